This design comes from an exercise in tuning for small area, a short achievable clock period and few clock cycles on the open sky130 flow, not from production work. In this exercise RTL edits were held to simulation tests only and were not proved equivalent to the original. Runs are listed by start time; runs that overlapped did not see each other's results, and the first one shown may already differ from the original design. Not every run is shown, and edits may drop behaviour that the tests do not exercise.

==> design/flow/design.v <==
`default_nettype none
package bba_pkg;
    localparam int ENTRIES    = 256;
    localparam int UNIT_BYTES = 32;
    localparam int HEAP_BYTES = ENTRIES * UNIT_BYTES;
    localparam int IDX_W      = $clog2(ENTRIES);
    localparam int CNT_W      = IDX_W + 1;
    localparam int UNIT_SH    = $clog2(UNIT_BYTES);
    localparam int ENTRY_W    = $clog2(HEAP_BYTES) + 2;
    localparam int REQ_W      = 15;
    localparam int SIZE_W     = REQ_W + 1;
    localparam int ADDR_W     = 32;
    localparam logic [31:0] HEAP_BASE_RESET = 32'h2000_1000;
    localparam logic CMD_ALLOC = 1'b0;
    localparam logic CMD_FREE  = 1'b1;
    localparam logic [1:0] ST_OK       = 2'd0;
    localparam logic [1:0] ST_NOSPACE  = 2'd1;
    localparam logic [1:0] ST_RANGE    = 2'd2;
    localparam logic [1:0] ST_NOTALLOC = 2'd3;
    typedef struct packed {
        logic              valid;
        logic [1:0]        status;
        logic [ADDR_W-1:0] addr;
    } res_t;
endpackage
`default_nettype wire
`default_nettype none
module bba_ram #(
    parameter int WIDTH = 16,
    parameter int DEPTH = 512
) (
    input  wire logic                     clk,
    input  wire logic                     we,
    input  wire logic [$clog2(DEPTH)-1:0] addr,
    input  wire logic [WIDTH-1:0]         wdata,
    output logic      [WIDTH-1:0]         rdata
);
    logic [WIDTH-1:0] mem [DEPTH];
    always_ff @(posedge clk)
    begin
        if (we)
        begin
            mem[addr] <= wdata;
        end
        rdata <= mem[addr];
    end
endmodule
`default_nettype wire
`default_nettype none
module bba_engine (
    input  wire logic                  clk,
    input  wire logic                  rst_n,
    input  wire logic [31:0]           heap_base,
    input  wire logic                  in_valid,
    output logic                       in_ready,
    input  wire logic                  cmd,
    input  wire logic [bba_pkg::REQ_W-1:0] req_size,
    input  wire logic [31:0]           free_addr,
    input  wire logic                  res_take,
    output bba_pkg::res_t              res
);
    localparam int ENTRIES = bba_pkg::ENTRIES;
    localparam int UNIT_BYTES = bba_pkg::UNIT_BYTES;
    localparam int HEAP_BYTES = bba_pkg::HEAP_BYTES;
    localparam int IDX_W = bba_pkg::IDX_W;
    localparam int CNT_W = bba_pkg::CNT_W;
    localparam int UNIT_SH = bba_pkg::UNIT_SH;
    localparam int ENTRY_W = bba_pkg::ENTRY_W;
    localparam int REQ_W = bba_pkg::REQ_W;
    localparam int SIZE_W = bba_pkg::SIZE_W;
    localparam logic CMD_ALLOC = bba_pkg::CMD_ALLOC;
    localparam logic [1:0] ST_OK = bba_pkg::ST_OK;
    localparam logic [1:0] ST_NOSPACE = bba_pkg::ST_NOSPACE;
    localparam logic [1:0] ST_RANGE = bba_pkg::ST_RANGE;
    localparam logic [1:0] ST_NOTALLOC = bba_pkg::ST_NOTALLOC;
    localparam logic [3:0] S_CLEAR  = 4'd0;
    localparam logic [3:0] S_IDLE   = 4'd1;
    localparam logic [3:0] S_LEVEL  = 4'd2;
    localparam logic [3:0] S_ARD    = 4'd3;
    localparam logic [3:0] S_ACHK   = 4'd4;
    localparam logic [3:0] S_ASPL   = 4'd5;
    localparam logic [3:0] S_AMW    = 4'd6;
    localparam logic [3:0] S_FRD    = 4'd7;
    localparam logic [3:0] S_FCHK   = 4'd8;
    localparam logic [3:0] S_MWR    = 4'd9;
    localparam logic [3:0] S_MBRD   = 4'd10;
    localparam logic [3:0] S_MBCHK  = 4'd11;
    localparam logic [3:0] S_MW2    = 4'd12;
    localparam logic [3:0] S_FIN    = 4'd13;
    logic [3:0]         state_reg, state_next;
    logic [IDX_W-1:0]   clr_reg, clr_next;
    logic [IDX_W-1:0]   idx_reg, idx_next;
    logic [IDX_W-1:0]   bud_reg, bud_next;
    logic [CNT_W-1:0]   cnt_reg, cnt_next;
    logic [SIZE_W-1:0]  size_reg, size_next;
    logic [ENTRY_W-1:0] cur_reg, cur_next;
    logic               even_reg, even_next;
    logic [31:0]        faddr_reg, faddr_next;
    logic [1:0]         status_reg, status_next;
    logic [31:0]        addr_reg, addr_next;
    logic               ram_we;
    logic [IDX_W-1:0]   ram_addr;
    logic [ENTRY_W-1:0] ram_wdata;
    logic [ENTRY_W-1:0] ram_rdata;
    logic [SIZE_W-1:0]  size_in;
    logic [31:0]        offset;
    logic [31:0]        half_bytes;
    logic [ENTRY_W-1:0] cnt_bytes;
    logic [CNT_W-1:0]   scan_next;
    logic [IDX_W-1:0]   cnt_lo;
    logic [IDX_W-1:0]   mid;
    logic [ENTRY_W-1:0] disp;
    logic [ENTRY_W-1:0] bud_sum;
    logic               even;
    bba_ram #(
        .WIDTH(ENTRY_W),
        .DEPTH(ENTRIES)
    ) u_table (
        .clk  (clk),
        .we   (ram_we),
        .addr (ram_addr),
        .wdata(ram_wdata),
        .rdata(ram_rdata)
    );
    assign size_in    = (req_size < REQ_W'(UNIT_BYTES)) ? SIZE_W'(UNIT_BYTES)
                                                        : SIZE_W'(req_size);
    assign offset     = free_addr - heap_base;
    assign half_bytes = 32'(cnt_reg >> 1) << UNIT_SH;
    assign cnt_bytes  = ENTRY_W'(cnt_reg) << UNIT_SH;
    assign scan_next  = CNT_W'(idx_reg) + cnt_reg;
    assign cnt_lo     = cnt_reg[IDX_W-1:0];
    assign mid        = (idx_reg & ~(cnt_lo - IDX_W'(1))) | cnt_lo;
    assign disp       = cur_reg >> UNIT_SH;
    assign bud_sum    = ENTRY_W'(idx_reg) + disp;
    assign even       = (disp >= ENTRY_W'(ENTRIES)) || ((idx_reg & disp[IDX_W-1:0]) == '0);
    assign in_ready   = (state_reg == S_IDLE);
    assign res.valid  = (state_reg == S_FIN);
    assign res.status = status_reg;
    assign res.addr   = addr_reg;
    always_comb
    begin
        state_next  = state_reg;
        clr_next    = clr_reg;
        idx_next    = idx_reg;
        bud_next    = bud_reg;
        cnt_next    = cnt_reg;
        size_next   = size_reg;
        cur_next    = cur_reg;
        even_next   = even_reg;
        faddr_next  = faddr_reg;
        status_next = status_reg;
        addr_next   = addr_reg;
        ram_we      = 1'b0;
        ram_addr    = idx_reg;
        ram_wdata   = '0;
        case (state_reg)
            S_CLEAR:
            begin
                ram_we    = 1'b1;
                ram_addr  = clr_reg;
                ram_wdata = (clr_reg == '0) ? ENTRY_W'(HEAP_BYTES) : '0;
                clr_next  = clr_reg + IDX_W'(1);
                if (clr_reg == IDX_W'(ENTRIES - 1))
                begin
                    state_next = S_IDLE;
                end
            end
            S_IDLE:
            begin
                if (in_valid)
                begin
                    faddr_next = free_addr;
                    addr_next  = '0;
                    if (cmd == CMD_ALLOC)
                    begin
                        size_next = size_in;
                        cnt_next  = CNT_W'(ENTRIES);
                        if (32'(size_in) > 32'(HEAP_BYTES))
                        begin
                            status_next = ST_NOSPACE;
                            state_next  = S_FIN;
                        end
                        else
                        begin
                            state_next = S_LEVEL;
                        end
                    end
                    else
                    begin
                        idx_next = offset[UNIT_SH +: IDX_W];
                        if (offset >= 32'(HEAP_BYTES))
                        begin
                            status_next = ST_RANGE;
                            state_next  = S_FIN;
                        end
                        else
                        begin
                            state_next = S_FRD;
                        end
                    end
                end
            end
            S_LEVEL:
            begin
                if (cnt_reg > CNT_W'(1) && 32'(size_reg) <= half_bytes)
                begin
                    cnt_next = cnt_reg >> 1;
                end
                else
                begin
                    idx_next   = '0;
                    state_next = S_ARD;
                end
            end
            S_ARD:
            begin
                state_next = S_ACHK;
            end
            S_ACHK:
            begin
                if (!ram_rdata[0] && ram_rdata >= cnt_bytes)
                begin
                    ram_we     = 1'b1;
                    ram_wdata  = cnt_bytes | ENTRY_W'(1);
                    state_next = S_ASPL;
                end
                else if (scan_next >= CNT_W'(ENTRIES))
                begin
                    status_next = ST_NOSPACE;
                    state_next  = S_FIN;
                end
                else
                begin
                    idx_next   = scan_next[IDX_W-1:0];
                    state_next = S_ARD;
                end
            end
            S_ASPL:
            begin
                if (cnt_reg >= CNT_W'(ENTRIES))
                begin
                    status_next = ST_OK;
                    addr_next   = heap_base + (32'(idx_reg) << UNIT_SH);
                    state_next  = S_FIN;
                end
                else if ((idx_reg & cnt_lo) == '0)
                begin
                    ram_addr   = mid;
                    bud_next   = mid;
                    state_next = S_AMW;
                end
                else
                begin
                    cnt_next = cnt_reg << 1;
                end
            end
            S_AMW:
            begin
                ram_addr = bud_reg;
                if (ram_rdata == '0)
                begin
                    ram_we    = 1'b1;
                    ram_wdata = cnt_bytes;
                end
                cnt_next   = cnt_reg << 1;
                state_next = S_ASPL;
            end
            S_FRD:
            begin
                state_next = S_FCHK;
            end
            S_FCHK:
            begin
                if (!ram_rdata[0])
                begin
                    status_next = ST_NOTALLOC;
                    state_next  = S_FIN;
                end
                else
                begin
                    cur_next   = ram_rdata & ~(ENTRY_W'(1));
                    state_next = S_MWR;
                end
            end
            S_MWR:
            begin
                ram_we    = 1'b1;
                ram_wdata = cur_reg;
                even_next = even;
                status_next = ST_OK;
                addr_next   = faddr_reg;
                if (disp == '0)
                begin
                    state_next = S_FIN;
                end
                else if (even)
                begin
                    if (bud_sum >= ENTRY_W'(ENTRIES))
                    begin
                        state_next = S_FIN;
                    end
                    else
                    begin
                        bud_next   = bud_sum[IDX_W-1:0];
                        state_next = S_MBRD;
                    end
                end
                else if (ENTRY_W'(idx_reg) < disp)
                begin
                    state_next = S_FIN;
                end
                else
                begin
                    bud_next   = idx_reg - disp[IDX_W-1:0];
                    state_next = S_MBRD;
                end
            end
            S_MBRD:
            begin
                ram_addr   = bud_reg;
                state_next = S_MBCHK;
            end
            S_MBCHK:
            begin
                if (ram_rdata != cur_reg)
                begin
                    state_next = S_FIN;
                end
                else
                begin
                    ram_we     = 1'b1;
                    ram_addr   = even_reg ? bud_reg : idx_reg;
                    state_next = S_MW2;
                end
            end
            S_MW2:
            begin
                ram_we    = 1'b1;
                ram_addr  = even_reg ? idx_reg : bud_reg;
                ram_wdata = cur_reg << 1;
                cur_next  = cur_reg << 1;
                if (!even_reg)
                begin
                    idx_next = bud_reg;
                end
                state_next = S_MWR;
            end
            S_FIN:
            begin
                if (res_take)
                begin
                    state_next = S_IDLE;
                end
            end
            default:
            begin
                state_next = S_IDLE;
            end
        endcase
    end
    always_ff @(posedge clk or negedge rst_n)
    begin
        if (!rst_n)
        begin
            state_reg <= S_CLEAR;
            clr_reg   <= '0;
        end
        else
        begin
            state_reg <= state_next;
            clr_reg   <= clr_next;
        end
    end
    always_ff @(posedge clk)
    begin
        idx_reg    <= idx_next;
        bud_reg    <= bud_next;
        cnt_reg    <= cnt_next;
        size_reg   <= size_next;
        cur_reg    <= cur_next;
        even_reg   <= even_next;
        faddr_reg  <= faddr_next;
        status_reg <= status_next;
        addr_reg   <= addr_next;
    end
endmodule
`default_nettype wire
`default_nettype none
module buddy_block_allocator_unit (
    input  wire logic                      clk,
    input  wire logic                      rst_n,
    input  wire logic                      cfg_we,
    input  wire logic [31:0]               cfg_wdata,
    input  wire logic                      in_valid,
    output logic                           in_ready,
    input  wire logic                      cmd,
    input  wire logic [bba_pkg::REQ_W-1:0] req_size,
    input  wire logic [31:0]               free_addr,
    output logic                           out_valid,
    input  wire logic                      out_ready,
    output logic [1:0]                     status,
    output logic [31:0]                    result_addr
);
    localparam logic [31:0] HEAP_BASE_RESET = bba_pkg::HEAP_BASE_RESET;
    logic [31:0] heap_base_reg;
    logic        out_valid_reg;
    logic [1:0]  status_reg;
    logic [31:0] addr_reg;
    logic        res_take;
    bba_pkg::res_t        res;
    assign res_take = !out_valid_reg || out_ready;
    bba_engine u_engine (
        .clk      (clk),
        .rst_n    (rst_n),
        .heap_base(heap_base_reg),
        .in_valid (in_valid),
        .in_ready (in_ready),
        .cmd      (cmd),
        .req_size (req_size),
        .free_addr(free_addr),
        .res_take (res_take),
        .res      (res)
    );
    always_ff @(posedge clk or negedge rst_n)
    begin
        if (!rst_n)
        begin
            heap_base_reg <= HEAP_BASE_RESET;
            out_valid_reg <= 1'b0;
        end
        else
        begin
            if (cfg_we)
            begin
                heap_base_reg <= cfg_wdata;
            end
            if (res_take)
            begin
                out_valid_reg <= res.valid;
            end
        end
    end
    always_ff @(posedge clk)
    begin
        if (res_take && res.valid)
        begin
            status_reg <= res.status;
            addr_reg   <= res.addr;
        end
    end
    assign out_valid   = out_valid_reg;
    assign status      = status_reg;
    assign result_addr = addr_reg;
endmodule
`default_nettype wire
==> design/flow/run.sh <==
#!/bin/bash
# synth_recipe.tcl (not shown) runs the flow's synth.tcl, then flattens the netlist and writes it again
# the make line also repeats each setting of config.mk as NAME=value (left out here)
make -C /OpenROAD-flow-scripts/flow DESIGN_CONFIG=/design/flow/config.mk WORK_HOME=/design/flow/orfs CLKGATE_MAP_FILE= SYNTH_SCRIPT=/design/flow/synth_recipe.tcl finish
==> design/flow/config.mk <==
export PLATFORM = sky130hd
export DESIGN_NAME = buddy_block_allocator_unit
export DESIGN_NICKNAME = buddy_block_allocator_unit
export VERILOG_FILES = /design/flow/design.v
export SDC_FILE = /design/flow/constraint.sdc
export NUM_CORES = 4
export LEC_CHECK = 0
export CAP_MARGIN = 20
export CORE_MARGIN = 2
export CORE_UTILIZATION = 35
export PLACE_DENSITY = 0.5
export SLEW_MARGIN = 20
==> design/flow/constraint.sdc <==
create_clock -name core_clock -period 9.0 [get_ports {clk}]
set_input_delay 1.8000 -clock core_clock [delete_from_list [all_inputs] [get_ports {clk}]]
set_output_delay 1.8000 -clock core_clock [all_outputs]
set_load 0.01 [all_outputs]
==> impl_results.md, run 1 <==
- Initial antenna violation count: 17
- Hold_buf cts: 0
- CP Class: flop to flop
- Starting Density: 35.1%
- DP Area: 0.170 mm^2
- Peak Freq: 132 MHz
- Crit path DAT: 8360 ps
- Routed via count: 83000
- Worst-margin pin slew: 1290 ps
- Drt drc: 0
- Yosys warnings: 3
- RePlAce Congestion: 0.849
- Max-Cap Viols: 0
- Worst Setup SP: u_engine.state_reg[0]
- Die Width: 677 um
- Rows: 247
- Number of synthesized flops with an enable pin: 3995
- Seq cells post-synth: 4055
- Crit-path max FO: 90
- Layout Skew: 86.7 ps
- Min-delay src: u_engine.addr_reg[0]
- Number of clock sinks: 4055
- Mean Syn Cell Area: 18.9 um^2
- Status: complete, no violations
- RSZ-0062 raised after global routing: no
- Slowest-stage cell, CP: dfrtp_1
- Post-route ant nets: 0
- Total die area: 0.458 mm^2
- Syn nets: 8537
- Max incr delay on CP: 870 ps
- Vias per cell: 5.45
- Setup violators final: 0
- Iter 0 DRT Violations: 9139
- Post-synthesis cell type count: 81
- Layout cell share with drive strength beyond 1: 17.9%
- Worst path cell trace: inv_1 > nor3_2 > nand2_1 > mux2_2 > nand3_4 > buf_12 > buf_4 > mux2i_1 > o22ai_1 > nor4_1 > o22ai_1 > nor4_1 > buf_4 > nand3_1
- Vias in the first global route: 83600
- CTS HTree Levels: 5
- Post-CTS setup buffers: 0
- Clock slew at reported path FFs: 60 ps
- Area of the core: 0.452 mm^2
- Post-route cell area: 0.183 mm^2
- Final TNS setup: 0 ps
- Capturing element type of the critical path: flop
- FF-to-FF Start: u_engine.state_reg[0]
- Bufs on Longest Clock Path: 4
- Final WL: 460000 um
- Hpwl dp: 275000 um
- Nets: 9073
- Final Hold Violating Endpoints: 0
- Required time worst endpoint: 9780 ps
- Largest net degree at the start of global routing: 191
- HP Class: flop to flop
- Synth-to-Final Area Change: 15.6%
- PortBufs: 120
- Post-synth top flop: edfxtp_1
- Worst relative slew slack: 13.9%
- Syn Inst Count: 8363
- Tot GR Track Use: 19.5%
- Seq/Total Area, Yosys: 76.6%
- GRT overflow: 0
- TritonRoute pass-1 iters: 7
- Root buf cell: clkbuf_16
- Post-CTS sizing: 0
- Routed WL per cell: 30.2 um
- Asr flop ratio synth: 1.11%
- CTS tree: done
- Ports: 121
- Cell Area, Synth: 0.158 mm^2
- Max-slew violations: 0
- Period utilization: 84.2%
- Inserted Clock Buffers: 427
- Max reg flops: 3840
- DIE HEIGHT: 677 um
- Most flop-heavy register: u_engine.u_table.mem
- First-pass GRT wire length: 647000 um
- Tmin final: 7580 ps
- Startpoint types: flop
- Clock Latency Late Sink: 1000 ps
==> layer usage <==
metal / GRT usage (%) / vias to the layer above / wire (um)
li1: - / 35600 / -
met1: 26.9 / 44400 / 198000
met2: 32.4 / 2507 / 223000
met3: 2.73 / 608 / 25600
met4: 5.26 / 10 / 12700
met5: 0 / - / 72
==> cell type report <==
cell class / count / area [um^2]
clock inverter: 239 / 2240
fill: 40300 / 269000
antenna: 10 / 25.0
clock buffer: 549 / 11300
multi-input combinational: 3732 / 35300
sequential: 4055 / 121000
tap: 5976 / 7480
timing repair buffer: 584 / 5120
inverter: 99 / 432
==> cells in the mapped netlist (16+ instances only) <==
cell	number	area share, %
edfxtp_1	3995	76
mux2i_1	980	6.2
o22ai_1	544	2.1
mux4_2	480	6.8
clkbuf_1	326	0.77
nor2_1	325	0.77
a22oi_1	242	1.1
nand2_1	173	0.41
nor4_1	163	0.64
o21ai_0	150	0.47
inv_1	99	0.23
buf_2	97	0.31
ha_1	84	0.66
nand4_1	72	0.28
a21oi_1	69	0.22
buf_1	52	0.12
xnor2_1	49	0.27
nand3_1	45	0.14
dfrtp_1	43	0.68
nor3_1	38	0.12
a21o_1	29	0.14
xor2_1	25	0.14
o21bai_1	19	0.090
and2_1	16	0.063
==> cell families after synthesis <==
logic type	count (synthesis)	share of synthesized area, %
multiplexers	1467	13.1
adder cells (fa/ha/maj)	89	0.726
buffers and inverters	576	1.45
XOR/XNOR	74	0.409
flip-flops	4055	76.6
AO/OA/AOI/OAI	1182	4.92
AND/OR/NAND/NOR	920	2.84
==> final timing paths <==
path,end,slack [ps],depth (start not counted)
max,u_engine.u_table.rdata[1],1420,14
min,addr_reg[0],410,0
max reg2reg,u_engine.u_table.rdata[1],1420,14
min reg2reg,addr_reg[0],410,0
max in group asynchronous,heap_base_reg[22],7530,2
min in group asynchronous,u_engine.state_reg[2],950,2
==> placed cells by master, fill, tap and decap left out, types with 11 or more instances in the layout <==
cell type           n
bufinv_16          34
nand4_1            72
o21ai_0           147
edfxtp_1         3995
nor4_1            149
buf_4             425
clkinv_2           77
mux2i_1           980
nor3_1             27
clkdlybuf4s50_1   118
and2_1             16
nor2_1            290
nand3_1            38
o21bai_1           19
clkbuf_1          113
nor2_2             28
o21a_1             12
xnor2_1            49
ha_1               84
nor4_2             14
a21oi_1            69
buf_12             32
dfxtp_1            15
inv_1              91
dfrtp_1            43
o22ai_1           544
clkinv_1           94
a22oi_1           242
clkbuf_16         433
a21o_1             29
mux4_2            480
nand2_1           159
xor2_1             25
nor3_2             11
and3_1             13
nand2_2            13
a22o_1             11
==> worst max-delay path: cells and delay by family, from the launching register on <==
| family | cells | cell delay, ps |
|---|---|---|
| AND/OR/NAND/NOR | 6 | 2880 |
| flip-flops | 1 | 870 |
| AO/OA/AOI/OAI | 2 | 600 |
| multiplexers | 2 | 790 |
| buffers and inverters | 4 | 1890 |
==> per-stage QoR <==
step,utilization (%),worst slack (ps),hold WS (ps),instances
5_1_grt,40.6,1160,429,15200
3_3_place_gp,37.5,1560,407,14400
6_report,40.6,1420,407,15200
4_1_cts,40.5,1490,406,15200
2_1_floorplan,-,100,400,8363
3_5_place_dp,37.5,1540,405,14400
Testbench counts, summed over its fixed seeds: cycles 107,876.
Power of run 1 is not shown: the default activity estimate is doubtful for this run.
==> run 2, diff against run 1 <==
==> design/flow/design.v (replaced) <==
`default_nettype none
package bba_pkg;
    localparam int ENTRIES    = 256;
    localparam int UNIT_BYTES = 32;
    localparam int HEAP_BYTES = ENTRIES * UNIT_BYTES;
    localparam int IDX_W      = $clog2(ENTRIES);
    localparam int CNT_W      = IDX_W + 1;
    localparam int UNIT_SH    = $clog2(UNIT_BYTES);
    localparam int ENTRY_W    = $clog2(HEAP_BYTES) + 2;
    localparam int REQ_W      = 15;
    localparam int SIZE_W     = REQ_W + 1;
    localparam int ADDR_W     = 32;
    localparam logic [31:0] HEAP_BASE_RESET = 32'h2000_1000;
    localparam logic CMD_ALLOC = 1'b0;
    localparam logic CMD_FREE  = 1'b1;
    localparam logic [1:0] ST_OK       = 2'd0;
    localparam logic [1:0] ST_NOSPACE  = 2'd1;
    localparam logic [1:0] ST_RANGE    = 2'd2;
    localparam logic [1:0] ST_NOTALLOC = 2'd3;
    typedef struct packed {
        logic              valid;
        logic [1:0]        status;
        logic [ADDR_W-1:0] addr;
    } res_t;
endpackage
`default_nettype wire
`default_nettype none
module bba_engine (
    input  wire logic        clk,
    input  wire logic        clr_all,    
    input  wire logic        a_go,       
    input  wire logic        f_go,       
    input  wire logic [8:0]  lvl_oh,     
    input  wire logic [7:0]  unit,       
    output logic             a_ok,       
    output logic [7:0]       a_unit,     
    output logic             f_ok        
);
    localparam int NN = 511;
    logic [NN-1:0] r_q;
    logic [NN-1:0] d;         
    logic [9*NN-1:0] t;      
    logic [NN-1:0] s;         
    logic [NN-1:0] g;         
    logic [NN-1:0] dm;        
    logic [NN-1:0] fm;        
    logic [NN-1:0] set_v;
    logic [8:0]    th;        
    logic [8:0]    z;         
    always_comb
    begin
        th[8] = lvl_oh[8];
        for (int j = 7; j >= 0; j--)
            th[j] = th[j+1] | lvl_oh[j];
        z[0] = 1'b1;
        for (int j = 1; j < 9; j++)
            z[j] = z[j-1] & !unit[j-1];
    end
    genvar j, i, k;
    generate
        for (j = 0; j < 9; j++) begin : g_lvl
            for (i = 0; i < (256 >> j); i++) begin : g_node
                localparam int N = 512 - (512 >> j) + i;
                if (j == 0) begin : g_leaf
                    assign d[N] = r_q[N];
                    assign t[9*N +: 9] = {8'b0, !r_q[N]};
                    assign s[N] = 1'b1;
                end
                else begin : g_inner
                    localparam int L = 512 - (512 >> (j-1)) + 2*i;
                    localparam int R = L + 1;
                    assign d[N] = r_q[N] | d[L] | d[R];
                    for (k = 0; k < 9; k++) begin : g_k
                        if (k < j) begin : g_lo
                            assign t[9*N+k] = !r_q[N] & (t[9*L+k] | t[9*R+k]);
                        end
                        else if (k == j) begin : g_eq
                            assign t[9*N+k] = !d[N];
                        end
                        else begin : g_hi
                            assign t[9*N+k] = 1'b0;
                        end
                    end
                    assign s[N] = th[j] | (|(t[9*L +: 9] & lvl_oh));
                    assign g[L] = g[N] & s[N];
                    assign g[R] = g[N] & !s[N];
                    assign dm[L] = dm[N] & !unit[j-1];
                    assign dm[R] = dm[N] & unit[j-1];
                end
                assign fm[N] = dm[N] & z[j];
                assign set_v[N] = a_go & lvl_oh[j] & g[N];
            end
        end
    endgenerate
    assign g[NN-1]  = |(t[9*(NN-1) +: 9] & lvl_oh);
    assign dm[NN-1] = 1'b1;
    assign a_ok     = g[NN-1];
    assign f_ok     = |(r_q & fm);
    always_comb
    begin
        for (int b = 0; b < 8; b++)
        begin
            a_unit[b] = 1'b0;
            for (int m = 0; m < (128 >> b); m++)
                a_unit[b] = a_unit[b] | g[512 - (512 >> b) + 2*m + 1];
        end
    end
    always_ff @(posedge clk)
    begin
        if (clr_all)
            r_q <= '0;
        else
            r_q <= (r_q & ~({NN{f_go}} & fm)) | set_v;
    end
endmodule
`default_nettype wire
`default_nettype none
module buddy_block_allocator_unit (
    input  wire logic                      clk,
    input  wire logic                      rst_n,
    input  wire logic                      cfg_we,
    input  wire logic [31:0]               cfg_wdata,
    input  wire logic                      in_valid,
    output logic                           in_ready,
    input  wire logic                      cmd,
    input  wire logic [bba_pkg::REQ_W-1:0] req_size,
    input  wire logic [31:0]               free_addr,
    output logic                           out_valid,
    input  wire logic                      out_ready,
    output logic [1:0]                     status,
    output logic [31:0]                    result_addr
);
    localparam logic [31:0] HEAP_BASE_RESET = bba_pkg::HEAP_BASE_RESET;
    logic [31:0] heap_base_reg;
    logic        init_reg;
    logic        s1_valid;
    logic        s1_cmd;
    logic        s1_bad;
    logic [8:0]  s1_lvl;
    logic [7:0]  s1_unit;
    logic [4:0]  s1_low;
    logic        out_valid_reg;
    logic [1:0]  status_reg;
    logic [12:0] off_reg;
    logic        adv;
    logic        go;
    logic [31:0] offset;
    logic [8:0]  th_in;
    logic [8:0]  lvl_in;
    logic        a_ok;
    logic [7:0]  a_unit;
    logic        f_ok;
    assign adv      = !out_valid_reg || out_ready;
    assign in_ready = !s1_valid || adv;
    assign go       = s1_valid && adv;
    assign offset = free_addr - heap_base_reg;
    always_comb
    begin
        th_in[0] = 1'b1;
        for (int m = 1; m < 9; m++)
            th_in[m] = 32'(req_size) > (32'd32 << (m - 1));
        for (int m = 0; m < 8; m++)
            lvl_in[m] = th_in[m] & !th_in[m+1];
        lvl_in[8] = th_in[8];
    end
    bba_engine u_engine (
        .clk    (clk),
        .clr_all(init_reg),
        .a_go   (go && s1_cmd == bba_pkg::CMD_ALLOC && !s1_bad),
        .f_go   (go && s1_cmd == bba_pkg::CMD_FREE && !s1_bad),
        .lvl_oh (s1_lvl),
        .unit   (s1_unit),
        .a_ok   (a_ok),
        .a_unit (a_unit),
        .f_ok   (f_ok)
    );
    always_ff @(posedge clk or negedge rst_n)
    begin
        if (!rst_n)
        begin
            heap_base_reg <= HEAP_BASE_RESET;
            init_reg      <= 1'b1;
            s1_valid      <= 1'b0;
            out_valid_reg <= 1'b0;
        end
        else
        begin
            init_reg <= 1'b0;
            if (cfg_we)
                heap_base_reg <= cfg_wdata;
            if (in_ready)
                s1_valid <= in_valid;
            if (adv)
                out_valid_reg <= s1_valid;
        end
    end
    always_ff @(posedge clk)
    begin
        if (in_ready)
        begin
            s1_cmd  <= cmd;
            s1_bad  <= (cmd == bba_pkg::CMD_ALLOC) ? (32'(req_size) > 32'(bba_pkg::HEAP_BYTES))
                                                   : (offset >= 32'(bba_pkg::HEAP_BYTES));
            s1_lvl  <= lvl_in;
            s1_unit <= offset[12:5];
            s1_low  <= offset[4:0];
        end
        if (go)
        begin
            if (s1_cmd == bba_pkg::CMD_ALLOC)
            begin
                status_reg <= (s1_bad || !a_ok) ? bba_pkg::ST_NOSPACE : bba_pkg::ST_OK;
                off_reg    <= {a_unit, 5'b0};
            end
            else
            begin
                status_reg <= s1_bad ? bba_pkg::ST_RANGE
                                     : (f_ok ? bba_pkg::ST_OK : bba_pkg::ST_NOTALLOC);
                off_reg    <= {s1_unit, s1_low};
            end
        end
    end
    assign out_valid   = out_valid_reg;
    assign status      = status_reg;
    assign result_addr = (status_reg == bba_pkg::ST_OK) ? heap_base_reg + 32'(off_reg) : 32'd0;
endmodule
`default_nettype wire
==> run 2 against run 1 <==
Still clean. Largest cell class is now multi-input combinational cells. Non-clock buffer count is 257 lower. Final cell count is 52% lower. Critical path depth is 1 higher. Routed wire length is 29% lower. Clock-buffer cell count is 430 lower. Register-to-register slack worse by 390 ps. Final area is 74% lower. Critical path type unchanged.
==> impl_results.md, run 2 <==
- Vias in the first global route: 47500
- Inserted Clock Buffers: 79
- GRT overflow: 0
- CTS HTree Levels: 3
- Largest family of logic cells by synthesized area: compound AO/OA/AOI/OAI gates
- Mean Syn Cell Area: 7.12 um^2
- Routed via count: 54200
- Ports: 121
- Worst reg2reg path depth: 15
- Vias per cell: 7.42
- Largest net degree at the start of global routing: 172
- M2 GR Usage: 70.7%
- TritonRoute pass-1 iters: 10
- Initial antenna violation count: 62
- Worst-margin pin slew: 1420 ps
- Synth-to-Final Area Change: 16.7%
- Seq cells post-synth: 585
- Area of the core: 0.114 mm^2
- Final TNS setup: 0 ps
- Post-synthesis cell type count: 100
- Rows: 124
- Starting Density: 35.2%
- Startpoint types: flop
- Layout cell share with drive strength beyond 1: 8.84%
- Hold_buf cts: 0
- Worst Setup SP: u_engine.r_q[35]
- Final Hold Violating Endpoints: 0
- Cell Area, Synth: 0.0400 mm^2
- Hpwl dp: 238000 um
- CTS tree: done
- Max-Cap Viols: 0
- PortBufs: 120
- Drt drc: 0
- Syn nets: 5758
- Seq/Total Area, Yosys: 30.7%
- CP Class: flop to flop
- Die Width: 342 um
- XOR/XNOR Fraction of Synth Area: 0.875%
- Crit-path max FO: 9
- Asr flop ratio synth: 5.98%
- Synth top area share: 25.5%
- RSZ-0062 raised after global routing: no
- Post-synthesis simple-gate area fraction: 29.1%
- Root buf cell: clkbuf_16
- Post-synth top area cell: dfxtp_1
- Clock Latency Late Sink: 760 ps
- GR met3 Demand/Resource: 27.7%
- First-pass GRT wire length: 427000 um
- Gr busiest metal: met2
- Number of synthesized flops with an enable pin: 39
- Synth top area cells: dfxtp_1 (26%), a21oi_1 (7.9%), nor2_1 (6.8%), o21ai_0 (5.9%), nand2_1 (4.6%)
- Worst relative slew slack: 5.39%
- Crit path DAT: 8420 ps
- Compound-cell area share of the yosys netlist: 32.4%
- Tmin final: 7970 ps
- Clock slew at reported path FFs: 60 ps
- Number of clock sinks: 585
- Nets: 5826
- Post-synth top flop: dfxtp_1
- Capturing element type of the critical path: flop
- Required time worst endpoint: 9450 ps
- Worst R2R End: off_reg[5]
- Post-synth top cells: nor2_1 (727), a21oi_1 (633), dfxtp_1 (511), nand2_1 (492), o21ai_0 (471)
- Max reg flops: 511
- RePlAce Congestion: 1.21
- Setup violators final: 0
- Routed WL per cell: 44.4 um
- Period utilization: 88.5%
- Post-synthesis mux area share: 0.566%
- Post-CTS setup buffers: 0
- Commonest non-fill, non-tap cell in the layout: nor2_1
- Iter 0 DRT Violations: 10600
- FF-to-FF Start: u_engine.r_q[35]
- Post-route ant nets: 0
- Layout Skew: 45.9 ps
- Total die area: 0.117 mm^2
- Yosys warnings: 2
- HP Class: flop to flop
- Final WL: 324000 um
- CP endpoint: off_reg[5]
- Hold path depth: 1
- Most frequent cells in the layout: nor2_1 (714), a21oi_1 (631), dfxtp_1 (511)
- Bufs on Longest Clock Path: 3
- DP Area: 0.0438 mm^2
- Syn Inst Count: 5627
- Tot GR Track Use: 53.4%
- Post-route cell area: 0.0467 mm^2
- Peak Freq: 125 MHz
- Post-CTS sizing: 0
- Top-count cell post-synth: nor2_1
- Status: complete, no violations
- Adder-cell area share of the yosys netlist: 1.47%
- Max-slew violations: 0
- FF-to-FF setup slack: 1030 ps
- Met1 usage: 63.6%
- Final Util: 41.0%
- DIE HEIGHT: 342 um
-- run 2: cell count changes in the layout (fill, tap and decap cells not counted), sizes merged, moves of 402 or more --
cell / before / now
clkbuf: 550 / 122
edfxtp: 3995 / 39
mux2i: 980 / 17
dfxtp: 15 / 511
o22ai: 544 / 80
a21oi: 69 / 634
mux4: 480 / 0
nor2: 326 / 728
-- run 2: per-stage QoR --
stage	hold slack, ps	setup WS [ps]	instances
floorplan	457	4070	5627
global placement	478	2030	7112
detailed placement	496	2100	7118
CTS	482	2080	7261
global route	502	1360	7274
finish	473	1030	7310
-- run 2: worst max-delay path: stages (launching register included) --
cell and delay, ps:
dfxtp_1 390, nor4_1 730, a22oi_1 270, o22ai_1 370, a221oi_1 130, o32ai_1 1090
a21boi_0 240, nand4_1 380, or2_2 410, nand2b_1 820, or4_1 480, nor4_1 190
a21oi_1 680, o2111ai_1 430, a2111oi_0 810, a32oi_1 210
-- run 2: area by class of cell --
class / instances / area, um^2
Clock inverter: 24 / 375
Antenna cell: 41 / 103
Fill cell: 11900 / 67100
Multi-Input combinational cell: 4526 / 26300
Sequential cell: 585 / 12300
Timing Repair Buffer: 327 / 2860
Tap cell: 1512 / 1890
Inverter: 176 / 666
Clock buffer: 119 / 2310
-- run 2: metal layers --
metal / up-vias / part of all wire [%] / wire [um]
met5: - / 0.14 / 462
met4: 54 / 10 / 33500
met3: 1529 / 16 / 52400
met2: 5226 / 38 / 122000
met1: 26000 / 36 / 116000
li1: 21400 / - / -
-- run 2: cells by family (layout without fill, tap and decap cells) --
family / Yosys count / after routing
AND/OR/NAND/NOR: 2369 / 2369
AO/OA/AOI/OAI: 2048 / 2048
flip-flops: 585 / 585
buffers and inverters: 516 / 646
adder cells (fa/ha/maj): 46 / 46
XOR/XNOR: 40 / 40
multiplexers: 22 / 22
other: 1 / 42
-- run 2: worst min path at each step --
stage,to,slack (ps),start
CTS,out_valid_reg,480,s1_valid
detailed placement,u_engine.r_q[15],500,u_engine.r_q[15]
floorplan,out_valid_reg,460,s1_valid
global placement,out_valid_reg,480,s1_valid
finish,out_valid_reg,470,s1_valid
global route,out_valid_reg,500,s1_valid
Testbench counts for the RTL of run 2, summed over its fixed seeds: cycles 4,816.
Power of run 2 is not shown: the default activity estimate is doubtful for this run.
==> run 3, diff against run 2 <==
--- a/design/flow/design.v
+++ b/design/flow/design.v
@@ -28,33 +28,57 @@
 module bba_engine (
     input  wire logic        clk,
     input  wire logic        clr_all,    
+    input  wire logic        is_free,    
     input  wire logic        a_go,       
     input  wire logic        f_go,       
     input  wire logic [8:0]  lvl_oh,     
     input  wire logic [7:0]  unit,       
     output logic             a_ok,       
-    output logic [7:0]       a_unit,     
+    output logic [7:0]       p_unit,     
     output logic             f_ok        
 );
     localparam int NN = 511;
-    logic [NN-1:0] r_q;
-    logic [NN-1:0] d;         
-    logic [9*NN-1:0] t;      
-    logic [NN-1:0] s;         
-    logic [NN-1:0] g;         
-    logic [NN-1:0] dm;        
-    logic [NN-1:0] fm;        
-    logic [NN-1:0] set_v;
-    logic [8:0]    th;        
-    logic [8:0]    z;         
-    always_comb
-    begin
+    localparam int SL = 4;
+    localparam int NS = 256 >> SL;
+    logic [NN-1:0]   r_q;
+    logic [NN-1:0]   d;         
+    logic [9*NN-1:0] t;         
+    logic [NN-1:0]   s;         
+    logic [NN-1:0]   dm;        
+    logic [NN-1:0]   p;         
+    logic [NN-1:0]   lp;        
+    logic [NN-1:0]   set_v;
+    logic [NN-1:0]   clr_v;
+    logic [8:0]      oh;        
+    logic [8:0]      th;        
+    logic [8:0]      fl;        
+    logic [8:0]      z;         
+    logic [8:0]      a_set;
+    logic [8:0]      f_clr;
+    logic [NS-1:0]   u_s;       
+    logic [9*NS-1:0] a_s;       
+    logic [9*NS-1:0] c_s;       
+    logic [8*NS-1:0] lu_s;      
+    logic            p_root;
+    logic [NN-1:0]   hit;       
+    logic [NS-1:0]   hit_s;     
+    always_comb
+    begin
+        oh = is_free ? 9'b0 : lvl_oh;
         th[8] = lvl_oh[8];
         for (int j = 7; j >= 0; j--)
             th[j] = th[j+1] | lvl_oh[j];
         z[0] = 1'b1;
         for (int j = 1; j < 9; j++)
             z[j] = z[j-1] & !unit[j-1];
+        fl[0] = 1'b1;
+        for (int j = 1; j < 9; j++)
+            fl[j] = is_free ? !unit[j-1] : th[j];
+        for (int j = 0; j < 9; j++)
+        begin
+            a_set[j] = a_go & lvl_oh[j];
+            f_clr[j] = f_go & z[j];
+        end
     end
     genvar j, i, k;
     generate
@@ -81,28 +105,92 @@
                             assign t[9*N+k] = 1'b0;
                         end
                     end
-                    assign s[N] = th[j] | (|(t[9*L +: 9] & lvl_oh));
-                    assign g[L] = g[N] & s[N];
-                    assign g[R] = g[N] & !s[N];
-                    assign dm[L] = dm[N] & !unit[j-1];
-                    assign dm[R] = dm[N] & unit[j-1];
-                end
-                assign fm[N] = dm[N] & z[j];
-                assign set_v[N] = a_go & lvl_oh[j] & g[N];
+                    assign s[N]  = fl[j] | (|(t[9*L +: 9] & oh));
+                    assign dm[L] = s[N];
+                    assign dm[R] = !s[N];
+                end
+                if (j >= SL) begin : g_up
+                    logic [8-j:0] x;
+                    assign x[0] = 1'b1;
+                    for (k = j; k < 8; k++) begin : g_anc
+                        assign x[k-j+1] = x[k-j] & dm[512 - (512 >> k) + (i >> (k-j))];
+                    end
+                    assign p[N]     = x[8-j] & p_root;
+                    assign hit[N]   = z[j] & r_q[N] & ((9'(unit) >> j) == 9'(i));
+                    assign set_v[N] = a_set[j] & p[N];
+                    assign clr_v[N] = f_clr[j] & p[N];
+                end
+                if (j == SL) begin : g_sroot
+                    assign lp[N] = 1'b1;
+                    assign u_s[i] = p[N];
+                end
+                if (j < SL) begin : g_low
+                    localparam int S = i >> (SL - j);
+                    localparam int PA = 512 - (512 >> (j+1)) + (i >> 1);
+                    assign lp[N]    = lp[PA] & dm[N];
+                    assign set_v[N] = a_s[9*S+j] & lp[N];
+                    assign clr_v[N] = c_s[9*S+j] & lp[N];
+                    assign hit[N]   = z[j] & lp[N] & r_q[N];
+                end
+                if (j > SL) begin : g_nolp
+                    assign lp[N] = 1'b0;
+                end
+                if (j < SL) begin : g_nop
+                    assign p[N] = 1'b0;
+                end
+            end
+        end
+        for (i = 0; i < NS; i++) begin : g_sub
+            logic [30:0] hs;
+            for (j = 0; j < SL; j++) begin : g_hl
+                for (k = 0; k < (1 << (SL-j)); k++) begin : g_hn
+                    assign hs[32 - (32 >> j) + k] = hit[512 - (512 >> j) + (i << (SL-j)) + k];
+                end
+            end
+            assign hs[30] = 1'b0;
+            assign hit_s[i] = ((9'(unit) >> SL) == 9'(i)) & (|hs);
+            for (k = 0; k < 9; k++) begin : g_op
+                assign a_s[9*i+k] = a_set[k] & u_s[i];
+                assign c_s[9*i+k] = f_clr[k] & u_s[i];
+            end
+            for (k = 0; k < 8; k++) begin : g_ub
+                if (k < SL) begin : g_lo
+                    logic [(1 << (SL-k-1))-1:0] rc;
+                    for (j = 0; j < (1 << (SL-k-1)); j++) begin : g_rc
+                        assign rc[j] = lp[512 - (512 >> k) + (i << (SL-k)) + 2*j + 1];
+                    end
+                    assign lu_s[8*i+k] = u_s[i] & (|rc);
+                end
+                else begin : g_hi
+                    assign lu_s[8*i+k] = 1'b0;
+                end
             end
         end
     endgenerate
-    assign g[NN-1]  = |(t[9*(NN-1) +: 9] & lvl_oh);
+    assign a_ok   = |(t[9*(NN-1) +: 9] & lvl_oh);
+    assign p_root = is_free | a_ok;
     assign dm[NN-1] = 1'b1;
-    assign a_ok     = g[NN-1];
-    assign f_ok     = |(r_q & fm);
+    always_comb
+    begin
+        f_ok = |hit_s;
+        for (int n = 512 - (512 >> SL); n < NN; n++)
+            f_ok = f_ok | hit[n];
+    end
     always_comb
     begin
         for (int b = 0; b < 8; b++)
         begin
-            a_unit[b] = 1'b0;
-            for (int m = 0; m < (128 >> b); m++)
-                a_unit[b] = a_unit[b] | g[512 - (512 >> b) + 2*m + 1];
+            p_unit[b] = 1'b0;
+            if (b >= SL)
+            begin
+                for (int m = 0; m < (128 >> b); m++)
+                    p_unit[b] = p_unit[b] | p[512 - (512 >> b) + 2*m + 1];
+            end
+            else
+            begin
+                for (int m = 0; m < NS; m++)
+                    p_unit[b] = p_unit[b] | lu_s[8*m+b];
+            end
         end
     end
     always_ff @(posedge clk)
@@ -110,7 +198,7 @@
         if (clr_all)
             r_q <= '0;
         else
-            r_q <= (r_q & ~({NN{f_go}} & fm)) | set_v;
+            r_q <= (r_q & ~clr_v) | set_v;
     end
 endmodule
 `default_nettype wire
@@ -139,21 +227,32 @@
     logic [8:0]  s1_lvl;
     logic [7:0]  s1_unit;
     logic [4:0]  s1_low;
-    logic        out_valid_reg;
-    logic [1:0]  status_reg;
-    logic [12:0] off_reg;
-    logic        adv;
+    logic        hd_valid;      
+    logic [1:0]  hd_status;
+    logic [12:0] hd_off;
+    logic        tl_valid;      
+    logic [1:0]  tl_status;
+    logic [12:0] tl_off;
     logic        go;
-    logic [31:0] offset;
+    logic        pop;
+    logic [1:0]  res_status;
+    logic [12:0] res_off;
+    logic [13:0] off_lo;
+    logic [18:0] base_hi_p1;
+    logic        f_bad;
     logic [8:0]  th_in;
     logic [8:0]  lvl_in;
     logic        a_ok;
-    logic [7:0]  a_unit;
+    logic [7:0]  p_unit;
     logic        f_ok;
-    assign adv      = !out_valid_reg || out_ready;
-    assign in_ready = !s1_valid || adv;
-    assign go       = s1_valid && adv;
-    assign offset = free_addr - heap_base_reg;
+    logic [13:0] res_lo;
+    assign go       = s1_valid && !(hd_valid && tl_valid);
+    assign in_ready = !s1_valid || go;
+    assign pop      = hd_valid && out_ready;
+    assign off_lo     = {1'b0, free_addr[12:0]} - {1'b0, heap_base_reg[12:0]};
+    assign base_hi_p1 = heap_base_reg[31:13] + 19'd1;
+    assign f_bad      = off_lo[13] ? (free_addr[31:13] != base_hi_p1)
+                                   : (free_addr[31:13] != heap_base_reg[31:13]);
     always_comb
     begin
         th_in[0] = 1'b1;
@@ -166,14 +265,29 @@
     bba_engine u_engine (
         .clk    (clk),
         .clr_all(init_reg),
+        .is_free(s1_cmd == bba_pkg::CMD_FREE),
         .a_go   (go && s1_cmd == bba_pkg::CMD_ALLOC && !s1_bad),
         .f_go   (go && s1_cmd == bba_pkg::CMD_FREE && !s1_bad),
         .lvl_oh (s1_lvl),
         .unit   (s1_unit),
         .a_ok   (a_ok),
-        .a_unit (a_unit),
+        .p_unit (p_unit),
         .f_ok   (f_ok)
     );
+    always_comb
+    begin
+        if (s1_cmd == bba_pkg::CMD_ALLOC)
+        begin
+            res_status = (s1_bad || !a_ok) ? bba_pkg::ST_NOSPACE : bba_pkg::ST_OK;
+            res_off    = {p_unit, 5'b0};
+        end
+        else
+        begin
+            res_status = s1_bad ? bba_pkg::ST_RANGE
+                                : (f_ok ? bba_pkg::ST_OK : bba_pkg::ST_NOTALLOC);
+            res_off    = {s1_unit, s1_low};
+        end
+    end
     always_ff @(posedge clk or negedge rst_n)
     begin
         if (!rst_n)
@@ -181,7 +295,8 @@
             heap_base_reg <= HEAP_BASE_RESET;
             init_reg      <= 1'b1;
             s1_valid      <= 1'b0;
-            out_valid_reg <= 1'b0;
+            hd_valid      <= 1'b0;
+            tl_valid      <= 1'b0;
         end
         else
         begin
@@ -190,8 +305,12 @@
                 heap_base_reg <= cfg_wdata;
             if (in_ready)
                 s1_valid <= in_valid;
-            if (adv)
-                out_valid_reg <= s1_valid;
+            if (!hd_valid || pop)
+                hd_valid <= tl_valid || go;
+            if (tl_valid)
+                tl_valid <= !pop;
+            else
+                tl_valid <= hd_valid && !pop && go;
         end
     end
     always_ff @(posedge clk)
@@ -200,28 +319,27 @@
         begin
             s1_cmd  <= cmd;
             s1_bad  <= (cmd == bba_pkg::CMD_ALLOC) ? (32'(req_size) > 32'(bba_pkg::HEAP_BYTES))
-                                                   : (offset >= 32'(bba_pkg::HEAP_BYTES));
+                                                   : f_bad;
             s1_lvl  <= lvl_in;
-            s1_unit <= offset[12:5];
-            s1_low  <= offset[4:0];
-        end
-        if (go)
-        begin
-            if (s1_cmd == bba_pkg::CMD_ALLOC)
-            begin
-                status_reg <= (s1_bad || !a_ok) ? bba_pkg::ST_NOSPACE : bba_pkg::ST_OK;
-                off_reg    <= {a_unit, 5'b0};
-            end
-            else
-            begin
-                status_reg <= s1_bad ? bba_pkg::ST_RANGE
-                                     : (f_ok ? bba_pkg::ST_OK : bba_pkg::ST_NOTALLOC);
-                off_reg    <= {s1_unit, s1_low};
-            end
-        end
-    end
-    assign out_valid   = out_valid_reg;
-    assign status      = status_reg;
-    assign result_addr = (status_reg == bba_pkg::ST_OK) ? heap_base_reg + 32'(off_reg) : 32'd0;
+            s1_unit <= off_lo[12:5];
+            s1_low  <= off_lo[4:0];
+        end
+        if (!hd_valid || pop)
+        begin
+            hd_status <= tl_valid ? tl_status : res_status;
+            hd_off    <= tl_valid ? tl_off : res_off;
+        end
+        if (!tl_valid)
+        begin
+            tl_status <= res_status;
+            tl_off    <= res_off;
+        end
+    end
+    assign res_lo      = {1'b0, heap_base_reg[12:0]} + {1'b0, hd_off};
+    assign out_valid   = hd_valid;
+    assign status      = hd_status;
+    assign result_addr = (hd_status == bba_pkg::ST_OK)
+                         ? {res_lo[13] ? base_hi_p1 : heap_base_reg[31:13], res_lo[12:0]}
+                         : 32'd0;
 endmodule
 `default_nettype wire
==> run 3 against run 2 <==
Routed wire length down 31%. Synthesized cell count increased by 4.1%. Synthesized area is 6.7% higher. Fmax grew 11%.
==> impl_results.md, run 3 <==
- Asr flop ratio synth: 5.99%
- Mean Syn Cell Area: 7.29 um^2
- Most frequent cells in the layout: nor2_1 (723), a21oi_1 (590), dfxtp_1 (526)
- Synth top area share: 24.7%
- Crit path DAT: 7650 ps
- CTS HTree Levels: 3
- Synth-to-Final Area Change: 13.2%
- Post-route ant nets: 0
- Setup violators final: 0
- Die Width: 353 um
- Layout cell share with drive strength beyond 1: 7.58%
- CP Class: flop to flop
- Worst reg2reg path depth: 15
- Routed WL per cell: 29.8 um
- Required time worst endpoint: 9470 ps
- Total die area: 0.125 mm^2
- Hold path depth: 2
- CP most frequent cell: nand2_1
- TritonRoute pass-1 iters: 8
- Final WL: 223000 um
- Final Hold Violating Endpoints: 0
- Post-synthesis cell type count: 104
- Starting Density: 35.2%
- Max-slew violations: 0
- Capturing element type of the critical path: flop
- Number of clock sinks: 601
- Hold_buf cts: 0
- Commonest non-fill, non-tap cell in the layout: nor2_1
- FF-to-FF setup slack: 1820 ps
- Area of the core: 0.121 mm^2
- Tot GR Track Use: 34.0%
- RePlAce Congestion: 1.01
- Max-Cap Viols: 0
- Max reg flops: 511
- Iter 0 DRT Violations: 6210
- Largest net degree at the start of global routing: 160
- Syn Inst Count: 5857
- Crit-path max FO: 55
- Clock slew at reported path FFs: 60 ps
- Period utilization: 79.8%
- GRT overflow: 0
- Vias in the first global route: 46300
- Cell Area, Synth: 0.0427 mm^2
- Slowest-stage cell, CP: buf_4
- Worst path cell trace: buf_4 > nand2_1 > o31a_1 > buf_4 > nor4b_1 > nand2_1 > nand2_1 > a2bb2oi_1 > a31oi_1 > a2111oi_0 > a221oi_1 > buf_2 > a31oi_1 > o2111ai_1 > o41ai_1
- CP bufs+invs: 3
- Ports: 121
- Final TNS setup: 0 ps
- Bufs on Longest Clock Path: 3
- Post-CTS setup buffers: 0
- Post-synth top cells: nor2_1 (729), a21oi_1 (590), dfxtp_1 (526), nand2_1 (471), o21ai_0 (393)
- HP Class: flop to flop
- Worst relative slew slack: 13.1%
- Root buf cell: clkbuf_16
- Max incr delay on CP: 790 ps
- RSZ-0062 raised after global routing: no
- Post-synth top flop: dfxtp_1
- First-pass GRT wire length: 322000 um
- Post-CTS sizing: 0
- PortBufs: 120
- FF-to-FF Start: s1_cmd
- Clock Latency Late Sink: 710 ps
- Peak Freq: 139 MHz
- Number of synthesized flops with an enable pin: 39
- DIE HEIGHT: 353 um
- Post-synth top area cell: dfxtp_1
- Tmin final: 7180 ps
- Layout Skew: 35.6 ps
- WHS Endpoint: tl_off[9]
- Routed via count: 50200
- Seq/Total Area, Yosys: 29.5%
- Hpwl dp: 155000 um
- Worst R2R End: hd_status[0]
- Nets: 5898
- Rows: 128
- Status: complete, no violations
- Top-count cell post-synth: nor2_1
- Syn nets: 5971
- Delay-heaviest family, CP: compound AO/OA/AOI/OAI gates
- Drt drc: 0
- Seq cells post-synth: 601
- Synth top area cells: dfxtp_1 (25%), a21oi_1 (6.9%), nor2_1 (6.4%), o21ai_0 (4.6%), nand2_1 (4.1%)
- Initial antenna violation count: 10
- CTS tree: done
- Min-delay src: tl_off[9]
- Worst-margin pin slew: 1300 ps
- Startpoint types: flop
- Inserted Clock Buffers: 79
- Yosys warnings: 2
- Vias per cell: 6.71
[run 3: metrics by stage]
stage                     cells  setup WS, ps  hold WS [ps]  cell area [um^2]  util [%]
after floorplan            5857          4050           423             42700         -
after CTS                  7468          2070           467             48300      39.8
after detailed placement   7327          2130           448             45700      37.6
after global routing       7469          1520           479             48300      39.8
final                      7478          1820           458             48400      39.8
after global placement     7325          2110           442             45700      37.6
[run 3: logic make-up (layout without fill, tap and decap cells)]
| logic type | Yosys count | in the layout | synth area share (%) |
|---|---|---|---|
| xor gates and xnor gates | 63 | 63 | 1.29 |
| muxes | 104 | 104 | 2.63 |
| DFF | 601 | 601 | 29.5 |
| buffers and inverters | 570 | 557 | 5.16 |
| other | 1 | 10 | 0.00878 |
| AOI/OAI and AO/OA | 2119 | 2119 | 33.2 |
| and+or+nand+nor | 2370 | 2370 | 27.3 |
| adders and majority gates | 29 | 29 | 0.885 |
[run 3: worst max-delay path by stage]
stage,from,end,slack [ps],cells past startpoint
6_report,s1_cmd,hd_status[0],1820,15
5_1_grt,s1_cmd,hd_status[0],1520,15
4_1_cts,s1_cmd,hd_status[1],2070,14
3_5_place_dp,s1_cmd,hd_status[1],2130,14
3_3_place_gp,s1_cmd,hd_status[1],2110,14
2_1_floorplan,heap_base_reg[1],result_addr[27],4050,16
[run 3: cell type report]
class                      instances  area (um^2)
antenna                            9         22.5
multi-input combinational       4686        28200
sequential                       601        12600
fill                           12800        73000
clock buffer                     113         2280
timing repair buffer             255         2300
inverter                         161          604
tap                             1625         2030
clock inverter                    28          334
[run 3: per-layer routing]
layer / share of wire (%) / routed length [um] / vias up / global-route usage [%]
met5: 0.0076 / 17 / - / 0.528
li1: - / - / 22300 / -
met4: 5.7 / 12800 / 2 / 18.4
met2: 43 / 95500 / 2896 / 51.5
met1: 42 / 92800 / 24400 / 45.0
met3: 9.7 / 21500 / 570 / 7.44
[run 3: tightest hold or removal path, stage by stage, from the launching register on]
cell and delay [ps]:
dfxtp_1 290, inv_1 40, a21oi_1 70
Testbench counts for the RTL of run 3, summed over its fixed seeds: cycles 4,816.
Power of run 3 is not shown: the default activity estimate is doubtful for this run.
==> run 4, diff against run 3 <==
--- a/design/flow/design.v
+++ b/design/flow/design.v
@@ -25,6 +25,50 @@
 endpackage
 `default_nettype wire
 `default_nettype none
+module bba_padd #(
+    parameter int W = 13
+) (
+    input  wire logic [W-1:0] a,
+    input  wire logic [W-1:0] b,
+    input  wire logic         cin,
+    output logic      [W-1:0] sum,
+    output logic              cout
+);
+    localparam int LV = $clog2(W + 1);
+    logic [W:0] g [LV+1];
+    logic [W:0] p [LV+1];
+    always_comb
+    begin
+        g[0][0] = cin;
+        p[0][0] = 1'b0;
+        for (int i = 0; i < W; i++)
+        begin
+            g[0][i+1] = a[i] & b[i];
+            p[0][i+1] = a[i] ^ b[i];
+        end
+        for (int l = 0; l < LV; l++)
+        begin
+            for (int i = 0; i <= W; i++)
+            begin
+                if (i >= (1 << l))
+                begin
+                    g[l+1][i] = g[l][i] | (p[l][i] & g[l][i - (1 << l)]);
+                    p[l+1][i] = p[l][i] & p[l][i - (1 << l)];
+                end
+                else
+                begin
+                    g[l+1][i] = g[l][i];
+                    p[l+1][i] = p[l][i];
+                end
+            end
+        end
+        for (int i = 0; i < W; i++)
+            sum[i] = a[i] ^ b[i] ^ g[LV][i];
+        cout = g[LV][W];
+    end
+endmodule
+`default_nettype wire
+`default_nettype none
 module bba_engine (
     input  wire logic        clk,
     input  wire logic        clr_all,    
@@ -223,16 +267,21 @@
     logic        init_reg;
     logic        s1_valid;
     logic        s1_cmd;
-    logic        s1_bad;
+    logic        s1_abad;       
+    logic        s1_eq0;        
+    logic        s1_eq1;        
+    logic [12:0] s1_fa;         
     logic [8:0]  s1_lvl;
+    logic        s1_bad;
     logic [7:0]  s1_unit;
     logic [4:0]  s1_low;
     logic        hd_valid;      
     logic [1:0]  hd_status;
     logic [12:0] hd_off;
-    logic        tl_valid;      
-    logic [1:0]  tl_status;
-    logic [12:0] tl_off;
+    logic        o_valid;       
+    logic [1:0]  o_status;
+    logic [31:0] o_addr;
+    logic        adv3;
     logic        go;
     logic        pop;
     logic [1:0]  res_status;
@@ -246,13 +295,25 @@
     logic [7:0]  p_unit;
     logic        f_ok;
     logic [13:0] res_lo;
-    assign go       = s1_valid && !(hd_valid && tl_valid);
-    assign in_ready = !s1_valid || go;
-    assign pop      = hd_valid && out_ready;
-    assign off_lo     = {1'b0, free_addr[12:0]} - {1'b0, heap_base_reg[12:0]};
-    assign base_hi_p1 = heap_base_reg[31:13] + 19'd1;
-    assign f_bad      = off_lo[13] ? (free_addr[31:13] != base_hi_p1)
-                                   : (free_addr[31:13] != heap_base_reg[31:13]);
+    assign adv3     = !o_valid || out_ready;
+    assign pop      = !hd_valid || adv3;
+    assign go       = s1_valid && pop;
+    assign in_ready = !s1_valid || pop;
+    logic        off_c;
+    logic        res_c;
+    bba_padd #(.W(19)) u_inc (
+        .a(heap_base_reg[31:13]), .b(19'd0), .cin(1'b1),
+        .sum(base_hi_p1), .cout()
+    );
+    bba_padd #(.W(13)) u_sub (
+        .a(s1_fa), .b(~heap_base_reg[12:0]), .cin(1'b1),
+        .sum(off_lo[12:0]), .cout(off_c)
+    );
+    assign off_lo[13] = !off_c;
+    assign f_bad      = off_lo[13] ? !s1_eq1 : !s1_eq0;
+    assign s1_bad     = (s1_cmd == bba_pkg::CMD_ALLOC) ? s1_abad : f_bad;
+    assign s1_unit    = off_lo[12:5];
+    assign s1_low     = off_lo[4:0];
     always_comb
     begin
         th_in[0] = 1'b1;
@@ -296,7 +357,7 @@
             init_reg      <= 1'b1;
             s1_valid      <= 1'b0;
             hd_valid      <= 1'b0;
-            tl_valid      <= 1'b0;
+            o_valid       <= 1'b0;
         end
         else
         begin
@@ -305,12 +366,10 @@
                 heap_base_reg <= cfg_wdata;
             if (in_ready)
                 s1_valid <= in_valid;
-            if (!hd_valid || pop)
-                hd_valid <= tl_valid || go;
-            if (tl_valid)
-                tl_valid <= !pop;
-            else
-                tl_valid <= hd_valid && !pop && go;
+            if (pop)
+                hd_valid <= s1_valid;
+            if (adv3)
+                o_valid <= hd_valid;
         end
     end
     always_ff @(posedge clk)
@@ -318,28 +377,32 @@
         if (in_ready)
         begin
             s1_cmd  <= cmd;
-            s1_bad  <= (cmd == bba_pkg::CMD_ALLOC) ? (32'(req_size) > 32'(bba_pkg::HEAP_BYTES))
-                                                   : f_bad;
+            s1_abad <= 32'(req_size) > 32'(bba_pkg::HEAP_BYTES);
+            s1_eq0  <= free_addr[31:13] == heap_base_reg[31:13];
+            s1_eq1  <= free_addr[31:13] == base_hi_p1;
+            s1_fa   <= free_addr[12:0];
             s1_lvl  <= lvl_in;
-            s1_unit <= off_lo[12:5];
-            s1_low  <= off_lo[4:0];
         end
-        if (!hd_valid || pop)
+        if (go)
         begin
-            hd_status <= tl_valid ? tl_status : res_status;
-            hd_off    <= tl_valid ? tl_off : res_off;
+            hd_status <= res_status;
+            hd_off    <= res_off;
         end
-        if (!tl_valid)
+        if (adv3 && hd_valid)
         begin
-            tl_status <= res_status;
-            tl_off    <= res_off;
+            o_status <= hd_status;
+            o_addr   <= (hd_status == bba_pkg::ST_OK)
+                        ? {res_lo[13] ? base_hi_p1 : heap_base_reg[31:13], res_lo[12:0]}
+                        : 32'd0;
         end
     end
-    assign res_lo      = {1'b0, heap_base_reg[12:0]} + {1'b0, hd_off};
-    assign out_valid   = hd_valid;
-    assign status      = hd_status;
-    assign result_addr = (hd_status == bba_pkg::ST_OK)
-                         ? {res_lo[13] ? base_hi_p1 : heap_base_reg[31:13], res_lo[12:0]}
-                         : 32'd0;
+    bba_padd #(.W(13)) u_add (
+        .a(heap_base_reg[12:0]), .b(hd_off), .cin(1'b0),
+        .sum(res_lo[12:0]), .cout(res_c)
+    );
+    assign res_lo[13] = res_c;
+    assign out_valid   = o_valid;
+    assign status      = o_status;
+    assign result_addr = o_addr;
 endmodule
 `default_nettype wire
--- a/design/flow/config.mk
+++ b/design/flow/config.mk
@@ -9,4 +9,5 @@
 export CORE_MARGIN = 2
 export CORE_UTILIZATION = 35
 export PLACE_DENSITY = 0.5
+export SETUP_SLACK_MARGIN = 5
 export SLEW_MARGIN = 20
==> run 4 against run 3 <==
Still clean on timing, DRC and antenna. Final cell count grew 5.5%. Die area is 0.15% higher. Clock-buffer cell count grew 15. Non-clock buffer count rose by 576. Final area grew 30%.
==> impl_results.md, run 4 <==
- Worst path cell trace: buf_6 > nor2b_4 > buf_6 > nor3_2 > buf_4 > or2_4 > buf_4 > o221a_2 > a311oi_2 > o211ai_1 > or4b_4 > a2111oi_4 > nand4_1 > o41ai_4
- Capturing element type of the critical path: flop
- CP Class: flop to flop
- Synth top area share: 23.9%
- Root buf cell: clkbuf_16
- Final WL: 288000 um
- Worst reg2reg path depth: 14
- Clock Latency Late Sink: 760 ps
- Crit path DAT: 5440 ps
- Setup violators final: 0
- First-pass GRT wire length: 396000 um
- Status: complete, no violations
- Routed WL per cell: 36.6 um
- PortBufs: 120
- Initial antenna violation count: 20
- Drt drc: 0
- Startpoint types: flop
- Post-synth top flop: dfxtp_1
- Worst relative slew slack: 20.2%
- Final Hold Violating Endpoints: 0
- Worst R2R End: hd_status[0]
- Min-delay src: u_engine.r_q[410]
- Synth-to-Final Area Change: 46.7%
- Number of clock sinks: 622
- Max reg flops: 511
- Slowest-stage cell, CP: or4b_4
- Vias per cell: 7.07
- Yosys warnings: 8
- Post-synth top cells: nand2_1 (535), nor2_1 (526), dfxtp_1 (511), a21oi_1 (404), o21ai_0 (398)
- Vias in the first global route: 51500
- Routed via count: 55800
- Period utilization: 54.0%
- TritonRoute pass-1 iters: 9
- HP Class: flop to flop
- Cell Area, Synth: 0.0428 mm^2
- Number of synthesized flops with an enable pin: 75
- Layout Skew: 46.6 ps
- Hpwl dp: 183000 um
- Tmin final: 4860 ps
- Syn Inst Count: 5605
- Nets: 6295
- WHS Endpoint: u_engine.r_q[410]
- Required time worst endpoint: 9580 ps
- Synth top area cells: dfxtp_1 (24%), edfxtp_1 (5.3%), a21oi_1 (4.7%), nand2_1 (4.7%), o21ai_0 (4.7%)
- Die Width: 354 um
- Area of the core: 0.122 mm^2
- Asr flop ratio synth: 5.79%
- Crit-path max FO: 17
- Largest net degree at the start of global routing: 64
- Layout cell share with drive strength beyond 1: 31.2%
- Clock slew at reported path FFs: 60 ps
- GRT overflow: 0
- Total die area: 0.125 mm^2
- Seq cells post-synth: 622
- CTS HTree Levels: 3
- Post-synth top area cell: dfxtp_1
- Final TNS setup: 0 ps
- Starting Density: 35.2%
- FF-to-FF setup slack: 4140 ps
- Ports: 121
- Tot GR Track Use: 43.6%
- Hold path depth: 2
- Peak Freq: 206 MHz
- Max-Cap Viols: 0
- Inserted Clock Buffers: 84
- Seq/Total Area, Yosys: 31.3%
- Worst-margin pin slew: 1200 ps
- Bufs on Longest Clock Path: 3
- CTS tree: done
- DIE HEIGHT: 354 um
- Rows: 128
- Max incr delay on CP: 650 ps
- Mean Syn Cell Area: 7.63 um^2
- Max-slew violations: 0
- FF-to-FF Start: s1_lvl[0]
- RePlAce Congestion: 1.03
- Most frequent cells in the layout: dfxtp_1 (489), nor2_1 (438), nand2_1 (432)
- Commonest non-fill, non-tap cell in the layout: dfxtp_1
- RSZ-0062 raised after global routing: yes
- Iter 0 DRT Violations: 7986
- Post-route ant nets: 0
- Top-count cell post-synth: nand2_1
- Syn nets: 5719
- Post-synthesis cell type count: 117
==> run 4: changes by cell type after synthesis, moves of 29 or more <==
| cell | before | now |
|---|---|---|
| a31oi_1 | 59 | 94 |
| o31ai_1 | 166 | 56 |
| nor2_1 | 729 | 526 |
| nand2_1 | 471 | 535 |
| a21oi_1 | 590 | 404 |
| a22o_1 | 24 | 87 |
| o41ai_1 | 50 | 21 |
| o22ai_1 | 62 | 110 |
| a32oi_1 | 72 | 25 |
| or3_1 | 135 | 89 |
| o211ai_1 | 43 | 78 |
| a32o_1 | 42 | 124 |
| clkbuf_1 | 355 | 258 |
| edfxtp_1 | 39 | 75 |
==> run 4: cell type report <==
| cell class | count | area (um^2) |
|---|---|---|
| Fill cell | 11600 | 58800 |
| Timing Repair Buffer | 831 | 9360 |
| Antenna cell | 16 | 40.0 |
| Multi-Input combinational cell | 4473 | 34400 |
| Tap cell | 1625 | 2030 |
| Clock inverter | 25 | 323 |
| Sequential cell | 622 | 13400 |
| Clock buffer | 128 | 2510 |
| Inverter | 169 | 647 |
==> run 4: kinds of logic after synthesis <==
| kind of cell | count (synthesis) | synth area share, % |
|---|---|---|
| XOR/XNOR | 60 | 1.23 |
| other | 1 | 0.00877 |
| flip-flops | 622 | 31.3 |
| AND/OR/NAND/NOR | 2197 | 25.5 |
| buffers and inverters | 522 | 4.85 |
| AO/OA/AOI/OAI | 2077 | 33.8 |
| multiplexers | 97 | 2.43 |
| adder cells (fa/ha/maj) | 29 | 0.866 |
==> run 4: worst max-delay path by stage <==
stage,start,endpoint,cells after the start
after detailed placement,s1_cmd,hd_off[5],15
final,s1_lvl[0],hd_status[0],14
after floorplan,out_ready,in_ready,1
after global routing,s1_fa[4],hd_status[0],16
after CTS,s1_fa[4],hd_status[0],19
after global placement,s1_cmd,hd_off[5],15
==> run 4: worst max-delay path: cells and delay by family, from the launching register on <==
family / cells / cell delay, ps
flops: 1 / 340
compound gates: 5 / 1350
simple gates: 5 / 1730
buf+inv: 4 / 1220
==> run 4: through the flow <==
stage                     util, %  area, um^2  std cells  worst slack, ps  hold slack (ps)
after floorplan                 -       43100       5605             4470              417
after global placement       38.2       46400       7158             1920              468
after detailed placement     38.2       46400       7159             2410              481
after CTS                    48.5       59000       7736             4290              488
after global routing         51.6       62700       7875             4020              515
final                        51.6       62700       7889             4140              487
==> run 4: what timing repair did <==
item / in CTS / in global routing
setup buffers: 377 / 128
gates resized for setup: 1273 / 562
gates cloned: 47 / 9
hold buffers: 0 / 0
endpoints found under the setup margin: 538 / 540
pin swaps: 353 / 329
==> run 4: per-layer routing <==
layer	global-route usage, %	wire length [um]	up-vias	part of all wire (%)
met3	14.0	35800	1355	12
met4	35.6	27600	12	9.6
li1	-	-	23000	-
met2	62.5	118000	4221	41
met1	53.3	107000	27200	37
met5	0.189	81	-	0.028
Testbench counts for the RTL of run 4, summed over its fixed seeds: cycles 4,824.
Power of run 4 is not shown: the default activity estimate is doubtful for this run.
==> run 5, diff against run 4 <==
--- a/design/flow/design.v
+++ b/design/flow/design.v
@@ -270,7 +270,7 @@
     logic        s1_abad;       
     logic        s1_eq0;        
     logic        s1_eq1;        
-    logic [12:0] s1_fa;         
+    logic        s1_borrow;     
     logic [8:0]  s1_lvl;
     logic        s1_bad;
     logic [7:0]  s1_unit;
@@ -306,14 +306,12 @@
         .sum(base_hi_p1), .cout()
     );
     bba_padd #(.W(13)) u_sub (
-        .a(s1_fa), .b(~heap_base_reg[12:0]), .cin(1'b1),
+        .a(free_addr[12:0]), .b(~heap_base_reg[12:0]), .cin(1'b1),
         .sum(off_lo[12:0]), .cout(off_c)
     );
     assign off_lo[13] = !off_c;
-    assign f_bad      = off_lo[13] ? !s1_eq1 : !s1_eq0;
+    assign f_bad      = s1_borrow ? !s1_eq1 : !s1_eq0;
     assign s1_bad     = (s1_cmd == bba_pkg::CMD_ALLOC) ? s1_abad : f_bad;
-    assign s1_unit    = off_lo[12:5];
-    assign s1_low     = off_lo[4:0];
     always_comb
     begin
         th_in[0] = 1'b1;
@@ -380,7 +378,9 @@
             s1_abad <= 32'(req_size) > 32'(bba_pkg::HEAP_BYTES);
             s1_eq0  <= free_addr[31:13] == heap_base_reg[31:13];
             s1_eq1  <= free_addr[31:13] == base_hi_p1;
-            s1_fa   <= free_addr[12:0];
+            s1_borrow <= off_lo[13];
+            s1_unit <= off_lo[12:5];
+            s1_low  <= off_lo[4:0];
             s1_lvl  <= lvl_in;
         end
         if (go)
--- a/design/flow/config.mk
+++ b/design/flow/config.mk
@@ -8,6 +8,7 @@
 export CAP_MARGIN = 20
 export CORE_MARGIN = 2
 export CORE_UTILIZATION = 35
+export CTS_BUF_LIST = sky130_fd_sc_hd__clkbuf_8
 export PLACE_DENSITY = 0.5
 export SETUP_SLACK_MARGIN = 5
 export SLEW_MARGIN = 20
==> run 5 against run 4 <==
Now fails the layout checks on max-slew violations. First-iteration DRC count increased by 9.2%. Routed wire length fell by 12%. Final area down 2.1%. Via count down 3.4%. Hold slack got worse by 44 ps. Highest routed layer unchanged. Sequential share of layout area rose by 0.70 points. Die area is 1.4% lower. Register-to-register slack improved by 250 ps. Sequential cell count is 1 higher.
==> impl_results.md, run 5 <==
- Status: finished with violations
- Layout check faults: max-slew violations
- Vias in the first global route: 49300
- Hold path depth: 0
- Routed WL per cell: 32.7 um
- Tot GR Track Use: 38.5%
- Period utilization: 51.3%
- HP Class: flop to flop
- Clock slew at reported path FFs: 70 ps
- Seq/Total Area, Yosys: 31.8%
- CTS tree: done
- Mean Syn Cell Area: 7.69 um^2
- Die Width: 351 um
- Post-synthesis cell type count: 113
- Clock Latency Late Sink: 930 ps
- TritonRoute pass-1 iters: 8
- Inserted Clock Buffers: 119
- Syn Inst Count: 5486
- Hold_buf cts: 0
- Tmin final: 4610 ps
- Cell Area, Synth: 0.0422 mm^2
- Top-count cell post-synth: nor2_1
- Max-slew violations: 57
- Layout Skew: 78.2 ps
- CP Class: flop to flop
- Largest net degree at the start of global routing: 135
- Total die area: 0.123 mm^2
- Iter 0 DRT Violations: 8723
- Final Hold Violating Endpoints: 0
- Max reg flops: 511
- Vias per cell: 6.95
- Worst-margin pin slew: 1680 ps
- Post-synth top cells: nor2_1 (547), dfxtp_1 (511), nand2_1 (455), o21ai_0 (452), a21oi_1 (367)
- Crit path DAT: 5400 ps
- Worst relative slew slack: -11.7%
- Rows: 127
- DIE HEIGHT: 351 um
- Post-synth top area cell: dfxtp_1
- Synth top area share: 24.3%
- Startpoint types: flop
- Required time worst endpoint: 9790 ps
- RSZ-0062 raised after global routing: yes
- Setup violators final: 0
- Starting Density: 35.2%
- Number of clock sinks: 623
- Ports: 121
- Seq cells post-synth: 623
- Worst reg2reg path depth: 17
- PortBufs: 120
- Routed via count: 53900
- Synth-to-Final Area Change: 45.7%
- Hpwl dp: 159000 um
- Peak Freq: 217 MHz
- Number of fill cells: 11300
- Final TNS setup: 0 ps
- GRT overflow: 0
- Final WL: 254000 um
- Asr flop ratio synth: 5.78%
- Synth top area cells: dfxtp_1 (24%), edfxtp_1 (5.4%), o21ai_0 (5.4%), nor2_1 (4.9%), a21oi_1 (4.4%)
- Area of the core: 0.120 mm^2
- Max-Cap Viols: 0
- Commonest non-fill, non-tap cell in the layout: nor2_1
- Capturing element type of the critical path: flop
- RePlAce Congestion: 1.04
- Drt drc: 0
- Root buf cell: clkbuf_8
- Nets: 6144
- Post-route ant nets: 0
- Most frequent cells in the layout: nor2_1 (465), dfxtp_1 (426), nand2_1 (387)
- Yosys warnings: 8
- CTS HTree Levels: 3
- Post-synth top flop: dfxtp_1
- Number of synthesized flops with an enable pin: 76
- Syn nets: 5600
- Initial antenna violation count: 17
- Crit-path max FO: 6
- Bufs on Longest Clock Path: 3
- First-pass GRT wire length: 350000 um
- Layout cell share with drive strength beyond 1: 32.3%
-- run 5: cell types whose count changed after synthesis, moves of 49 or more --
cell | before | now
o22ai_1 | 110 | 47
nand2_1 | 535 | 455
o21ai_0 | 398 | 452
nand3_1 | 209 | 160
-- run 5: logic make-up after synthesis --
logic type | count (synthesis) | share of synthesized area (%)
buffers and inverters | 518 | 4.80
other | 1 | 0.00889
flip-flops | 623 | 31.8
adder cells (fa/ha/maj) | 29 | 0.878
AO/OA/AOI/OAI | 2059 | 33.9
AND/OR/NAND/NOR | 2087 | 24.6
multiplexers | 108 | 2.72
XOR/XNOR | 61 | 1.27
-- run 5: metrics by stage --
| step | setup slack, ps | std cells | util, % | instance area, um^2 | hold slack, ps |
|---|---|---|---|---|---|
| floorplan | 4450 | 5486 | - | 42300 | 417 |
| global placement | 2420 | 6970 | 37.7 | 45200 | 437 |
| detailed placement | 2580 | 6970 | 37.7 | 45200 | 432 |
| CTS | 4590 | 7564 | 46.9 | 56200 | 441 |
| global route | 4410 | 7739 | 51.2 | 61400 | 449 |
| finish | 4390 | 7753 | 51.3 | 61400 | 443 |
-- run 5: final cells by class --
type	count	area (um^2)	share of cell area, %
Antenna cell	17	42.5	0.0692
Clock buffer	149	2050	3.34
Clock inverter	66	387	0.629
Inverter	151	606	0.986
Multi-Input combinational cell	4363	34200	55.7
Sequential cell	623	13600	22.1
Tap cell	1612	2020	3.28
Timing Repair Buffer	771	8490	13.8
Timing Repair inverter	1	16.3	0.0265
-- run 5: final timing paths --
kind,from,end,slack (ps)
max in group asynchronous,rst_n,heap_base_reg[23],7350
max reg2reg,s1_lvl[7],hd_off[6],4390
min in group asynchronous,rst_n,s1_valid,1010
min reg2reg,hd_status[1],o_status[1],440
min,hd_status[1],o_status[1],440
max,s1_lvl[7],hd_off[6],4390
-- run 5: what timing repair did --
action,CTS,global route
pin swaps,336,400
endpoints found under the setup margin,535,542
setup buffers,348,155
cloned,31,16
gates resized for setup,1184,768
-- run 5: routing by layer --
layer	wire, um	vias up	part of all wire (%)	global-route usage [%]
met5	53	-	0.021	0
met4	21300	8	8.4	27.4
met3	33300	1161	13	12.1
met2	104000	4127	41	55.6
met1	95100	26100	37	48.3
li1	-	22500	-	-
-- run 5: worst max-delay path: stages (launching register included) --
cell	delay, ps
edfxtp_1	420
or4_4	640
o31ai_4	260
buf_4	160
buf_6	140
buf_16	160
o31ai_4	90
a2111oi_4	350
buf_4	230
nand2_1	140
nor2_1	300
nor2_1	120
a41oi_2	390
mux2i_2	220
a211oi_1	310
a21oi_1	70
o22ai_1	290
or4_1	170
Testbench counts for the RTL of run 5, summed over its fixed seeds: cycles 4,824.
Power of run 5 is not shown: the default activity estimate is doubtful for this run.
==> run 6, diff against run 5 <==
--- a/design/flow/design.v
+++ b/design/flow/design.v
@@ -73,9 +73,11 @@
     input  wire logic        clk,
     input  wire logic        clr_all,    
     input  wire logic        is_free,    
-    input  wire logic        a_go,       
-    input  wire logic        f_go,       
-    input  wire logic [8:0]  lvl_oh,     
+    input  wire logic        go,         
+    input  wire logic [8:0]  oh,         
+    input  wire logic [8:0]  fl,         
+    input  wire logic [8:0]  a_lvl,      
+    input  wire logic [8:0]  c_lvl,      
     input  wire logic [7:0]  unit,       
     output logic             a_ok,       
     output logic [7:0]       p_unit,     
@@ -93,10 +95,6 @@
     logic [NN-1:0]   lp;        
     logic [NN-1:0]   set_v;
     logic [NN-1:0]   clr_v;
-    logic [8:0]      oh;        
-    logic [8:0]      th;        
-    logic [8:0]      fl;        
-    logic [8:0]      z;         
     logic [8:0]      a_set;
     logic [8:0]      f_clr;
     logic [NS-1:0]   u_s;       
@@ -104,24 +102,13 @@
     logic [9*NS-1:0] c_s;       
     logic [8*NS-1:0] lu_s;      
     logic            p_root;
-    logic [NN-1:0]   hit;       
-    logic [NS-1:0]   hit_s;     
+    logic [8:0]      hit;       
     always_comb
     begin
-        oh = is_free ? 9'b0 : lvl_oh;
-        th[8] = lvl_oh[8];
-        for (int j = 7; j >= 0; j--)
-            th[j] = th[j+1] | lvl_oh[j];
-        z[0] = 1'b1;
-        for (int j = 1; j < 9; j++)
-            z[j] = z[j-1] & !unit[j-1];
-        fl[0] = 1'b1;
-        for (int j = 1; j < 9; j++)
-            fl[j] = is_free ? !unit[j-1] : th[j];
         for (int j = 0; j < 9; j++)
         begin
-            a_set[j] = a_go & lvl_oh[j];
-            f_clr[j] = f_go & z[j];
+            a_set[j] = go & a_lvl[j];
+            f_clr[j] = go & c_lvl[j];
         end
     end
     genvar j, i, k;
@@ -160,7 +147,6 @@
                         assign x[k-j+1] = x[k-j] & dm[512 - (512 >> k) + (i >> (k-j))];
                     end
                     assign p[N]     = x[8-j] & p_root;
-                    assign hit[N]   = z[j] & r_q[N] & ((9'(unit) >> j) == 9'(i));
                     assign set_v[N] = a_set[j] & p[N];
                     assign clr_v[N] = f_clr[j] & p[N];
                 end
@@ -174,7 +160,6 @@
                     assign lp[N]    = lp[PA] & dm[N];
                     assign set_v[N] = a_s[9*S+j] & lp[N];
                     assign clr_v[N] = c_s[9*S+j] & lp[N];
-                    assign hit[N]   = z[j] & lp[N] & r_q[N];
                 end
                 if (j > SL) begin : g_nolp
                     assign lp[N] = 1'b0;
@@ -185,14 +170,6 @@
             end
         end
         for (i = 0; i < NS; i++) begin : g_sub
-            logic [30:0] hs;
-            for (j = 0; j < SL; j++) begin : g_hl
-                for (k = 0; k < (1 << (SL-j)); k++) begin : g_hn
-                    assign hs[32 - (32 >> j) + k] = hit[512 - (512 >> j) + (i << (SL-j)) + k];
-                end
-            end
-            assign hs[30] = 1'b0;
-            assign hit_s[i] = ((9'(unit) >> SL) == 9'(i)) & (|hs);
             for (k = 0; k < 9; k++) begin : g_op
                 assign a_s[9*i+k] = a_set[k] & u_s[i];
                 assign c_s[9*i+k] = f_clr[k] & u_s[i];
@@ -211,15 +188,15 @@
             end
         end
     endgenerate
-    assign a_ok   = |(t[9*(NN-1) +: 9] & lvl_oh);
+    assign a_ok   = |(t[9*(NN-1) +: 9] & oh);
     assign p_root = is_free | a_ok;
     assign dm[NN-1] = 1'b1;
     always_comb
     begin
-        f_ok = |hit_s;
-        for (int n = 512 - (512 >> SL); n < NN; n++)
-            f_ok = f_ok | hit[n];
+        for (int j = 0; j < 9; j++)
+            hit[j] = c_lvl[j] & r_q[(512 - (512 >> j)) + (32'(unit) >> j)];
     end
+    assign f_ok = |hit;
     always_comb
     begin
         for (int b = 0; b < 8; b++)
@@ -267,12 +244,11 @@
     logic        init_reg;
     logic        s1_valid;
     logic        s1_cmd;
-    logic        s1_abad;       
-    logic        s1_eq0;        
-    logic        s1_eq1;        
-    logic        s1_borrow;     
-    logic [8:0]  s1_lvl;
-    logic        s1_bad;
+    logic        s1_bad;        
+    logic [8:0]  s1_oh;         
+    logic [8:0]  s1_fl;         
+    logic [8:0]  s1_al;         
+    logic [8:0]  s1_cl;         
     logic [7:0]  s1_unit;
     logic [4:0]  s1_low;
     logic        hd_valid;      
@@ -310,8 +286,11 @@
         .sum(off_lo[12:0]), .cout(off_c)
     );
     assign off_lo[13] = !off_c;
-    assign f_bad      = s1_borrow ? !s1_eq1 : !s1_eq0;
-    assign s1_bad     = (s1_cmd == bba_pkg::CMD_ALLOC) ? s1_abad : f_bad;
+    assign f_bad      = off_lo[13] ? (free_addr[31:13] != base_hi_p1)
+                                   : (free_addr[31:13] != heap_base_reg[31:13]);
+    logic       a_bad;
+    logic [8:0] z_in;
+    assign a_bad = 32'(req_size) > 32'(bba_pkg::HEAP_BYTES);
     always_comb
     begin
         th_in[0] = 1'b1;
@@ -320,14 +299,19 @@
         for (int m = 0; m < 8; m++)
             lvl_in[m] = th_in[m] & !th_in[m+1];
         lvl_in[8] = th_in[8];
+        z_in[0] = 1'b1;
+        for (int m = 1; m < 9; m++)
+            z_in[m] = z_in[m-1] & !off_lo[m+4];
     end
     bba_engine u_engine (
         .clk    (clk),
         .clr_all(init_reg),
         .is_free(s1_cmd == bba_pkg::CMD_FREE),
-        .a_go   (go && s1_cmd == bba_pkg::CMD_ALLOC && !s1_bad),
-        .f_go   (go && s1_cmd == bba_pkg::CMD_FREE && !s1_bad),
-        .lvl_oh (s1_lvl),
+        .go     (go),
+        .oh     (s1_oh),
+        .fl     (s1_fl),
+        .a_lvl  (s1_al),
+        .c_lvl  (s1_cl),
         .unit   (s1_unit),
         .a_ok   (a_ok),
         .p_unit (p_unit),
@@ -375,13 +359,23 @@
         if (in_ready)
         begin
             s1_cmd  <= cmd;
-            s1_abad <= 32'(req_size) > 32'(bba_pkg::HEAP_BYTES);
-            s1_eq0  <= free_addr[31:13] == heap_base_reg[31:13];
-            s1_eq1  <= free_addr[31:13] == base_hi_p1;
-            s1_borrow <= off_lo[13];
+            s1_bad  <= (cmd == bba_pkg::CMD_ALLOC) ? a_bad : f_bad;
             s1_unit <= off_lo[12:5];
             s1_low  <= off_lo[4:0];
-            s1_lvl  <= lvl_in;
+            if (cmd == bba_pkg::CMD_ALLOC)
+            begin
+                s1_oh <= lvl_in;
+                s1_fl <= th_in;
+                s1_al <= a_bad ? 9'b0 : lvl_in;
+                s1_cl <= 9'b0;
+            end
+            else
+            begin
+                s1_oh <= 9'b0;
+                s1_fl <= {~off_lo[12:5], 1'b1};
+                s1_al <= 9'b0;
+                s1_cl <= f_bad ? 9'b0 : z_in;
+            end
         end
         if (go)
         begin
--- a/design/flow/config.mk
+++ b/design/flow/config.mk
@@ -10,5 +10,5 @@
 export CORE_UTILIZATION = 35
 export CTS_BUF_LIST = sky130_fd_sc_hd__clkbuf_8
 export PLACE_DENSITY = 0.5
-export SETUP_SLACK_MARGIN = 5
+export SETUP_SLACK_MARGIN = 3.5
 export SLEW_MARGIN = 20
==> run 6 against run 5 <==
Highest routed layer unchanged. Sequential cell count up 23. Fmax fell by 16%. Sequential share of layout area is 6.6 points higher. Routed wire length fell by 20%. Utilization is 12 points lower. Setup slack got worse by 910 ps. Global-route usage down 7.5 points. Now clean on timing, DRC and antenna. Hold slack gained 41 ps. Synthesized area rose by 3.5%. Non-clock buffer count fell by 549. Final cell count shrank 9.7%.
==> impl_results.md, run 6 <==
- Status: complete, no violations
- Most frequent cells in the layout: dfxtp_1 (511), nor2_1 (456), a21oi_1 (447)
- Starting Density: 35.3%
- Initial antenna violation count: 12
- Worst relative slew slack: 18.4%
- Drt drc: 0
- Routed via count: 46400
- Post-synthesis simple-gate area fraction: 22.2%
- Bufs on Longest Clock Path: 3
- GRT overflow: 0
- Post-route ant nets: 0
- Root buf cell: clkbuf_8
- XOR/XNOR Fraction of Synth Area: 1.08%
- Number of fill cells: 12700
- CTS tree: done
- Capturing element type of the critical path: flop
- Inserted Clock Buffers: 131
- Syn nets: 5407
- Commonest non-fill, non-tap cell in the layout: dfxtp_1
- Post-synth top cells: dfxtp_1 (511), nor2_1 (465), a21oi_1 (447), nand2_1 (428), clkbuf_1 (311)
- FF-to-FF Start: u_engine.r_q[424]
- Final WL: 203000 um
- Peak Freq: 181 MHz
- RePlAce Congestion: 0.986
- Crit path DAT: 6140 ps
- Clock slew at reported path FFs: 60 ps
- Post-synth top flop: dfxtp_1
- HP Class: flop to flop
- PortBufs: 120
- Setup WS pre-CTS: 3000 ps
- DIE HEIGHT: 357 um
- Mean Syn Cell Area: 8.25 um^2
- Number of clock sinks: 646
- Period utilization: 61.3%
- Layout cell share with drive strength beyond 1: 11.6%
- Required time worst endpoint: 9620 ps
- Ports: 121
- Crit-path max FO: 8
- Final TNS setup: 0 ps
- Post-synthesis mux area share: 9.71%
- Hpwl dp: 136000 um
- Min-delay src: u_engine.r_q[465]
- Synth top area share: 23.4%
- Compound-cell area share of the yosys netlist: 28.9%
- Asr flop ratio synth: 5.57%
- TritonRoute pass-1 iters: 6
- Final Hold Violating Endpoints: 0
- Worst-margin pin slew: 1220 ps
- Iter 0 DRT Violations: 5966
- Cell Area, Synth: 0.0437 mm^2
- Number of synthesized flops with an enable pin: 99
- Synth-to-Final Area Change: 12.7%
- RSZ-0062 raised after global routing: no
- Startpoint types: flop
- Post-synthesis cell type count: 109
- Max-Cap Viols: 0
- Max reg flops: 511
- Worst Setup SP: u_engine.r_q[424]
- Total die area: 0.128 mm^2
- Hold_buf cts: 0
- Top-count cell post-synth: dfxtp_1
- Largest family of logic cells by synthesized area: compound AO/OA/AOI/OAI gates
- Largest net degree at the start of global routing: 157
- CP Class: flop to flop
- Tot GR Track Use: 31.0%
- Yosys warnings: 8
- Rows: 129
- Syn Inst Count: 5293
- Post-synth top area cell: dfxtp_1
- Routed WL per cell: 29.0 um
- Layout Skew: 56.2 ps
- Adder-cell area share of the yosys netlist: 0.871%
- Clock Latency Late Sink: 910 ps
- Die Width: 357 um
- First-pass GRT wire length: 297000 um
- Vias per cell: 6.63
- Setup WS post-layout: 3480 ps
- Nets: 5367
- Synth top area cells: dfxtp_1 (23%), mux4_2 (8.6%), edfxtp_1 (6.8%), a21oi_1 (5.1%), nor2_1 (4.0%)
- Seq/Total Area, Yosys: 32.3%
- Vias in the first global route: 43600
- Max-slew violations: 0
- FF-to-FF setup slack: 3480 ps
- Tmin final: 5520 ps
- Area of the core: 0.124 mm^2
- Seq cells post-synth: 646
- CTS HTree Levels: 4
- Setup violators final: 0
==> run 6: changes by cell type after synthesis, moves of 60 or more <==
| cell | delta |
|---|---|
| a21oi_1 | +80 |
| a22o_1 | -95 |
| mux4_2 | +165 |
| nand3_1 | +61 |
| nor2_1 | -82 |
| nor3_1 | -79 |
| o21a_1 | +60 |
| o21ai_0 | -143 |
==> run 6: cells by family after synthesis <==
family                   count (synthesis)
AO/OA/AOI/OAI                         1850
AND/OR/NAND/NOR                       1943
multiplexers                           213
adder cells (fa/ha/maj)                 30
XOR/XNOR                                54
other                                    1
buffers and inverters                  556
flip-flops                             646
==> run 6: final cells by class <==
| class | count | area, um^2 | share of cell area [%] |
|---|---|---|---|
| Tap cell | 1637 | 2050 | 4.16 |
| Clock buffer | 156 | 2150 | 4.36 |
| Clock inverter | 82 | 592 | 1.20 |
| Timing Repair Buffer | 222 | 2040 | 4.15 |
| Inverter | 161 | 618 | 1.26 |
| Antenna cell | 6 | 15.0 | 0.0305 |
| Sequential cell | 646 | 14100 | 28.7 |
| Multi-Input combinational cell | 4091 | 27600 | 56.2 |
==> run 6: what timing repair did <==
action	in CTS	in global routing
setup buffers	0	4
pin swaps	0	2
gates resized for setup	16	23
endpoints found under the setup margin	184	270
==> run 6: path summary, 6_finish.rpt <==
| kind | cells after the start | end |
|---|---|---|
| min in group asynchronous | 1 | heap_base_reg[27] |
| setup / recovery | 12 | hd_off[6] |
| max in group asynchronous | 1 | hd_valid |
| setup reg to reg | 12 | hd_off[6] |
| hold reg to reg | 2 | u_engine.r_q[465] |
| hold / removal | 2 | u_engine.r_q[465] |
==> run 6: critical path, stage by stage (launching register included) <==
cell and delay [ps]:
dfxtp_1 470, nor4_1 150, nor4_1 500, nand2b_1 200, nand4_1 90, a22oi_1 500
o32ai_1 240, o41a_1 580, o41a_2 670, nor4b_4 730, o32ai_1 340, a211o_1 370
o32a_1 400
==> run 6: metal layers <==
layer	routed length, um	vias to the layer above	track usage, %
met5	64	-	0
met4	10200	10	15.2
met3	19900	554	7.28
met2	90100	2492	47.9
met1	82900	22700	40.5
li1	-	20700	-
==> run 6: stage by stage <==
step	instance area (um^2)	util (%)	hold WS [ps]	std cells
5_1_grt	49200	39.7	499	6997
6_report	49200	39.7	484	7001
3_3_place_gp	46200	37.4	468	6751
4_1_cts	49000	39.6	481	6990
3_5_place_dp	46300	37.4	473	6752
2_1_floorplan	43700	-	417	5293
Testbench counts for the RTL of run 6, summed over its fixed seeds: cycles 4,824.
Power of run 6 is not shown: the default activity estimate is doubtful for this run.
==> run 7, diff against run 6 <==
--- a/design/flow/design.v
+++ b/design/flow/design.v
@@ -75,9 +75,7 @@
     input  wire logic        is_free,    
     input  wire logic        go,         
     input  wire logic [8:0]  oh,         
-    input  wire logic [8:0]  fl,         
-    input  wire logic [8:0]  a_lvl,      
-    input  wire logic [8:0]  c_lvl,      
+    input  wire logic [8:0]  th,         
     input  wire logic [7:0]  unit,       
     output logic             a_ok,       
     output logic [7:0]       p_unit,     
@@ -95,6 +93,9 @@
     logic [NN-1:0]   lp;        
     logic [NN-1:0]   set_v;
     logic [NN-1:0]   clr_v;
+    logic [8:0]      fl;        
+    logic [8:0]      z;         
+    logic [8:0]      c_lvl;     
     logic [8:0]      a_set;
     logic [8:0]      f_clr;
     logic [NS-1:0]   u_s;       
@@ -105,9 +106,16 @@
     logic [8:0]      hit;       
     always_comb
     begin
+        z[0] = 1'b1;
+        for (int j = 1; j < 9; j++)
+            z[j] = z[j-1] & !unit[j-1];
+        fl[0] = 1'b1;
+        for (int j = 1; j < 9; j++)
+            fl[j] = is_free ? !unit[j-1] : th[j];
         for (int j = 0; j < 9; j++)
         begin
-            a_set[j] = go & a_lvl[j];
+            c_lvl[j] = is_free & z[j];
+            a_set[j] = go & oh[j];
             f_clr[j] = go & c_lvl[j];
         end
     end
@@ -246,9 +254,7 @@
     logic        s1_cmd;
     logic        s1_bad;        
     logic [8:0]  s1_oh;         
-    logic [8:0]  s1_fl;         
-    logic [8:0]  s1_al;         
-    logic [8:0]  s1_cl;         
+    logic [8:0]  s1_th;         
     logic [7:0]  s1_unit;
     logic [4:0]  s1_low;
     logic        hd_valid;      
@@ -289,7 +295,6 @@
     assign f_bad      = off_lo[13] ? (free_addr[31:13] != base_hi_p1)
                                    : (free_addr[31:13] != heap_base_reg[31:13]);
     logic       a_bad;
-    logic [8:0] z_in;
     assign a_bad = 32'(req_size) > 32'(bba_pkg::HEAP_BYTES);
     always_comb
     begin
@@ -299,19 +304,14 @@
         for (int m = 0; m < 8; m++)
             lvl_in[m] = th_in[m] & !th_in[m+1];
         lvl_in[8] = th_in[8];
-        z_in[0] = 1'b1;
-        for (int m = 1; m < 9; m++)
-            z_in[m] = z_in[m-1] & !off_lo[m+4];
     end
     bba_engine u_engine (
         .clk    (clk),
         .clr_all(init_reg),
         .is_free(s1_cmd == bba_pkg::CMD_FREE),
-        .go     (go),
+        .go     (go && !s1_bad),
         .oh     (s1_oh),
-        .fl     (s1_fl),
-        .a_lvl  (s1_al),
-        .c_lvl  (s1_cl),
+        .th     (s1_th),
         .unit   (s1_unit),
         .a_ok   (a_ok),
         .p_unit (p_unit),
@@ -362,20 +362,8 @@
             s1_bad  <= (cmd == bba_pkg::CMD_ALLOC) ? a_bad : f_bad;
             s1_unit <= off_lo[12:5];
             s1_low  <= off_lo[4:0];
-            if (cmd == bba_pkg::CMD_ALLOC)
-            begin
-                s1_oh <= lvl_in;
-                s1_fl <= th_in;
-                s1_al <= a_bad ? 9'b0 : lvl_in;
-                s1_cl <= 9'b0;
-            end
-            else
-            begin
-                s1_oh <= 9'b0;
-                s1_fl <= {~off_lo[12:5], 1'b1};
-                s1_al <= 9'b0;
-                s1_cl <= f_bad ? 9'b0 : z_in;
-            end
+            s1_oh   <= (cmd == bba_pkg::CMD_ALLOC) ? lvl_in : 9'b0;
+            s1_th   <= th_in;
         end
         if (go)
         begin
--- a/design/flow/config.mk
+++ b/design/flow/config.mk
@@ -10,5 +10,5 @@
 export CORE_UTILIZATION = 35
 export CTS_BUF_LIST = sky130_fd_sc_hd__clkbuf_8
 export PLACE_DENSITY = 0.5
-export SETUP_SLACK_MARGIN = 3.5
+export SETUP_SLACK_MARGIN = 4
 export SLEW_MARGIN = 20
==> run 7 against run 6 <==
Die area is 2.8% lower. Clock skew is 8.3 ps lower. Sequential cell count is 18 lower.
==> impl_results.md, run 7 <==
- Clock Latency Late Sink: 860 ps
- Asr flop ratio synth: 5.73%
- RePlAce Congestion: 0.986
- Final Hold Violating Endpoints: 0
- Setup WS post-layout: 4010 ps
- Clock slew at reported path FFs: 60 ps
- Setup violators final: 0
- Capturing element type of the critical path: flop
- Hpwl dp: 132000 um
- Layout cell share with drive strength beyond 1: 13.5%
- Period utilization: 55.4%
- Iter 0 DRT Violations: 5242
- Routed via count: 45500
- Crit-path max FO: 34
- FF-to-FF Start: s1_unit[1]
- Post-synth top area cell: dfxtp_1
- Bufs on Longest Clock Path: 3
- Max-Cap Viols: 0
- Post-synth top flop: dfxtp_1
- Top-count cell post-synth: dfxtp_1
- WHS Endpoint: u_engine.r_q[469]
- Syn Inst Count: 5157
- Max reg flops: 511
- Number of clock sinks: 628
- Area of the core: 0.120 mm^2
- Dpl cells: 6645
- Yosys warnings: 8
- Total die area: 0.124 mm^2
- Synth top area share: 24.1%
- RSZ-0062 raised after global routing: yes
- Required time worst endpoint: 9550 ps
- Final WL: 195000 um
- Largest net degree at the start of global routing: 126
- FF-to-FF setup slack: 4010 ps
- Die Width: 352 um
- Initial antenna violation count: 9
- Rows: 127
- Final TNS setup: 0 ps
- Post-synthesis cell type count: 98
- Inserted Clock Buffers: 120
- First-pass GRT wire length: 286000 um
- Hold path depth: 2
- CP Class: flop to flop
- CTS HTree Levels: 3
- Vias per cell: 6.61
- Tmin final: 4990 ps
- Worst-margin pin slew: 1280 ps
- Synth-to-Final Area Change: 14.5%
- Synth top area cells: dfxtp_1 (24%), mux4_2 (8.5%), edfxtp_1 (5.7%), o21ai_0 (5.6%), a21oi_1 (5.2%)
- Startpoint types: flop
- DIE HEIGHT: 352 um
- Max-slew violations: 0
- Root buf cell: clkbuf_8
- Ports: 121
- Crit path DAT: 5540 ps
- Seq/Total Area, Yosys: 32.0%
- Most frequent cells in the layout: dfxtp_1 (511), o21ai_0 (468), a21oi_1 (437)
- Seq cells post-synth: 628
- Post-synth top cells: dfxtp_1 (511), o21ai_0 (472), a21oi_1 (440), nand2_1 (410), nor2_1 (376)
- Status: complete, no violations
- Commonest non-fill, non-tap cell in the layout: dfxtp_1
- Nets: 5285
- Setup WS pre-CTS: 3010 ps
- GRT overflow: 0
- Worst R2R End: hd_off[5]
- Layout Skew: 47.9 ps
- HP Class: flop to flop
- TritonRoute pass-1 iters: 6
- Starting Density: 35.3%
- CTS tree: done
- Drt drc: 0
- Mean Syn Cell Area: 8.23 um^2
- PortBufs: 120
- Worst relative slew slack: 14.5%
- Post-route ant nets: 0
- Routed WL per cell: 28.3 um
- Number of synthesized flops with an enable pin: 81
- Finished Layout Cells: 6887
- Tot GR Track Use: 30.1%
- Syn nets: 5271
- Peak Freq: 201 MHz
- Min-delay src: u_engine.r_q[469]
- Vias in the first global route: 42400
- Worst reg2reg path depth: 13
- Hold_buf cts: 0
- Cell Area, Synth: 0.0424 mm^2
run 7: layout make-up:
| type | instances | area [um^2] |
|---|---|---|
| diodes | 7 | 17.5 |
| clock buffers | 157 | 2160 |
| inverters | 181 | 696 |
| flip-flops and latches | 628 | 13600 |
| well taps | 1612 | 2020 |
| fillers | 12300 | 71600 |
| repair buffers | 241 | 2250 |
| multi-input cells | 3999 | 27500 |
| clock inverters | 62 | 380 |
run 7: routing by layer:
| metal | global-route usage (%) | part of all wire (%) | wire, um |
|---|---|---|---|
| met1 | 39.9 | 41 | 80600 |
| met2 | 46.8 | 44 | 86500 |
| met3 | 5.83 | 9.1 | 17700 |
| met4 | 14.6 | 5.3 | 10200 |
| met5 | 0 | 0.042 | 81 |
run 7: logic make-up after synthesis:
family | count (synthesis) | share of synthesized area, %
multiplexers | 213 | 9.82
adder cells (fa/ha/maj) | 29 | 0.873
XOR/XNOR | 56 | 1.16
AO/OA/AOI/OAI | 1912 | 29.8
buffers and inverters | 531 | 4.85
flip-flops | 628 | 32.0
AND/OR/NAND/NOR | 1787 | 21.5
other | 1 | 0.00884
run 7: how the worst max path moves through the flow:
stage                      start         end  slack, ps
2_1_floorplan       free_addr[1]      s1_bad       4180
3_3_place_gp        free_addr[1]      s1_bad       2990
3_5_place_dp        free_addr[1]      s1_bad       3010
4_1_cts        u_engine.r_q[115]  hd_off[10]       3980
5_1_grt        u_engine.r_q[420]   hd_off[9]       3960
6_report              s1_unit[1]   hd_off[5]       4010
run 7: what timing repair did:
action | in CTS | in global routing
gates resized for setup | 47 | 62
endpoints found under the setup margin | 392 | 344
cloned | 2 | 0
pin swaps | 1 | 9
setup buffers | 7 | 7
run 7: metrics by stage:
step                      hold slack, ps  utilization (%)  area (um^2)
final                                485             40.4        48600
after global routing                 493             40.4        48600
after CTS                            486             40.1        48200
after detailed placement             474             37.7        45300
after global placement               470             37.7        45300
after floorplan                      417                -        42400
run 7: worst max-delay path, cell delays in order, from the launching register on:
cell and delay, ps:
edfxtp_1 320, buf_4 290, inv_1 240, nand2_1 410
a21boi_4 240, buf_4 650, o21ai_0 270, and2_1 280
and3_1 210, nor4_1 350, nand2_1 150, o211ai_1 600
nand4_1 170, o31a_1 410
Testbench counts for the RTL of run 7, summed over its fixed seeds: cycles 4,824.
Power of run 7 is not shown: the default activity estimate is doubtful for this run.
==> run 8, diff against run 7 <==
--- a/design/flow/config.mk
+++ b/design/flow/config.mk
@@ -7,8 +7,8 @@
 export LEC_CHECK = 0
 export CAP_MARGIN = 20
 export CORE_MARGIN = 2
-export CORE_UTILIZATION = 35
+export CORE_UTILIZATION = 45
 export CTS_BUF_LIST = sky130_fd_sc_hd__clkbuf_8
-export PLACE_DENSITY = 0.5
+export PLACE_DENSITY = 0.62
 export SETUP_SLACK_MARGIN = 4
 export SLEW_MARGIN = 20
==> run 8 against run 7 <==
Largest cell class unchanged. Critical path type unchanged. Hold slack got worse by 42 ps. Routed wire length is 7.8% lower. First-iteration DRC count increased by 21%.
==> impl_results.md, run 8 <==
- RePlAce Congestion: 0.989
- Iter 0 DRT Violations: 6356
- Starting Density: 45.5%
- CP Class: flop to flop
- RSZ-0062 raised after global routing: no
- Post-synth top flop: dfxtp_1
- Max-Cap Viols: 0
- Setup WS pre-CTS: 2990 ps
- Layout Skew: 60.6 ps
- FF-to-FF Start: s1_cmd
- Cell Area, Synth: 0.0424 mm^2
- Seq/Total Area, Yosys: 32.0%
- First-pass GRT wire length: 269000 um
- Startpoint types: flop
- Vias per cell: 7.02
- Period utilization: 55.1%
- Status: complete, no violations
- Slowest-stage cell, CP: o311ai_0
- Nets: 5273
- Worst Hold Margin: 443 ps
- Commonest non-fill, non-tap cell in the layout: dfxtp_1
- Syn Inst Count: 5157
- Drt drc: 0
- Peak Freq: 202 MHz
- Most frequent cells in the layout: dfxtp_1 (511), o21ai_0 (469), a21oi_1 (438)
- Post-synthesis cell type count: 98
- Initial antenna violation count: 16
- CTS tree: done
- Final Hold Violating Endpoints: 0
- Worst-margin pin slew: 1210 ps
- FF-to-FF setup slack: 4040 ps
- Synth-to-Final Area Change: 12.7%
- Number of clock sinks: 628
- Post-synth top cells: dfxtp_1 (511), o21ai_0 (472), a21oi_1 (440), nand2_1 (410), nor2_1 (376)
- HP Class: flop to flop
- Final WL: 180000 um
- Final TNS setup: 0 ps
- Vias in the first global route: 42100
- Max incr delay on CP: 630 ps
- Top-count cell post-synth: dfxtp_1
- CTS HTree Levels: 3
- Mean Syn Cell Area: 8.23 um^2
- Capturing element type of the critical path: flop
- Post-route ant nets: 0
- Crit path DAT: 5500 ps
- CP endpoint: hd_off[5]
- Clock Latency Late Sink: 830 ps
- Tmin final: 4960 ps
- Layout cell share with drive strength beyond 1: 13.2%
- Area of the core: 0.0933 mm^2
- Yosys warnings: 8
- Worst relative slew slack: 18.1%
- Worst R2R End: hd_off[5]
- Worst Setup SP: s1_cmd
- CP most frequent cell: buf_4
- Synth top area cells: dfxtp_1 (24%), mux4_2 (8.5%), edfxtp_1 (5.7%), o21ai_0 (5.6%), a21oi_1 (5.2%)
- Required time worst endpoint: 9550 ps
- GRT overflow: 0
- Routed WL per cell: 27.6 um
- Setup WS post-layout: 4040 ps
- Asr flop ratio synth: 5.73%
- PortBufs: 120
- Inserted Clock Buffers: 114
- Routed via count: 45800
- Worst reg2reg path depth: 13
- Root buf cell: clkbuf_8
- Rows: 112
- Max-slew violations: 0
- TritonRoute pass-1 iters: 6
- Syn nets: 5271
- Die Width: 311 um
- Hpwl dp: 122000 um
- Hold_buf cts: 0
- DIE HEIGHT: 311 um
- Seq cells post-synth: 628
- Setup violators final: 0
- Ports: 121
- Clock slew at reported path FFs: 60 ps
- Worst path cell trace: buf_4 > buf_4 > nand2b_1 > o21ai_2 > buf_4 > a21oi_1 > nand2_1 > nor3_1 > and3_1 > or3_1 > o311ai_0 > o211ai_1 > o31a_1
- Crit-path max FO: 18
- Post-synth top area cell: dfxtp_1
- Max reg flops: 511
- Bufs on Longest Clock Path: 3
- Tot GR Track Use: 35.7%
- Synth top area share: 24.1%
- Largest net degree at the start of global routing: 112
- Total die area: 0.0968 mm^2
- Number of synthesized flops with an enable pin: 81
- Hold path depth: 0
-- run 8: layout make-up --
cell class                 count  area [um^2]
timing repair buffer         236         2150
fill                        9041        45500
tap                         1254         1570
clock buffer                 142         1950
sequential                   628        13600
multi-input combinational   3998        27500
inverter                     181          692
clock inverter                68          435
antenna                        8         20.0
-- run 8: worst min-delay path by stage --
stage | startpoint | end | slack [ps]
6_report | hd_status[1] | o_status[1] | 440
5_1_grt | hd_status[1] | o_status[1] | 450
4_1_cts | hd_status[1] | o_status[1] | 440
3_5_place_dp | hd_status[1] | o_status[1] | 430
3_3_place_gp | hd_status[0] | o_status[0] | 430
2_1_floorplan | hd_status[0] | o_status[0] | 420
-- run 8: repair_timing --
| item | CTS | global route |
|---|---|---|
| setup buffers | 13 | 6 |
| endpoints found under the hold margin | 0 | 0 |
| setup endpoints to repair | 317 | 418 |
| pin swaps | 4 | 4 |
| gates resized for setup | 39 | 67 |
-- run 8: per-layer routing --
layer	GRT usage, %	up-vias	share of wire (%)
met4	18.5	20	5.7
met1	47.1	22000	39
met3	9.67	614	12
met2	53.6	3026	43
met5	0	-	0.085
li1	-	20100	-
-- run 8: cells by family after synthesis --
| logic type | count (synthesis) | share of synthesized area [%] |
|---|---|---|
| mux | 213 | 9.82 |
| compound gates | 1912 | 29.8 |
| fa+ha+maj | 29 | 0.873 |
| xor+xnor | 56 | 1.16 |
| buf+inv | 531 | 4.85 |
| simple gates | 1787 | 21.5 |
| flops | 628 | 32.0 |
| other cells | 1 | 0.00884 |
-- run 8: critical path: cells and delay by family (launching register included) --
family,cells,cell delay [ps]
flops,1,440
buf+inv,3,900
compound gates,5,2000
simple gates,5,1360
-- run 8: stage by stage --
step	instances	area [um^2]	utilization, %
after detailed placement	6276	44700	47.9
final	6515	47800	51.3
after global placement	6276	44700	47.9
after CTS	6499	47400	50.8
after floorplan	5157	42400	-
after global routing	6511	47800	51.2
Power of run 8 is not shown: the default activity estimate is doubtful for this run.
==> run 9, diff against run 8 <==
--- a/design/flow/config.mk
+++ b/design/flow/config.mk
@@ -10,5 +10,5 @@
 export CORE_UTILIZATION = 45
 export CTS_BUF_LIST = sky130_fd_sc_hd__clkbuf_8
 export PLACE_DENSITY = 0.62
-export SETUP_SLACK_MARGIN = 4
+export SETUP_SLACK_MARGIN = 4.4
 export SLEW_MARGIN = 20
==> run 9 against run 8 <==
Die area stayed put. Routed wire length up 1.4%. Sequential share of layout area shrank 0.62 points. Via count increased by 1.2%. First-iteration DRC count is 2.3% higher. Still clean on timing, DRC and antenna.
==> impl_results.md, run 9 <==
- Seq/Total Area, Yosys: 32.0%
- Adder-cell area share of the yosys netlist: 0.873%
- Final TNS setup: 0 ps
- Delay-heaviest family, CP: simple AND/OR/NAND/NOR gates
- Syn Inst Count: 5157
- Max incr delay on CP: 970 ps
- Post-synthesis cell type count: 98
- Routed via count: 46300
- Initial antenna violation count: 9
- Iter 0 DRT Violations: 6500
- CTS HTree Levels: 3
- Clock slew at reported path FFs: 70 ps
- CP Class: primary input to flop
- Die Width: 311 um
- Setup WS post-layout: 4310 ps
- TritonRoute pass-1 iters: 9
- Worst-margin pin slew: 1210 ps
- Layout cell share with drive strength beyond 1: 15.9%
- Nets: 5319
- Commonest non-fill, non-tap cell in the layout: dfxtp_1
- PortBufs: 120
- Clock Latency Late Sink: 840 ps
- Largest family of logic cells by synthesized area: compound AO/OA/AOI/OAI gates
- Number of synthesized flops with an enable pin: 81
- Routed WL per cell: 27.8 um
- Period utilization: 52.1%
- Tmin final: 4690 ps
- Max reg flops: 511
- Synth top area share: 24.1%
- Slowest-stage cell, CP: nor3_2
- Startpoint types: primary input
- Starting Density: 45.5%
- Cell Area, Synth: 0.0424 mm^2
- Max-Cap Viols: 0
- Crit path DAT: 5420 ps
- Capturing element type of the critical path: flop
- Peak Freq: 213 MHz
- Hpwl dp: 123000 um
- Tot GR Track Use: 36.0%
- Post-synth top area cell: dfxtp_1
- Worst path cell trace: clkdlybuf4s50_1 > nand3b_1 > nand2_1 > nor3_2 > nand2_1 > nor2_1 > a32o_1
- Hold_buf cts: 0
- Root buf cell: clkbuf_8
- CP bufs+invs: 1
- Vias in the first global route: 42500
- Setup violators final: 0
- Top-count cell post-synth: dfxtp_1
- Synth-to-Final Area Change: 15.4%
- Mean Syn Cell Area: 8.23 um^2
- Final Hold Violating Endpoints: 0
- Final WL: 182000 um
- Number of clock sinks: 628
- Post-route ant nets: 0
- Post-route cell area: 0.0490 mm^2
- HP Class: flop to flop
- Setup WS pre-CTS: 3010 ps
- Bufs on Longest Clock Path: 3
- Post-synth top flop: dfxtp_1
- Finished Layout Cells: 6562
- Compound-cell area share of the yosys netlist: 29.8%
- DP Area: 0.0448 mm^2
- GRT overflow: 0
- XOR/XNOR Fraction of Synth Area: 1.16%
- Vias per cell: 7.06
- RSZ-0062 raised after global routing: yes
- Total die area: 0.0968 mm^2
- Post-synthesis mux area share: 9.82%
- Dpl cells: 6282
- Yosys warnings: 8
- Largest net degree at the start of global routing: 82
- Drt drc: 0
- Rows: 112
- RePlAce Congestion: 1.06
- Syn nets: 5271
- First-pass GRT wire length: 271000 um
- Synth top area cells: dfxtp_1 (24%), mux4_2 (8.5%), edfxtp_1 (5.7%), o21ai_0 (5.6%), a21oi_1 (5.2%)
- Ports: 121
- Required time worst endpoint: 9730 ps
- Status: complete, no violations
- Seq cells post-synth: 628
- Asr flop ratio synth: 5.73%
- Post-synthesis simple-gate area fraction: 21.5%
- Max-slew violations: 0
- Area of the core: 0.0933 mm^2
- CP most frequent cell: nand2_1
- CTS tree: done
- Most frequent cells in the layout: dfxtp_1 (499), o21ai_0 (465), a21oi_1 (436)
- Inserted Clock Buffers: 116
- Crit-path max FO: 10
- Post-synth top cells: dfxtp_1 (511), o21ai_0 (472), a21oi_1 (440), nand2_1 (410), nor2_1 (376)
- Worst relative slew slack: 19.3%
- DIE HEIGHT: 311 um
- Layout Skew: 58.6 ps
[run 9: final cells by class]
type | instances | area [um^2]
multi-input cells | 3999 | 28100
clock inverters | 66 | 322
flip-flops and latches | 628 | 13600
inverters | 181 | 698
clock buffers | 149 | 2050
fillers | 8951 | 44400
well taps | 1254 | 1570
diodes | 6 | 15.0
repair buffers | 279 | 2580
[run 9: routing by layer]
layer	part of all wire (%)	track usage (%)
met2	43	53.9
met1	38	45.9
met4	6.9	21.9
met5	0.039	0
met3	12	10.3
[run 9: cells by family after synthesis]
| group | Yosys count |
|---|---|
| xor gates and xnor gates | 56 |
| DFF | 628 |
| other | 1 |
| muxes | 213 |
| buffers and inverters | 531 |
| adders and majority gates | 29 |
| AOI/OAI and AO/OA | 1912 |
| and+or+nand+nor | 1787 |
[run 9: timing repair]
item / CTS / global route
resized for setup: 139 / 138
cloned: 1 / 3
endpoints found under the setup margin: 484 / 406
setup buffers: 36 / 19
hold endpoints to repair: 0 / 0
pin swaps: 15 / 34
[run 9: worst paths after layout]
| check | slack [ps] | depth (start not counted) | endpoint | startpoint |
|---|---|---|---|---|
| min reg2reg | 450 | 0 | o_status[1] | hd_status[1] |
| max | 4310 | 7 | u_engine.r_q[417] | out_ready |
| max reg2reg | 4310 | 15 | hd_off[5] | u_engine.r_q[244] |
| max in group asynchronous | 7290 | 1 | o_valid | rst_n |
| min in group asynchronous | 1100 | 1 | heap_base_reg[22] | rst_n |
| min | 450 | 0 | o_status[1] | hd_status[1] |
[run 9: worst reg2reg max path, stage by stage, from the launching register on]
cell	delay (ps)
dfxtp_1	370
or4_4	580
nor4_4	380
nor4b_4	410
nand4b_1	220
nor4_4	380
o21ai_0	170
o2111ai_2	150
nor4_4	90
buf_12	180
a2111oi_4	340
buf_6	200
buf_4	140
o211ai_1	320
nand4_1	190
o31a_1	360
[run 9: through the flow]
step	hold WS [ps]	utilization [%]
after floorplan	417	-
after global placement	428	48.0
after detailed placement	443	48.0
after CTS	452	51.6
after global routing	455	52.5
final	454	52.5
Power of run 9 is not shown: the default activity estimate is doubtful for this run.
==> run 10, diff against run 9 <==
--- a/design/flow/config.mk
+++ b/design/flow/config.mk
@@ -5,10 +5,10 @@
 export SDC_FILE = /design/flow/constraint.sdc
 export NUM_CORES = 4
 export LEC_CHECK = 0
-export CAP_MARGIN = 20
+export CAP_MARGIN = 30
 export CORE_MARGIN = 2
 export CORE_UTILIZATION = 45
 export CTS_BUF_LIST = sky130_fd_sc_hd__clkbuf_8
 export PLACE_DENSITY = 0.62
-export SETUP_SLACK_MARGIN = 4.4
+export SETUP_SLACK_MARGIN = 4.3
 export SLEW_MARGIN = 20
==> run 10 against run 9 <==
Critical path depth rose by 7. Utilization shrank 0.39 points. Critical path type is now flop to flop. Hold slack worse by 11 ps. Clock-buffer cell count is 5 lower. Final area is 0.75% lower. Clock skew decreased by 8.7 ps. Die area unchanged.
==> impl_results.md, run 10 <==
- Worst Hold Margin: 443 ps
- Setup violators final: 0
- Post-synth top flop: dfxtp_1
- Bufs on Longest Clock Path: 3
- Largest net degree at the start of global routing: 82
- Hold path depth: 0
- Startpoint types: flop
- Worst R2R End: hd_off[6]
- Hold_buf cts: 0
- Number of clock sinks: 628
- Root buf cell: clkbuf_8
- Final TNS setup: 0 ps
- RePlAce Congestion: 1.06
- HP Class: flop to flop
- Worst reg2reg path depth: 14
- Vias in the first global route: 42400
- CP Class: flop to flop
- Crit path DAT: 5330 ps
- Hpwl dp: 123000 um
- Drt drc: 0
- Clock Latency Late Sink: 830 ps
- Capturing element type of the critical path: flop
- Routed via count: 46200
- Worst-margin pin slew: 1170 ps
- Initial antenna violation count: 11
- Slowest-stage cell, CP: or4_1
- Vias per cell: 7.05
- Status: complete, no violations
- Routed WL per cell: 27.6 um
- Yosys warnings: 8
- Tot GR Track Use: 35.7%
- FF-to-FF setup slack: 4210 ps
- Clock slew at reported path FFs: 70 ps
- Rows: 112
- Ports: 121
- Post-synth top cells: dfxtp_1 (511), o21ai_0 (472), a21oi_1 (440), nand2_1 (410), nor2_1 (376)
- Iter 0 DRT Violations: 6592
- Seq cells post-synth: 628
- Total die area: 0.0968 mm^2
- Asr flop ratio synth: 5.73%
- Max-Cap Viols: 0
- Layout cell share with drive strength beyond 1: 14.7%
- Top layer in use: met5
- Required time worst endpoint: 9540 ps
- Peak Freq: 209 MHz
- RSZ-0062 raised after global routing: yes
- CTS tree: done
- Layout Skew: 49.9 ps
- Synth top area cells: dfxtp_1 (24%), mux4_2 (8.5%), edfxtp_1 (5.7%), o21ai_0 (5.6%), a21oi_1 (5.2%)
- Crit-path max FO: 28
- Synth top area share: 24.1%
- Post-synth top area cell: dfxtp_1
- Commonest non-fill, non-tap cell in the layout: dfxtp_1
- GRT overflow: 0
- Most frequent cells in the layout: dfxtp_1 (504), o21ai_0 (466), a21oi_1 (436)
- Top-count cell post-synth: dfxtp_1
- Max-slew violations: 0
- Syn nets: 5271
- Tmin final: 4790 ps
- Post-synthesis cell type count: 98
- Area of the core: 0.0933 mm^2
- Finished Layout Cells: 6551
- Max incr delay on CP: 640 ps
- Max reg flops: 511
- Mean Syn Cell Area: 8.23 um^2
- WL met3: 21200 um
- Period utilization: 53.2%
- Inserted Clock Buffers: 114
- FF-to-FF Start: u_engine.r_q[244]
- Nets: 5304
- Cell Area, Synth: 0.0424 mm^2
- Worst path cell trace: or4_1 > a41o_1 > a21oi_1 > o21ai_0 > a21boi_0 > a2111oi_2 > o2111ai_2 > nor4_4 > buf_12 > or3b_4 > buf_6 > o22a_2 > nand4_1 > o31a_1
- Syn Inst Count: 5157
- Worst relative slew slack: 21.9%
- Routed met1 length: 69200 um
- Dpl cells: 6288
- Starting Density: 45.5%
- PortBufs: 120
- Seq/Total Area, Yosys: 32.0%
- First-pass GRT wire length: 269000 um
- Number of synthesized flops with an enable pin: 81
- Final Hold Violating Endpoints: 0
- CTS HTree Levels: 3
- Post-route ant nets: 0
- Met2 Wirelength: 77600 um
- Final WL: 181000 um
- Die Width: 311 um
- DIE HEIGHT: 311 um
- TritonRoute pass-1 iters: 9
- Synth-to-Final Area Change: 14.5%
- Min-delay src: hd_status[0]
- WHS Endpoint: o_status[0]
- Final Util: 52.1%
run 10: cell counts after synthesis:
Identical to the previous run, type by type.
run 10: worst max-delay path by stage:
stage / startpoint / endpoint / slack, ps / cells after the start
after floorplan: out_ready / in_ready / 4310 / 1
after global placement: u_engine.r_q[162] / u_engine.r_q[119] / 2930 / 13
after detailed placement: u_engine.r_q[162] / u_engine.r_q[117] / 2970 / 13
after CTS: u_engine.r_q[154] / hd_off[6] / 4300 / 14
after global routing: u_engine.r_q[424] / hd_off[8] / 4180 / 15
final: u_engine.r_q[244] / hd_off[6] / 4210 / 14
run 10: repair_timing:
item,in CTS,in global routing
resized for setup,97,103
endpoints found under the hold margin,0,0
setup endpoints to repair,453,361
setup buffers,18,18
pin swaps,8,16
run 10: layer usage:
layer	up-vias	track usage, %
met1	22000	46.1
li1	20200	-
met2	3102	53.7
met5	-	0
met3	798	8.82
met4	12	21.8
run 10: kinds of logic after synthesis:
kind of cell | share of synthesized area [%]
compound gates | 29.8
simple gates | 21.5
flops | 32.0
buf+inv | 4.85
mux | 9.82
xor+xnor | 1.16
fa+ha+maj | 0.873
other cells | 0.00884
run 10: critical path: cells and delay by family (launching register included):
| kind | cells | cell delay, ps |
|---|---|---|
| flip-flops | 1 | 370 |
| AO/OA/AOI/OAI | 8 | 2390 |
| AND/OR/NAND/NOR | 4 | 1320 |
| buffers and inverters | 2 | 390 |
run 10: per-stage QoR:
stage | instance area (um^2) | setup slack, ps
4_1_cts | 47800 | 4300
3_3_place_gp | 44800 | 2930
6_report | 48600 | 4210
3_5_place_dp | 44800 | 2970
2_1_floorplan | 42400 | 4310
5_1_grt | 48600 | 4180
run 10: area by class of cell:
class | count | area [um^2]
multi-input cells | 3998 | 27800
clock inverters | 72 | 439
inverters | 181 | 698
flip-flops and latches | 628 | 13600
diodes | 7 | 17.5
fillers | 8896 | 44700
repair buffers | 267 | 2490
clock buffers | 144 | 1980
well taps | 1254 | 1570
Power of run 10 is not shown: the default activity estimate is doubtful for this run.
==> run 11, diff against run 10 <==
==> design/flow/config.mk (replaced) <==
export PLATFORM = sky130hd
export DESIGN_NAME = buddy_block_allocator_unit
export DESIGN_NICKNAME = buddy_block_allocator_unit
export VERILOG_FILES = /design/flow/design.v
export SDC_FILE = /design/flow/constraint.sdc
export NUM_CORES = 4
export LEC_CHECK = 0
export CAP_MARGIN = 20
export CORE_MARGIN = 2
export CORE_UTILIZATION = 52
export CTS_BUF_LIST = sky130_fd_sc_hd__clkbuf_8
export PLACE_DENSITY = 0.7
export SETUP_SLACK_MARGIN = 4.4
export SLEW_MARGIN = 20
==> run 11 against run 10 <==
Final area up 0.20%. Critical path depth is 4 lower. Via count up 1.5%. Routed wire length fell by 1.4%. Sequential cell count unchanged. Utilization grew 8.3 points.
==> impl_results.md, run 11 <==
- Total die area: 0.0839 mm^2
- Die Width: 290 um
- Seq cells post-synth: 628
- Final Hold Violating Endpoints: 0
- Vias in the first global route: 42800
- Worst-margin pin slew: 1220 ps
- Routed WL per cell: 28.0 um
- Post-route cell area: 0.0487 mm^2
- Post-synth top area cell: dfxtp_1
- Setup violators final: 0
- Vias per cell: 7.35
- Most frequent cells in the layout: dfxtp_1 (489), o21ai_0 (459), a21oi_1 (436)
- RSZ-0062 raised after global routing: yes
- Post-synth top flop: dfxtp_1
- Period utilization: 51.9%
- Gr busiest metal: met2
- Syn nets: 5271
- Crit path DAT: 5220 ps
- Startpoint types: flop
- Mean Syn Cell Area: 8.23 um^2
- Tot GR Track Use: 40.6%
- Worst relative slew slack: 17.6%
- Initial antenna violation count: 13
- CP Class: flop to flop
- Required time worst endpoint: 9550 ps
- Area of the core: 0.0807 mm^2
- HP Class: flop to flop
- Nets: 5320
- Starting Density: 52.6%
- Iter 0 DRT Violations: 7198
- Drt drc: 0
- PortBufs: 120
- Ports: 121
- GRT overflow: 0
- Met1 usage: 52.5%
- Final WL: 178000 um
- Hold_buf cts: 0
- DP Area: 0.0445 mm^2
- Commonest non-fill, non-tap cell in the layout: dfxtp_1
- CTS HTree Levels: 3
- Status: complete, no violations
- Post-synthesis cell type count: 98
- Layout cell share with drive strength beyond 1: 15.9%
- Max-Cap Viols: 0
- Hpwl dp: 117000 um
- Clock slew at reported path FFs: 60 ps
- Largest net degree at the start of global routing: 166
- DIE HEIGHT: 290 um
- M2 GR Usage: 58.9%
- Number of fill cells: 7229
- Number of clock sinks: 628
- GR met3 Demand/Resource: 13.1%
- Seq/Total Area, Yosys: 32.0%
- Post-route ant nets: 0
- Synth-to-Final Area Change: 14.7%
- TritonRoute pass-1 iters: 8
- Bufs on Longest Clock Path: 3
- Final TNS setup: 0 ps
- Crit-path max FO: 25
- Synth top area cells: dfxtp_1 (24%), mux4_2 (8.5%), edfxtp_1 (5.7%), o21ai_0 (5.6%), a21oi_1 (5.2%)
- Post-synth top cells: dfxtp_1 (511), o21ai_0 (472), a21oi_1 (440), nand2_1 (410), nor2_1 (376)
- Layout Skew: 45.2 ps
- Capturing element type of the critical path: flop
- Peak Freq: 214 MHz
- Cell Area, Synth: 0.0424 mm^2
- Syn Inst Count: 5157
- Max reg flops: 511
- Root buf cell: clkbuf_8
- CTS tree: done
- First-pass GRT wire length: 263000 um
- Inserted Clock Buffers: 113
- Tmin final: 4670 ps
- Max-slew violations: 0
- Number of synthesized flops with an enable pin: 81
- Clock Latency Late Sink: 800 ps
- Asr flop ratio synth: 5.73%
- Yosys warnings: 8
- RePlAce Congestion: 1.07
- Top-count cell post-synth: dfxtp_1
- Routed via count: 46800
- Synth top area share: 24.1%
- Rows: 104
## run 11: kinds of logic (layout without fill, tap and decap cells)
| logic type | after synthesis | count (layout) | synth area share (%) |
|---|---|---|---|
| compound gates | 1912 | 1912 | 29.8 |
| xor+xnor | 56 | 56 | 1.16 |
| fa+ha+maj | 29 | 29 | 0.873 |
| buf+inv | 531 | 674 | 4.85 |
| flops | 628 | 628 | 32.0 |
| mux | 213 | 213 | 9.82 |
| other cells | 1 | 6 | 0.00884 |
| simple gates | 1787 | 1790 | 21.5 |
## run 11: metal layers
metal / up-vias / part of all wire (%)
met5: - / 0.047
met4: 14 / 7.1
met3: 818 / 14
met2: 3606 / 42
met1: 22200 / 37
li1: 20200 / -
## run 11: worst max-delay path: stages (launching register included)
cell and delay (ps):
edfxtp_1 540, inv_1 450, buf_4 600, o32ai_1 210, nor3_2 480, nor2b_1 190
and2_1 200, nor4_1 1030, o22a_1 320, nand4_1 100, o31a_1 280
## run 11: layout make-up
cell class	count	area (um^2)	share of cell area, %
Inverter	181	707	1.45
Sequential cell	628	13600	27.9
Timing Repair Buffer	281	2640	5.42
Antenna cell	5	12.5	0.0257
Tap cell	1060	1330	2.72
Clock buffer	143	1970	4.04
Clock inverter	69	445	0.915
Multi-Input combinational cell	4001	28000	57.5
## run 11: timing repair
| action | in CTS | in global routing |
|---|---|---|
| pin swaps | 21 | 28 |
| setup buffers | 24 | 46 |
| gates cloned | 1 | 8 |
| resized for setup | 156 | 123 |
| setup endpoints to repair | 504 | 481 |
## run 11: final timing paths
path,cells after the start,end,slack [ps],from
max,10,hd_off[6],4330,s1_oh[1]
min,0,o_status[0],440,hd_status[0]
max reg2reg,10,hd_off[6],4330,s1_oh[1]
min reg2reg,0,o_status[0],440,hd_status[0]
max in group asynchronous,1,heap_base_reg[9],7260,rst_n
min in group asynchronous,1,heap_base_reg[22],1160,rst_n
## run 11: per-stage QoR
step	instances	hold slack (ps)	setup slack [ps]	util, %
2_1_floorplan	5157	417	4310	-
3_3_place_gp	6071	422	3390	55.1
3_5_place_dp	6072	430	3310	55.1
4_1_cts	6309	444	4360	59.2
5_1_grt	6364	465	4340	60.3
6_report	6368	441	4330	60.4
Power of run 11 is not shown: the default activity estimate is doubtful for this run.
==> run 12, diff against run 11 <==
--- a/design/flow/design.v
+++ b/design/flow/design.v
@@ -75,7 +75,6 @@
     input  wire logic        is_free,    
     input  wire logic        go,         
     input  wire logic [8:0]  oh,         
-    input  wire logic [8:0]  th,         
     input  wire logic [7:0]  unit,       
     output logic             a_ok,       
     output logic [7:0]       p_unit,     
@@ -93,6 +92,7 @@
     logic [NN-1:0]   lp;        
     logic [NN-1:0]   set_v;
     logic [NN-1:0]   clr_v;
+    logic [8:0]      th;        
     logic [8:0]      fl;        
     logic [8:0]      z;         
     logic [8:0]      c_lvl;     
@@ -106,6 +106,9 @@
     logic [8:0]      hit;       
     always_comb
     begin
+        th[8] = oh[8];
+        for (int j = 7; j >= 0; j--)
+            th[j] = th[j+1] | oh[j];
         z[0] = 1'b1;
         for (int j = 1; j < 9; j++)
             z[j] = z[j-1] & !unit[j-1];
@@ -254,7 +257,6 @@
     logic        s1_cmd;
     logic        s1_bad;        
     logic [8:0]  s1_oh;         
-    logic [8:0]  s1_th;         
     logic [7:0]  s1_unit;
     logic [4:0]  s1_low;
     logic        hd_valid;      
@@ -311,7 +313,6 @@
         .is_free(s1_cmd == bba_pkg::CMD_FREE),
         .go     (go && !s1_bad),
         .oh     (s1_oh),
-        .th     (s1_th),
         .unit   (s1_unit),
         .a_ok   (a_ok),
         .p_unit (p_unit),
@@ -363,7 +364,6 @@
             s1_unit <= off_lo[12:5];
             s1_low  <= off_lo[4:0];
             s1_oh   <= (cmd == bba_pkg::CMD_ALLOC) ? lvl_in : 9'b0;
-            s1_th   <= th_in;
         end
         if (go)
         begin
--- a/design/flow/config.mk
+++ b/design/flow/config.mk
@@ -5,10 +5,10 @@
 export SDC_FILE = /design/flow/constraint.sdc
 export NUM_CORES = 4
 export LEC_CHECK = 0
-export CAP_MARGIN = 20
+export CAP_MARGIN = 30
 export CORE_MARGIN = 2
-export CORE_UTILIZATION = 52
+export CORE_UTILIZATION = 45
 export CTS_BUF_LIST = sky130_fd_sc_hd__clkbuf_8
-export PLACE_DENSITY = 0.7
+export PLACE_DENSITY = 0.62
 export SETUP_SLACK_MARGIN = 4.4
 export SLEW_MARGIN = 20
==> run 12 against run 11 <==
Still clean. Synthesized area shrank 1.2%. Final cell count grew 3.1%. Register-to-register slack lost 150 ps. Sequential cell count shrank 8. Clock-buffer cell count fell by 9. Clock skew rose by 9.4 ps. Via count grew 0.96%. Critical path type unchanged. Critical endpoint is now hd_off[5]. Largest cell class unchanged. Highest routed layer unchanged.
==> impl_results.md, run 12 <==
- Inserted Clock Buffers: 114
- Root buf cell: clkbuf_8
- Cell Area, Synth: 0.0419 mm^2
- Post-route ant nets: 0
- RSZ-0062 raised after global routing: yes
- Max-slew violations: 0
- Peak Freq: 207 MHz
- Required time worst endpoint: 9550 ps
- DP Area: 0.0443 mm^2
- Post-synth top area cell: dfxtp_1
- Syn Inst Count: 5082
- Drt drc: 0
- Vias per cell: 7.20
- Routed via count: 47300
- Routed WL per cell: 28.6 um
- Nets: 5334
- Seq/Total Area, Yosys: 31.8%
- Worst R2R End: hd_off[5]
- Crit path DAT: 5370 ps
- Layout cell share with drive strength beyond 1: 19.6%
- RePlAce Congestion: 1.04
- Rows: 111
- Period utilization: 53.6%
- Post-synthesis cell type count: 101
- Initial antenna violation count: 14
- Yosys warnings: 8
- Max incr delay on CP: 580 ps
- Delay-heaviest family, CP: simple AND/OR/NAND/NOR gates
- Final WL: 188000 um
- Hold_buf cts: 0
- FF-to-FF setup slack: 4180 ps
- Clock slew at reported path FFs: 70 ps
- HP Class: flop to flop
- CP bufs+invs: 2
- Crit-path max FO: 8
- Starting Density: 45.5%
- M2 GR Usage: 54.8%
- Vias in the first global route: 42300
- Final TNS setup: 0 ps
- Iter 0 DRT Violations: 7378
- CP Class: flop to flop
- Mean Syn Cell Area: 8.25 um^2
- Startpoint types: flop
- Asr flop ratio synth: 5.81%
- Die Width: 309 um
- Number of clock sinks: 620
- GR met3 Demand/Resource: 10.2%
- Worst-margin pin slew: 1210 ps
- Final Hold Violating Endpoints: 0
- Post-route cell area: 0.0510 mm^2
- Worst Hold Margin: 473 ps
- Max-Cap Viols: 0
- Commonest non-fill, non-tap cell in the layout: dfxtp_1
- Worst relative slew slack: 19.0%
- Worst path cell trace: or4_4 > o31ai_4 > buf_12 > buf_4 > o21ai_0 > nor4_4 > nor3_1 > o211a_1 > or4_1 > nor4b_4 > a2bb2oi_2 > nand4b_1 > o32a_1
- Top-count cell post-synth: dfxtp_1
- Post-synth top flop: dfxtp_1
- TritonRoute pass-1 iters: 8
- Max reg flops: 511
- Status: complete, no violations
- Largest net degree at the start of global routing: 88
- Area of the core: 0.0921 mm^2
- Synth top area share: 24.4%
- Hpwl dp: 124000 um
- CTS HTree Levels: 3
- FF-to-FF Start: s1_oh[7]
- Most frequent cells in the layout: dfxtp_1 (506), a21oi_1 (424), nor2_1 (390)
- Seq cells post-synth: 620
- Capturing element type of the critical path: flop
- Bufs on Longest Clock Path: 3
- Tot GR Track Use: 37.3%
- Slowest-stage cell, CP: or4_1
- Worst reg2reg path depth: 13
- WP depth: 13
- Clock Latency Late Sink: 820 ps
- Synth-to-Final Area Change: 21.6%
- GRT overflow: 0
- Met1 usage: 49.3%
- Setup WS pre-CTS: 2920 ps
- Post-synth top cells: dfxtp_1 (511), a21oi_1 (454), nor2_1 (420), o21ai_0 (417), nand2_1 (355)
- DIE HEIGHT: 309 um
- Synth top area cells: dfxtp_1 (24%), mux4_2 (8.8%), a21oi_1 (5.4%), edfxtp_1 (5.2%), o21ai_0 (5.0%)
- First-pass GRT wire length: 273000 um
- CTS tree: done
- Setup violators final: 0
- Ports: 121
- Setup WS post-layout: 4180 ps
- Worst Setup SP: s1_oh[7]
- Gr busiest metal: met2
- Number of synthesized flops with an enable pin: 73
- Layout Skew: 54.6 ps
- CP endpoint: hd_off[5]
- PortBufs: 120
- Syn nets: 5196
- Tmin final: 4820 ps
- Total die area: 0.0957 mm^2
==> run 12: logic make-up after synthesis <==
| group | after synthesis | share of synthesized area (%) |
|---|---|---|
| adders and majority gates | 29 | 0.883 |
| other | 1 | 0.00894 |
| buffers and inverters | 505 | 4.57 |
| xor gates and xnor gates | 56 | 1.17 |
| and+or+nand+nor | 1771 | 21.4 |
| AOI/OAI and AO/OA | 1889 | 30.2 |
| DFF | 620 | 31.8 |
| muxes | 211 | 9.99 |
==> run 12: worst min-delay path by stage <==
stage / from / endpoint / slack, ps / cells after the start
3_3_place_gp: hd_status[1] / o_status[1] / 460 / 0
4_1_cts: hd_status[1] / o_status[1] / 470 / 0
2_1_floorplan: hd_status[0] / o_status[0] / 420 / 0
5_1_grt: hd_status[1] / o_status[1] / 500 / 0
6_report: hd_status[1] / o_status[1] / 470 / 0
3_5_place_dp: hd_status[1] / o_status[1] / 450 / 0
==> run 12: area by class of cell <==
cell class	instances	area, um^2
well taps	1243	1560
flip-flops and latches	620	13300
clock buffers	134	1840
inverters	153	586
multi-input cells	3968	29300
fillers	8434	41100
clock inverters	73	579
repair buffers	363	3740
diodes	13	32.5
==> run 12: worst reg2reg max path: stages (launching register included) <==
cell       delay [ps]
edfxtp_1          530
or4_4             560
o31ai_4           320
buf_12            160
buf_4             200
o21ai_0           210
nor4_4            400
nor3_1            210
o211a_1           210
or4_1             580
nor4b_4           330
a2bb2oi_2         290
nand4b_1          200
o32a_1            370
==> run 12: per-stage QoR <==
step                utilization [%]  std cells
finish                         55.4       6567
global route                   55.4       6556
CTS                            52.2       6452
detailed placement             48.2       6193
global placement               48.1       6189
floorplan                         -       5082
==> run 12: per-layer routing <==
layer | wire length, um | vias to the layer above
li1 | - | 20200
met1 | 71200 | 22500
met2 | 79400 | 3703
met3 | 24400 | 876
met4 | 12900 | 12
met5 | 83 | -
==> run 12: repair_timing <==
action,4_1_cts,5_1_grt
gates resized for setup,170,482
cloned,9,20
pin swaps,35,159
setup endpoints to repair,519,446
setup buffers,43,77
Testbench counts for the RTL of run 12, summed over its fixed seeds: cycles 4,824.
Power of run 12 is not shown: the default activity estimate is doubtful for this run.
==> run 13, diff against run 12 <==
--- a/design/flow/config.mk
+++ b/design/flow/config.mk
@@ -7,8 +7,8 @@
 export LEC_CHECK = 0
 export CAP_MARGIN = 30
 export CORE_MARGIN = 2
-export CORE_UTILIZATION = 45
+export CORE_UTILIZATION = 52
 export CTS_BUF_LIST = sky130_fd_sc_hd__clkbuf_8
-export PLACE_DENSITY = 0.62
+export PLACE_DENSITY = 0.7
 export SETUP_SLACK_MARGIN = 4.4
 export SLEW_MARGIN = 20
==> run 13 against run 12 <==
Hold slack got worse by 30 ps. Sequential cell count did not move. Utilization rose by 6.7 points. Setup slack got worse by 34 ps. Sequential share of layout area rose by 0.65 points. Clock-buffer cell count did not move. Die area fell by 13%. First-iteration DRC count fell by 4.0%. Critical path type unchanged. Critical path depth rose by 1. Fmax fell by 0.71%. Still clean.
==> impl_results.md, run 13 <==
- Syn nets: 5196
- Final Util: 62.1%
- Synth top area cells: dfxtp_1 (24%), mux4_2 (8.8%), a21oi_1 (5.4%), edfxtp_1 (5.2%), o21ai_0 (5.0%)
- HP Class: flop to flop
- Inserted Clock Buffers: 113
- Iter 0 DRT Violations: 7086
- Post-route ant nets: 0
- Post-synth top cells: dfxtp_1 (511), a21oi_1 (454), nor2_1 (420), o21ai_0 (417), nand2_1 (355)
- Slowest-stage cell, CP: a211oi_1
- Die Width: 288 um
- Seq/Total Area, Yosys: 31.8%
- GRT overflow: 0
- Clock Latency Late Sink: 790 ps
- Post-synth top area cell: dfxtp_1
- Largest net degree at the start of global routing: 88
- Routed WL per cell: 29.0 um
- Max reg flops: 511
- Crit path DAT: 5500 ps
- Commonest non-fill, non-tap cell in the layout: dfxtp_1
- PortBufs: 120
- Most frequent cells in the layout: dfxtp_1 (505), a21oi_1 (428), nor2_1 (392)
- Status: complete, no violations
- Worst Hold Margin: 442 ps
- Tot GR Track Use: 42.3%
- Routed via count: 47200
- Worst-margin pin slew: 1410 ps
- Asr flop ratio synth: 5.81%
- Ports: 121
- M2 GR Usage: 62.3%
- Layout cell share with drive strength beyond 1: 17.7%
- Max incr delay on CP: 740 ps
- Nets: 5311
- Bufs on Longest Clock Path: 3
- Top-count cell post-synth: dfxtp_1
- Max-Cap Viols: 0
- TritonRoute pass-1 iters: 8
- RSZ-0062 raised after global routing: yes
- Root buf cell: clkbuf_8
- Max-slew violations: 0
- Starting Density: 52.3%
- First-pass GRT wire length: 269000 um
- Tmin final: 4860 ps
- Drt drc: 0
- CTS tree: done
- Yosys warnings: 8
- Synth-to-Final Area Change: 18.6%
- Setup violators final: 0
- Vias per cell: 7.43
- Synth top area share: 24.4%
- Seq cells post-synth: 620
- Final TNS setup: 0 ps
- Worst relative slew slack: 5.37%
- CTS HTree Levels: 3
- Hpwl dp: 122000 um
- Worst path cell trace: buf_4 > inv_1 > buf_4 > a21boi_4 > buf_4 > nor3_1 > a211oi_1 > o211a_1 > a221o_1 > nand2_1 > a2111oi_0 > a311oi_2 > nand4b_1 > o32a_1
- Setup WS pre-CTS: 3060 ps
- Setup WS post-layout: 4140 ps
- Met1 usage: 54.3%
- Peak Freq: 206 MHz
- Vias in the first global route: 42600
- Gr busiest metal: met2
- CP most frequent cell: buf_4
- Final Hold Violating Endpoints: 0
- GR met3 Demand/Resource: 12.6%
- Clock slew at reported path FFs: 70 ps
- Area of the core: 0.0802 mm^2
- Cell Area, Synth: 0.0419 mm^2
- CP Class: flop to flop
- Number of synthesized flops with an enable pin: 73
- RePlAce Congestion: 1.05
- Rows: 104
- Final WL: 184000 um
- Post-synthesis cell type count: 101
- Total die area: 0.0829 mm^2
- Crit-path max FO: 27
- Syn Inst Count: 5082
- DIE HEIGHT: 288 um
- Capturing element type of the critical path: flop
- Number of clock sinks: 620
- Mean Syn Cell Area: 8.25 um^2
- Initial antenna violation count: 12
- Layout Skew: 50.3 ps
- Required time worst endpoint: 9650 ps
- Post-synth top flop: dfxtp_1
- Hold_buf cts: 0
- Startpoint types: flop
- Period utilization: 53.9%
[run 13: logic make-up (layout without fill, tap and decap cells)]
group / Yosys count / count (layout) / share of synthesized area, %
compound gates: 1889 / 1891 / 30.2
other cells: 1 / 6 / 0.00894
simple gates: 1771 / 1781 / 21.4
fa+ha+maj: 29 / 29 / 0.883
flops: 620 / 620 / 31.8
buf+inv: 505 / 700 / 4.57
mux: 211 / 211 / 9.99
xor+xnor: 56 / 56 / 1.17
[run 13: cell type report]
| type | count | area, um^2 |
|---|---|---|
| clock buffer | 134 | 1840 |
| timing repair buffer | 340 | 3420 |
| sequential | 620 | 13300 |
| tap | 1060 | 1330 |
| fill | 6988 | 30400 |
| inverter | 153 | 593 |
| multi-input combinational | 3969 | 28700 |
| clock inverter | 73 | 502 |
| antenna | 5 | 12.5 |
[run 13: worst max-delay path: cells and delay by family (launching register included)]
kind	cells	cell delay, ps
buffers and inverters	4	1180
DFF	1	320
and+or+nand+nor	3	510
AOI/OAI and AO/OA	7	2650
[run 13: timing repair]
action                                  in CTS  in global routing
pin swaps                                   34                114
hold endpoints to repair                     0                  0
endpoints found under the setup margin     516                471
gates resized for setup                    169                366
cloned                                       5                 19
setup buffers                               52                 57
[run 13: per-stage QoR]
step | instances | instance area [um^2]
floorplan | 5082 | 41900
global placement | 6003 | 44000
detailed placement | 6005 | 44100
CTS | 6269 | 47700
global route | 6351 | 49700
finish | 6354 | 49800
[run 13: metal layers]
metal	vias up	wire length, um
met4	16	13500
met2	3740	77600
li1	20200	-
met5	-	117
met1	22400	67000
met3	882	26200
[run 13: path summary, 6_finish.rpt]
check | startpoint | to | slack [ps] | cells after the start
hold / removal | hd_status[1] | o_status[1] | 440 | 0
setup / recovery | s1_oh[3] | hd_off[5] | 4140 | 14
min in group asynchronous | rst_n | heap_base_reg[26] | 880 | 1
setup reg to reg | s1_oh[3] | hd_off[5] | 4140 | 14
hold reg to reg | hd_status[1] | o_status[1] | 440 | 0
max in group asynchronous | rst_n | init_reg | 7570 | 2
Power of run 13 is not shown: the default activity estimate is doubtful for this run.

## static timing again, ports no longer ideal
Ports are ideal in the flow. The routed layouts listed here were re-timed in OpenROAD. Step 1 assumes that a clkbuf_16 drives the clock port and a buf_2 every other input. Step 2 adds t to the input delays and takes it off the output delays; t is the mean of the earliest and latest rising clock arrival at the registers after step 1. Input paths then give back, and output paths get back, about the clock's delay inside the block. a / b / c = no drivers / after step 1 / after step 2; a / b = the first two.
| run | t (ns) | setup slack, ns | worst setup path after step 2 | worst data-port slew with drivers (ns) | pins driven straight from the clock port |
|---|---|---|---|---|---|
| run 1 | 1.072 | 1.425 / 1.425 / 1.425 | register to register | 0.10 | 1 |
| run 2 | 0.817 | 1.031 / 1.031 / 1.031 | register to register | 0.08 | 1 |
| run 3 | 0.775 | 1.820 / 1.820 / 1.820 | register to register | 0.06 | 1 |
| run 4 | 0.811 | 4.136 / 4.136 / 4.136 | register to register | 0.07 | 1 |
| run 5 | 0.961 | 4.386 / 4.386 / 3.774 | input to register | 0.08 | 1 |
| run 6 | 0.961 | 3.479 / 3.479 / 2.935 | input to register | 0.07 | 1 |
| run 7 | 0.916 | 4.014 / 4.014 / 3.460 | input to register | 0.07 | 1 |
| run 8 | 0.869 | 4.045 / 4.045 / 3.277 | input to register | 0.07 | 1 |
| run 9 | 0.880 | 4.307 / 4.314 / 3.465 | input to register | 0.07 | 1 |
| run 10 | 0.874 | 4.210 / 4.210 / 3.418 | input to register | 0.07 | 1 |
| run 11 | 0.839 | 4.332 / 4.332 / 3.555 | input to register | 0.07 | 1 |
| run 12 | 0.858 | 4.179 / 4.179 / 3.640 | input to register | 0.07 | 1 |
| run 13 | 0.834 | 4.145 / 4.145 / 3.391 | input to register | 0.07 | 1 |
For run 9, which loses most, drivers alone change the setup slack by +0.007 ns; drivers and shift together by -0.842 ns.
